What follows belongs to an exercise in optimizing a design on an open flow for small area; a production flow would make more cautious choices. Where RTL was checked, it was by simulation tests only, not by an equivalence proof against the original. Runs are listed by start time; runs that overlapped did not see each other's results, and the first one shown may already differ from the original design. Some runs may be left out. An edit can pass the tests and still lose a function that they never use. For runs 2, 3 and 22, only the layout was checked, not whether the RTL still works. The clock cells of run 17 come from the design's own scripts or RTL, not from TritonCTS. The clock input has no modelled driver; a real chip could not lean on it and would need a root buffer or a full tree. Power and IR drop assume default switching activity.

File: design/flow/design.v
`default_nettype none
package ep_reg_pkg;
  typedef logic [16-1:0] reg_addr_t;
  typedef logic [32-1:0] reg_data_t;
  typedef struct packed {
    reg_addr_t addr;
    logic      wren;      
    reg_data_t wr_data;   
  } reg_req_t;
endpackage
`default_nettype wire
`default_nettype none
package ep_dma_pkg;
  typedef logic [64-1:0] dma_word_t;
  typedef logic [$clog2(16):0] tx_level_t;
endpackage
`default_nettype wire
`timescale 1ns/1ns
`default_nettype none
module ep_user_app (
  input  wire logic                  trn_clk_c,
  input  wire logic                  rst_n,
  input  wire logic                  link_up_n,
  input  wire logic                  req,
  input  wire logic [48:0]           reg_req,    
  output logic                       ack,
  output logic [31:0]                rd_data,
  output logic                       tx_valid,
  output logic [63:0]                tx_data,
  input  wire logic                  tx_ready
);
  logic        clr;
  logic [15:0] addr;
  logic        wren;
  logic [31:0] wr_data;
  assign clr     = !rst_n || link_up_n;
  assign addr    = reg_req[48:33];
  assign wren    = reg_req[32];
  assign wr_data = reg_req[31:0];
  logic [1:0] st;
  logic       cmd_valid;
  always_ff @(posedge trn_clk_c) begin
    if (clr) begin
      st <= 2'b00;
    end else begin
      st[0] <= !st[1] && (st[0] || req);
      st[1] <= st[0] || (st[1] && req);
    end
  end
  assign cmd_valid = st[0] && !st[1];
  assign ack       = st[1] && !st[0];
  logic        ctrl_en;
  logic [31:0] scratch;
  logic        hit_ctrl, hit_scr, hit_lo, hit_hi, hit_id;
  logic        sel_scr, sel_id, rd_one;    
  assign hit_ctrl = (addr == 16'h0000);
  assign hit_scr  = (addr == 16'h0001);
  assign hit_lo   = (addr == 16'h0002);
  assign hit_hi   = (addr == 16'h0003);
  assign hit_id   = (addr == 16'h0220);
  always_ff @(posedge trn_clk_c) begin
    if (clr) begin
      ctrl_en <= 1'b0;
      scratch <= '0;
    end else if (cmd_valid && wren) begin
      if (hit_ctrl) ctrl_en <= wr_data[0];
      if (hit_scr)  scratch <= wr_data;
    end
  end
  always_ff @(posedge trn_clk_c) begin
    if (cmd_valid) begin
      sel_scr <= !wren && hit_scr;
      sel_id  <= !wren && hit_id;
      rd_one  <= !wren && hit_ctrl && ctrl_en;
    end
  end
  assign rd_data = ({32{sel_scr}} & scratch)
                 | ({32{sel_id}} & 32'h8888_7777)
                 | {31'b0, rd_one};
  logic [63:0] head;
  logic [3:0]  level;
  logic        push;
  logic [1:0]  pat_load;
  logic        go, pop;
  logic [3:0]  addend;
  logic [63:0] sum;
  assign pat_load[0] = cmd_valid && wren && hit_lo;
  assign pat_load[1] = cmd_valid && wren && hit_hi;
  assign tx_valid = (level != 4'd0);
  assign pop      = tx_valid && tx_ready;
  assign go       = ctrl_en && !(level >= 4'(16 - 2));
  assign addend = (pat_load != 2'b00) ? (level + {3'b0, push}) : {3'b0, pop};
  assign sum    = head + {60'b0, addend};
  always_ff @(posedge trn_clk_c) begin
    if (clr) begin
      head  <= '0;
      level <= '0;
      push  <= 1'b0;
    end else begin
      head[31:0]  <= pat_load[0] ? wr_data : sum[31:0];
      head[63:32] <= pat_load[1] ? wr_data : sum[63:32];
      if (pat_load != 2'b00) begin
        level <= '0;
        push  <= 1'b0;
      end else begin
        level <= level + {3'b0, push} - {3'b0, pop};
        push  <= go;
      end
    end
  end
  assign tx_data = head;
endmodule
`default_nettype wire
File: design/flow/run.sh
#!/bin/bash
# synth_recipe.tcl (not shown) runs the flow's synth.tcl, then flattens the netlist and writes it again
# the make line also repeats each setting of config.mk as NAME=value (left out here)
make -C /OpenROAD-flow-scripts/flow DESIGN_CONFIG=/design/flow/config.mk WORK_HOME=/design/flow/orfs CLKGATE_MAP_FILE= SYNTH_SCRIPT=/design/flow/synth_recipe.tcl finish
File: design/flow/config.mk
export PLATFORM = sky130hd
export DESIGN_NAME = ep_user_app
export DESIGN_NICKNAME = ep_user_app
export VERILOG_FILES = /design/flow/design.v
export SDC_FILE = /design/flow/constraint.sdc
export NUM_CORES = 4
export LEC_CHECK = 0
export CAP_MARGIN = 20
export CORE_MARGIN = 2
export CORE_UTILIZATION = 40
export SLEW_MARGIN = 20
File: design/flow/constraint.sdc
create_clock -name core_clock -period 5.0 [get_ports {trn_clk_c}]
set_input_delay 1.0000 -clock core_clock [delete_from_list [all_inputs] [get_ports {trn_clk_c}]]
set_output_delay 1.0000 -clock core_clock [all_outputs]
set_load 0.01 [all_outputs]
==> results.sh, run 1 <==
export IMPL_status="complete, no violations"
export IMPL_worstSetupPathType="primary input to flip-flop"
export IMPL_via_per_inst=5.35
export IMPL_first_iter_violations=443
export IMPL_numCtsBuffers=9
export IMPL_final_net_count=891
export IMPL_synth_area_leaders="dfxtp_1, nand2_1, xnor2_1, a21oi_1, o21ai_0"
export IMPL_synth_top_area_cell="dfxtp_1"
export IMPL_slew_viol_final=0
export IMPL_hold_path_class="flip-flop to flip-flop"
export IMPL_synth_cell_types=50
export IMPL_numPortBuffers=151
export IMPL_io_pins=152
export IMPL_syn_avg_cell_area_um2=7.96
export IMPL_ys_seq_area_share_pct=39.2
export IMPL_synth_common_cells="nand2_1, dfxtp_1, a21oi_1"
export IMPL_crit_path_start_kind="primary input"
export IMPL_min_period_ns=4.29
export IMPL_postRouteAntennaNets=0
export IMPL_ys_warn_count=1
export IMPL_drv_cap=0
export IMPL_post_drt_wl_per_cell_um=17.4
export IMPL_die_area_mm2=0.0148
export IMPL_cp_end_kind="flip-flop"
export IMPL_worstMarginPinSlew_ns=0.964
export IMPL_root_buffer="clkbuf_16"
export IMPL_synth_nets=759
export IMPL_seq_area_mm2=0.00217
export IMPL_whs_endpoint="scratch[29]"
export IMPL_holdPathStages=2
export IMPL_grt_overflow=0
export IMPL_fin_crit_sh_pct=85.7
export IMPL_rsz0062_at_grt="false"
export IMPL_tns_ns=0
export IMPL_start_util_pct=40.4
export IMPL_post_cts_resized=0
export IMPL_hold_worst_slack_ns=0.453
export IMPL_multi_input_area_mm2=0.00313
export IMPL_dr_pass1_iters=5
export IMPL_drc=0
export IMPL_synth_ff_type="dfxtp_1"
export IMPL_arrival_ns=4.50
export IMPL_track_usage_pct=24.2
export IMPL_core_mm2=0.0137
export IMPL_r2r_end="head[55]"
export IMPL_area_delta_synth_final_pct=34.4
export IMPL_fp_dieW_um=122
export IMPL_clock_sinks=107
export IMPL_cts_htree_levels=3
export IMPL_rrSetupSlack_ns=1.52
export IMPL_dp_slack_ns=0.372
export IMPL_via_count=5407
export IMPL_syn_area_mm2=0.00554
export IMPL_dp_hpwl_mm=13.2
export IMPL_rows=43
export IMPL_skew_ns=0.00761
export IMPL_reg2reg_from="st[1]"
export IMPL_required_ns=5.21
export IMPL_synthArstFlopShare_pct=0
export IMPL_cts_hold_buffers=0
export IMPL_clkTransAtPathRegs_ns=0.07
export IMPL_maxSlewHeadroom_pct=35.1
export IMPL_fmax_ghz=0.233
export IMPL_p_leak_nw=2.36
export IMPL_worst_slack_ns=0.713
export IMPL_grt_max_degree=36
export IMPL_synth_seq_cells=107
export IMPL_grt_pass1_vias=5324
export IMPL_routed_wl_mm=17.6
export IMPL_hold_start="scratch[29]"
export IMPL_final_util_pct=54.3
export IMPL_post_synth_top_count_cell="nand2_1"
export IMPL_drive_gt1_share_pct=4.57
export IMPL_grt_pass1_wl_mm=28.0
export IMPL_synth_edf_count=3
export IMPL_clock_path_buffers=2
export IMPL_die_y_um=122
export IMPL_synth_top_area_share_pct=37.6
export IMPL_place_congestion=0.875
export IMPL_max_vdd_ir_drop_mv=0.149
export IMPL_cp_max_fo=14
export IMPL_netlist_instances=696
export IMPL_rr_worst_depth=11
export IMPL_p_per_area_mw_per_mm2=226
export IMPL_setup_viol=0
export IMPL_clock_latency_ns=0.35
export IMPL_antenna_found_initial=0
export IMPL_finalHoldViolations=0
export IMPL_cts_tree="done"
export IMPL_power_w=0.00168
export IMPL_fillers=1316
export IMPL_cts_setup_buffers=0
export IMPL_antennaDiodeCount=0
[where the power goes]
part           switching [W]  internal [W]  total, W
logic              0.0000526     0.0000551  0.000108
clock network       0.000317      0.000396  0.000712
registers         0.00000555      0.000857  0.000862
[flip-flops by register name, indices dropped and copies added, names as in the netlist]
register	flops
head	64
scratch	32
rd_one	1
level	4
ctrl_en	1
st	2
sel_scr	1
sel_id	1
push	1
[metrics by stage]
stage	instances	instance area, um2
after floorplan	696	5540
after global placement	997	7170
after detailed placement	997	7170
after CTS	1011	7450
after global routing	1011	7450
final	1011	7450
[logic make-up (layout without fill, tap and decap cells)]
group / count (synthesis) / count (layout) / synth area share (%)
compound gates: 147 / 147 / 14.9
xor+xnor: 64 / 64 / 10.1
fa+ha+maj: 9 / 9 / 2.17
buf+inv: 55 / 190 / 4.40
flops: 107 / 107 / 39.2
mux: 1 / 1 / 0.181
simple gates: 313 / 313 / 29.0
[layout make-up]
type                       instances  area share (%)
clock buffer                      11            3.26
multi-input combinational        534            42.0
clock inverter                     3           0.538
inverter                          16           0.806
tap                              180            3.02
timing repair buffer             160            21.2
sequential                       107            29.2
[critical path, stage by stage]
cell and delay [ns]:
clkdlybuf4s50_1 0.40, nor4_1 0.44, and2_1 0.24, nand4_1 0.29, o21ai_0 0.27, ha_1 0.25, a211o_1 0.20, a21oi_1 0.18
or4_1 0.57, buf_4 0.23, nor3_1 0.23, xnor2_1 0.14, o21ai_1 0.07
[how the worst max path moves through the flow]
stage,start,cells after the start,end,slack (ns)
2_1_floorplan,reg_req[41],13,head[43],1.24
3_3_place_gp,reg_req[47],13,head[55],0.47
3_5_place_dp,reg_req[37],13,head[49],0.37
4_1_cts,reg_req[47],13,head[55],0.73
5_1_grt,reg_req[47],14,head[44],0.38
6_report,reg_req[47],13,head[55],0.71
[metal layers]
layer / routed length (um) / global-route usage, % / vias to the layer above
met2: 7980 / 38.8 / 174
met1: 8320 / 33.6 / 2540
met3: 1020 / 3.79 / 18
met5: 0 / 0 / -
li1: - / - / 2675
met4: 298 / 7.47 / 0
[layout by cell type, fill, tap and decap left out, drive strengths merged, types with 9 or more instances in the layout]
| cell | instances |
|---|---|
| nand3 | 27 |
| clkdlybuf4s50 | 151 |
| xor2 | 16 |
| nor3 | 18 |
| clkbuf | 11 |
| dfxtp | 104 |
| xnor2 | 48 |
| buf | 9 |
| a211oi | 11 |
| nor4 | 21 |
| inv | 16 |
| nand4 | 18 |
| a21oi | 62 |
| nor2 | 43 |
| nand2 | 125 |
| and2 | 22 |
| o21ai | 50 |
| a21o | 17 |
==> inputs of run 2 (changes only) <==
--- a/design/flow/design.v
+++ b/design/flow/design.v
@@ -58,14 +58,11 @@
   assign hit_lo   = (addr == 16'h0002);
   assign hit_hi   = (addr == 16'h0003);
   assign hit_id   = (addr == 16'h0220);
+  logic [31:0] wd;
+  assign wd = clr ? 32'b0 : wr_data;
   always_ff @(posedge trn_clk_c) begin
-    if (clr) begin
-      ctrl_en <= 1'b0;
-      scratch <= '0;
-    end else if (cmd_valid && wren) begin
-      if (hit_ctrl) ctrl_en <= wr_data[0];
-      if (hit_scr)  scratch <= wr_data;
-    end
+    if (clr || (cmd_valid && wren && hit_ctrl)) ctrl_en <= wd[0];
+    if (clr || (cmd_valid && wren && hit_scr))  scratch <= wd;
   end
   always_ff @(posedge trn_clk_c) begin
     if (cmd_valid) begin
@@ -92,13 +89,12 @@
   assign addend = (pat_load != 2'b00) ? (level + {3'b0, push}) : {3'b0, pop};
   assign sum    = head + {60'b0, addend};
   always_ff @(posedge trn_clk_c) begin
+    head[31:0]  <= (clr || pat_load[0]) ? wd : sum[31:0];
+    head[63:32] <= (clr || pat_load[1]) ? wd : sum[63:32];
     if (clr) begin
-      head  <= '0;
       level <= '0;
       push  <= 1'b0;
     end else begin
-      head[31:0]  <= pat_load[0] ? wr_data : sum[31:0];
-      head[63:32] <= pat_load[1] ? wr_data : sum[63:32];
       if (pat_load != 2'b00) begin
         level <= '0;
         push  <= 1'b0;
--- a/design/flow/config.mk
+++ b/design/flow/config.mk
@@ -5,7 +5,9 @@
 export SDC_FILE = /design/flow/constraint.sdc
 export NUM_CORES = 4
 export LEC_CHECK = 0
+export ABC_AREA = 1
 export CAP_MARGIN = 20
 export CORE_MARGIN = 2
 export CORE_UTILIZATION = 40
+export CTS_BUF_LIST = sky130_fd_sc_hd__clkbuf_4 sky130_fd_sc_hd__clkbuf_8
 export SLEW_MARGIN = 20
==> results.sh, run 2 <==
export IMPL_status="complete, no violations"
export IMPL_cts_tree="done"
export IMPL_area_delta_synth_final_pct=29.6
export IMPL_place_congestion=0.953
export IMPL_clkTransAtPathRegs_ns=0.11
export IMPL_finalHoldViolations=0
export IMPL_cp_end_kind="flip-flop"
export IMPL_via_count=6543
export IMPL_clock_latency_ns=0.39
export IMPL_required_ns=5.30
export IMPL_post_drt_wl_per_cell_um=16.5
export IMPL_largest_registers="head (64), scratch (32), level (4)"
export IMPL_syn_area_mm2=0.00644
export IMPL_synth_ff_type="dfxtp_1"
export IMPL_numPortBuffers=151
export IMPL_hold_start="st[1]"
export IMPL_synth_top_area_share_pct=23.0
export IMPL_track_usage_pct=26.6
export IMPL_routed_wl_mm=22.4
export IMPL_tns_ns=0
export IMPL_max_vdd_ir_drop_mv=0.135
export IMPL_final_cell_mix="nand2_1, nor2_1, clkdlybuf4s50_1"
export IMPL_antenna_found_initial=2
export IMPL_via_per_inst=4.82
export IMPL_placed_area_mm2=0.00812
export IMPL_p_leak_nw=3.59
export IMPL_reg2reg_from="st[0]"
export IMPL_numCtsBuffers=9
export IMPL_hold_path_class="flip-flop to flip-flop"
export IMPL_synth_seq_cells=107
export IMPL_rr_worst_depth=19
export IMPL_drc=0
export IMPL_grt_max_degree=36
export IMPL_die_y_um=131
export IMPL_muxShareOfSynthArea_pct=0
export IMPL_synth_comb_area_leader="simple AND/OR/NAND/NOR gates"
export IMPL_crit_path_start_kind="primary input"
export IMPL_drive_gt1_share_pct=4.12
export IMPL_syn_avg_cell_area_um2=6.50
export IMPL_grt_overflow=0
export IMPL_io_pins=152
export IMPL_synth_top_area_cell="nand2_1"
export IMPL_ys_warn_count=1
export IMPL_synth_area_leaders="nand2_1, dfxtp_1, edfxtp_1, nor2_1, inv_1"
export IMPL_post_cts_resized=0
export IMPL_setup_viol=0
export IMPL_synthArstFlopShare_pct=0
export IMPL_swShare_pct=26.9
export IMPL_layout_commonest_cell="nand2_1"
export IMPL_critPathLaunch="reg_req[44]"
export IMPL_worstSetupPathType="primary input to flip-flop"
export IMPL_maxSlewHeadroom_pct=30.8
export IMPL_synth_fa_ha_area_share_pct=1.87
export IMPL_synth_xor_area_share_pct=3.94
export IMPL_grt_pass1_vias=5852
export IMPL_top_register="head"
export IMPL_start_util_pct=40.7
export IMPL_final_net_count=1200
export IMPL_ys_seq_area_share_pct=38.9
export IMPL_cts_hold_buffers=0
export IMPL_synthSimpleGateAreaFrac_pct=40.5
export IMPL_grt_pass1_wl_mm=33.5
export IMPL_fp_dieW_um=131
export IMPL_die_area_mm2=0.0171
export IMPL_rsz0062_at_grt="false"
export IMPL_fin_crit_sh_pct=75.1
export IMPL_first_iter_violations=447
export IMPL_cts_setup_buffers=0
export IMPL_cts_htree_levels=3
export IMPL_switching_power_w=0.000504
export IMPL_worstMarginPinSlew_ns=1.04
export IMPL_synth_edf_count=36
export IMPL_root_buffer="clkbuf_8"
export IMPL_synth_common_cells="nand2_1, nor2_1, inv_1"
export IMPL_netlist_instances=991
export IMPL_power_internal_w=0.00137
export IMPL_post_synth_top_count_cell="nand2_1"
export IMPL_arrival_ns=4.05
export IMPL_combPwrFrac_pct=13.3
export IMPL_dp_hpwl_mm=17.7
export IMPL_skew_ns=0.00966
export IMPL_seq_power_share_pct=53.7
export IMPL_fmax_ghz=0.266
export IMPL_core_mm2=0.0158
export IMPL_synth_cell_types=36
export IMPL_synth_nets=1054
export IMPL_design_area_mm2=0.00835
export IMPL_clock_sinks=107
export IMPL_holdPathStages=1
export IMPL_slew_viol_final=0
export IMPL_hold_worst_slack_ns=0.495
export IMPL_rows=46
export IMPL_clkPwrFrac_pct=33.0
export IMPL_r2r_end="head[58]"
export IMPL_antennaDiodeCount=0
export IMPL_p_per_area_mw_per_mm2=225
export IMPL_clock_path_buffers=2
export IMPL_cp_max_fo=6
export IMPL_drv_cap=0
export IMPL_largest_reg_flops=64
export IMPL_dr_pass1_iters=5
export IMPL_min_period_ns=3.75
export IMPL_rrSetupSlack_ns=1.91
export IMPL_synth_compound_area_share_pct=5.81
export IMPL_whs_endpoint="st[0]"
export IMPL_postRouteAntennaNets=0
## run 2: logic make-up (layout without fill, tap and decap cells)
| group | count (synthesis) | in the layout |
|---|---|---|
| and+or+nand+nor | 646 | 646 |
| AOI/OAI and AO/OA | 60 | 60 |
| DFF | 107 | 107 |
| buffers and inverters | 140 | 291 |
| xor gates and xnor gates | 29 | 29 |
| adders and majority gates | 9 | 9 |
## run 2: area by class of cell
type,instances,area (um2)
sequential,107,2500
tap,216,270
fill,1648,7480
multi-input combinational,744,3360
timing repair buffer,154,1530
clock buffer,11,139
clock inverter,5,85.1
inverter,121,454
## run 2: layer usage
| metal | track usage, % | share of wire [%] |
|---|---|---|
| met2 | 40.8 | 43 |
| met1 | 38.7 | 49 |
| met3 | 5.37 | 6.7 |
| met4 | 6.20 | 1.5 |
| met5 | 0 | 0 |
## run 2: power by group through the flow
stage	registers (W)	clock network, W	logic (W)
floorplan	0.00102	0	0.000104
global placement	0.00103	0	0.000249
detailed placement	0.00102	0	0.000250
CTS	0.00101	0.000626	0.000252
global route	0.00101	0.000662	0.000274
finish	0.00101	0.000619	0.000250
## run 2: worst max path at each step
stage                  to  cells past startpoint  slack [ns]
3_3_place_gp     head[58]                     18        0.99
6_report         head[58]                     18        1.25
3_5_place_dp     head[58]                     18        0.87
4_1_cts          head[58]                     18        1.29
5_1_grt          head[58]                     18        0.98
2_1_floorplan  scratch[0]                      4        0.58
## run 2: per-stage QoR
step	power [W]	instances	setup slack, ns	utilization, %
finish	0.00188	1358	1.25	52.7
global route	0.00195	1358	0.976	52.7
CTS	0.00188	1358	1.29	52.7
detailed placement	0.00128	1342	0.870	51.3
global placement	0.00127	1342	0.987	51.3
floorplan	0.00112	991	0.581	-
## run 2: critical path, cell delays in order
cell and delay [ns]:
clkdlybuf4s50_1 0.39, or2_1 0.27, nor3_4 0.34, nand3_1 0.18, nand2_1 0.12, nand2_1 0.05
o21ai_0 0.08, ha_1 0.22, fa_1 0.21, nand3_1 0.09, nand2_1 0.19, nand3_1 0.23
nor2_1 0.37, nand2_1 0.09, nand2_1 0.07, nand2_1 0.04, nand2_1 0.06, nand2_1 0.06
==> inputs of run 3 (changes only) <==
==> design/flow/flow/run.sh (new file) <==
#!/bin/bash
# Standard ORFS layout; only the port buffers use the smallest buffer cell.
set -euo pipefail
export BUFFER_PORTS_ARGS="-buffer_cell sky130_fd_sc_hd__buf_1"
bash standard.sh "BUFFER_PORTS_ARGS=$BUFFER_PORTS_ARGS" finish > standard_flow.log 2>&1
==> design/flow/standard.sh (new file) <==
#!/bin/bash
# synth_recipe.tcl (not shown) runs the flow's synth.tcl, then flattens the netlist and writes it again
# the make line also repeats each setting of config.mk as NAME=value (left out here)
make -C /OpenROAD-flow-scripts/flow DESIGN_CONFIG=/design/flow/config.mk WORK_HOME=/design/flow/orfs CLKGATE_MAP_FILE= SYNTH_SCRIPT=/design/flow/synth_recipe.tcl "${@:-finish}"
removed: design/flow/run.sh
==> results.sh, run 3 <==
export IMPL_cts_htree_levels=3
export IMPL_combPwrFrac_pct=10.8
export IMPL_synth_compound_area_share_pct=5.81
export IMPL_dr_pass1_iters=5
export IMPL_ys_warn_count=1
export IMPL_track_usage_pct=25.7
export IMPL_synth_edf_count=36
export IMPL_p_leak_nw=3.19
export IMPL_swShare_pct=29.5
export IMPL_syn_avg_cell_area_um2=6.50
export IMPL_final_net_count=1199
export IMPL_p_per_area_mw_per_mm2=231
export IMPL_drv_cap=0
export IMPL_clock_sinks=107
export IMPL_drive_gt1_share_pct=3.94
export IMPL_rows=46
export IMPL_postRouteAntennaNets=0
export IMPL_largest_reg_flops=64
export IMPL_crit_family="simple AND/OR/NAND/NOR gates"
export IMPL_synthSimpleGateAreaFrac_pct=40.5
export IMPL_design_area_mm2=0.00735
export IMPL_numPortBuffers=151
export IMPL_slew_viol_final=0
export IMPL_cts_setup_buffers=0
export IMPL_first_iter_violations=422
export IMPL_synthArstFlopShare_pct=0
export IMPL_synth_fa_ha_area_share_pct=1.87
export IMPL_drc=0
export IMPL_die_y_um=131
export IMPL_fmax_ghz=0.292
export IMPL_antennaDiodeCount=0
export IMPL_via_per_inst=4.82
export IMPL_worstSetupPathType="primary input to flip-flop"
export IMPL_synth_common_cells="nand2_1, nor2_1, inv_1"
export IMPL_clkTransAtPathRegs_ns=0.11
export IMPL_cts_tree="done"
export IMPL_synth_xor_area_share_pct=3.94
export IMPL_synth_seq_cells=107
export IMPL_tns_ns=0
export IMPL_cpMaxStageDelayCell="nor2_1"
export IMPL_largest_registers="head (64), scratch (32), level (4)"
export IMPL_hold_path_class="flip-flop to flip-flop"
export IMPL_via_count=6542
export IMPL_muxShareOfSynthArea_pct=0
export IMPL_grt_overflow=0
export IMPL_switching_power_w=0.000500
export IMPL_fin_crit_sh_pct=68.4
export IMPL_cp_max_fo=6
export IMPL_core_mm2=0.0158
export IMPL_synth_top_area_share_pct=23.0
export IMPL_rsz0062_at_grt="false"
export IMPL_crit_path_cell_trace="buf_1 -> or2_1 -> nor3_4 -> nand3_1 -> nand2_1 -> nand2_1 -> o21ai_0 -> ha_1 -> fa_1 -> nand3_1 -> nand2_1 -> nand3_1 -> nor2_1 -> nand2_1 -> nand2_1 -> nand2_1 -> nand2_1 -> nand2_1"
export IMPL_placed_area_mm2=0.00717
export IMPL_path_buf_inv=1
export IMPL_synth_cell_types=36
export IMPL_grt_max_degree=36
export IMPL_min_period_ns=3.42
export IMPL_routed_wl_mm=21.5
export IMPL_synth_area_leaders="nand2_1, dfxtp_1, edfxtp_1, nor2_1, inv_1"
export IMPL_cts_hold_buffers=0
export IMPL_top_register="head"
export IMPL_setup_viol=0
export IMPL_post_synth_top_count_cell="nand2_1"
export IMPL_clock_latency_ns=0.39
export IMPL_root_buffer="clkbuf_8"
export IMPL_max_vdd_ir_drop_mv=0.110
export IMPL_power_internal_w=0.00119
export IMPL_antenna_found_initial=1
export IMPL_syn_area_mm2=0.00644
export IMPL_start_util_pct=40.7
export IMPL_synth_comb_area_leader="simple AND/OR/NAND/NOR gates"
export IMPL_post_drt_wl_per_cell_um=15.9
export IMPL_clock_path_buffers=2
export IMPL_synth_ff_type="dfxtp_1"
export IMPL_cpMostUsedCell="nand2_1"
export IMPL_grt_pass1_vias=5866
export IMPL_layout_commonest_cell="nand2_1"
export IMPL_synth_top_area_cell="nand2_1"
export IMPL_post_cts_resized=0
export IMPL_slowest_delay_ns=0.37
export IMPL_netlist_instances=991
export IMPL_dp_hpwl_mm=17.2
export IMPL_ys_seq_area_share_pct=38.9
export IMPL_fillers=1768
export IMPL_maxSlewHeadroom_pct=30.6
export IMPL_required_ns=5.29
export IMPL_die_area_mm2=0.0171
export IMPL_finalHoldViolations=0
export IMPL_fp_dieW_um=131
export IMPL_area_delta_synth_final_pct=14.1
export IMPL_skew_ns=0.0106
export IMPL_seq_power_share_pct=59.3
export IMPL_grt_pass1_wl_mm=32.4
export IMPL_final_cell_mix="nand2_1, nor2_1, buf_1"
export IMPL_arrival_ns=3.71
export IMPL_io_pins=152
export IMPL_place_congestion=0.940
export IMPL_worstMarginPinSlew_ns=1.04
export IMPL_cp_end_kind="flip-flop"
export IMPL_crit_path_start_kind="primary input"
export IMPL_numCtsBuffers=9
export IMPL_clkPwrFrac_pct=29.9
export IMPL_status="complete, no violations"
export IMPL_synth_nets=1054
-- run 3: cell counts after synthesis --
Identical to the previous run, type by type.
-- run 3: final cells by class --
type | count | area [um2] | share of cell area (%)
multi-input combinational | 744 | 3360 | 45.8
sequential | 107 | 2500 | 34.1
timing repair buffer | 153 | 582 | 7.92
inverter | 121 | 454 | 6.18
tap | 216 | 270 | 3.68
clock buffer | 9 | 124 | 1.69
clock inverter | 7 | 52.6 | 0.715
-- run 3: power groups by stage --
| stage | clock [W] | sequential [W] | combinational [W] |
|---|---|---|---|
| floorplan | 0 | 0.00102 | 0.000104 |
| global placement | 0 | 0.00102 | 0.000182 |
| detailed placement | 0 | 0.00102 | 0.000184 |
| CTS | 0.000521 | 0.00100 | 0.000185 |
| global route | 0.000553 | 0.00101 | 0.000208 |
| finish | 0.000506 | 0.00101 | 0.000183 |
-- run 3: kinds of logic after synthesis --
| logic type | after synthesis |
|---|---|
| adder cells (fa/ha/maj) | 9 |
| flip-flops | 107 |
| AO/OA/AOI/OAI | 60 |
| AND/OR/NAND/NOR | 646 |
| buffers and inverters | 140 |
| XOR/XNOR | 29 |
-- run 3: metal layers --
metal  track usage (%)  share of wire [%]  vias to the layer above
li1                  -                  -                     3360
met1              37.0                 49                     2945
met2              38.9                 42                      203
met3              3.09                6.0                       34
met4              11.0                3.2                        0
met5                 0                  0                        -
-- run 3: path summary, 6_finish.rpt --
check | startpoint | endpoint | slack [ns] | depth (start not counted)
max | reg_req[44] | head[58] | 1.58 | 18
min | st[0] | st[1] | 0.50 | 2
max reg2reg | st[0] | head[58] | 1.90 | 16
min reg2reg | st[0] | st[1] | 0.50 | 2
-- run 3: tightest hold or removal path: stages, from the launching register on --
cell,delay [ns]
dfxtp_1,0.34
inv_2,0.06
a211oi_1,0.06
-- run 3: through the flow --
step,hold slack [ns],std cells,total power [W],util [%],setup slack [ns]
final,0.499,1357,0.00169,46.4,1.58
after global routing,0.531,1357,0.00177,46.4,1.25
after CTS,0.499,1357,0.00171,46.4,1.61
after detailed placement,0.470,1341,0.00121,45.3,1.20
after global placement,0.472,1341,0.00121,45.3,1.32
after floorplan,0.447,991,0.00112,-,0.581
==> inputs of run 4 (changes only) <==
--- a/design/flow/design.v
+++ b/design/flow/design.v
@@ -87,7 +87,25 @@
   assign pop      = tx_valid && tx_ready;
   assign go       = ctrl_en && !(level >= 4'(16 - 2));
   assign addend = (pat_load != 2'b00) ? (level + {3'b0, push}) : {3'b0, pop};
-  assign sum    = head + {60'b0, addend};
+  logic [4:0]  lo_sum;
+  logic [14:0] grp_ones;                  
+  logic [15:0] below_ones;                
+  logic [59:0] run_ones;                  
+  assign lo_sum = {1'b0, head[3:0]} + {1'b0, addend};
+  always_comb begin
+    below_ones[0] = 1'b1;
+    for (int k = 0; k < 15; k++) begin
+      grp_ones[k]       = &head[4*k+4 +: 4];
+      below_ones[k + 1] = below_ones[k] & grp_ones[k];
+    end
+    for (int k = 0; k < 15; k++) begin
+      run_ones[4*k]     = below_ones[k];
+      run_ones[4*k + 1] = below_ones[k] & head[4*k+4];
+      run_ones[4*k + 2] = below_ones[k] & (&head[4*k+4 +: 2]);
+      run_ones[4*k + 3] = below_ones[k] & (&head[4*k+4 +: 3]);
+    end
+  end
+  assign sum = {head[63:4] ^ ({60{lo_sum[4]}} & run_ones), lo_sum[3:0]};
   always_ff @(posedge trn_clk_c) begin
     head[31:0]  <= (clr || pat_load[0]) ? wd : sum[31:0];
     head[63:32] <= (clr || pat_load[1]) ? wd : sum[63:32];
==> design/flow/flow/run.sh (replaced) <==
#!/bin/bash
# ORFS layout through standard.sh, with three changes:
#  - synthesis: no Kogge-Stone carry map, no full/half-adder cell map, and an
#    area-leaning ABC script (flow/abc_area.script); registers are unchanged
#  - port buffers use the smallest buffer cell
set -euo pipefail
W=$(pwd)
export MY_ABC_SCRIPT=$W/flow/abc_area.script
export BUFFER_PORTS_ARGS="-buffer_cell sky130_fd_sc_hd__buf_1"
bash standard.sh \
  "SYNTH_SCRIPT=$W/flow/synth.tcl" \
  "SYNTH_OPERATIONS_ARGS=-nofsm" \
  "ADDER_MAP_FILE=" \
  "BUFFER_PORTS_ARGS=$BUFFER_PORTS_ARGS" \
  finish > standard_flow.log 2>&1
==> design/flow/flow/abc_area.script (new file) <==
strash
&get -n
&st
&syn3
&dch -f
&nf -a -R 1000
&put
topo
==> design/flow/flow/synth.tcl (new file) <==
proc synth {args} { yosys synth -nofsm -noshare {*}$args }
proc abc {args} {
  set i [lsearch -exact $args -script]
  if {$i >= 0 && [info exists ::env(MY_ABC_SCRIPT)] && $::env(MY_ABC_SCRIPT) ne ""} {
    set args [lreplace $args [expr {$i + 1}] [expr {$i + 1}] $::env(MY_ABC_SCRIPT)]
  }
  yosys abc {*}$args
}
source $::env(SCRIPTS_DIR)/synth.tcl
# left out here: clear keep_hierarchy, flatten, clean up, hide names made inside functions, write 1_2_yosys.v
--- a/design/flow/config.mk
+++ b/design/flow/config.mk
@@ -5,7 +5,6 @@
 export SDC_FILE = /design/flow/constraint.sdc
 export NUM_CORES = 4
 export LEC_CHECK = 0
-export ABC_AREA = 1
 export CAP_MARGIN = 20
 export CORE_MARGIN = 2
 export CORE_UTILIZATION = 40
==> results.sh, run 4 <==
export IMPL_synth_seq_cells=107
export IMPL_synth_top_area_cell="dfxtp_1"
export IMPL_largest_registers="head (64), scratch (32), level (4)"
export IMPL_numCtsBuffers=9
export IMPL_met3_length_um=612
export IMPL_required_ns=5.25
export IMPL_grt_max_degree=61
export IMPL_seq_power_share_pct=56.0
export IMPL_synth_area_leaders="dfxtp_1, edfxtp_1, a21oi_1, nor2_1, xnor2_1"
export IMPL_grt_overflow=0
export IMPL_muxShareOfSynthArea_pct=0
export IMPL_postRouteAntennaNets=0
export IMPL_cts_tree="done"
export IMPL_p_per_area_mw_per_mm2=308
export IMPL_cts_hold_buffers=0
export IMPL_netlist_instances=530
export IMPL_synth_fa_ha_area_share_pct=0.207
export IMPL_fp_dieW_um=114
export IMPL_post_drt_wl_per_cell_um=15.5
export IMPL_worstSetupPathType="primary input to flip-flop"
export IMPL_skew_ns=0.0175
export IMPL_p_leak_nw=2.19
export IMPL_rsz0062_at_grt="false"
export IMPL_switching_power_w=0.000521
export IMPL_fmax_ghz=0.221
export IMPL_synth_top_area_share_pct=29.4
export IMPL_synth_xor_area_share_pct=8.33
export IMPL_via_count=4400
export IMPL_core_mm2=0.0119
export IMPL_clock_path_buffers=2
export IMPL_antennaDiodeCount=0
export IMPL_arrival_ns=4.78
export IMPL_synth_common_cells="dfxtp_1, nor2_1, a21oi_1"
export IMPL_cp_max_fo=11
export IMPL_crit_path_start_kind="primary input"
export IMPL_crit_path_cell_trace="buf_1 -> nor4_1 -> nand3_1 -> nor4_2 -> nand3_1 -> a21oi_1 -> a21oi_1 -> nand2_1 -> clkinv_1 -> maj3_1 -> o21ai_0 -> a21oi_2 -> buf_4 -> and2_0 -> and4_1 -> and2_0 -> and3_1 -> a31o_1 -> nand3_1 -> o21ai_0"
export IMPL_design_area_mm2=0.00597
export IMPL_largest_reg_flops=64
export IMPL_ys_seq_area_share_pct=51.7
export IMPL_place_congestion=0.843
export IMPL_power_internal_w=0.00131
export IMPL_dp_slack_ns=-0.0734
export IMPL_die_y_um=114
export IMPL_drc=0
export IMPL_antenna_found_initial=0
export IMPL_wl_met1_mm=6.23
export IMPL_dr_pass1_iters=4
export IMPL_ys_warn_count=1
export IMPL_synthArstFlopShare_pct=0
export IMPL_slowest_delay_ns=0.41
export IMPL_start_util_pct=40.6
export IMPL_clkTransAtPathRegs_ns=0.11
export IMPL_die_area_mm2=0.0130
export IMPL_slew_viol_final=0
export IMPL_rows=40
export IMPL_via_per_inst=5.13
export IMPL_dp_hpwl_mm=9.72
export IMPL_syn_area_mm2=0.00484
export IMPL_first_iter_violations=216
export IMPL_maxSlewHeadroom_pct=49.5
export IMPL_synth_comb_area_leader="simple AND/OR/NAND/NOR gates"
export IMPL_synth_ff_type="dfxtp_1"
export IMPL_status="complete, no violations"
export IMPL_synth_cell_types=33
export IMPL_worst_slack_ns=0.465
export IMPL_power_w=0.00183
export IMPL_io_pins=152
export IMPL_clkPwrFrac_pct=30.7
export IMPL_hold_path_class="flip-flop to flip-flop"
export IMPL_finalHoldViolations=0
export IMPL_clock_sinks=107
export IMPL_combPwrFrac_pct=13.3
export IMPL_fin_crit_sh_pct=90.7
export IMPL_root_buffer="clkbuf_8"
export IMPL_grt_pass1_vias=4029
export IMPL_final_net_count=760
export IMPL_area_delta_synth_final_pct=23.4
export IMPL_cp_end_kind="flip-flop"
export IMPL_cts_setup_buffers=0
export IMPL_drv_cap=0
export IMPL_synthSimpleGateAreaFrac_pct=22.9
export IMPL_syn_avg_cell_area_um2=9.12
export IMPL_routed_wl_mm=13.3
export IMPL_track_usage_pct=20.4
export IMPL_clock_latency_ns=0.39
export IMPL_worstMarginPinSlew_ns=0.757
export IMPL_synth_edf_count=36
export IMPL_synth_compound_area_share_pct=14.8
export IMPL_final_cell_mix="buf_1, dfxtp_1, nor2_1"
export IMPL_drive_gt1_share_pct=5.06
export IMPL_setup_viol=0
export IMPL_cpMaxStageDelayCell="maj3_1"
export IMPL_numPortBuffers=151
export IMPL_placed_area_mm2=0.00573
export IMPL_top_register="head"
export IMPL_post_synth_top_count_cell="dfxtp_1"
export IMPL_swShare_pct=28.4
export IMPL_cts_htree_levels=3
export IMPL_cpMostUsedCell="nand3_1"
export IMPL_layout_commonest_cell="buf_1"
export IMPL_grt_pass1_wl_mm=20.5
export IMPL_max_vdd_ir_drop_mv=0.118
export IMPL_synth_nets=584
export IMPL_min_period_ns=4.53
export IMPL_wl_met2_mm=6.22
export IMPL_fillers=1190
export IMPL_top_layer_used="met4"
[run 4: cell count changes in the layout (fill, tap and decap cells not counted), sizes merged, moves of 7 or more]
cell / previous run / this run
and2: 1 / 33
a21oi: 5 / 58
clkinv: 3 / 29
xnor2: 13 / 28
nor2: 161 / 66
ha: 8 / 0
a21o: 0 / 29
and3: 1 / 12
nand2: 397 / 50
buf: 153 / 165
o21ai: 47 / 21
nand3: 49 / 21
inv: 123 / 2
nor2b: 0 / 7
[run 4: final timing paths]
path	start	slack, ns	endpoint	depth (start not counted)
setup reg to reg	st[0]	0.79	head[22]	19
setup / recovery	reg_req[46]	0.47	head[22]	20
hold / removal	st[1]	0.47	st[0]	1
hold reg to reg	st[1]	0.47	st[0]	1
[run 4: metrics by stage]
| stage | utilization [%] | hold slack, ns | cells | setup TNS (ns) |
|---|---|---|---|---|
| floorplan | - | 0.422 | 530 | 0 |
| global placement | 47.9 | 0.433 | 840 | 0 |
| detailed placement | 48.1 | 0.454 | 841 | -0.134 |
| CTS | 49.8 | 0.473 | 857 | 0 |
| global route | 50.1 | 0.507 | 858 | 0 |
| finish | 50.1 | 0.467 | 858 | 0 |
[run 4: cell type report]
cell class | count | area, um2 | share of cell area (%)
Clock buffer | 10 | 138 | 2.31
Timing Repair Buffer | 165 | 699 | 11.7
Inverter | 26 | 97.6 | 1.64
Tap cell | 147 | 184 | 3.08
Sequential cell | 107 | 2500 | 41.9
Clock inverter | 6 | 70.1 | 1.17
Multi-Input combinational cell | 397 | 2270 | 38.1
[run 4: timing repair]
| action | CTS | global route |
|---|---|---|
| hold endpoints to repair | 0 | 0 |
| resized for setup | 0 | 2 |
| endpoints found under the setup margin | 0 | 4 |
[run 4: cell families (layout without fill, tap and decap cells)]
kind of cell / after synthesis / after routing
buffers and inverters: 26 / 207
and+or+nand+nor: 228 / 228
adders and majority gates: 1 / 1
AOI/OAI and AO/OA: 122 / 122
DFF: 107 / 107
xor gates and xnor gates: 46 / 46
[run 4: layer usage]
| metal | GRT usage (%) | vias up |
|---|---|---|
| li1 | - | 2207 |
| met1 | 27.7 | 2049 |
| met2 | 32.9 | 128 |
| met3 | 3.24 | 16 |
| met4 | 7.80 | 0 |
| met5 | 0 | - |
[run 4: power groups by stage]
stage | logic (W) | clock network, W | registers (W)
after floorplan | 0.000125 | 0 | 0.00106
after global routing | 0.000272 | 0.000611 | 0.00104
after detailed placement | 0.000241 | 0 | 0.00105
after CTS | 0.000243 | 0.000578 | 0.00103
final | 0.000244 | 0.000563 | 0.00103
after global placement | 0.000237 | 0 | 0.00105
[run 4: critical path, delay by kind of cell]
kind	cells	cell delay (ns)
fa+ha+maj	1	0.41
simple gates	10	2.00
buf+inv	3	0.35
compound gates	6	1.04
==> inputs of run 5 (changes only) <==
--- a/design/flow/design.v
+++ b/design/flow/design.v
@@ -60,10 +60,12 @@
   assign hit_id   = (addr == 16'h0220);
   logic [31:0] wd;
   assign wd = clr ? 32'b0 : wr_data;
+  logic [31:0] scratch_n;
   always_ff @(posedge trn_clk_c) begin
     if (clr || (cmd_valid && wren && hit_ctrl)) ctrl_en <= wd[0];
-    if (clr || (cmd_valid && wren && hit_scr))  scratch <= wd;
+    if (clr || (cmd_valid && wren && hit_scr))  scratch_n <= ~wd;
   end
+  assign scratch = ~scratch_n;
   always_ff @(posedge trn_clk_c) begin
     if (cmd_valid) begin
       sel_scr <= !wren && hit_scr;
--- a/design/flow/flow/run.sh
+++ b/design/flow/flow/run.sh
@@ -3,6 +3,7 @@
 #  - synthesis: no Kogge-Stone carry map, no full/half-adder cell map, and an
 #    area-leaning ABC script (flow/abc_area.script); registers are unchanged
 #  - port buffers use the smallest buffer cell
+#  - clock tree synthesis without dummy loads
 set -euo pipefail
 W=$(pwd)
 export MY_ABC_SCRIPT=$W/flow/abc_area.script
@@ -12,4 +13,5 @@
   "SYNTH_OPERATIONS_ARGS=-nofsm" \
   "ADDER_MAP_FILE=" \
   "BUFFER_PORTS_ARGS=$BUFFER_PORTS_ARGS" \
+  "CTS_ARGS=-sink_clustering_enable -repair_clock_nets -dont_use_dummy_load -buf_list {sky130_fd_sc_hd__clkbuf_4 sky130_fd_sc_hd__clkbuf_8}" \
   finish > standard_flow.log 2>&1
--- a/design/flow/config.mk
+++ b/design/flow/config.mk
@@ -7,6 +7,6 @@
 export LEC_CHECK = 0
 export CAP_MARGIN = 20
 export CORE_MARGIN = 2
-export CORE_UTILIZATION = 40
+export CORE_UTILIZATION = 65
 export CTS_BUF_LIST = sky130_fd_sc_hd__clkbuf_4 sky130_fd_sc_hd__clkbuf_8
 export SLEW_MARGIN = 20
==> results.sh, run 5 <==
export IMPL_status="complete, no violations"
export IMPL_arrival_ns=4.84
export IMPL_first_iter_violations=274
export IMPL_crit_end="head[62]"
export IMPL_maxSlewHeadroom_pct=33.9
export IMPL_track_usage_pct=32.1
export IMPL_fp_dieW_um=89.0
export IMPL_setup_viol=0
export IMPL_grt_max_degree=51
export IMPL_drc=0
export IMPL_grt_pass1_vias=4111
export IMPL_worstMarginPinSlew_ns=0.986
export IMPL_crit_path_start_kind="primary input"
export IMPL_start_util_pct=67.9
export IMPL_die_y_um=89.0
export IMPL_synth_ff_type="dfxtp_1"
export IMPL_routed_wl_mm=12.7
export IMPL_postRouteAntennaNets=0
export IMPL_synth_area_leaders="dfxtp_1, edfxtp_1, o21ai_0, nand2_1, xnor2_1"
export IMPL_cp_max_fo=5
export IMPL_clock_path_buffers=2
export IMPL_r2r_end="head[62]"
export IMPL_hold_path_class="flip-flop to flip-flop"
export IMPL_synth_edf_count=36
export IMPL_synth_fa_ha_area_share_pct=0.213
export IMPL_fin_cells=783
export IMPL_synthArstFlopShare_pct=0
export IMPL_met3_length_mm=1.11
export IMPL_top_register="head"
export IMPL_layout_commonest_cell="buf_1"
export IMPL_dp_slack_ns=-0.150
export IMPL_worstSetupPathType="primary input to flip-flop"
export IMPL_grt_pass1_wl_mm=19.6
export IMPL_cts_tree="done"
export IMPL_synth_comb_area_leader="simple AND/OR/NAND/NOR gates"
export IMPL_fillers=489
export IMPL_ys_warn_count=1
export IMPL_critPathLaunch="reg_req[46]"
export IMPL_largest_reg_flops=64
export IMPL_drv_cap=0
export IMPL_top_layer_used="met4"
export IMPL_synth_cell_types=35
export IMPL_clock_sinks=107
export IMPL_synth_top_area_share_pct=30.3
export IMPL_clkTransAtPathRegs_ns=0.11
export IMPL_synthSimpleGateAreaFrac_pct=24.4
export IMPL_die_area_mm2=0.00791
export IMPL_dp_hpwl_mm=9.03
export IMPL_wl_met2_mm=6.16
export IMPL_clock_latency_ns=0.37
export IMPL_cp_end_kind="flip-flop"
export IMPL_holdPathStages=1
export IMPL_synth_compound_area_share_pct=15.5
export IMPL_core_mm2=0.00691
export IMPL_slew_viol_final=0
export IMPL_hold_worst_slack_ns=0.434
export IMPL_syn_area_mm2=0.00469
export IMPL_max_vdd_ir_drop_mv=0.220
export IMPL_root_buffer="clkbuf_8"
export IMPL_antenna_found_initial=0
export IMPL_post_drt_wl_per_cell_um=16.3
export IMPL_wl_met1_mm=5.25
export IMPL_largest_registers="head (64), scratch_n (32), level (4)"
export IMPL_syn_avg_cell_area_um2=9.16
export IMPL_via_per_inst=5.88
export IMPL_power_w=0.00162
export IMPL_required_ns=5.23
export IMPL_rows=30
export IMPL_synth_top_area_cell="dfxtp_1"
export IMPL_synth_common_cells="nand2_1, dfxtp_1, o21ai_0"
export IMPL_synth_nets=566
export IMPL_final_cell_mix="buf_1, nand2_1, dfxtp_1"
export IMPL_cts_htree_levels=3
export IMPL_skew_ns=0.0402
export IMPL_fmax_ghz=0.217
export IMPL_rr_worst_depth=20
export IMPL_min_period_ns=4.60
export IMPL_post_synth_top_count_cell="nand2_1"
export IMPL_p_leak_nw=1.99
export IMPL_worst_slack_ns=0.398
export IMPL_dr_pass1_iters=5
export IMPL_reg2reg_from="st[0]"
export IMPL_netlist_instances=512
export IMPL_final_net_count=743
export IMPL_muxShareOfSynthArea_pct=0.213
export IMPL_cts_hold_buffers=0
export IMPL_p_per_area_mw_per_mm2=285
export IMPL_io_pins=152
export IMPL_numCtsBuffers=9
export IMPL_fin_crit_sh_pct=92.0
export IMPL_grt_overflow=0
export IMPL_rrSetupSlack_ns=1.18
export IMPL_synth_xor_area_share_pct=5.79
export IMPL_synth_seq_cells=107
export IMPL_finalHoldViolations=0
export IMPL_ys_seq_area_share_pct=53.3
export IMPL_rsz0062_at_grt="false"
export IMPL_antennaDiodeCount=0
export IMPL_via_count=4602
export IMPL_area_delta_synth_final_pct=21.1
export IMPL_numPortBuffers=151
export IMPL_drive_gt1_share_pct=4.66
export IMPL_place_congestion=0.887
export IMPL_placedCellCount=774
[run 5: worst min path at each step]
| stage | startpoint | to | slack [ns] |
|---|---|---|---|
| floorplan | st[1] | st[0] | 0.42 |
| global placement | st[1] | st[0] | 0.43 |
| global route | st[1] | st[0] | 0.46 |
| finish | st[1] | st[0] | 0.43 |
| detailed placement | st[1] | st[0] | 0.44 |
| CTS | st[1] | st[0] | 0.44 |
[run 5: cells by family after synthesis]
group / after synthesis
muxes: 1
and+or+nand+nor: 237
xor gates and xnor gates: 31
buffers and inverters: 7
DFF: 107
adders and majority gates: 1
AOI/OAI and AO/OA: 128
[run 5: critical path: stages]
cell	delay [ns]
buf_1	0.07
nor4_1	0.28
nand3_1	0.12
or3_1	0.37
nor3_2	0.18
nand4_1	0.22
mux2i_1	0.24
nand2_1	0.11
clkinv_1	0.07
maj3_1	0.21
a21o_1	0.12
o21ai_0	0.14
a21oi_2	0.20
and3_1	0.20
nand4_1	0.19
clkinv_1	0.11
nand2_1	0.10
nor2_1	0.19
nand3_2	0.15
nor2_4	0.16
nand3_1	0.13
xnor2_1	0.14
nand2_1	0.06
o21ai_0	0.09
[run 5: where the power goes]
| part | total, W | internal [W] | switching (W) |
|---|---|---|---|
| clock network | 0.000421 | 0.000163 | 0.000259 |
| registers | 0.00100 | 0.000955 | 0.0000473 |
| logic | 0.000195 | 0.0000723 | 0.000122 |
| total | 0.00162 | 0.00119 | 0.000428 |
[run 5: routing by layer]
metal / track usage (%) / up-vias
met5: 0 / -
met4: 11.3 / 0
met3: 5.45 / 23
met2: 53.6 / 230
met1: 42.8 / 2153
li1: - / 2196
[run 5: area by class of cell]
class | count | area [um2] | share of cell area, %
Inverter | 7 | 26.3 | 0.463
Clock buffer | 9 | 124 | 2.18
Sequential cell | 107 | 2500 | 44.1
Tap cell | 96 | 120 | 2.11
Timing Repair Buffer | 166 | 699 | 12.3
Multi-Input combinational cell | 398 | 2210 | 38.9
[run 5: timing repair]
action                                  in CTS  in global routing
setup buffers                                0                  0
hold endpoints to repair                     0                  0
endpoints found under the setup margin       0                  3
gates resized for setup                      0                  4
[run 5: stage by stage]
stage | instance area (um2) | setup TNS, ns | utilization [%]
final | 5680 | 0 | 82.2
after floorplan | 4690 | 0 | -
after global placement | 5510 | 0 | 79.8
after global routing | 5680 | 0 | 82.2
after detailed placement | 5540 | -0.383 | 80.2
after CTS | 5660 | 0 | 82.0
==> inputs of run 6 (changes only) <==
--- a/design/flow/flow/run.sh
+++ b/design/flow/flow/run.sh
@@ -1,5 +1,5 @@
 #!/bin/bash
-# ORFS layout through standard.sh, with three changes:
+# ORFS layout through standard.sh, with these changes:
 #  - synthesis: no Kogge-Stone carry map, no full/half-adder cell map, and an
 #    area-leaning ABC script (flow/abc_area.script); registers are unchanged
 #  - port buffers use the smallest buffer cell
==> design/flow/flow/abc_area.script (replaced) <==
strash
dc2
strash
&get -n
&st
&syn3
&dc2
&dch -f
&nf -a -R 1000
&put
strash
dc2
strash
&get -n
&st
&dch -f
&nf -a -R 1000
&put
topo
==> results.sh, run 6 <==
export IMPL_lastStage="clock tree synthesis (4_1_cts)"
export IMPL_clock_path_buffers=2
export IMPL_first_error="[ERROR DPL-0038] Utilization greater than 100%, impossible to legalize"
export IMPL_rows=30
export IMPL_io_pins=152
export IMPL_cts_htree_levels=3
export IMPL_root_buffer="clkbuf_8"
export IMPL_numCtsBuffers=9
export IMPL_placedCellCount=750
export IMPL_place_congestion=0.830
export IMPL_ys_warn_count=1
export IMPL_start_util_pct=67.2
export IMPL_cts_hold_buffers=0
export IMPL_netlist_instances=449
export IMPL_syn_area_mm2=0.00454
export IMPL_status="stopped before the end"
export IMPL_ys_seq_area_share_pct=55.1
export IMPL_synth_top_area_cell="dfxtp_1"
export IMPL_synth_common_cells="dfxtp_1, nand2_1, a22oi_1"
export IMPL_clock_sinks=107
export IMPL_post_synth_top_count_cell="dfxtp_1"
export IMPL_numPortBuffers=151
export IMPL_post_cts_resized=25
export IMPL_dp_hpwl_mm=9.59
export IMPL_cts_setup_buffers=77
export IMPL_synth_edf_count=36
export IMPL_synth_top_area_share_pct=31.3
export IMPL_fp_dieW_um=87.6
export IMPL_synth_seq_cells=107
export IMPL_syn_avg_cell_area_um2=10.1
export IMPL_synth_ff_type="dfxtp_1"
export IMPL_synth_area_leaders="dfxtp_1, edfxtp_1, a22oi_1, xnor2_1, nand2_1"
export IMPL_die_y_um=87.6
export IMPL_placed_area_mm2=0.00613
export IMPL_synth_cell_types=30
export IMPL_synth_nets=503
export IMPL_synthArstFlopShare_pct=0
-- run 6: worst min path at each step --
stage                     start    end  slack [ns]  cells past startpoint
after floorplan           st[1]  st[0]        0.42                      1
after global placement    st[1]  st[0]        0.50                      2
after detailed placement  st[1]  st[0]        0.51                      2
-- run 6: kinds of logic after synthesis --
kind of cell / after synthesis / synth area share, %
AOI/OAI and AO/OA: 112 / 17.8
xor gates and xnor gates: 52 / 10.0
adders and majority gates: 2 / 0.441
buffers and inverters: 18 / 1.49
DFF: 107 / 55.1
muxes: 1 / 0.221
and+or+nand+nor: 157 / 14.9
-- run 6: power by group through the flow --
stage	clock network [W]	logic (W)	registers, W
after floorplan	0	0.0000496	0.000951
after global placement	0	0.000104	0.000951
after detailed placement	0	0.000108	0.000953
-- run 6: through the flow --
stage	setup slack [ns]	util, %	power [W]
global placement	-2.72	90.8	0.00105
floorplan	-3.13	-	0.00100
detailed placement	-3.08	90.8	0.00106
==> inputs of run 7 (changes only) <==
==> design/flow/config.mk (replaced) <==
export PLATFORM = sky130hd
export DESIGN_NAME = ep_user_app
export DESIGN_NICKNAME = ep_user_app
export VERILOG_FILES = /design/flow/design.v
export SDC_FILE = /design/flow/constraint.sdc
export NUM_CORES = 4
export LEC_CHECK = 0
export CAP_MARGIN = 0
export CORE_MARGIN = 2
export CORE_UTILIZATION = 75
export CTS_BUF_LIST = sky130_fd_sc_hd__clkbuf_4 sky130_fd_sc_hd__clkbuf_8
export SLEW_MARGIN = 0
==> results.sh, run 7 <==
export IMPL_status="stopped before the end"
export IMPL_lastStage="detailed placement (3_5_place_dp)"
export IMPL_first_error="[ERROR DPL-0038] Utilization greater than 100%, impossible to legalize"
export IMPL_synth_area_leaders="dfxtp_1, edfxtp_1, a22oi_1, xnor2_1, nand2_1"
export IMPL_synth_top_area_share_pct=31.3
export IMPL_synth_nets=503
export IMPL_synthArstFlopShare_pct=0
export IMPL_synth_ff_type="dfxtp_1"
export IMPL_die_y_um=81.8
export IMPL_synth_seq_cells=107
export IMPL_rows=28
export IMPL_synth_edf_count=36
export IMPL_synth_common_cells="dfxtp_1, nand2_1, a22oi_1"
export IMPL_place_congestion=0.861
export IMPL_start_util_pct=77.1
export IMPL_fp_dieW_um=81.8
export IMPL_io_pins=152
export IMPL_post_synth_top_count_cell="dfxtp_1"
export IMPL_synth_cell_types=30
export IMPL_netlist_instances=449
export IMPL_numPortBuffers=151
export IMPL_ys_seq_area_share_pct=55.1
export IMPL_synth_top_area_cell="dfxtp_1"
export IMPL_syn_avg_cell_area_um2=10.1
export IMPL_ys_warn_count=1
export IMPL_syn_area_mm2=0.00454
==> run 7: cell counts after synthesis <==
No cell type changed its count.
==> run 7: kinds of logic after synthesis <==
| family | count (synthesis) | synth area share, % |
|---|---|---|
| simple gates | 157 | 14.9 |
| compound gates | 112 | 17.8 |
| flops | 107 | 55.1 |
| xor+xnor | 52 | 10.0 |
| buf+inv | 18 | 1.49 |
| fa+ha+maj | 2 | 0.441 |
| mux | 1 | 0.221 |
==> run 7: how the worst max path moves through the flow <==
stage	from	end	slack, ns	cells after the start
3_3_place_gp	reg_req[46]	head[63]	-2.77	47
2_1_floorplan	reg_req[46]	head[63]	-3.13	46
==> run 7: power by group through the flow <==
stage / Clock, W / Sequential [W] / Combinational, W
global placement: 0 / 0.000951 / 0.000102
floorplan: 0 / 0.000951 / 0.0000496
==> run 7: stage by stage <==
step                    area, um2  cells  hold slack, ns  power [W]
after floorplan              4920    449           0.422    0.00100
after global placement       6100    742           0.499    0.00105
==> inputs of run 8 (changes only) <==
==> design/flow/flow/abc_area.script (replaced) <==
strash
&get -n
&st
&syn3
&dch -f
&nf -a -R 2000 -E 1000
&put
topo
==> design/flow/config.mk (replaced) <==
export PLATFORM = sky130hd
export DESIGN_NAME = ep_user_app
export DESIGN_NICKNAME = ep_user_app
export VERILOG_FILES = /design/flow/design.v
export SDC_FILE = /design/flow/constraint.sdc
export NUM_CORES = 4
export LEC_CHECK = 0
export CAP_MARGIN = 20
export CORE_MARGIN = 2
export CORE_UTILIZATION = 65
export CTS_BUF_LIST = sky130_fd_sc_hd__clkbuf_4 sky130_fd_sc_hd__clkbuf_8
export SLEW_MARGIN = 20
==> results.sh, run 8 <==
export IMPL_cp_max_fo=5
export IMPL_finalHoldViolations=0
export IMPL_fin_crit_sh_pct=91.5
export IMPL_final_cell_mix="buf_1, nand2_1, dfxtp_1"
export IMPL_max_vdd_ir_drop_mv=0.196
export IMPL_combPwrFrac_pct=10.5
export IMPL_cp_end_kind="flip-flop"
export IMPL_fp_dieW_um=88.6
export IMPL_largest_registers="head (64), scratch_n (32), level (4)"
export IMPL_die_y_um=88.6
export IMPL_first_iter_violations=343
export IMPL_seq_power_share_pct=63.1
export IMPL_drc=0
export IMPL_power_internal_w=0.00117
export IMPL_swShare_pct=24.9
export IMPL_p_per_area_mw_per_mm2=277
export IMPL_synth_compound_area_share_pct=15.7
export IMPL_clkTransAtPathRegs_ns=0.11
export IMPL_synth_ff_type="dfxtp_1"
export IMPL_die_area_mm2=0.00784
export IMPL_drv_cap=0
export IMPL_grt_overflow=0
export IMPL_seq_area_mm2=0.00250
export IMPL_skew_ns=0.0354
export IMPL_layout_commonest_cell="buf_1"
export IMPL_synthArstFlopShare_pct=0
export IMPL_via_count=4529
export IMPL_synth_comb_area_leader="simple AND/OR/NAND/NOR gates"
export IMPL_routed_wl_mm=12.4
export IMPL_arrival_ns=4.86
export IMPL_ys_warn_count=1
export IMPL_cts_hold_buffers=0
export IMPL_largest_reg_flops=64
export IMPL_status="complete, no violations"
export IMPL_synth_fa_ha_area_share_pct=0.431
export IMPL_top_register="head"
export IMPL_muxShareOfSynthArea_pct=0.431
export IMPL_hold_path_class="flip-flop to flip-flop"
export IMPL_synthSimpleGateAreaFrac_pct=23.9
export IMPL_grt_max_degree=33
export IMPL_clock_sinks=107
export IMPL_min_period_ns=4.57
export IMPL_multi_input_area_mm2=0.00217
export IMPL_antenna_found_initial=0
export IMPL_fillers=476
export IMPL_syn_area_mm2=0.00465
export IMPL_post_drt_wl_per_cell_um=16.2
export IMPL_slew_viol_final=0
export IMPL_place_congestion=0.871
export IMPL_via_per_inst=5.94
export IMPL_track_usage_pct=30.9
export IMPL_setup_viol=0
export IMPL_fin_cells=763
export IMPL_synth_nets=547
export IMPL_placedCellCount=753
export IMPL_fmax_ghz=0.219
export IMPL_synth_edf_count=36
export IMPL_synth_common_cells="dfxtp_1, nand2_1, nor2_1"
export IMPL_drive_gt1_share_pct=4.50
export IMPL_cts_htree_levels=3
export IMPL_crit_path_start_kind="primary input"
export IMPL_synth_area_leaders="dfxtp_1, edfxtp_1, nand2_1, o21ai_0, xnor2_1"
export IMPL_synth_top_area_cell="dfxtp_1"
export IMPL_numPortBuffers=151
export IMPL_syn_avg_cell_area_um2=9.43
export IMPL_synth_xor_area_share_pct=5.47
export IMPL_antennaDiodeCount=0
export IMPL_worstMarginPinSlew_ns=1.02
export IMPL_clock_latency_ns=0.36
export IMPL_dr_pass1_iters=5
export IMPL_numCtsBuffers=9
export IMPL_core_mm2=0.00687
export IMPL_dp_slack_ns=-0.111
export IMPL_rows=30
export IMPL_worstSetupPathType="primary input to flip-flop"
export IMPL_root_buffer="clkbuf_8"
export IMPL_clkPwrFrac_pct=26.5
export IMPL_grt_pass1_vias=4027
export IMPL_synth_top_area_share_pct=30.6
export IMPL_clock_path_buffers=2
export IMPL_synth_cell_types=34
export IMPL_dp_hpwl_mm=8.65
export IMPL_netlist_instances=493
export IMPL_cts_tree="done"
export IMPL_ys_seq_area_share_pct=53.9
export IMPL_grt_pass1_wl_mm=18.9
export IMPL_postRouteAntennaNets=0
export IMPL_post_cts_resized=0
export IMPL_cts_setup_buffers=0
export IMPL_final_net_count=723
export IMPL_io_pins=152
export IMPL_required_ns=5.29
export IMPL_switching_power_w=0.000388
export IMPL_area_delta_synth_final_pct=20.9
export IMPL_p_leak_nw=1.91
export IMPL_synth_seq_cells=107
export IMPL_start_util_pct=67.7
export IMPL_worst_slack_ns=0.427
export IMPL_maxSlewHeadroom_pct=31.6
==> run 8: stage by stage <==
step	util [%]	power (W)	hold slack (ns)	TNS (ns)	cell area, um2
final	81.8	0.00156	0.461	0	5620
after global routing	81.8	0.00161	0.494	-0.00308	5620
after CTS	81.2	0.00155	0.469	0	5580
after detailed placement	79.4	0.00116	0.443	-0.344	5460
after global placement	79.4	0.00115	0.429	0	5460
after floorplan	-	0.00108	0.422	0	4650
==> run 8: worst max-delay path, stage by stage <==
cell     delay [ns]
buf_1          0.07
nor4_1         0.28
nand2_1        0.09
nor3_1         0.17
nand2_1        0.14
nor3_2         0.21
nand3_2        0.18
mux2i_1        0.26
nand2_1        0.15
o21ai_1        0.20
maj3_1         0.23
maj3_2         0.21
and3_1         0.23
and4_1         0.25
nand2_1        0.08
nor2_1         0.13
and2_0         0.17
nand2_1        0.11
nor2_2         0.16
nand4_1        0.14
xnor2_1        0.17
nor2_1         0.06
a21oi_1        0.16
==> run 8: path summary, 6_finish.rpt <==
path / from / to / slack (ns) / cells past startpoint
min reg2reg: st[1] / st[0] / 0.46 / 1
min: st[1] / st[0] / 0.46 / 1
max: reg_req[37] / head[63] / 0.43 / 23
max reg2reg: st[0] / head[63] / 1.11 / 19
==> run 8: cell families (layout without fill, tap and decap cells) <==
logic type                 count (synthesis)  count (layout)
xor gates and xnor gates                  29              29
buffers and inverters                      3             177
muxes                                      2               2
DFF                                      107             107
adders and majority gates                  2               2
AOI/OAI and AO/OA                        120             120
and+or+nand+nor                          230             230
==> run 8: area by class of cell <==
type | count | share of cell area (%)
tap | 96 | 2.14
inverter | 3 | 0.200
clock buffer | 9 | 2.20
sequential | 107 | 44.5
timing repair buffer | 165 | 12.3
multi-input combinational | 383 | 38.6
==> run 8: layer usage <==
layer | routed length (um) | track usage [%]
met1 | 5070 | 40.4
met5 | 0 | 0
met3 | 1050 | 5.04
met2 | 5970 | 52.1
met4 | 272 | 11.3
==> run 8: power groups by stage <==
stage | Clock (W) | Combinational, W | Sequential (W)
after CTS | 0.000412 | 0.000160 | 0.000981
after global routing | 0.000441 | 0.000180 | 0.000987
final | 0.000412 | 0.000163 | 0.000982
after detailed placement | 0 | 0.000159 | 0.00100
after floorplan | 0 | 0.0000788 | 0.00100
after global placement | 0 | 0.000154 | 0.000998
==> inputs of run 9 (changes only) <==
--- a/design/flow/flow/run.sh
+++ b/design/flow/flow/run.sh
@@ -13,5 +13,5 @@
   "SYNTH_OPERATIONS_ARGS=-nofsm" \
   "ADDER_MAP_FILE=" \
   "BUFFER_PORTS_ARGS=$BUFFER_PORTS_ARGS" \
-  "CTS_ARGS=-sink_clustering_enable -repair_clock_nets -dont_use_dummy_load -buf_list {sky130_fd_sc_hd__clkbuf_4 sky130_fd_sc_hd__clkbuf_8}" \
+  "CTS_ARGS=-sink_clustering_enable -repair_clock_nets -dont_use_dummy_load -buf_list {sky130_fd_sc_hd__clkbuf_4} -root_buf sky130_fd_sc_hd__clkbuf_8 -sink_clustering_size 12 -sink_clustering_max_diameter 40" \
   finish > standard_flow.log 2>&1
==> results.sh, run 9 <==
export IMPL_synth_nets=547
export IMPL_synth_top_area_cell="dfxtp_1"
export IMPL_skew_ns=0.0354
export IMPL_grt_overflow=0
export IMPL_synth_ff_type="dfxtp_1"
export IMPL_grt_pass1_wl_mm=18.9
export IMPL_crit_path_start_kind="primary input"
export IMPL_syn_area_mm2=0.00465
export IMPL_arrival_ns=4.86
export IMPL_synth_common_cells="dfxtp_1, nand2_1, nor2_1"
export IMPL_cpMostUsedCell="nand2_1"
export IMPL_cts_htree_levels=3
export IMPL_worstMarginPinSlew_ns=1.02
export IMPL_status="complete, no violations"
export IMPL_synth_top_area_share_pct=30.6
export IMPL_clock_latency_ns=0.36
export IMPL_die_area_mm2=0.00784
export IMPL_numPortBuffers=151
export IMPL_layout_commonest_cell="buf_1"
export IMPL_numCtsBuffers=9
export IMPL_area_delta_synth_final_pct=20.9
export IMPL_largest_registers="head (64), scratch_n (32), level (4)"
export IMPL_clkTransAtPathRegs_ns=0.11
export IMPL_p_per_area_mw_per_mm2=277
export IMPL_crit_path_cell_trace="buf_1 -> nor4_1 -> nand2_1 -> nor3_1 -> nand2_1 -> nor3_2 -> nand3_2 -> mux2i_1 -> nand2_1 -> o21ai_1 -> maj3_1 -> maj3_2 -> and3_1 -> and4_1 -> nand2_1 -> nor2_1 -> and2_0 -> nand2_1 -> nor2_2 -> nand4_1 -> xnor2_1 -> nor2_1 -> a21oi_1"
export IMPL_drc=0
export IMPL_io_pins=152
export IMPL_ys_seq_area_share_pct=53.9
export IMPL_synth_edf_count=36
export IMPL_cpMaxStageDelayCell="nor4_1"
export IMPL_antennaDiodeCount=0
export IMPL_power_w=0.00156
export IMPL_fin_crit_sh_pct=91.5
export IMPL_track_usage_pct=30.9
export IMPL_max_vdd_ir_drop_mv=0.196
export IMPL_root_buffer="clkbuf_8"
export IMPL_core_mm2=0.00687
export IMPL_dp_hpwl_mm=8.65
export IMPL_synthArstFlopShare_pct=0
export IMPL_start_util_pct=67.7
export IMPL_grt_pass1_vias=4027
export IMPL_hold_path_class="flip-flop to flip-flop"
export IMPL_drive_gt1_share_pct=4.50
export IMPL_postRouteAntennaNets=0
export IMPL_cp_max_fo=5
export IMPL_p_leak_nw=1.91
export IMPL_syn_avg_cell_area_um2=9.43
export IMPL_setup_viol=0
export IMPL_top_register="head"
export IMPL_synth_seq_cells=107
export IMPL_netlist_instances=493
export IMPL_antenna_found_initial=0
export IMPL_dr_pass1_iters=5
export IMPL_maxSlewHeadroom_pct=31.6
export IMPL_via_count=4529
export IMPL_clock_path_buffers=2
export IMPL_final_net_count=723
export IMPL_rows=30
export IMPL_cp_end_kind="flip-flop"
export IMPL_place_congestion=0.871
export IMPL_crit_family="simple AND/OR/NAND/NOR gates"
export IMPL_slowest_delay_ns=0.28
export IMPL_cts_hold_buffers=0
export IMPL_fp_dieW_um=88.6
export IMPL_post_drt_wl_per_cell_um=16.2
export IMPL_via_per_inst=5.94
export IMPL_worstSetupPathType="primary input to flip-flop"
export IMPL_tns_ns=0
export IMPL_drv_cap=0
export IMPL_synth_area_leaders="dfxtp_1, edfxtp_1, nand2_1, o21ai_0, xnor2_1"
export IMPL_first_iter_violations=343
export IMPL_slew_viol_final=0
export IMPL_die_y_um=88.6
export IMPL_finalHoldViolations=0
export IMPL_synth_cell_types=34
export IMPL_fmax_ghz=0.219
export IMPL_final_cell_mix="buf_1, nand2_1, dfxtp_1"
export IMPL_required_ns=5.29
export IMPL_routed_wl_mm=12.4
export IMPL_largest_reg_flops=64
export IMPL_ys_warn_count=1
export IMPL_min_period_ns=4.57
export IMPL_clock_sinks=107
export IMPL_cts_tree="done"
export IMPL_grt_max_degree=33
export IMPL_path_buf_inv=1
-- run 9: path summary, 6_finish.rpt --
path	endpoint	slack [ns]	cells after the start	from
setup reg to reg	head[63]	1.11	19	st[0]
setup / recovery	head[63]	0.43	23	reg_req[37]
hold / removal	st[0]	0.46	1	st[1]
hold reg to reg	st[0]	0.46	1	st[1]
-- run 9: area by class of cell --
type,count,area [um2]
sequential,107,2500
multi-input combinational,383,2170
fill,476,1250
timing repair buffer,165,692
clock buffer,9,124
tap,96,120
inverter,3,11.3
-- run 9: metrics by stage --
step                hold WS, ns  instance area, um2  setup slack [ns]  util (%)  cells
floorplan                 0.422                4650            0.0629         -    493
global placement          0.429                5460             0.104      79.4    753
detailed placement        0.443                5460            -0.111      79.4    753
CTS                       0.469                5580             0.218      81.2    762
global route              0.494                5620          -0.00308      81.8    763
finish                    0.461                5620             0.427      81.8    763
-- run 9: logic make-up (layout without fill, tap and decap cells) --
family,count (synthesis),in the layout,share of synthesized area (%)
buffers and inverters,3,177,0.242
muxes,2,2,0.431
adders and majority gates,2,2,0.431
xor gates and xnor gates,29,29,5.47
AOI/OAI and AO/OA,120,120,15.7
DFF,107,107,53.9
and+or+nand+nor,230,230,23.9
-- run 9: repair_timing --
item | 4_1_cts | 5_1_grt
setup buffers | 0 | 0
gates resized for setup | 0 | 4
setup endpoints to repair | 0 | 6
-- run 9: power by group --
part | internal, W | leakage, nW | switching, W | total [W]
clock | 0.000162 | 0.0647 | 0.000249 | 0.000412
sequential | 0.000946 | 0.916 | 0.0000361 | 0.000982
combinational | 0.0000602 | 0.929 | 0.000103 | 0.000163
-- run 9: routing by layer --
metal / up-vias / GRT usage [%] / wire [um]
met5: - / 0 / 0
met4: 0 / 11.3 / 272
met3: 23 / 5.04 / 1050
met2: 245 / 52.1 / 5970
met1: 2096 / 40.4 / 5070
li1: 2165 / - / -
==> inputs of run 10 (changes only) <==
--- a/design/flow/flow/run.sh
+++ b/design/flow/flow/run.sh
@@ -13,5 +13,5 @@
   "SYNTH_OPERATIONS_ARGS=-nofsm" \
   "ADDER_MAP_FILE=" \
   "BUFFER_PORTS_ARGS=$BUFFER_PORTS_ARGS" \
-  "CTS_ARGS=-sink_clustering_enable -repair_clock_nets -dont_use_dummy_load -buf_list {sky130_fd_sc_hd__clkbuf_4} -root_buf sky130_fd_sc_hd__clkbuf_8 -sink_clustering_size 12 -sink_clustering_max_diameter 40" \
+  "CTS_ARGS=-sink_clustering_enable -repair_clock_nets -dont_use_dummy_load -buf_list {sky130_fd_sc_hd__clkbuf_4 sky130_fd_sc_hd__clkbuf_8}" \
   finish > standard_flow.log 2>&1
--- a/design/flow/config.mk
+++ b/design/flow/config.mk
@@ -7,6 +7,6 @@
 export LEC_CHECK = 0
 export CAP_MARGIN = 20
 export CORE_MARGIN = 2
-export CORE_UTILIZATION = 65
+export CORE_UTILIZATION = 70
 export CTS_BUF_LIST = sky130_fd_sc_hd__clkbuf_4 sky130_fd_sc_hd__clkbuf_8
 export SLEW_MARGIN = 20
==> results.sh, run 10 <==
export IMPL_swShare_pct=25.2
export IMPL_syn_area_mm2=0.00465
export IMPL_layout_commonest_cell="buf_1"
export IMPL_arrival_ns=4.82
export IMPL_via_count=4675
export IMPL_routed_wl_mm=13.0
export IMPL_grt_overflow=0
export IMPL_skew_ns=0.0236
export IMPL_track_usage_pct=35.3
export IMPL_top_register="head"
export IMPL_cts_tree="done"
export IMPL_post_drt_wl_per_cell_um=17.5
export IMPL_die_y_um=85.5
export IMPL_combPwrFrac_pct=10.3
export IMPL_slew_viol_final=0
export IMPL_worstMarginPinSlew_ns=1.10
export IMPL_postRouteAntennaNets=0
export IMPL_first_iter_violations=343
export IMPL_switching_power_w=0.000393
export IMPL_numCtsBuffers=9
export IMPL_io_pins=152
export IMPL_cts_htree_levels=3
export IMPL_synth_cell_types=34
export IMPL_grt_max_degree=42
export IMPL_p_per_area_mw_per_mm2=279
export IMPL_drc=0
export IMPL_cts_hold_buffers=0
export IMPL_netlist_instances=493
export IMPL_clock_path_buffers=2
export IMPL_synth_top_area_share_pct=30.6
export IMPL_syn_avg_cell_area_um2=9.43
export IMPL_start_util_pct=72.8
export IMPL_maxSlewHeadroom_pct=26.3
export IMPL_synth_ff_type="dfxtp_1"
export IMPL_synth_area_leaders="dfxtp_1, edfxtp_1, nand2_1, o21ai_0, xnor2_1"
export IMPL_seq_area_mm2=0.00250
export IMPL_synthArstFlopShare_pct=0
export IMPL_dr_pass1_iters=6
export IMPL_synth_top_area_cell="dfxtp_1"
export IMPL_power_w=0.00156
export IMPL_ys_warn_count=1
export IMPL_crit_path_start_kind="primary input"
export IMPL_fmax_ghz=0.219
export IMPL_rsz0062_at_grt="false"
export IMPL_antennaDiodeCount=0
export IMPL_largest_reg_flops=64
export IMPL_max_vdd_ir_drop_mv=0.231
export IMPL_drive_gt1_share_pct=4.66
export IMPL_required_ns=5.25
export IMPL_core_mm2=0.00639
export IMPL_largest_registers="head (64), scratch_n (32), level (4)"
export IMPL_final_util_pct=87.4
export IMPL_grt_pass1_vias=4342
export IMPL_place_congestion=0.859
export IMPL_setup_viol=0
export IMPL_numPortBuffers=151
export IMPL_fin_crit_sh_pct=91.3
export IMPL_root_buffer="clkbuf_8"
export IMPL_grt_pass1_wl_mm=20.2
export IMPL_synth_nets=547
export IMPL_fp_dieW_um=85.5
export IMPL_clock_latency_ns=0.36
export IMPL_synth_common_cells="dfxtp_1, nand2_1, nor2_1"
export IMPL_drv_cap=0
export IMPL_antenna_found_initial=0
export IMPL_final_net_count=721
export IMPL_fillers=367
export IMPL_synth_seq_cells=107
export IMPL_power_internal_w=0.00117
export IMPL_cp_max_fo=5
export IMPL_clock_sinks=107
export IMPL_clkTransAtPathRegs_ns=0.10
export IMPL_seq_power_share_pct=63.1
export IMPL_rows=29
export IMPL_synth_edf_count=36
export IMPL_p_leak_nw=1.89
export IMPL_ys_seq_area_share_pct=53.9
export IMPL_die_area_mm2=0.00731
export IMPL_multi_input_area_mm2=0.00219
export IMPL_hold_path_class="flip-flop to flip-flop"
export IMPL_area_delta_synth_final_pct=20.1
export IMPL_via_per_inst=6.30
export IMPL_worstSetupPathType="primary input to flip-flop"
export IMPL_finalHoldViolations=0
export IMPL_dp_hpwl_mm=9.09
export IMPL_cp_end_kind="flip-flop"
export IMPL_clkPwrFrac_pct=26.6
export IMPL_min_period_ns=4.57
export IMPL_status="complete, no violations"
export IMPL_final_cell_mix="buf_1, nand2_1, dfxtp_1"
## run 10: cell types whose count changed in the layout (fill, tap and decap cells not counted), sizes merged
cell / delta
buf: -2
## run 10: worst paths after layout
path                                  start        to  slack (ns)  depth (start not counted)
worst max-delay path            reg_req[46]  head[60]        0.43                         23
worst min-delay path                  st[1]     st[0]        0.49                          1
worst max register to register        st[0]  head[60]        0.96                         19
worst min register to register        st[1]     st[0]        0.49                          1
## run 10: timing repair
item,4_1_cts,5_1_grt
setup buffers,0,0
setup endpoints to repair,0,22
gates resized for setup,0,8
## run 10: metrics by stage
step	instance area (um2)	setup TNS [ns]	worst slack, ns	instances	hold WS (ns)
2_1_floorplan	4650	0	0.0629	493	0.422
3_3_place_gp	5430	0	0.0992	733	0.431
3_5_place_dp	5430	-0.835	-0.235	733	0.465
4_1_cts	5550	0	0.0616	742	0.479
5_1_grt	5580	0	0.0640	742	0.509
6_report	5580	0	0.434	742	0.491
## run 10: power groups by stage
stage           logic, W  registers, W  clock network, W
6_report        0.000161      0.000983          0.000414
4_1_cts         0.000158      0.000982          0.000408
3_5_place_dp    0.000157       0.00100                 0
5_1_grt         0.000177      0.000988          0.000438
2_1_floorplan  0.0000788       0.00100                 0
3_3_place_gp    0.000151      0.000998                 0
## run 10: worst max-delay path, cell delays in order
cell and delay [ns]:
buf_1 0.08, nor4_2 0.26, nand2_1 0.09, nor3_2 0.13, nand2_1 0.15, nor3_4 0.22
nand3_2 0.19, mux2i_2 0.20, nand2_1 0.17, o21ai_1 0.12, maj3_1 0.39, maj3_2 0.33
and3_1 0.21, and4_1 0.23, nand2_1 0.09, nor2_1 0.05, and2_0 0.17, nand2_1 0.14
nor2_2 0.07, buf_4 0.14, or2_0 0.20, nand3_1 0.09, o21ai_0 0.08
## run 10: area by class of cell
class / count / share of cell area (%)
clock buffer: 9 / 2.22
inverter: 3 / 0.202
multi-input combinational: 383 / 39.3
sequential: 107 / 44.8
tap: 77 / 1.73
timing repair buffer: 163 / 11.8
## run 10: cells by family after synthesis
logic type,share of synthesized area (%)
simple gates,23.9
buf+inv,0.242
flops,53.9
xor+xnor,5.47
fa+ha+maj,0.431
compound gates,15.7
mux,0.431
## run 10: routing by layer
layer | vias to the layer above | GRT usage [%] | part of all wire, %
li1 | 2152 | - | -
met1 | 2142 | 44.6 | 38
met2 | 330 | 60.5 | 48
met3 | 51 | 5.74 | 10
met4 | 0 | 13.9 | 3.1
met5 | - | 0 | 0
==> inputs of run 11 (changes only) <==
--- a/design/flow/config.mk
+++ b/design/flow/config.mk
@@ -5,8 +5,8 @@
 export SDC_FILE = /design/flow/constraint.sdc
 export NUM_CORES = 4
 export LEC_CHECK = 0
-export CAP_MARGIN = 20
+export CAP_MARGIN = 5
 export CORE_MARGIN = 2
 export CORE_UTILIZATION = 70
 export CTS_BUF_LIST = sky130_fd_sc_hd__clkbuf_4 sky130_fd_sc_hd__clkbuf_8
-export SLEW_MARGIN = 20
+export SLEW_MARGIN = 5
==> results.sh, run 11 <==
export IMPL_status="complete, no violations"
export IMPL_via_per_inst=6.30
export IMPL_fin_crit_sh_pct=91.3
export IMPL_clkTransAtPathRegs_ns=0.10
export IMPL_p_per_area_mw_per_mm2=279
export IMPL_ys_warn_count=1
export IMPL_numCtsBuffers=9
export IMPL_io_pins=152
export IMPL_hold_path_class="flip-flop to flip-flop"
export IMPL_cp_max_fo=5
export IMPL_worstSetupPathType="primary input to flip-flop"
export IMPL_core_mm2=0.00639
export IMPL_rows=29
export IMPL_grt_pass1_wl_mm=20.2
export IMPL_skew_ns=0.0236
export IMPL_drv_cap=0
export IMPL_first_iter_violations=343
export IMPL_track_usage_pct=35.3
export IMPL_synth_ff_type="dfxtp_1"
export IMPL_synthArstFlopShare_pct=0
export IMPL_synth_top_area_share_pct=30.6
export IMPL_rrSetupSlack_ns=0.96
export IMPL_antenna_found_initial=0
export IMPL_arrival_ns=4.82
export IMPL_drive_gt1_share_pct=4.66
export IMPL_slew_viol_final=0
export IMPL_crit_path_start_kind="primary input"
export IMPL_p_leak_nw=1.89
export IMPL_layout_commonest_cell="buf_1"
export IMPL_cp_end_kind="flip-flop"
export IMPL_dr_pass1_iters=6
export IMPL_rsz0062_at_grt="false"
export IMPL_maxSlewHeadroom_pct=26.3
export IMPL_ys_seq_area_share_pct=53.9
export IMPL_synth_top_area_cell="dfxtp_1"
export IMPL_antennaDiodeCount=0
export IMPL_cpMaxStageDelayCell="maj3_1"
export IMPL_synth_common_cells="dfxtp_1, nand2_1, nor2_1"
export IMPL_synth_nets=547
export IMPL_cts_tree="done"
export IMPL_clock_latency_ns=0.36
export IMPL_dp_slack_ns=-0.235
export IMPL_die_area_mm2=0.00731
export IMPL_fmax_ghz=0.219
export IMPL_post_drt_wl_per_cell_um=17.5
export IMPL_die_y_um=85.5
export IMPL_synth_edf_count=36
export IMPL_place_congestion=0.859
export IMPL_setup_viol=0
export IMPL_synth_seq_cells=107
export IMPL_crit_path_cell_trace="buf_1 -> nor4_2 -> nand2_1 -> nor3_2 -> nand2_1 -> nor3_4 -> nand3_2 -> mux2i_2 -> nand2_1 -> o21ai_1 -> maj3_1 -> maj3_2 -> and3_1 -> and4_1 -> nand2_1 -> nor2_1 -> and2_0 -> nand2_1 -> nor2_2 -> buf_4 -> or2_0 -> nand3_1 -> o21ai_0"
export IMPL_worstMarginPinSlew_ns=1.10
export IMPL_syn_avg_cell_area_um2=9.43
export IMPL_via_count=4675
export IMPL_clock_sinks=107
export IMPL_min_period_ns=4.57
export IMPL_slowest_delay_ns=0.39
export IMPL_synth_cell_types=34
export IMPL_synth_area_leaders="dfxtp_1, edfxtp_1, nand2_1, o21ai_0, xnor2_1"
export IMPL_cts_setup_buffers=0
export IMPL_cpMostUsedCell="nand2_1"
export IMPL_grt_pass1_vias=4342
export IMPL_grt_overflow=0
export IMPL_postRouteAntennaNets=0
export IMPL_largest_registers="head (64), scratch_n (32), level (4)"
export IMPL_cts_htree_levels=3
export IMPL_largest_reg_flops=64
export IMPL_worst_slack_ns=0.434
export IMPL_hold_worst_slack_ns=0.491
export IMPL_fp_dieW_um=85.5
export IMPL_clock_path_buffers=2
export IMPL_start_util_pct=72.8
export IMPL_area_delta_synth_final_pct=20.1
export IMPL_netlist_instances=493
export IMPL_top_register="head"
export IMPL_syn_area_mm2=0.00465
export IMPL_max_vdd_ir_drop_mv=0.231
export IMPL_final_cell_mix="buf_1, nand2_1, dfxtp_1"
export IMPL_routed_wl_mm=13.0
export IMPL_drc=0
export IMPL_root_buffer="clkbuf_8"
export IMPL_grt_max_degree=42
export IMPL_numPortBuffers=151
export IMPL_dp_hpwl_mm=9.09
export IMPL_required_ns=5.25
export IMPL_final_net_count=721
export IMPL_finalHoldViolations=0
-- run 11: cell counts in the layout (fill, tap and decap cells not counted) --
Identical to the previous run, type by type.
-- run 11: through the flow --
step	area, um2	cells	total power, W	TNS [ns]	utilization, %
after floorplan	4650	493	0.00108	0	-
after global placement	5430	733	0.00115	0	85.0
after detailed placement	5430	733	0.00116	-0.835	85.0
after CTS	5550	742	0.00155	0	86.9
after global routing	5580	742	0.00160	0	87.4
final	5580	742	0.00156	0	87.4
-- run 11: power by group --
| group | switching (W) | internal (W) | total [W] |
|---|---|---|---|
| combinational | 0.000103 | 0.0000577 | 0.000161 |
| sequential | 0.0000376 | 0.000946 | 0.000983 |
| clock | 0.000252 | 0.000162 | 0.000414 |
-- run 11: cells by family (layout without fill, tap and decap cells) --
kind of cell,Yosys count,in the layout,synth area share (%)
AND/OR/NAND/NOR,230,230,23.9
AO/OA/AOI/OAI,120,120,15.7
flip-flops,107,107,53.9
XOR/XNOR,29,29,5.47
buffers and inverters,3,175,0.242
adder cells (fa/ha/maj),2,2,0.431
multiplexers,2,2,0.431
-- run 11: final timing paths --
kind | cells after the start | from | end
setup / recovery | 23 | reg_req[46] | head[60]
hold / removal | 1 | st[1] | st[0]
setup reg to reg | 19 | st[0] | head[60]
hold reg to reg | 1 | st[1] | st[0]
-- run 11: layout make-up --
class	instances	area [um2]
sequential	107	2500
multi-input combinational	383	2190
fill	367	803
timing repair buffer	163	657
clock buffer	9	124
tap	77	96.3
inverter	3	11.3
-- run 11: what timing repair did --
| action | in CTS | in global routing |
|---|---|---|
| setup endpoints to repair | 0 | 22 |
| hold buffers | 0 | 0 |
| gates resized for setup | 0 | 8 |
-- run 11: worst max-delay path, delay by kind of cell --
kind	cells	cell delay (ns)
buf+inv	2	0.22
compound gates	2	0.20
simple gates	16	2.46
mux	1	0.20
fa+ha+maj	2	0.72
-- run 11: metal layers --
| layer | up-vias | track usage (%) | part of all wire [%] |
|---|---|---|---|
| met5 | - | 0 | 0 |
| met3 | 51 | 5.74 | 10 |
| met2 | 330 | 60.5 | 48 |
| met1 | 2142 | 44.6 | 38 |
| li1 | 2152 | - | - |
| met4 | 0 | 13.9 | 3.1 |
==> inputs of run 12 (changes only) <==
--- a/design/flow/config.mk
+++ b/design/flow/config.mk
@@ -5,8 +5,8 @@
 export SDC_FILE = /design/flow/constraint.sdc
 export NUM_CORES = 4
 export LEC_CHECK = 0
-export CAP_MARGIN = 5
+export CAP_MARGIN = 10
 export CORE_MARGIN = 2
 export CORE_UTILIZATION = 70
 export CTS_BUF_LIST = sky130_fd_sc_hd__clkbuf_4 sky130_fd_sc_hd__clkbuf_8
-export SLEW_MARGIN = 5
+export SLEW_MARGIN = 10
==> results.sh, run 12 <==
export IMPL_rows=29
export IMPL_syn_area_mm2=0.00465
export IMPL_fmax_ghz=0.219
export IMPL_layout_commonest_cell="buf_1"
export IMPL_place_congestion=0.859
export IMPL_largest_reg_flops=64
export IMPL_drv_cap=0
export IMPL_cts_htree_levels=3
export IMPL_die_area_mm2=0.00731
export IMPL_clkPwrFrac_pct=26.6
export IMPL_design_area_mm2=0.00558
export IMPL_io_pins=152
export IMPL_fillers=367
export IMPL_final_util_pct=87.4
export IMPL_ys_warn_count=1
export IMPL_rr_worst_depth=19
export IMPL_drive_gt1_share_pct=4.66
export IMPL_min_period_ns=4.57
export IMPL_status="complete, no violations"
export IMPL_largest_registers="head (64), scratch_n (32), level (4)"
export IMPL_synth_nets=547
export IMPL_worstSetupPathType="primary input to flip-flop"
export IMPL_via_per_inst=6.30
export IMPL_synth_area_leaders="dfxtp_1, edfxtp_1, nand2_1, o21ai_0, xnor2_1"
export IMPL_skew_ns=0.0236
export IMPL_maxSlewHeadroom_pct=26.3
export IMPL_fin_cells=742
export IMPL_syn_avg_cell_area_um2=9.43
export IMPL_worst_slack_ns=0.434
export IMPL_netlist_instances=493
export IMPL_combPwrFrac_pct=10.3
export IMPL_synth_ff_type="dfxtp_1"
export IMPL_grt_max_degree=42
export IMPL_finalHoldViolations=0
export IMPL_dp_hpwl_mm=9.09
export IMPL_tns_ns=0
export IMPL_clock_latency_ns=0.36
export IMPL_ys_seq_area_share_pct=53.9
export IMPL_final_net_count=721
export IMPL_antennaDiodeCount=0
export IMPL_placed_area_mm2=0.00543
export IMPL_p_leak_nw=1.89
export IMPL_area_delta_synth_final_pct=20.1
export IMPL_drc=0
export IMPL_grt_pass1_vias=4342
export IMPL_post_drt_wl_per_cell_um=17.5
export IMPL_final_cell_mix="buf_1, nand2_1, dfxtp_1"
export IMPL_rsz0062_at_grt="false"
export IMPL_core_mm2=0.00639
export IMPL_hold_path_class="flip-flop to flip-flop"
export IMPL_worstMarginPinSlew_ns=1.10
export IMPL_swShare_pct=25.2
export IMPL_numCtsBuffers=9
export IMPL_setup_viol=0
export IMPL_first_iter_violations=343
export IMPL_synth_common_cells="dfxtp_1, nand2_1, nor2_1"
export IMPL_r2r_end="head[60]"
export IMPL_whs_endpoint="st[0]"
export IMPL_synth_edf_count=36
export IMPL_dr_pass1_iters=6
export IMPL_cp_max_fo=5
export IMPL_grt_pass1_wl_mm=20.2
export IMPL_synthArstFlopShare_pct=0
export IMPL_fp_dieW_um=85.5
export IMPL_holdPathStages=1
export IMPL_fin_crit_sh_pct=91.3
export IMPL_synth_cell_types=34
export IMPL_cp_end_kind="flip-flop"
export IMPL_seq_area_mm2=0.00250
export IMPL_multi_input_area_mm2=0.00219
export IMPL_dp_slack_ns=-0.235
export IMPL_clock_path_buffers=2
export IMPL_cts_tree="done"
export IMPL_required_ns=5.25
export IMPL_switching_power_w=0.000393
export IMPL_synth_top_area_share_pct=30.6
export IMPL_numPortBuffers=151
export IMPL_clock_sinks=107
export IMPL_synth_top_area_cell="dfxtp_1"
export IMPL_seq_power_share_pct=63.1
export IMPL_root_buffer="clkbuf_8"
export IMPL_postRouteAntennaNets=0
export IMPL_p_per_area_mw_per_mm2=279
export IMPL_max_vdd_ir_drop_mv=0.231
export IMPL_top_register="head"
export IMPL_antenna_found_initial=0
export IMPL_routed_wl_mm=13.0
export IMPL_hold_start="st[1]"
export IMPL_synth_seq_cells=107
export IMPL_power_internal_w=0.00117
export IMPL_grt_overflow=0
export IMPL_die_y_um=85.5
export IMPL_slew_viol_final=0
export IMPL_track_usage_pct=35.3
export IMPL_rrSetupSlack_ns=0.96
export IMPL_via_count=4675
export IMPL_reg2reg_from="st[0]"
export IMPL_clkTransAtPathRegs_ns=0.10
export IMPL_arrival_ns=4.82
export IMPL_placedCellCount=733
export IMPL_start_util_pct=72.8
export IMPL_crit_path_start_kind="primary input"
==> run 12: cell counts after synthesis <==
No cell type changed its count.
==> run 12: worst max-delay path: stages <==
cell and delay (ns):
buf_1 0.08, nor4_2 0.26, nand2_1 0.09, nor3_2 0.13, nand2_1 0.15, nor3_4 0.22
nand3_2 0.19, mux2i_2 0.20, nand2_1 0.17, o21ai_1 0.12, maj3_1 0.39, maj3_2 0.33
and3_1 0.21, and4_1 0.23, nand2_1 0.09, nor2_1 0.05, and2_0 0.17, nand2_1 0.14
nor2_2 0.07, buf_4 0.14, or2_0 0.20, nand3_1 0.09, o21ai_0 0.08
==> run 12: routing by layer <==
layer | share of wire [%] | up-vias | track usage [%] | wire (um)
met5 | 0 | - | 0 | 0
met4 | 3.1 | 0 | 13.9 | 406
met3 | 10 | 51 | 5.74 | 1340
met2 | 48 | 330 | 60.5 | 6250
met1 | 38 | 2142 | 44.6 | 4980
li1 | - | 2152 | - | -
==> run 12: layout make-up <==
type,count,share of cell area [%]
inverters,3,0.202
multi-input cells,383,39.3
clock buffers,9,2.22
well taps,77,1.73
flip-flops and latches,107,44.8
repair buffers,163,11.8
==> run 12: cell families (layout without fill, tap and decap cells) <==
logic type               Yosys count  count (layout)  share of synthesized area (%)
AO/OA/AOI/OAI                    120             120                           15.7
XOR/XNOR                          29              29                           5.47
adder cells (fa/ha/maj)            2               2                          0.431
buffers and inverters              3             175                          0.242
multiplexers                       2               2                          0.431
flip-flops                       107             107                           53.9
AND/OR/NAND/NOR                  230             230                           23.9
==> run 12: how the worst max path moves through the flow <==
stage / startpoint / to / slack [ns] / cells past startpoint
2_1_floorplan: reg_req[37] / head[62] / 0.06 / 22
3_3_place_gp: reg_req[37] / head[63] / 0.1 / 23
3_5_place_dp: reg_req[46] / head[63] / -0.24 / 23
4_1_cts: reg_req[46] / head[63] / 0.06 / 23
5_1_grt: reg_req[46] / head[62] / 0.06 / 23
6_report: reg_req[46] / head[60] / 0.43 / 23
==> run 12: metrics by stage <==
step / hold slack (ns) / total power, W
after detailed placement: 0.465 / 0.00116
after global placement: 0.431 / 0.00115
final: 0.491 / 0.00156
after floorplan: 0.422 / 0.00108
after global routing: 0.509 / 0.00160
after CTS: 0.479 / 0.00155
==> run 12: what timing repair did <==
| item | in CTS | in global routing |
|---|---|---|
| resized for setup | 0 | 8 |
| endpoints found under the setup margin | 0 | 22 |
| setup buffers | 0 | 0 |
| hold buffers | 0 | 0 |
==> run 12: power by group through the flow <==
stage	clock network (W)	logic, W	registers, W
3_5_place_dp	0	0.000157	0.00100
5_1_grt	0.000438	0.000177	0.000988
6_report	0.000414	0.000161	0.000983
2_1_floorplan	0	0.0000788	0.00100
4_1_cts	0.000408	0.000158	0.000982
3_3_place_gp	0	0.000151	0.000998
==> inputs of run 13 (changes only) <==
--- a/design/flow/flow/run.sh
+++ b/design/flow/flow/run.sh
@@ -13,5 +13,5 @@
   "SYNTH_OPERATIONS_ARGS=-nofsm" \
   "ADDER_MAP_FILE=" \
   "BUFFER_PORTS_ARGS=$BUFFER_PORTS_ARGS" \
-  "CTS_ARGS=-sink_clustering_enable -repair_clock_nets -dont_use_dummy_load -buf_list {sky130_fd_sc_hd__clkbuf_4 sky130_fd_sc_hd__clkbuf_8}" \
+  "CTS_ARGS=-sink_clustering_enable -repair_clock_nets -dont_use_dummy_load -buf_list {sky130_fd_sc_hd__clkbuf_8} -sink_clustering_size 30 -sink_clustering_max_diameter 100" \
   finish > standard_flow.log 2>&1
--- a/design/flow/config.mk
+++ b/design/flow/config.mk
@@ -7,6 +7,6 @@
 export LEC_CHECK = 0
 export CAP_MARGIN = 10
 export CORE_MARGIN = 2
-export CORE_UTILIZATION = 70
+export CORE_UTILIZATION = 65
 export CTS_BUF_LIST = sky130_fd_sc_hd__clkbuf_4 sky130_fd_sc_hd__clkbuf_8
 export SLEW_MARGIN = 10
==> results.sh, run 13 <==
export IMPL_cts_htree_levels=3
export IMPL_cpMaxStageDelayCell="nor4_1"
export IMPL_synth_top_area_cell="dfxtp_1"
export IMPL_top_register="head"
export IMPL_worstSetupPathType="primary input to flip-flop"
export IMPL_synth_common_cells="dfxtp_1, nand2_1, nor2_1"
export IMPL_synth_edf_count=36
export IMPL_min_period_ns=4.59
export IMPL_clock_path_buffers=2
export IMPL_multi_input_area_mm2=0.00217
export IMPL_grt_max_degree=33
export IMPL_hold_path_class="flip-flop to flip-flop"
export IMPL_p_leak_nw=1.90
export IMPL_clock_sinks=107
export IMPL_die_area_mm2=0.00784
export IMPL_synth_xor_area_share_pct=5.47
export IMPL_cts_tree="done"
export IMPL_setup_viol=0
export IMPL_synth_area_leaders="dfxtp_1, edfxtp_1, nand2_1, o21ai_0, xnor2_1"
export IMPL_arrival_ns=4.81
export IMPL_slew_viol_final=0
export IMPL_place_congestion=0.871
export IMPL_fin_crit_sh_pct=91.8
export IMPL_drive_gt1_share_pct=4.35
export IMPL_postRouteAntennaNets=0
export IMPL_fin_cells=762
export IMPL_cp_max_fo=5
export IMPL_fp_dieW_um=88.6
export IMPL_slowest_delay_ns=0.28
export IMPL_root_buffer="clkbuf_8"
export IMPL_placedCellCount=753
export IMPL_worst_slack_ns=0.409
export IMPL_area_delta_synth_final_pct=20.4
export IMPL_ys_warn_count=1
export IMPL_synth_seq_cells=107
export IMPL_routed_wl_mm=12.4
export IMPL_cts_hold_buffers=0
export IMPL_final_cell_mix="buf_1, nand2_1, dfxtp_1"
export IMPL_drv_cap=0
export IMPL_synth_compound_area_share_pct=15.7
export IMPL_ys_seq_area_share_pct=53.9
export IMPL_start_util_pct=67.7
export IMPL_post_drt_wl_per_cell_um=16.2
export IMPL_clkTransAtPathRegs_ns=0.11
export IMPL_numCtsBuffers=9
export IMPL_clock_latency_ns=0.37
export IMPL_largest_reg_flops=64
export IMPL_skew_ns=0.0371
export IMPL_antenna_found_initial=0
export IMPL_via_per_inst=5.89
export IMPL_grt_pass1_vias=4027
export IMPL_grt_pass1_wl_mm=18.9
export IMPL_track_usage_pct=30.9
export IMPL_netlist_instances=493
export IMPL_numPortBuffers=151
export IMPL_worstMarginPinSlew_ns=1.13
export IMPL_synth_cell_types=34
export IMPL_cpMostUsedCell="nand2_1"
export IMPL_antennaDiodeCount=0
export IMPL_max_vdd_ir_drop_mv=0.196
export IMPL_tns_ns=0
export IMPL_layout_commonest_cell="buf_1"
export IMPL_core_mm2=0.00687
export IMPL_rrSetupSlack_ns=1.09
export IMPL_fmax_ghz=0.218
export IMPL_synthArstFlopShare_pct=0
export IMPL_synth_top_area_share_pct=30.6
export IMPL_synth_fa_ha_area_share_pct=0.431
export IMPL_crit_path_cell_trace="buf_1 -> nor4_1 -> nand2_1 -> nor3_1 -> nand2_1 -> nor3_2 -> nand3_2 -> mux2i_1 -> nand2_1 -> o21ai_1 -> maj3_1 -> maj3_2 -> and3_1 -> and4_1 -> nand2_1 -> nor2_1 -> and2_0 -> nand2_1 -> nor2_2 -> nand4_1 -> xnor2_1 -> nor2_1 -> a21oi_1"
export IMPL_synth_comb_area_leader="simple AND/OR/NAND/NOR gates"
export IMPL_muxShareOfSynthArea_pct=0.431
export IMPL_dp_slack_ns=-0.111
export IMPL_final_net_count=722
export IMPL_io_pins=152
export IMPL_via_count=4491
export IMPL_finalHoldViolations=0
export IMPL_crit_path_start_kind="primary input"
export IMPL_status="complete, no violations"
export IMPL_synth_nets=547
export IMPL_dp_hpwl_mm=8.65
export IMPL_rows=30
export IMPL_placed_area_mm2=0.00546
export IMPL_die_y_um=88.6
export IMPL_maxSlewHeadroom_pct=24.2
export IMPL_syn_area_mm2=0.00465
export IMPL_first_iter_violations=321
export IMPL_fillers=486
export IMPL_required_ns=5.22
export IMPL_synthSimpleGateAreaFrac_pct=23.9
export IMPL_cp_end_kind="flip-flop"
export IMPL_design_area_mm2=0.00559
export IMPL_drc=0
export IMPL_seq_area_mm2=0.00250
export IMPL_dr_pass1_iters=5
export IMPL_p_per_area_mw_per_mm2=278
export IMPL_grt_overflow=0
export IMPL_synth_ff_type="dfxtp_1"
export IMPL_syn_avg_cell_area_um2=9.43
export IMPL_cts_setup_buffers=0
export IMPL_largest_registers="head (64), scratch_n (32), level (4)"
run 13: through the flow:
stage,power [W],hold WS (ns),utilization [%]
floorplan,0.00108,0.422,-
global placement,0.00115,0.429,79.4
detailed placement,0.00116,0.443,79.4
CTS,0.00155,0.469,81.2
global route,0.00161,0.494,81.4
finish,0.00155,0.463,81.4
run 13: where the power goes:
| part | switching, W | internal (W) |
|---|---|---|
| Combinational | 0.000102 | 0.0000580 |
| Clock | 0.000250 | 0.000162 |
| Sequential | 0.0000362 | 0.000946 |
| Total | 0.000388 | 0.00117 |
run 13: worst paths after layout:
path,startpoint,endpoint,cells past startpoint
worst min-delay path,st[1],st[0],1
worst max register to register,st[0],head[63],19
worst min register to register,st[1],st[0],1
worst max-delay path,reg_req[37],head[63],23
run 13: cells by family (layout without fill, tap and decap cells):
kind of cell / after synthesis / after routing
flip-flops: 107 / 107
adder cells (fa/ha/maj): 2 / 2
buffers and inverters: 3 / 176
AO/OA/AOI/OAI: 120 / 120
XOR/XNOR: 29 / 29
AND/OR/NAND/NOR: 230 / 230
multiplexers: 2 / 2
run 13: timing repair:
action	4_1_cts	5_1_grt
endpoints found under the setup margin	0	6
endpoints found under the hold margin	0	0
gates resized for setup	0	4
run 13: area by class of cell:
type	count	area share (%)
clock buffers	9	2.21
inverters	3	0.201
multi-input cells	383	38.8
flip-flops and latches	107	44.7
well taps	96	2.15
repair buffers	164	11.9
run 13: critical path: cells and delay by family:
family / cells / cell delay (ns)
simple gates: 16 / 2.61
buf+inv: 1 / 0.07
fa+ha+maj: 2 / 0.44
mux: 1 / 0.26
compound gates: 2 / 0.28
xor+xnor: 1 / 0.15
run 13: routing by layer:
metal	track usage [%]	part of all wire, %	vias to the layer above
met5	0	0	-
met1	40.4	42	2097
met3	5.04	7.8	20
li1	-	-	2158
met4	11.3	2.0	0
met2	52.1	48	216
==> inputs of run 14 (changes only) <==
--- a/design/flow/flow/run.sh
+++ b/design/flow/flow/run.sh
@@ -13,5 +13,5 @@
   "SYNTH_OPERATIONS_ARGS=-nofsm" \
   "ADDER_MAP_FILE=" \
   "BUFFER_PORTS_ARGS=$BUFFER_PORTS_ARGS" \
-  "CTS_ARGS=-sink_clustering_enable -repair_clock_nets -dont_use_dummy_load -buf_list {sky130_fd_sc_hd__clkbuf_8} -sink_clustering_size 30 -sink_clustering_max_diameter 100" \
+  "CTS_ARGS=-sink_clustering_enable -repair_clock_nets -dont_use_dummy_load -buf_list {sky130_fd_sc_hd__clkbuf_4 sky130_fd_sc_hd__clkbuf_8} -sink_clustering_size 20 -sink_clustering_max_diameter 80" \
   finish > standard_flow.log 2>&1
==> results.sh, run 14 <==
export IMPL_clkPwrFrac_pct=26.5
export IMPL_largest_registers="head (64), scratch_n (32), level (4)"
export IMPL_cts_htree_levels=3
export IMPL_synth_nets=547
export IMPL_setup_viol=0
export IMPL_numCtsBuffers=9
export IMPL_netlist_instances=493
export IMPL_skew_ns=0.0371
export IMPL_cp_max_fo=5
export IMPL_critPathLaunch="reg_req[37]"
export IMPL_power_internal_w=0.00117
export IMPL_post_drt_wl_per_cell_um=16.2
export IMPL_grt_pass1_vias=4027
export IMPL_maxSlewHeadroom_pct=24.2
export IMPL_drive_gt1_share_pct=4.35
export IMPL_clock_latency_ns=0.37
export IMPL_crit_path_start_kind="primary input"
export IMPL_multi_input_area_mm2=0.00217
export IMPL_max_vdd_ir_drop_mv=0.196
export IMPL_synth_cell_types=34
export IMPL_antenna_found_initial=0
export IMPL_io_pins=152
export IMPL_root_buffer="clkbuf_8"
export IMPL_fmax_ghz=0.218
export IMPL_ys_seq_area_share_pct=53.9
export IMPL_start_util_pct=67.7
export IMPL_finalHoldViolations=0
export IMPL_die_y_um=88.6
export IMPL_first_iter_violations=321
export IMPL_top_register="head"
export IMPL_combPwrFrac_pct=10.3
export IMPL_cp_end_kind="flip-flop"
export IMPL_layout_commonest_cell="buf_1"
export IMPL_cts_hold_buffers=0
export IMPL_synth_top_area_cell="dfxtp_1"
export IMPL_p_leak_nw=1.90
export IMPL_synth_common_cells="dfxtp_1, nand2_1, nor2_1"
export IMPL_arrival_ns=4.81
export IMPL_via_per_inst=5.89
export IMPL_fin_crit_sh_pct=91.8
export IMPL_synth_seq_cells=107
export IMPL_die_area_mm2=0.00784
export IMPL_required_ns=5.22
export IMPL_grt_max_degree=33
export IMPL_worstMarginPinSlew_ns=1.13
export IMPL_slowest_delay_ns=0.28
export IMPL_fillers=486
export IMPL_dr_pass1_iters=5
export IMPL_worstSetupPathType="primary input to flip-flop"
export IMPL_synth_area_leaders="dfxtp_1, edfxtp_1, nand2_1, o21ai_0, xnor2_1"
export IMPL_synthArstFlopShare_pct=0
export IMPL_status="complete, no violations"
export IMPL_synth_ff_type="dfxtp_1"
export IMPL_syn_area_mm2=0.00465
export IMPL_drc=0
export IMPL_clock_sinks=107
export IMPL_hold_path_class="flip-flop to flip-flop"
export IMPL_min_period_ns=4.59
export IMPL_final_net_count=722
export IMPL_syn_avg_cell_area_um2=9.43
export IMPL_ys_warn_count=1
export IMPL_cpMostUsedCell="nand2_1"
export IMPL_rr_worst_depth=19
export IMPL_cpMaxStageDelayCell="nor4_1"
export IMPL_seq_power_share_pct=63.2
export IMPL_synth_top_area_share_pct=30.6
export IMPL_slew_viol_final=0
export IMPL_antennaDiodeCount=0
export IMPL_cts_tree="done"
export IMPL_drv_cap=0
export IMPL_clock_path_buffers=2
export IMPL_core_mm2=0.00687
export IMPL_placedCellCount=753
export IMPL_design_area_mm2=0.00559
export IMPL_postRouteAntennaNets=0
export IMPL_rows=30
export IMPL_clkTransAtPathRegs_ns=0.11
export IMPL_crit_end="head[63]"
export IMPL_place_congestion=0.871
export IMPL_synth_edf_count=36
export IMPL_crit_path_cell_trace="buf_1 -> nor4_1 -> nand2_1 -> nor3_1 -> nand2_1 -> nor3_2 -> nand3_2 -> mux2i_1 -> nand2_1 -> o21ai_1 -> maj3_1 -> maj3_2 -> and3_1 -> and4_1 -> nand2_1 -> nor2_1 -> and2_0 -> nand2_1 -> nor2_2 -> nand4_1 -> xnor2_1 -> nor2_1 -> a21oi_1"
export IMPL_area_delta_synth_final_pct=20.4
export IMPL_via_count=4491
export IMPL_switching_power_w=0.000388
export IMPL_track_usage_pct=30.9
export IMPL_p_per_area_mw_per_mm2=278
export IMPL_dp_hpwl_mm=8.65
export IMPL_placed_area_mm2=0.00546
export IMPL_fin_cells=762
export IMPL_swShare_pct=25.0
export IMPL_final_cell_mix="buf_1, nand2_1, dfxtp_1"
export IMPL_r2r_end="head[63]"
export IMPL_fp_dieW_um=88.6
export IMPL_grt_pass1_wl_mm=18.9
export IMPL_reg2reg_from="st[0]"
export IMPL_seq_area_mm2=0.00250
export IMPL_numPortBuffers=151
export IMPL_rrSetupSlack_ns=1.09
export IMPL_grt_overflow=0
export IMPL_routed_wl_mm=12.4
export IMPL_largest_reg_flops=64
[run 14: cell counts after synthesis]
Identical to the previous run, type by type.
[run 14: power groups by stage]
stage               clock network [W]  logic (W)  registers [W]
floorplan                           0  0.0000788        0.00100
global placement                    0   0.000154       0.000998
detailed placement                  0   0.000159        0.00100
CTS                          0.000412   0.000160       0.000981
global route                 0.000441   0.000177       0.000988
finish                       0.000412   0.000160       0.000982
[run 14: repair_timing]
item / in CTS / in global routing
gates resized for setup: 0 / 4
endpoints found under the setup margin: 0 / 6
setup buffers: 0 / 0
[run 14: critical path: cells and delay by family]
| kind | cells | cell delay (ns) |
|---|---|---|
| compound gates | 2 | 0.28 |
| xor+xnor | 1 | 0.15 |
| fa+ha+maj | 2 | 0.44 |
| buf+inv | 1 | 0.07 |
| mux | 1 | 0.26 |
| simple gates | 16 | 2.61 |
[run 14: worst min-delay path by stage]
stage                     startpoint     to  slack (ns)  cells after the start
final                          st[1]  st[0]        0.46                      1
after detailed placement       st[1]  st[0]        0.44                      1
after CTS                      st[1]  st[0]        0.47                      1
after global placement         st[1]  st[0]        0.43                      1
after global routing           st[1]  st[0]        0.49                      1
after floorplan                st[1]  st[0]        0.42                      1
[run 14: cell families (layout without fill, tap and decap cells)]
family                     Yosys count  in the layout  synth area share, %
AOI/OAI and AO/OA                  120            120                 15.7
xor gates and xnor gates            29             29                 5.47
muxes                                2              2                0.431
and+or+nand+nor                    230            230                 23.9
DFF                                107            107                 53.9
buffers and inverters                3            176                0.242
adders and majority gates            2              2                0.431
[run 14: final cells by class]
type | count | share of cell area (%)
sequential | 107 | 44.7
clock buffer | 9 | 2.21
timing repair buffer | 164 | 11.9
multi-input combinational | 383 | 38.8
tap | 96 | 2.15
inverter | 3 | 0.201
[run 14: through the flow]
stage / hold slack, ns / setup WS (ns) / total power, W / TNS, ns / utilization, %
6_report: 0.463 / 0.409 / 0.00155 / 0 / 81.4
5_1_grt: 0.494 / -0.00308 / 0.00161 / -0.00308 / 81.4
4_1_cts: 0.469 / 0.218 / 0.00155 / 0 / 81.2
3_5_place_dp: 0.443 / -0.111 / 0.00116 / -0.344 / 79.4
3_3_place_gp: 0.429 / 0.104 / 0.00115 / 0 / 79.4
2_1_floorplan: 0.422 / 0.0629 / 0.00108 / 0 / -
[run 14: per-layer routing]
metal | vias up | track usage, % | part of all wire (%) | wire length, um
met4 | 0 | 11.3 | 2.0 | 242
met3 | 20 | 5.04 | 7.8 | 966
li1 | 2158 | - | - | -
met1 | 2097 | 40.4 | 42 | 5200
met5 | - | 0 | 0 | 0
met2 | 216 | 52.1 | 48 | 5960
==> inputs of run 15 (changes only) <==
==> design/flow/flow/run.sh (replaced) <==
#!/bin/bash
# ORFS layout through standard.sh, with these changes:
#  - synthesis: no Kogge-Stone carry map, no full/half-adder cell map, and an
#    area-leaning ABC script (flow/abc_area.script); registers are unchanged
#  - port buffers use the smallest buffer cell
#  - a one-level clock tree of four buffers (flow/pre_cts.tcl) in place of
#    TritonCTS
set -euo pipefail
W=$(pwd)
export MY_ABC_SCRIPT=$W/flow/abc_area.script
export BUFFER_PORTS_ARGS="-buffer_cell sky130_fd_sc_hd__buf_1"
bash standard.sh \
  "SYNTH_SCRIPT=$W/flow/synth.tcl" \
  "SYNTH_OPERATIONS_ARGS=-nofsm" \
  "ADDER_MAP_FILE=" \
  "BUFFER_PORTS_ARGS=$BUFFER_PORTS_ARGS" \
  "PRE_CTS_TCL=$W/flow/pre_cts.tcl" \
  finish > standard_flow.log 2>&1
==> design/flow/flow/pre_cts.tcl (new file) <==
# Sourced by ORFS's cts.tcl before clock tree synthesis (PRE_CTS_TCL).
# Builds a one-level clock tree: the flip-flops are split into four clusters
# by position (k-means), each driven by one clock buffer placed at its
# centre, and the four buffers are driven by the clock port. TritonCTS's
# H-tree for this design has a root and eight leaf buffers.
proc manual_cts {K cell} {
  set block [ord::get_db_block]
  set pins {}
  foreach inst [get_cells *] {
    if {[string match *dfxtp* [get_property $inst ref_name]]} {
      foreach p [get_pins -of_objects $inst] {
        if {[get_property $p lib_pin_name] eq "CLK"} {
          set o [sta::sta_to_db_inst $inst]
          set bb [$o getBBox]
          lappend pins [list $p [expr {([$bb xMin] + [$bb xMax]) / 2.0}] [expr {([$bb yMin] + [$bb yMax]) / 2.0}]]
        }
      }
    }
  }
  # init centers spread along x
  set sorted [lsort -real -index 1 $pins]
  set n [llength $sorted]
  set cs {}
  for {set k 0} {$k < $K} {incr k} {
    set e [lindex $sorted [expr {int(($k + 0.5) * $n / $K)}]]
    lappend cs [list [lindex $e 1] [lindex $e 2]]
  }
  for {set it 0} {$it < 30} {incr it} {
    set groups {}
    for {set k 0} {$k < $K} {incr k} { lappend groups {} }
    foreach e $pins {
      set best 0; set bd 1e30
      for {set k 0} {$k < $K} {incr k} {
        set c [lindex $cs $k]
        set d [expr {abs([lindex $e 1] - [lindex $c 0]) + abs([lindex $e 2] - [lindex $c 1])}]
        if {$d < $bd} { set bd $d; set best $k }
      }
      lset groups $best [concat [lindex $groups $best] [list $e]]
    }
    set cs {}
    foreach g $groups {
      set sx 0; set sy 0
      foreach e $g { set sx [expr {$sx + [lindex $e 1]}]; set sy [expr {$sy + [lindex $e 2]}] }
      set m [llength $g]
      if {$m == 0} { set m 1 }
      lappend cs [list [expr {$sx / $m}] [expr {$sy / $m}]]
    }
  }
  set dbu [$block getDbUnitsPerMicron]
  for {set k 0} {$k < $K} {incr k} {
    set g [lindex $groups $k]
    set lp {}
    foreach e $g { lappend lp [lindex $e 0] }
    set c [lindex $cs $k]
    puts "cluster $k: [llength $lp] sinks at [expr {[lindex $c 0] / $dbu}] [expr {[lindex $c 1] / $dbu}]"
    insert_buffer -buffer_cell $cell -net trn_clk_c -load_pins $lp \
      -location [list [expr {[lindex $c 0] / $dbu}] [expr {[lindex $c 1] / $dbu}]] \
      -buffer_name clkbuf_m$k -net_name clknet_m$k
  }
}

manual_cts 4 sky130_fd_sc_hd__clkbuf_16
foreach k {0 1 2 3} {
  [[ord::get_db_block] findNet clknet_m$k] setSigType CLOCK
}
[[ord::get_db_block] findNet trn_clk_c] setSigType CLOCK

# The tree is built; make the flow's clock_tree_synthesis call a no-op.
rename clock_tree_synthesis my_tritoncts_unused
proc clock_tree_synthesis {args} {
  puts "clock tree built by flow/pre_cts.tcl"
  set_propagated_clock [all_clocks]
}
==> results.sh, run 15 <==
export IMPL_dp_slack_ns=-0.111
export IMPL_synth_fa_ha_area_share_pct=0.431
export IMPL_dp_hpwl_mm=8.65
export IMPL_syn_avg_cell_area_um2=9.43
export IMPL_synth_nets=547
export IMPL_synth_top_area_cell="dfxtp_1"
export IMPL_io_pins=152
export IMPL_ys_warn_count=1
export IMPL_rows=30
export IMPL_synthSimpleGateAreaFrac_pct=23.9
export IMPL_synth_seq_cells=107
export IMPL_synth_cell_types=34
export IMPL_ys_seq_area_share_pct=53.9
export IMPL_synth_area_leaders="dfxtp_1, edfxtp_1, nand2_1, o21ai_0, xnor2_1"
export IMPL_die_y_um=88.6
export IMPL_place_congestion=0.871
export IMPL_fp_dieW_um=88.6
export IMPL_synth_common_cells="dfxtp_1, nand2_1, nor2_1"
export IMPL_netlist_instances=493
export IMPL_status="stopped before the end"
export IMPL_synth_top_area_share_pct=30.6
export IMPL_syn_area_mm2=0.00465
export IMPL_first_error="Error: cts.tcl, 6 invalid command name \"NULL\""
export IMPL_numPortBuffers=151
export IMPL_start_util_pct=67.7
export IMPL_muxShareOfSynthArea_pct=0.431
export IMPL_synth_edf_count=36
export IMPL_lastStage="clock tree synthesis (4_1_cts)"
export IMPL_synth_compound_area_share_pct=15.7
export IMPL_synth_ff_type="dfxtp_1"
export IMPL_synth_comb_area_leader="simple AND/OR/NAND/NOR gates"
export IMPL_synth_xor_area_share_pct=5.47
export IMPL_synthArstFlopShare_pct=0
[run 15: cell counts after synthesis]
No cell type changed its count.
[run 15: kinds of logic after synthesis]
kind of cell	count (synthesis)
flops	107
compound gates	120
fa+ha+maj	2
simple gates	230
buf+inv	3
mux	2
xor+xnor	29
[run 15: through the flow]
step | power [W] | cells | utilization, % | instance area (um2) | setup TNS, ns
after floorplan | 0.00108 | 493 | - | 4650 | 0
after detailed placement | 0.00116 | 753 | 79.4 | 5460 | -0.344
after global placement | 0.00115 | 753 | 79.4 | 5460 | 0
[run 15: power groups by stage]
| stage | sequential [W] | clock [W] | combinational (W) |
|---|---|---|---|
| 2_1_floorplan | 0.00100 | 0 | 0.0000788 |
| 3_3_place_gp | 0.000998 | 0 | 0.000154 |
| 3_5_place_dp | 0.00100 | 0 | 0.000159 |
[run 15: worst max-delay path by stage]
stage / startpoint / end / slack, ns
after global placement: reg_req[46] / head[63] / 0.10
after floorplan: reg_req[37] / head[62] / 0.06
after detailed placement: reg_req[37] / head[63] / -0.11
==> inputs of run 16 (changes only) <==
==> design/flow/flow/run.sh (replaced) <==
#!/bin/bash
# ORFS layout through standard.sh, with these changes:
#  - synthesis: no Kogge-Stone carry map, no full/half-adder cell map, and an
#    area-leaning ABC script (flow/abc_area.script); registers are unchanged
#  - port buffers use the smallest buffer cell
#  - clock tree synthesis without dummy loads
set -euo pipefail
W=$(pwd)
export MY_ABC_SCRIPT=$W/flow/abc_area.script
export BUFFER_PORTS_ARGS="-buffer_cell sky130_fd_sc_hd__buf_1"
bash standard.sh \
  "SYNTH_SCRIPT=$W/flow/synth.tcl" \
  "SYNTH_OPERATIONS_ARGS=-nofsm" \
  "ADDER_MAP_FILE=" \
  "BUFFER_PORTS_ARGS=$BUFFER_PORTS_ARGS" \
  "CTS_ARGS=-sink_clustering_enable -repair_clock_nets -dont_use_dummy_load -buf_list {sky130_fd_sc_hd__clkbuf_4 sky130_fd_sc_hd__clkbuf_8}" \
  finish > standard_flow.log 2>&1
removed: design/flow/flow/pre_cts.tcl
==> results.sh, run 16 <==
export IMPL_synth_seq_cells=107
export IMPL_rr_worst_depth=19
export IMPL_setup_viol=0
export IMPL_syn_area_mm2=0.00465
export IMPL_die_y_um=88.6
export IMPL_met2_usage_pct=52.1
export IMPL_final_net_count=722
export IMPL_min_period_ns=4.59
export IMPL_clock_path_buffers=2
export IMPL_synthArstFlopShare_pct=0
export IMPL_ys_seq_area_share_pct=53.9
export IMPL_layout_commonest_cell="buf_1"
export IMPL_arrival_ns=4.81
export IMPL_worstMarginPinSlew_ns=1.13
export IMPL_path_buf_inv=1
export IMPL_use_met1_pct=40.4
export IMPL_synth_area_leaders="dfxtp_1, edfxtp_1, nand2_1, o21ai_0, xnor2_1"
export IMPL_cts_tree="done"
export IMPL_synth_edf_count=36
export IMPL_top_usage_layer="met2"
export IMPL_routed_wl_mm=12.4
export IMPL_crit_family="simple AND/OR/NAND/NOR gates"
export IMPL_grtUsageMet3_pct=5.04
export IMPL_synth_top_area_cell="dfxtp_1"
export IMPL_crit_path_start_kind="primary input"
export IMPL_drv_cap=0
export IMPL_via_per_inst=5.89
export IMPL_numCtsBuffers=9
export IMPL_fmax_ghz=0.218
export IMPL_hold_start="st[1]"
export IMPL_r2r_end="head[63]"
export IMPL_whs_endpoint="st[0]"
export IMPL_grt_pass1_wl_mm=18.9
export IMPL_fin_crit_sh_pct=91.8
export IMPL_area_delta_synth_final_pct=20.4
export IMPL_antenna_found_initial=0
export IMPL_slowest_delay_ns=0.28
export IMPL_syn_avg_cell_area_um2=9.43
export IMPL_placedCellCount=753
export IMPL_post_cts_resized=0
export IMPL_dp_hpwl_mm=8.65
export IMPL_p_per_area_mw_per_mm2=278
export IMPL_antennaDiodeCount=0
export IMPL_fin_cells=762
export IMPL_top_register="head"
export IMPL_grt_max_degree=33
export IMPL_cp_end_kind="flip-flop"
export IMPL_placed_area_mm2=0.00546
export IMPL_max_vdd_ir_drop_mv=0.196
export IMPL_track_usage_pct=30.9
export IMPL_clock_latency_ns=0.37
export IMPL_cts_hold_buffers=0
export IMPL_power_w=0.00155
export IMPL_core_mm2=0.00687
export IMPL_reg2reg_from="st[0]"
export IMPL_netlist_instances=493
export IMPL_start_util_pct=67.7
export IMPL_cp_max_fo=5
export IMPL_synth_top_area_share_pct=30.6
export IMPL_synth_cell_types=34
export IMPL_p_leak_nw=1.90
export IMPL_status="complete, no violations"
export IMPL_drive_gt1_share_pct=4.35
export IMPL_required_ns=5.22
export IMPL_synth_nets=547
export IMPL_root_buffer="clkbuf_8"
export IMPL_grt_overflow=0
export IMPL_synth_common_cells="dfxtp_1, nand2_1, nor2_1"
export IMPL_clkTransAtPathRegs_ns=0.11
export IMPL_design_area_mm2=0.00559
export IMPL_fp_dieW_um=88.6
export IMPL_final_cell_mix="buf_1, nand2_1, dfxtp_1"
export IMPL_rows=30
export IMPL_finalHoldViolations=0
export IMPL_first_iter_violations=321
export IMPL_maxSlewHeadroom_pct=24.2
export IMPL_clock_sinks=107
export IMPL_postRouteAntennaNets=0
export IMPL_rrSetupSlack_ns=1.09
export IMPL_cts_setup_buffers=0
export IMPL_ys_warn_count=1
export IMPL_io_pins=152
export IMPL_numPortBuffers=151
export IMPL_cpMostUsedCell="nand2_1"
export IMPL_skew_ns=0.0371
export IMPL_dr_pass1_iters=5
export IMPL_via_count=4491
export IMPL_synth_ff_type="dfxtp_1"
export IMPL_slew_viol_final=0
export IMPL_tns_ns=0
export IMPL_largest_registers="head (64), scratch_n (32), level (4)"
export IMPL_drc=0
export IMPL_hold_path_class="flip-flop to flip-flop"
export IMPL_die_area_mm2=0.00784
export IMPL_holdPathStages=1
export IMPL_crit_path_cell_trace="buf_1 -> nor4_1 -> nand2_1 -> nor3_1 -> nand2_1 -> nor3_2 -> nand3_2 -> mux2i_1 -> nand2_1 -> o21ai_1 -> maj3_1 -> maj3_2 -> and3_1 -> and4_1 -> nand2_1 -> nor2_1 -> and2_0 -> nand2_1 -> nor2_2 -> nand4_1 -> xnor2_1 -> nor2_1 -> a21oi_1"
export IMPL_largest_reg_flops=64
export IMPL_cpMaxStageDelayCell="nor4_1"
export IMPL_grt_pass1_vias=4027
export IMPL_post_drt_wl_per_cell_um=16.2
export IMPL_place_congestion=0.871
export IMPL_cts_htree_levels=3
export IMPL_worstSetupPathType="primary input to flip-flop"
[run 16: worst register-to-register path, cell delays in order (launching register included)]
cell     delay, ns
dfxtp_1       0.37
nor2b_1       0.36
and2_0        0.23
nand3_2       0.15
mux2i_1       0.26
nand2_1       0.16
o21ai_1       0.21
maj3_1        0.23
maj3_2        0.21
and3_1        0.23
and4_1        0.25
nand2_1       0.08
nor2_1        0.13
and2_0        0.16
nand2_1       0.12
nor2_2        0.16
nand4_1       0.14
xnor2_1       0.15
nor2_1        0.11
a21oi_1       0.07
[run 16: logic make-up (layout without fill, tap and decap cells)]
| kind of cell | after synthesis | after routing | share of synthesized area, % |
|---|---|---|---|
| mux | 2 | 2 | 0.431 |
| fa+ha+maj | 2 | 2 | 0.431 |
| simple gates | 230 | 230 | 23.9 |
| flops | 107 | 107 | 53.9 |
| xor+xnor | 29 | 29 | 5.47 |
| compound gates | 120 | 120 | 15.7 |
| buf+inv | 3 | 176 | 0.242 |
[run 16: area by class of cell]
class | count | area (um2)
sequential | 107 | 2500
multi-input combinational | 383 | 2170
fill | 486 | 1280
timing repair buffer | 164 | 664
clock buffer | 9 | 124
tap | 96 | 120
inverter | 3 | 11.3
[run 16: power breakdown]
part	switching (W)	total (W)	internal [W]
clock	0.000250	0.000412	0.000162
combinational	0.000102	0.000160	0.0000580
sequential	0.0000362	0.000982	0.000946
total	0.000388	0.00155	0.00117
[run 16: worst max path at each step]
stage | cells past startpoint | startpoint | to | slack [ns]
6_report | 23 | reg_req[37] | head[63] | 0.41
4_1_cts | 23 | reg_req[37] | head[63] | 0.22
5_1_grt | 23 | reg_req[37] | head[63] | -0.003
3_5_place_dp | 23 | reg_req[37] | head[63] | -0.11
2_1_floorplan | 22 | reg_req[37] | head[62] | 0.06
3_3_place_gp | 23 | reg_req[46] | head[63] | 0.10
[run 16: routing by layer]
| layer | share of wire [%] | wire length, um | vias to the layer above |
|---|---|---|---|
| met5 | 0 | 0 | - |
| met4 | 2.0 | 242 | 0 |
| met3 | 7.8 | 966 | 20 |
| met2 | 48 | 5960 | 216 |
| met1 | 42 | 5200 | 2097 |
| li1 | - | - | 2158 |
[run 16: metrics by stage]
stage	hold slack (ns)	utilization, %	worst slack [ns]
detailed placement	0.443	79.4	-0.111
finish	0.463	81.4	0.409
global placement	0.429	79.4	0.104
CTS	0.469	81.2	0.218
global route	0.494	81.4	-0.00308
floorplan	0.422	-	0.0629
==> inputs of run 17 (changes only) <==
==> design/flow/flow/run.sh (replaced) <==
#!/bin/bash
# ORFS layout through standard.sh, with these changes:
#  - synthesis: no Kogge-Stone carry map, no full/half-adder cell map, and an
#    area-leaning ABC script (flow/abc_area.script); registers are unchanged
#  - port buffers use the smallest buffer cell
#  - a one-level clock tree of four buffers (flow/pre_cts.tcl) in place of
#    TritonCTS
set -euo pipefail
W=$(pwd)
export MY_ABC_SCRIPT=$W/flow/abc_area.script
export BUFFER_PORTS_ARGS="-buffer_cell sky130_fd_sc_hd__buf_1"
bash standard.sh \
  "SYNTH_SCRIPT=$W/flow/synth.tcl" \
  "SYNTH_OPERATIONS_ARGS=-nofsm" \
  "ADDER_MAP_FILE=" \
  "BUFFER_PORTS_ARGS=$BUFFER_PORTS_ARGS" \
  "PRE_CTS_TCL=$W/flow/pre_cts.tcl" \
  finish > standard_flow.log 2>&1
==> design/flow/flow/pre_cts.tcl (new file) <==
# Sourced by ORFS's cts.tcl before clock tree synthesis (PRE_CTS_TCL).
# Builds a one-level clock tree: the flip-flops are split into four clusters
# by position (k-means), each driven by one clock buffer placed at its
# centre, and the four buffers are driven by the clock port. TritonCTS's
# H-tree for this design has a root and eight leaf buffers.
proc manual_cts {K cell} {
  set block [ord::get_db_block]
  set pins {}
  foreach inst [get_cells *] {
    if {[string match *dfxtp* [get_property $inst ref_name]]} {
      foreach p [get_pins -of_objects $inst] {
        if {[get_property $p lib_pin_name] eq "CLK"} {
          set o [sta::sta_to_db_inst $inst]
          set bb [$o getBBox]
          lappend pins [list $p [expr {([$bb xMin] + [$bb xMax]) / 2.0}] [expr {([$bb yMin] + [$bb yMax]) / 2.0}]]
        }
      }
    }
  }
  # init centers spread along x
  set sorted [lsort -real -index 1 $pins]
  set n [llength $sorted]
  set cs {}
  for {set k 0} {$k < $K} {incr k} {
    set e [lindex $sorted [expr {int(($k + 0.5) * $n / $K)}]]
    lappend cs [list [lindex $e 1] [lindex $e 2]]
  }
  for {set it 0} {$it < 30} {incr it} {
    set groups {}
    for {set k 0} {$k < $K} {incr k} { lappend groups {} }
    foreach e $pins {
      set best 0; set bd 1e30
      for {set k 0} {$k < $K} {incr k} {
        set c [lindex $cs $k]
        set d [expr {abs([lindex $e 1] - [lindex $c 0]) + abs([lindex $e 2] - [lindex $c 1])}]
        if {$d < $bd} { set bd $d; set best $k }
      }
      lset groups $best [concat [lindex $groups $best] [list $e]]
    }
    set cs {}
    foreach g $groups {
      set sx 0; set sy 0
      foreach e $g { set sx [expr {$sx + [lindex $e 1]}]; set sy [expr {$sy + [lindex $e 2]}] }
      set m [llength $g]
      if {$m == 0} { set m 1 }
      lappend cs [list [expr {$sx / $m}] [expr {$sy / $m}]]
    }
  }
  set dbu [$block getDbUnitsPerMicron]
  for {set k 0} {$k < $K} {incr k} {
    set g [lindex $groups $k]
    set lp {}
    foreach e $g { lappend lp [lindex $e 0] }
    set c [lindex $cs $k]
    puts "cluster $k: [llength $lp] sinks at [expr {[lindex $c 0] / $dbu}] [expr {[lindex $c 1] / $dbu}]"
    insert_buffer -buffer_cell $cell -net trn_clk_c -load_pins $lp \
      -location [list [expr {[lindex $c 0] / $dbu}] [expr {[lindex $c 1] / $dbu}]] \
      -buffer_name clkbuf_m$k -net_name clknet_m$k
  }
}

manual_cts 4 sky130_fd_sc_hd__clkbuf_16
foreach net [get_nets -of_objects [get_pins -of_objects [get_cells clkbuf_m*]]] {
  [sta::sta_to_db_net $net] setSigType CLOCK
}

# The tree is built; make the flow's clock_tree_synthesis call a no-op.
rename clock_tree_synthesis my_tritoncts_unused
proc clock_tree_synthesis {args} {
  puts "clock tree built by flow/pre_cts.tcl"
  set_propagated_clock [all_clocks]
}
==> results.sh, run 17 <==
export IMPL_status="complete, no violations"
export IMPL_multi_input_area_mm2=0.00220
export IMPL_required_ns=5.05
export IMPL_syn_avg_cell_area_um2=9.43
export IMPL_largest_reg_flops=64
export IMPL_max_vdd_ir_drop_mv=0.250
export IMPL_clock_latency_ns=0.17
export IMPL_final_cell_mix="buf_1, dfxtp_1, nand2_1"
export IMPL_rrSetupSlack_ns=1.14
export IMPL_cpMaxStageDelayCell="maj3_1"
export IMPL_switching_power_w=0.000349
export IMPL_grt_pass1_wl_mm=18.8
export IMPL_synth_area_leaders="dfxtp_1, edfxtp_1, nand2_1, o21ai_0, xnor2_1"
export IMPL_synth_common_cells="dfxtp_1, nand2_1, nor2_1"
export IMPL_area_delta_synth_final_pct=20.7
export IMPL_first_iter_violations=248
export IMPL_rr_worst_depth=19
export IMPL_slew_viol_final=0
export IMPL_synth_cell_types=34
export IMPL_path_buf_inv=2
export IMPL_ys_seq_area_share_pct=53.9
export IMPL_core_mm2=0.00687
export IMPL_seq_area_mm2=0.00250
export IMPL_finalHoldViolations=0
export IMPL_swShare_pct=23.2
export IMPL_power_internal_w=0.00115
export IMPL_start_util_pct=67.7
export IMPL_clkPwrFrac_pct=23.8
export IMPL_dp_hpwl_mm=8.65
export IMPL_drive_gt1_share_pct=4.53
export IMPL_rows=30
export IMPL_post_drt_wl_per_cell_um=16.3
export IMPL_numPortBuffers=151
export IMPL_synth_top_area_share_pct=30.6
export IMPL_combPwrFrac_pct=10.8
export IMPL_netlist_instances=493
export IMPL_synth_top_area_cell="dfxtp_1"
export IMPL_min_period_ns=4.74
export IMPL_p_leak_nw=1.89
export IMPL_crit_family="simple AND/OR/NAND/NOR gates"
export IMPL_r2r_end="head[60]"
export IMPL_critPathLaunch="reg_req[37]"
export IMPL_placedCellCount=753
export IMPL_worst_slack_ns=0.260
export IMPL_grt_overflow=0
export IMPL_setup_viol=0
export IMPL_clkTransAtPathRegs_ns=0.11
export IMPL_track_usage_pct=29.8
export IMPL_crit_end="head[60]"
export IMPL_fmax_ghz=0.211
export IMPL_worst_path_stages=23
export IMPL_p_per_area_mw_per_mm2=267
export IMPL_io_pins=152
export IMPL_tns_ns=0
export IMPL_place_congestion=0.871
export IMPL_postRouteAntennaNets=0
export IMPL_synth_ff_type="dfxtp_1"
export IMPL_seq_power_share_pct=65.5
export IMPL_skew_ns=0.0169
export IMPL_worstSetupPathType="primary input to flip-flop"
export IMPL_fillers=480
export IMPL_grt_pass1_vias=4023
export IMPL_die_area_mm2=0.00784
export IMPL_slowest_delay_ns=0.37
export IMPL_cp_end_kind="flip-flop"
export IMPL_antennaDiodeCount=0
export IMPL_drv_cap=0
export IMPL_top_register="head"
export IMPL_cpMostUsedCell="nand2_1"
export IMPL_layout_commonest_cell="buf_1"
export IMPL_fin_cells=758
export IMPL_crit_path_cell_trace="buf_1 -> nor4_1 -> nand2_1 -> nor3_1 -> nand2_1 -> nor3_4 -> nand3_4 -> mux2i_2 -> nand2_2 -> o21ai_2 -> maj3_1 -> maj3_2 -> and3_2 -> and4_1 -> nand2_1 -> nor2_1 -> and2_0 -> nand2_2 -> nor2_4 -> buf_4 -> or2_0 -> nand3_1 -> o21ai_0"
export IMPL_dp_slack_ns=-0.111
export IMPL_grt_max_degree=33
export IMPL_via_count=4480
export IMPL_routed_wl_mm=12.3
export IMPL_final_net_count=718
export IMPL_die_y_um=88.6
export IMPL_syn_area_mm2=0.00465
export IMPL_synth_edf_count=36
export IMPL_dr_pass1_iters=5
export IMPL_fin_crit_sh_pct=94.8
export IMPL_fp_dieW_um=88.6
export IMPL_antenna_found_initial=0
export IMPL_arrival_ns=4.79
export IMPL_hold_path_class="flip-flop to flip-flop"
export IMPL_largest_registers="head (64), scratch_n (32), level (4)"
export IMPL_synthArstFlopShare_pct=0
export IMPL_worstMarginPinSlew_ns=1.14
export IMPL_synth_seq_cells=107
export IMPL_synth_nets=547
export IMPL_reg2reg_from="st[0]"
export IMPL_crit_path_start_kind="primary input"
export IMPL_ys_warn_count=1
export IMPL_maxSlewHeadroom_pct=23.9
export IMPL_drc=0
export IMPL_cp_max_fo=5
export IMPL_via_per_inst=5.91
## run 17: cell counts after synthesis
Identical to the previous run, type by type.
## run 17: power by group through the flow
| stage | combinational (W) | clock, W | sequential (W) |
|---|---|---|---|
| floorplan | 0.0000788 | 0 | 0.00100 |
| global placement | 0.000154 | 0 | 0.000998 |
| detailed placement | 0.000159 | 0 | 0.00100 |
| CTS | 0.000160 | 0.000352 | 0.000981 |
| global route | 0.000178 | 0.000383 | 0.000988 |
| finish | 0.000162 | 0.000356 | 0.000982 |
## run 17: how the worst min path moves through the flow
stage / startpoint / endpoint / depth (start not counted)
global placement: st[1] / st[0] / 1
floorplan: st[1] / st[0] / 1
global route: st[1] / st[0] / 1
finish: st[1] / st[0] / 1
detailed placement: st[1] / st[0] / 1
CTS: st[1] / st[0] / 1
## run 17: kinds of logic (layout without fill, tap and decap cells)
family,Yosys count,in the layout,synth area share (%)
XOR/XNOR,29,29,5.47
AND/OR/NAND/NOR,230,230,23.9
buffers and inverters,3,172,0.242
multiplexers,2,2,0.431
AO/OA/AOI/OAI,120,120,15.7
flip-flops,107,107,53.9
adder cells (fa/ha/maj),2,2,0.431
## run 17: through the flow
step | utilization, % | instance area, um2 | hold WS [ns] | total power, W
floorplan | - | 4650 | 0.422 | 0.00108
global placement | 79.4 | 5460 | 0.429 | 0.00115
detailed placement | 79.4 | 5460 | 0.443 | 0.00116
CTS | 80.9 | 5560 | 0.470 | 0.00149
global route | 81.7 | 5610 | 0.497 | 0.00155
finish | 81.7 | 5610 | 0.473 | 0.00150
## run 17: final cells by class, without the clock buffers
cell class                      instances  share of cell area (%)
Sequential cell                       107                    44.6
Multi-Input combinational cell        383                    39.3
Timing Repair Buffer                  165                    12.0
Tap cell                               96                    2.14
Inverter                                3                   0.201
## run 17: per-layer routing
metal | up-vias | routed length (um) | track usage (%) | part of all wire [%]
li1 | 2157 | - | - | -
met1 | 2103 | 5150 | 40.0 | 42
met2 | 193 | 6010 | 52.1 | 49
met3 | 27 | 898 | 2.80 | 7.3
met4 | 0 | 288 | 7.58 | 2.3
met5 | - | 0 | 0 | 0
## run 17: repair_timing
item / in CTS / in global routing
hold buffers: 0 / 0
setup buffers: 0 / 1
setup endpoints to repair: 0 / 9
gates resized for setup: 0 / 12
==> inputs of run 18 (changes only) <==
==> design/flow/flow/run.sh (replaced) <==
#!/bin/bash
# ORFS layout through standard.sh, with these changes:
#  - synthesis: no Kogge-Stone carry map, no full/half-adder cell map, and an
#    area-leaning ABC script (flow/abc_area.script); registers are unchanged
#  - port buffers use the smallest buffer cell
#  - clock tree synthesis without dummy loads
set -euo pipefail
W=$(pwd)
export MY_ABC_SCRIPT=$W/flow/abc_area.script
export BUFFER_PORTS_ARGS="-buffer_cell sky130_fd_sc_hd__buf_1"
bash standard.sh \
  "SYNTH_SCRIPT=$W/flow/synth.tcl" \
  "SYNTH_OPERATIONS_ARGS=-nofsm" \
  "ADDER_MAP_FILE=" \
  "BUFFER_PORTS_ARGS=$BUFFER_PORTS_ARGS" \
  "CTS_ARGS=-sink_clustering_enable -repair_clock_nets -dont_use_dummy_load -buf_list {sky130_fd_sc_hd__clkbuf_4 sky130_fd_sc_hd__clkbuf_8}" \
  finish > standard_flow.log 2>&1
==> design/flow/flow/abc_area.script (replaced) <==
strash
&get -n
&st
&syn3
&dch -f
&nf -a -R 1000
&st
&dch -f
&nf -a -R 1000
&put
topo
removed: design/flow/flow/pre_cts.tcl
==> results.sh, run 18 <==
export IMPL_status="complete, no violations"
export IMPL_largest_reg_flops=64
export IMPL_routed_wl_mm=13.3
export IMPL_synth_seq_cells=107
export IMPL_synth_top_area_cell="dfxtp_1"
export IMPL_cts_htree_levels=3
export IMPL_finalHoldViolations=0
export IMPL_netlist_instances=488
export IMPL_drc=0
export IMPL_min_period_ns=4.69
export IMPL_maxSlewHeadroom_pct=22.7
export IMPL_largest_registers="head (64), scratch_n (32), level (4)"
export IMPL_die_y_um=88.2
export IMPL_power_w=0.00148
export IMPL_power_internal_w=0.00113
export IMPL_worstSetupPathType="primary input to flip-flop"
export IMPL_root_buffer="clkbuf_8"
export IMPL_via_count=4789
export IMPL_clkPwrFrac_pct=28.0
export IMPL_synth_area_leaders="dfxtp_1, edfxtp_1, o32ai_1, nor2_1, o21ai_0"
export IMPL_core_mm2=0.00683
export IMPL_placedCellCount=755
export IMPL_skew_ns=0.0228
export IMPL_grt_overflow=0
export IMPL_fp_dieW_um=88.2
export IMPL_synth_edf_count=36
export IMPL_io_pins=152
export IMPL_cpMaxStageDelayCell="maj3_1"
export IMPL_top_register="head"
export IMPL_place_congestion=0.908
export IMPL_final_net_count=724
export IMPL_synth_nets=542
export IMPL_crit_family="simple AND/OR/NAND/NOR gates"
export IMPL_start_util_pct=67.4
export IMPL_fin_crit_sh_pct=93.7
export IMPL_seq_power_share_pct=63.9
export IMPL_clock_sinks=107
export IMPL_required_ns=5.25
export IMPL_grt_pass1_wl_mm=20.1
export IMPL_antennaDiodeCount=0
export IMPL_switching_power_w=0.000350
export IMPL_final_util_pct=82.6
export IMPL_syn_area_mm2=0.00461
export IMPL_rows=30
export IMPL_post_synth_top_count_cell="dfxtp_1"
export IMPL_cp_max_fo=5
export IMPL_synth_common_cells="dfxtp_1, nor2_1, nand2_1"
export IMPL_setup_viol=0
export IMPL_multi_input_area_mm2=0.00214
export IMPL_track_usage_pct=33.5
export IMPL_die_area_mm2=0.00777
export IMPL_first_iter_violations=352
export IMPL_p_per_area_mw_per_mm2=262
export IMPL_synth_ff_type="dfxtp_1"
export IMPL_max_vdd_ir_drop_mv=0.182
export IMPL_grt_pass1_vias=4218
export IMPL_path_buf_inv=2
export IMPL_numCtsBuffers=9
export IMPL_cts_tree="done"
export IMPL_layout_commonest_cell="buf_1"
export IMPL_via_per_inst=6.27
export IMPL_dr_pass1_iters=5
export IMPL_crit_path_start_kind="primary input"
export IMPL_syn_avg_cell_area_um2=9.44
export IMPL_fmax_ghz=0.213
export IMPL_synth_cell_types=33
export IMPL_area_delta_synth_final_pct=22.6
export IMPL_fillers=468
export IMPL_antenna_found_initial=0
export IMPL_synthArstFlopShare_pct=0
export IMPL_p_leak_nw=1.88
export IMPL_cp_end_kind="flip-flop"
export IMPL_ys_seq_area_share_pct=54.3
export IMPL_numPortBuffers=151
export IMPL_crit_path_cell_trace="buf_1 -> nor4_1 -> nand3_1 -> or3_1 -> nor3_2 -> and4_4 -> a21oi_1 -> a21oi_1 -> nand2_1 -> maj3_1 -> nor2_2 -> a21oi_1 -> nor2_1 -> nor2_1 -> buf_4 -> nor3_4 -> nand2_2 -> nor4_4 -> and3_4 -> and2_0 -> and3_2 -> and3_1 -> nor2_1 -> o32ai_1"
export IMPL_grt_max_degree=33
export IMPL_slowest_delay_ns=0.41
export IMPL_drv_cap=0
export IMPL_final_cell_mix="buf_1, dfxtp_1, nor2_1"
export IMPL_ys_warn_count=1
export IMPL_clkTransAtPathRegs_ns=0.08
export IMPL_tns_ns=0
export IMPL_clock_path_buffers=2
export IMPL_dp_hpwl_mm=9.51
export IMPL_postRouteAntennaNets=0
export IMPL_synth_top_area_share_pct=30.9
export IMPL_cts_setup_buffers=0
export IMPL_cts_hold_buffers=0
export IMPL_rsz0062_at_grt="false"
export IMPL_arrival_ns=4.94
export IMPL_hold_path_class="flip-flop to flip-flop"
export IMPL_clock_latency_ns=0.36
export IMPL_worstMarginPinSlew_ns=1.16
export IMPL_combPwrFrac_pct=8.1
export IMPL_fin_cells=764
export IMPL_slew_viol_final=0
export IMPL_post_drt_wl_per_cell_um=17.4
export IMPL_seq_area_mm2=0.00250
export IMPL_drive_gt1_share_pct=6.29
export IMPL_post_cts_resized=0
export IMPL_swShare_pct=23.6
run 18: power groups by stage:
stage                     Sequential [W]  Clock, W  Combinational [W]
after floorplan                 0.000965         0          0.0000603
after global placement          0.000965         0           0.000114
after detailed placement        0.000966         0           0.000117
after CTS                       0.000946  0.000413           0.000118
after global routing            0.000950  0.000441           0.000132
final                           0.000947  0.000416           0.000119
run 18: metal layers:
layer / part of all wire [%] / global-route usage, %
met5: 0 / 0
met4: 3.5 / 15.2
met3: 9.2 / 6.13
met2: 48 / 54.7
met1: 39 / 43.6
run 18: area by class of cell:
cell class	count	area share (%)
clock buffer	9	2.19
inverter	10	0.665
multi-input combinational	371	38.0
sequential	107	44.3
tap	96	2.13
timing repair buffer	171	12.7
run 18: cell families after synthesis:
group | after synthesis | synth area share [%]
and+or+nand+nor | 211 | 22.3
buffers and inverters | 10 | 0.815
xor gates and xnor gates | 12 | 2.28
AOI/OAI and AO/OA | 147 | 20.0
adders and majority gates | 1 | 0.217
DFF | 107 | 54.3
run 18: per-stage QoR:
step / worst slack [ns] / hold slack, ns / instance area, um2
2_1_floorplan: -0.00694 / 0.422 / 4640
3_3_place_gp: 0.0432 / 0.432 / 5490
3_5_place_dp: -0.0669 / 0.443 / 5490
4_1_cts: 0.290 / 0.462 / 5620
5_1_grt: 0.0331 / 0.482 / 5650
6_report: 0.314 / 0.459 / 5650
run 18: worst paths after layout:
| kind | slack, ns | start | cells after the start | end |
|---|---|---|---|---|
| max reg2reg | 1.07 | st[0] | 20 | head[46] |
| min reg2reg | 0.46 | st[1] | 1 | st[0] |
| min | 0.46 | st[1] | 1 | st[0] |
| max | 0.31 | reg_req[46] | 24 | head[46] |
==> inputs of run 19 (changes only) <==
==> design/flow/flow/abc_area.script (replaced) <==
strash
&get -n
&st
&syn3
&dch -f
&nf -a -R 2000 -E 1000
&put
topo
--- a/design/flow/config.mk
+++ b/design/flow/config.mk
@@ -9,4 +9,5 @@
 export CORE_MARGIN = 2
 export CORE_UTILIZATION = 65
 export CTS_BUF_LIST = sky130_fd_sc_hd__clkbuf_4 sky130_fd_sc_hd__clkbuf_8
+export GPL_ROUTABILITY_DRIVEN = 0
 export SLEW_MARGIN = 10
==> results.sh, run 19 <==
export IMPL_synth_edf_count=36
export IMPL_grt_pass1_wl_mm=18.9
export IMPL_final_cell_mix="buf_1, nand2_1, dfxtp_1"
export IMPL_synth_area_leaders="dfxtp_1, edfxtp_1, nand2_1, o21ai_0, xnor2_1"
export IMPL_final_util_pct=81.4
export IMPL_hold_start="st[1]"
export IMPL_dp_hpwl_mm=8.65
export IMPL_fillers=486
export IMPL_multi_input_area_mm2=0.00217
export IMPL_post_cts_resized=0
export IMPL_synth_nets=547
export IMPL_arrival_ns=4.81
export IMPL_r2r_end="head[63]"
export IMPL_numPortBuffers=151
export IMPL_die_y_um=88.6
export IMPL_path_buf_inv=1
export IMPL_grt_overflow=0
export IMPL_post_drt_wl_per_cell_um=16.2
export IMPL_postRouteAntennaNets=0
export IMPL_setup_viol=0
export IMPL_top_register="head"
export IMPL_worstMarginPinSlew_ns=1.13
export IMPL_layout_commonest_cell="buf_1"
export IMPL_p_per_area_mw_per_mm2=278
export IMPL_p_leak_nw=1.90
export IMPL_met2_usage_pct=52.1
export IMPL_ys_seq_area_share_pct=53.9
export IMPL_io_pins=152
export IMPL_clkTransAtPathRegs_ns=0.11
export IMPL_clock_sinks=107
export IMPL_finalHoldViolations=0
export IMPL_reg2reg_from="st[0]"
export IMPL_syn_avg_cell_area_um2=9.43
export IMPL_crit_path_start_kind="primary input"
export IMPL_synth_ff_type="dfxtp_1"
export IMPL_status="complete, no violations"
export IMPL_use_met1_pct=40.4
export IMPL_slowest_delay_ns=0.28
export IMPL_antenna_found_initial=0
export IMPL_root_buffer="clkbuf_8"
export IMPL_largest_reg_flops=64
export IMPL_start_util_pct=67.7
export IMPL_cts_htree_levels=3
export IMPL_core_mm2=0.00687
export IMPL_via_count=4491
export IMPL_netlist_instances=493
export IMPL_area_delta_synth_final_pct=20.4
export IMPL_cp_max_fo=5
export IMPL_die_area_mm2=0.00784
export IMPL_routed_wl_mm=12.4
export IMPL_skew_ns=0.0371
export IMPL_dr_pass1_iters=5
export IMPL_hold_worst_slack_ns=0.463
export IMPL_rows=30
export IMPL_max_vdd_ir_drop_mv=0.196
export IMPL_synth_seq_cells=107
export IMPL_cpMostUsedCell="nand2_1"
export IMPL_drc=0
export IMPL_grtUsageMet3_pct=5.04
export IMPL_via_per_inst=5.89
export IMPL_largest_registers="head (64), scratch_n (32), level (4)"
export IMPL_worstSetupPathType="primary input to flip-flop"
export IMPL_synthArstFlopShare_pct=0
export IMPL_cts_hold_buffers=0
export IMPL_final_net_count=722
export IMPL_grt_max_degree=33
export IMPL_drive_gt1_share_pct=4.35
export IMPL_whs_endpoint="st[0]"
export IMPL_slew_viol_final=0
export IMPL_seq_area_mm2=0.00250
export IMPL_rrSetupSlack_ns=1.09
export IMPL_required_ns=5.22
export IMPL_fin_cells=762
export IMPL_synth_common_cells="dfxtp_1, nand2_1, nor2_1"
export IMPL_numCtsBuffers=9
export IMPL_synth_cell_types=34
export IMPL_clock_path_buffers=2
export IMPL_crit_family="simple AND/OR/NAND/NOR gates"
export IMPL_holdPathStages=1
export IMPL_hold_path_class="flip-flop to flip-flop"
export IMPL_cts_tree="done"
export IMPL_crit_path_cell_trace="buf_1 -> nor4_1 -> nand2_1 -> nor3_1 -> nand2_1 -> nor3_2 -> nand3_2 -> mux2i_1 -> nand2_1 -> o21ai_1 -> maj3_1 -> maj3_2 -> and3_1 -> and4_1 -> nand2_1 -> nor2_1 -> and2_0 -> nand2_1 -> nor2_2 -> nand4_1 -> xnor2_1 -> nor2_1 -> a21oi_1"
export IMPL_first_iter_violations=321
export IMPL_synth_top_area_share_pct=30.6
export IMPL_cts_setup_buffers=0
export IMPL_fin_crit_sh_pct=91.8
export IMPL_rr_worst_depth=19
export IMPL_track_usage_pct=30.9
export IMPL_grt_pass1_vias=4027
export IMPL_cp_end_kind="flip-flop"
export IMPL_fp_dieW_um=88.6
export IMPL_top_usage_layer="met2"
export IMPL_clock_latency_ns=0.37
export IMPL_placedCellCount=753
export IMPL_ys_warn_count=1
export IMPL_maxSlewHeadroom_pct=24.2
export IMPL_min_period_ns=4.59
export IMPL_cpMaxStageDelayCell="nor4_1"
export IMPL_syn_area_mm2=0.00465
export IMPL_drv_cap=0
export IMPL_antennaDiodeCount=0
export IMPL_fmax_ghz=0.218
export IMPL_synth_top_area_cell="dfxtp_1"
## run 19: worst max path at each step
stage                 from       end  cells after the start
2_1_floorplan  reg_req[37]  head[62]                     22
3_3_place_gp   reg_req[46]  head[63]                     23
3_5_place_dp   reg_req[37]  head[63]                     23
4_1_cts        reg_req[37]  head[63]                     23
5_1_grt        reg_req[37]  head[63]                     23
6_report       reg_req[37]  head[63]                     23
## run 19: worst reg2reg max path: cells and delay by family, from the launching register on
family                   cells  cell delay (ns)
AO/OA/AOI/OAI                2             0.28
XOR/XNOR                     1             0.15
adder cells (fa/ha/maj)      2             0.44
flip-flops                   1             0.37
multiplexers                 1             0.26
AND/OR/NAND/NOR             13             2.28
## run 19: final cells by class
cell class	instances	share of cell area (%)
clock buffers	9	2.21
inverters	3	0.201
multi-input cells	383	38.8
flip-flops and latches	107	44.7
well taps	96	2.15
repair buffers	164	11.9
## run 19: cells by family (layout without fill, tap and decap cells)
logic type / Yosys count / after routing / share of synthesized area (%)
xor+xnor: 29 / 29 / 5.47
flops: 107 / 107 / 53.9
simple gates: 230 / 230 / 23.9
buf+inv: 3 / 176 / 0.242
mux: 2 / 2 / 0.431
fa+ha+maj: 2 / 2 / 0.431
compound gates: 120 / 120 / 15.7
## run 19: per-layer routing
| metal | vias to the layer above | wire length, um |
|---|---|---|
| met5 | - | 0 |
| met4 | 0 | 242 |
| met3 | 20 | 966 |
| met2 | 216 | 5960 |
| met1 | 2097 | 5200 |
| li1 | 2158 | - |
## run 19: power breakdown
| group | switching, W | total [W] | internal [W] | leakage (nW) |
|---|---|---|---|---|
| clock | 0.000250 | 0.000412 | 0.000162 | 0.0647 |
| sequential | 0.0000362 | 0.000982 | 0.000946 | 0.916 |
| combinational | 0.000102 | 0.000160 | 0.0000580 | 0.916 |
## run 19: per-stage QoR
step,worst slack (ns),total power (W),cell area (um2),setup TNS (ns)
floorplan,0.0629,0.00108,4650,0
global placement,0.104,0.00115,5460,0
detailed placement,-0.111,0.00116,5460,-0.344
CTS,0.218,0.00155,5580,0
global route,-0.00308,0.00161,5590,-0.00308
finish,0.409,0.00155,5590,0
==> inputs of run 20 (changes only) <==
--- a/design/flow/config.mk
+++ b/design/flow/config.mk
@@ -7,7 +7,6 @@
 export LEC_CHECK = 0
 export CAP_MARGIN = 10
 export CORE_MARGIN = 2
-export CORE_UTILIZATION = 65
+export CORE_UTILIZATION = 60
 export CTS_BUF_LIST = sky130_fd_sc_hd__clkbuf_4 sky130_fd_sc_hd__clkbuf_8
-export GPL_ROUTABILITY_DRIVEN = 0
 export SLEW_MARGIN = 10
==> results.sh, run 20 <==
export IMPL_antennaDiodeCount=0
export IMPL_synth_common_cells="dfxtp_1, nand2_1, nor2_1"
export IMPL_ys_warn_count=1
export IMPL_worstMarginPinSlew_ns=1.13
export IMPL_netlist_instances=493
export IMPL_setup_viol=0
export IMPL_hold_path_class="flip-flop to flip-flop"
export IMPL_grt_pass1_wl_mm=19.3
export IMPL_combPwrFrac_pct=10.2
export IMPL_finalHoldViolations=0
export IMPL_drv_cap=0
export IMPL_numPortBuffers=151
export IMPL_root_buffer="clkbuf_8"
export IMPL_synth_area_leaders="dfxtp_1, edfxtp_1, nand2_1, o21ai_0, xnor2_1"
export IMPL_worst_slack_ns=0.393
export IMPL_met3_length_um=759
export IMPL_clkTransAtPathRegs_ns=0.09
export IMPL_swShare_pct=25.3
export IMPL_cts_tree="done"
export IMPL_via_count=4334
export IMPL_postRouteAntennaNets=0
export IMPL_dr_pass1_iters=5
export IMPL_cts_htree_levels=3
export IMPL_fillers=641
export IMPL_wl_met2_mm=5.96
export IMPL_hold_worst_slack_ns=0.464
export IMPL_synth_nets=547
export IMPL_skew_ns=0.0377
export IMPL_slew_viol_final=0
export IMPL_final_cell_mix="buf_1, nand2_1, dfxtp_1"
export IMPL_die_y_um=92.0
export IMPL_fp_dieW_um=92.0
export IMPL_fin_crit_sh_pct=92.1
export IMPL_core_mm2=0.00761
export IMPL_fmax_ghz=0.217
export IMPL_status="complete, no violations"
export IMPL_track_usage_pct=29.1
export IMPL_largest_registers="head (64), scratch_n (32), level (4)"
export IMPL_top_register="head"
export IMPL_top_layer_used="met4"
export IMPL_p_leak_nw=1.92
export IMPL_first_iter_violations=269
export IMPL_antenna_found_initial=0
export IMPL_final_net_count=726
export IMPL_synth_top_area_share_pct=30.6
export IMPL_synth_edf_count=36
export IMPL_io_pins=152
export IMPL_rsz0062_at_grt="false"
export IMPL_clock_sinks=107
export IMPL_rows=32
export IMPL_dp_hpwl_mm=8.90
export IMPL_numCtsBuffers=9
export IMPL_place_congestion=0.869
export IMPL_synth_seq_cells=107
export IMPL_synth_cell_types=34
export IMPL_drc=0
export IMPL_syn_avg_cell_area_um2=9.43
export IMPL_seq_power_share_pct=62.9
export IMPL_clock_latency_ns=0.38
export IMPL_crit_path_start_kind="primary input"
export IMPL_p_per_area_mw_per_mm2=277
export IMPL_synth_top_area_cell="dfxtp_1"
export IMPL_grt_overflow=0
export IMPL_power_internal_w=0.00117
export IMPL_clkPwrFrac_pct=26.9
export IMPL_clock_path_buffers=2
export IMPL_area_delta_synth_final_pct=21.2
export IMPL_die_area_mm2=0.00846
export IMPL_grt_pass1_vias=4065
export IMPL_required_ns=5.23
export IMPL_syn_area_mm2=0.00465
export IMPL_maxSlewHeadroom_pct=24.5
export IMPL_worstSetupPathType="primary input to flip-flop"
export IMPL_cts_setup_buffers=0
export IMPL_ys_seq_area_share_pct=53.9
export IMPL_synth_ff_type="dfxtp_1"
export IMPL_wl_met1_mm=5.35
export IMPL_synthArstFlopShare_pct=0
export IMPL_min_period_ns=4.61
export IMPL_power_w=0.00156
export IMPL_arrival_ns=4.83
export IMPL_rrSetupSlack_ns=1.05
export IMPL_via_per_inst=5.61
export IMPL_cp_end_kind="flip-flop"
export IMPL_cp_max_fo=5
export IMPL_largest_reg_flops=64
export IMPL_drive_gt1_share_pct=4.93
export IMPL_design_area_mm2=0.00563
export IMPL_routed_wl_mm=12.3
export IMPL_placed_area_mm2=0.00549
export IMPL_post_drt_wl_per_cell_um=15.9
export IMPL_max_vdd_ir_drop_mv=0.185
export IMPL_grt_max_degree=33
export IMPL_dp_slack_ns=-0.0933
export IMPL_layout_commonest_cell="buf_1"
export IMPL_start_util_pct=61.1
export IMPL_switching_power_w=0.000395
run 20: cell families after synthesis:
family,after synthesis,share of synthesized area (%)
AND/OR/NAND/NOR,230,23.9
AO/OA/AOI/OAI,120,15.7
flip-flops,107,53.9
XOR/XNOR,29,5.47
buffers and inverters,3,0.242
multiplexers,2,0.431
adder cells (fa/ha/maj),2,0.431
run 20: power groups by stage:
stage	Clock [W]	Sequential [W]	Combinational (W)
global placement	0	0.000999	0.000156
global route	0.000450	0.000987	0.000177
finish	0.000420	0.000982	0.000160
floorplan	0	0.00100	0.0000788
detailed placement	0	0.00100	0.000160
CTS	0.000426	0.000981	0.000160
run 20: worst max-delay path, stage by stage:
cell,delay (ns)
buf_1,0.07
nor4_1,0.29
nand2_1,0.09
nor3_1,0.21
nand2_1,0.14
nor3_2,0.19
nand3_2,0.19
nor3_2,0.33
nor2_1,0.08
o21ai_0,0.21
maj3_1,0.25
maj3_2,0.21
and3_1,0.24
and4_1,0.24
nand2_1,0.08
nor2_1,0.13
and2_0,0.17
nand2_1,0.12
nor2_2,0.16
nand4_1,0.13
xnor2_1,0.14
nor2_1,0.09
a21oi_1,0.06
run 20: what timing repair did:
action                                 in CTS  in global routing
setup endpoints to repair                   0                  4
gates resized for setup                     0                  3
endpoints found under the hold margin       0                  0
hold buffers                                0                  0
run 20: routing by layer:
| metal | GRT usage (%) | up-vias |
|---|---|---|
| li1 | - | 2168 |
| met1 | 38.0 | 1992 |
| met2 | 48.8 | 156 |
| met3 | 4.52 | 18 |
| met4 | 11.1 | 0 |
| met5 | 0 | - |
run 20: per-stage QoR:
stage          TNS [ns]  util, %  cells
2_1_floorplan         0        -    493
3_3_place_gp          0     72.2    763
3_5_place_dp     -0.172     72.2    763
4_1_cts               0     73.8    772
5_1_grt               0     74.0    772
6_report              0     74.0    772
run 20: path summary, 6_finish.rpt:
check	end	startpoint	depth (start not counted)
setup / recovery	head[63]	reg_req[37]	23
setup reg to reg	head[63]	st[0]	19
hold reg to reg	st[0]	st[1]	1
hold / removal	st[0]	st[1]	1
run 20: layout make-up:
type | instances | area [um2] | share of cell area, %
Sequential cell | 107 | 2500 | 44.4
Multi-Input combinational cell | 383 | 2170 | 38.6
Timing Repair Buffer | 168 | 694 | 12.3
Tap cell | 102 | 128 | 2.27
Clock buffer | 9 | 124 | 2.20
Inverter | 3 | 11.3 | 0.200
==> inputs of run 21 (changes only) <==
--- a/design/flow/config.mk
+++ b/design/flow/config.mk
@@ -7,6 +7,6 @@
 export LEC_CHECK = 0
 export CAP_MARGIN = 10
 export CORE_MARGIN = 2
-export CORE_UTILIZATION = 60
+export CORE_UTILIZATION = 68
 export CTS_BUF_LIST = sky130_fd_sc_hd__clkbuf_4 sky130_fd_sc_hd__clkbuf_8
 export SLEW_MARGIN = 10
==> results.sh, run 21 <==
export IMPL_top_register="head"
export IMPL_ys_seq_area_share_pct=53.9
export IMPL_numCtsBuffers=9
export IMPL_synth_ff_type="dfxtp_1"
export IMPL_die_area_mm2=0.00751
export IMPL_syn_area_mm2=0.00465
export IMPL_cpMaxStageDelayCell="nor4_1"
export IMPL_numPortBuffers=151
export IMPL_min_period_ns=4.53
export IMPL_tns_ns=0
export IMPL_clock_path_buffers=2
export IMPL_clock_latency_ns=0.36
export IMPL_ys_warn_count=1
export IMPL_clock_sinks=107
export IMPL_cts_setup_buffers=0
export IMPL_slowest_delay_ns=0.28
export IMPL_rrSetupSlack_ns=0.95
export IMPL_cpMostUsedCell="nand2_1"
export IMPL_dp_hpwl_mm=8.64
export IMPL_netlist_instances=493
export IMPL_postRouteAntennaNets=0
export IMPL_holdPathStages=1
export IMPL_grt_overflow=0
export IMPL_drive_gt1_share_pct=4.65
export IMPL_clkTransAtPathRegs_ns=0.10
export IMPL_first_iter_violations=324
export IMPL_p_leak_nw=1.89
export IMPL_fin_crit_sh_pct=90.6
export IMPL_final_cell_mix="buf_1, nand2_1, dfxtp_1"
export IMPL_worst_slack_ns=0.471
export IMPL_area_delta_synth_final_pct=20.4
export IMPL_muxShareOfSynthArea_pct=0.431
export IMPL_worstSetupPathType="primary input to flip-flop"
export IMPL_cp_end_kind="flip-flop"
export IMPL_root_buffer="clkbuf_8"
export IMPL_rsz0062_at_grt="false"
export IMPL_worstMarginPinSlew_ns=1.15
export IMPL_syn_avg_cell_area_um2=9.43
export IMPL_grt_pass1_wl_mm=19.4
export IMPL_grt_max_degree=33
export IMPL_synth_seq_cells=107
export IMPL_start_util_pct=69.2
export IMPL_crit_path_start_kind="primary input"
export IMPL_placedCellCount=738
export IMPL_synth_fa_ha_area_share_pct=0.431
export IMPL_cp_max_fo=5
export IMPL_crit_path_cell_trace="buf_1 -> nor4_1 -> nand2_1 -> nor3_1 -> nand2_1 -> nor3_2 -> nand3_2 -> mux2i_2 -> nand2_1 -> o21ai_1 -> maj3_1 -> maj3_2 -> and3_1 -> and4_1 -> nand2_1 -> nor2_1 -> and2_0 -> nand2_1 -> nor2_4 -> nand4_1 -> xnor2_1 -> nor2_1 -> a21oi_1"
export IMPL_dp_slack_ns=-0.181
export IMPL_drc=0
export IMPL_synth_compound_area_share_pct=15.7
export IMPL_skew_ns=0.0323
export IMPL_final_net_count=723
export IMPL_fp_dieW_um=86.7
export IMPL_finalHoldViolations=0
export IMPL_synthArstFlopShare_pct=0
export IMPL_antennaDiodeCount=0
export IMPL_drv_cap=0
export IMPL_via_per_inst=6.14
export IMPL_required_ns=5.22
export IMPL_antenna_found_initial=0
export IMPL_slew_viol_final=0
export IMPL_synth_xor_area_share_pct=5.47
export IMPL_rr_worst_depth=19
export IMPL_cts_hold_buffers=0
export IMPL_synth_cell_types=34
export IMPL_synth_nets=547
export IMPL_fin_cells=747
export IMPL_setup_viol=0
export IMPL_synth_common_cells="dfxtp_1, nand2_1, nor2_1"
export IMPL_routed_wl_mm=12.7
export IMPL_fmax_ghz=0.221
export IMPL_cts_tree="done"
export IMPL_synth_comb_area_leader="simple AND/OR/NAND/NOR gates"
export IMPL_largest_registers="head (64), scratch_n (32), level (4)"
export IMPL_rows=30
export IMPL_synth_area_leaders="dfxtp_1, edfxtp_1, nand2_1, o21ai_0, xnor2_1"
export IMPL_layout_commonest_cell="buf_1"
export IMPL_core_mm2=0.00672
export IMPL_synth_top_area_cell="dfxtp_1"
export IMPL_post_cts_resized=0
export IMPL_synthSimpleGateAreaFrac_pct=23.9
export IMPL_synth_top_area_share_pct=30.6
export IMPL_arrival_ns=4.75
export IMPL_largest_reg_flops=64
export IMPL_post_drt_wl_per_cell_um=17.0
export IMPL_p_per_area_mw_per_mm2=280
export IMPL_place_congestion=0.866
export IMPL_synth_edf_count=36
export IMPL_status="complete, no violations"
export IMPL_dr_pass1_iters=5
export IMPL_io_pins=152
export IMPL_grt_pass1_vias=4137
export IMPL_hold_path_class="flip-flop to flip-flop"
export IMPL_max_vdd_ir_drop_mv=0.159
export IMPL_maxSlewHeadroom_pct=22.7
export IMPL_die_y_um=86.7
export IMPL_power_w=0.00157
export IMPL_via_count=4590
export IMPL_track_usage_pct=33.2
export IMPL_cts_htree_levels=3
run 21: cell counts after synthesis:
No cell type changed its count.
run 21: metrics by stage:
step	hold slack (ns)	cell area, um2	utilization [%]
floorplan	0.422	4650	-
global placement	0.431	5440	81.0
detailed placement	0.466	5440	81.0
CTS	0.498	5570	82.9
global route	0.535	5600	83.3
finish	0.497	5600	83.3
run 21: cell families after synthesis:
group | after synthesis
compound gates | 120
buf+inv | 3
simple gates | 230
fa+ha+maj | 2
flops | 107
mux | 2
xor+xnor | 29
run 21: cell type report:
type | count | area, um2
clock buffer | 9 | 124
fill | 440 | 1120
inverter | 3 | 11.3
multi-input combinational | 383 | 2190
sequential | 107 | 2500
tap | 80 | 100
timing repair buffer | 165 | 672
run 21: critical path, delay by kind of cell:
family	cells	cell delay [ns]
XOR/XNOR	1	0.14
adder cells (fa/ha/maj)	2	0.45
multiplexers	1	0.24
AO/OA/AOI/OAI	2	0.25
buffers and inverters	1	0.07
AND/OR/NAND/NOR	16	2.59
run 21: per-layer routing:
layer  vias to the layer above  wire length (um)  global-route usage, %
met4                         0               361                   17.0
met5                         -                 0                      0
met3                        37              1030                   5.52
met2                       259              6140                   54.3
li1                       2150                 -                      -
met1                      2144              5200                   42.7
run 21: final timing paths:
path	start	end
worst max-delay path	reg_req[46]	head[63]
worst min-delay path	st[1]	st[0]
worst max register to register	head[5]	head[63]
worst min register to register	st[1]	st[0]
run 21: report_power, final:
part | internal (W) | switching, W
clock network | 0.000163 | 0.000259
registers | 0.000946 | 0.0000373
logic | 0.0000581 | 0.000102
==> inputs of run 22 (changes only) <==
--- a/design/flow/design.v
+++ b/design/flow/design.v
@@ -52,7 +52,8 @@
   logic        ctrl_en;
   logic [31:0] scratch;
   logic        hit_ctrl, hit_scr, hit_lo, hit_hi, hit_id;
-  logic        sel_scr, sel_id, rd_one;    
+  logic [1:0]  rsel;
+  logic        sel_scr, sel_id;
   assign hit_ctrl = (addr == 16'h0000);
   assign hit_scr  = (addr == 16'h0001);
   assign hit_lo   = (addr == 16'h0002);
@@ -68,14 +69,15 @@
   assign scratch = ~scratch_n;
   always_ff @(posedge trn_clk_c) begin
     if (cmd_valid) begin
-      sel_scr <= !wren && hit_scr;
-      sel_id  <= !wren && hit_id;
-      rd_one  <= !wren && hit_ctrl && ctrl_en;
+      rsel[1] <= !wren && (hit_scr || hit_id);
+      rsel[0] <= !wren && (hit_id || (hit_ctrl && ctrl_en));
     end
   end
+  assign sel_scr = rsel[1] && !rsel[0];
+  assign sel_id  = rsel[1] && rsel[0];
   assign rd_data = ({32{sel_scr}} & scratch)
                  | ({32{sel_id}} & 32'h8888_7777)
-                 | {31'b0, rd_one};
+                 | {31'b0, rsel[0]};
   logic [63:0] head;
   logic [3:0]  level;
   logic        push;
--- a/design/flow/config.mk
+++ b/design/flow/config.mk
@@ -7,6 +7,6 @@
 export LEC_CHECK = 0
 export CAP_MARGIN = 10
 export CORE_MARGIN = 2
-export CORE_UTILIZATION = 68
+export CORE_UTILIZATION = 65
 export CTS_BUF_LIST = sky130_fd_sc_hd__clkbuf_4 sky130_fd_sc_hd__clkbuf_8
 export SLEW_MARGIN = 10
==> results.sh, run 22 <==
export IMPL_switching_power_w=0.000392
export IMPL_drc=0
export IMPL_p_leak_nw=1.85
export IMPL_skew_ns=0.0254
export IMPL_post_synth_top_count_cell="nand2_1"
export IMPL_track_usage_pct=32.5
export IMPL_place_congestion=0.922
export IMPL_arrival_ns=4.77
export IMPL_io_pins=152
export IMPL_clock_path_buffers=2
export IMPL_cts_htree_levels=3
export IMPL_die_area_mm2=0.00779
export IMPL_rows=30
export IMPL_ys_seq_area_share_pct=53.6
export IMPL_seq_power_share_pct=62.8
export IMPL_start_util_pct=67.5
export IMPL_grt_pass1_vias=4109
export IMPL_slew_viol_final=0
export IMPL_clkPwrFrac_pct=27.0
export IMPL_status="complete, no violations"
export IMPL_synth_common_cells="nand2_1, dfxtp_1, nor2_1, o21ai_0, a21oi_1"
export IMPL_dp_slack_ns=0.0299
export IMPL_ys_warn_count=1
export IMPL_cts_setup_buffers=0
export IMPL_routed_wl_mm=12.8
export IMPL_clock_latency_ns=0.36
export IMPL_postRouteAntennaNets=0
export IMPL_antenna_found_initial=0
export IMPL_combPwrFrac_pct=10.2
export IMPL_via_per_inst=5.98
export IMPL_final_util_pct=81.3
export IMPL_finalHoldViolations=0
export IMPL_maxSlewHeadroom_pct=26.1
export IMPL_largest_registers="head (64), scratch_n (32), level (4)"
export IMPL_final_cell_mix="buf_1, nand2_1, dfxtp_1"
export IMPL_fillers=490
export IMPL_fmax_ghz=0.222
export IMPL_largest_reg_flops=64
export IMPL_antennaDiodeCount=0
export IMPL_cts_tree="done"
export IMPL_swShare_pct=25.4
export IMPL_max_vdd_ir_drop_mv=0.168
export IMPL_synth_top_area_share_pct=30.8
export IMPL_worstMarginPinSlew_ns=1.10
export IMPL_area_delta_synth_final_pct=20.3
export IMPL_syn_avg_cell_area_um2=9.25
export IMPL_setup_viol=0
export IMPL_fp_dieW_um=88.3
export IMPL_post_drt_wl_per_cell_um=16.7
export IMPL_fin_crit_sh_pct=90.2
export IMPL_drive_gt1_share_pct=3.87
export IMPL_numCtsBuffers=9
export IMPL_synth_ff_type="dfxtp_1"
export IMPL_syn_area_mm2=0.00461
export IMPL_dr_pass1_iters=6
export IMPL_grt_pass1_wl_mm=19.4
export IMPL_p_per_area_mw_per_mm2=279
export IMPL_netlist_instances=499
export IMPL_root_buffer="clkbuf_8"
export IMPL_worst_slack_ns=0.491
export IMPL_core_mm2=0.00683
export IMPL_power_internal_w=0.00115
export IMPL_hold_path_class="flip-flop to flip-flop"
export IMPL_numPortBuffers=151
export IMPL_synth_seq_cells=106
export IMPL_final_net_count=728
export IMPL_crit_path_start_kind="primary input"
export IMPL_synth_cell_types=34
export IMPL_layout_commonest_cell="buf_1"
export IMPL_clock_sinks=106
export IMPL_dp_hpwl_mm=9.14
export IMPL_cp_end_kind="flip-flop"
export IMPL_synth_nets=553
export IMPL_worstSetupPathType="primary input to flip-flop"
export IMPL_via_count=4595
export IMPL_drv_cap=0
export IMPL_first_iter_violations=359
export IMPL_clkTransAtPathRegs_ns=0.09
export IMPL_required_ns=5.27
export IMPL_synth_top_area_cell="dfxtp_1"
export IMPL_cp_max_fo=11
export IMPL_synthArstFlopShare_pct=0
export IMPL_synth_area_leaders="dfxtp_1, edfxtp_1, nand2_1, o21ai_0, a21oi_1"
export IMPL_min_period_ns=4.51
export IMPL_top_register="head"
export IMPL_die_y_um=88.3
export IMPL_grt_overflow=0
export IMPL_synth_edf_count=35
export IMPL_grt_max_degree=38
==> run 22: cell types whose count changed after synthesis, sizes merged, moves of 2 or more <==
cell	before	now
o211ai	2	4
nand2b	7	5
nor2	50	47
a21oi	28	40
nor4	2	5
clkinv	3	8
a21o	1	4
xnor2	24	22
o21bai	15	0
nand3	27	30
nand2	71	74
or2	11	6
==> run 22: worst paths after layout <==
path / end / cells after the start / startpoint / slack [ns]
worst max-delay path: head[43] / 20 / reg_req[46] / 0.49
worst min-delay path: st[0] / 1 / st[1] / 0.46
worst max register to register: head[43] / 16 / st[0] / 1.09
worst min register to register: st[0] / 1 / st[1] / 0.46
==> run 22: metal layers <==
| metal | GRT usage (%) | vias to the layer above | share of wire, % |
|---|---|---|---|
| met2 | 55.0 | 238 | 48 |
| met4 | 16.0 | 0 | 3.0 |
| met1 | 41.2 | 2135 | 40 |
| li1 | - | 2184 | - |
| met5 | 0 | - | 0 |
| met3 | 4.57 | 38 | 8.3 |
==> run 22: cells by family after synthesis <==
| kind of cell | Yosys count | synth area share (%) |
|---|---|---|
| flops | 106 | 53.6 |
| fa+ha+maj | 2 | 0.434 |
| mux | 2 | 0.434 |
| buf+inv | 8 | 0.651 |
| simple gates | 229 | 23.8 |
| compound gates | 126 | 16.2 |
| xor+xnor | 26 | 4.93 |
==> run 22: area by class of cell <==
class	count	area, um2	share of cell area [%]
multi-input combinational	385	2140	38.6
sequential	106	2470	44.5
clock buffer	9	124	2.23
tap	96	120	2.16
timing repair buffer	164	664	12.0
inverter	8	30.0	0.541
==> run 22: what timing repair did <==
item,CTS,global route
setup endpoints to repair,0,9
hold buffers,0,0
resized for setup,0,3
==> run 22: power groups by stage <==
stage / Sequential, W / Combinational [W] / Clock, W
6_report: 0.000971 / 0.000158 / 0.000417
3_3_place_gp: 0.000987 / 0.000151 / 0
2_1_floorplan: 0.000993 / 0.0000759 / 0
4_1_cts: 0.000970 / 0.000157 / 0.000414
3_5_place_dp: 0.000989 / 0.000156 / 0
5_1_grt: 0.000976 / 0.000174 / 0.000442
==> run 22: stage by stage <==
| stage | cells | area [um2] | total power [W] | setup TNS (ns) | hold WS [ns] |
|---|---|---|---|---|---|
| 4_1_cts | 768 | 5540 | 0.00154 | 0 | 0.462 |
| 6_report | 768 | 5550 | 0.00155 | 0 | 0.461 |
| 5_1_grt | 768 | 5550 | 0.00159 | -0.0703 | 0.502 |
| 3_5_place_dp | 759 | 5420 | 0.00115 | 0 | 0.441 |
| 3_3_place_gp | 759 | 5420 | 0.00114 | 0 | 0.431 |
| 2_1_floorplan | 499 | 4610 | 0.00107 | 0 | 0.422 |
==> run 22: worst max-delay path, stage by stage <==
cell and delay (ns):
buf_1 0.07, nor4_1 0.28, nand2_1 0.10, nor3_2 0.16, nand2_1 0.07, nor3_1 0.20, nand3_1 0.20, buf_4 0.20
nor3b_1 0.36, maj3_1 0.30, maj3_1 0.23, buf_4 0.19, nor2b_1 0.29, and2_0 0.29, nand2_1 0.10, nor3_1 0.14
buf_4 0.17, nand4_1 0.11, nor2b_1 0.17, o22ai_1 0.14
==> inputs of run 23 (changes only) <==
--- a/design/flow/design.v
+++ b/design/flow/design.v
@@ -79,7 +79,7 @@
                  | ({32{sel_id}} & 32'h8888_7777)
                  | {31'b0, rsel[0]};
   logic [63:0] head;
-  logic [3:0]  level;
+  logic [3:0]  ahead;
   logic        push;
   logic [1:0]  pat_load;
   logic        go, pop;
@@ -87,10 +87,10 @@
   logic [63:0] sum;
   assign pat_load[0] = cmd_valid && wren && hit_lo;
   assign pat_load[1] = cmd_valid && wren && hit_hi;
-  assign tx_valid = (level != 4'd0);
+  assign tx_valid = (ahead != 4'd0) && !(ahead == 4'd1 && push);
   assign pop      = tx_valid && tx_ready;
-  assign go       = ctrl_en && !(level >= 4'(16 - 2));
-  assign addend = (pat_load != 2'b00) ? (level + {3'b0, push}) : {3'b0, pop};
+  assign go       = ctrl_en && !((ahead == 4'd15) || (ahead == 4'd14 && !push));
+  assign addend = (pat_load != 2'b00) ? ahead : {3'b0, pop};
   logic [4:0]  lo_sum;
   logic [14:0] grp_ones;                  
   logic [15:0] below_ones;                
@@ -114,14 +114,14 @@
     head[31:0]  <= (clr || pat_load[0]) ? wd : sum[31:0];
     head[63:32] <= (clr || pat_load[1]) ? wd : sum[63:32];
     if (clr) begin
-      level <= '0;
+      ahead <= '0;
       push  <= 1'b0;
     end else begin
       if (pat_load != 2'b00) begin
-        level <= '0;
+        ahead <= '0;
         push  <= 1'b0;
       end else begin
-        level <= level + {3'b0, push} - {3'b0, pop};
+        ahead <= ahead + {3'b0, go} - {3'b0, pop};
         push  <= go;
       end
     end
==> results.sh, run 23 <==
export IMPL_combPwrFrac_pct=10.5
export IMPL_dp_hpwl_mm=9.05
export IMPL_post_drt_wl_per_cell_um=16.4
export IMPL_root_buffer="clkbuf_8"
export IMPL_max_vdd_ir_drop_mv=0.174
export IMPL_p_per_area_mw_per_mm2=280
export IMPL_grt_overflow=0
export IMPL_routed_wl_mm=12.7
export IMPL_syn_avg_cell_area_um2=9.09
export IMPL_numPortBuffers=151
export IMPL_synth_nets=560
export IMPL_clock_sinks=106
export IMPL_dp_slack_ns=-0.101
export IMPL_grt_pass1_vias=4210
export IMPL_die_area_mm2=0.00777
export IMPL_clock_path_buffers=2
export IMPL_fmax_ghz=0.219
export IMPL_start_util_pct=67.3
export IMPL_antenna_found_initial=0
export IMPL_arrival_ns=4.80
export IMPL_numCtsBuffers=9
export IMPL_first_iter_violations=340
export IMPL_drive_gt1_share_pct=3.99
export IMPL_synth_top_area_share_pct=30.9
export IMPL_drv_cap=0
export IMPL_finalHoldViolations=0
export IMPL_track_usage_pct=32.6
export IMPL_fin_crit_sh_pct=91.3
export IMPL_synth_ff_type="dfxtp_1"
export IMPL_synth_cell_types=28
export IMPL_layout_commonest_cell="buf_1"
export IMPL_swShare_pct=25.5
export IMPL_fillers=464
export IMPL_skew_ns=0.0329
export IMPL_cp_max_fo=12
export IMPL_final_cell_mix="buf_1, nand2_1, dfxtp_1"
export IMPL_cts_htree_levels=3
export IMPL_synth_seq_cells=106
export IMPL_synthArstFlopShare_pct=0
export IMPL_clock_latency_ns=0.37
export IMPL_hold_path_class="flip-flop to flip-flop"
export IMPL_ys_seq_area_share_pct=53.8
export IMPL_syn_area_mm2=0.00460
export IMPL_area_delta_synth_final_pct=20.5
export IMPL_synth_edf_count=35
export IMPL_grt_pass1_wl_mm=19.4
export IMPL_antennaDiodeCount=0
export IMPL_rr_worst_depth=21
export IMPL_synth_area_leaders="dfxtp_1, edfxtp_1, nand2_1, a21oi_1, o21ai_0"
export IMPL_cts_tree="done"
export IMPL_dr_pass1_iters=5
export IMPL_cp_end_kind="flip-flop"
export IMPL_clkPwrFrac_pct=27.0
export IMPL_final_net_count=733
export IMPL_p_leak_nw=1.88
export IMPL_setup_viol=0
export IMPL_crit_path_start_kind="primary input"
export IMPL_fin_cells=773
export IMPL_via_per_inst=5.94
export IMPL_rows=30
export IMPL_netlist_instances=506
export IMPL_cts_setup_buffers=0
export IMPL_power_internal_w=0.00116
export IMPL_worst_slack_ns=0.434
export IMPL_hold_worst_slack_ns=0.460
export IMPL_die_y_um=88.1
export IMPL_holdPathStages=1
export IMPL_largest_registers="head (64), scratch_n (32), ahead (4)"
export IMPL_rsz0062_at_grt="false"
export IMPL_maxSlewHeadroom_pct=25.1
export IMPL_clkTransAtPathRegs_ns=0.08
export IMPL_postRouteAntennaNets=0
export IMPL_post_synth_top_count_cell="nand2_1"
export IMPL_ys_warn_count=1
export IMPL_seq_power_share_pct=62.5
export IMPL_place_congestion=0.866
export IMPL_grt_max_degree=40
export IMPL_io_pins=152
export IMPL_drc=0
export IMPL_fp_dieW_um=88.1
export IMPL_largest_reg_flops=64
export IMPL_worstSetupPathType="primary input to flip-flop"
export IMPL_core_mm2=0.00683
export IMPL_status="complete, no violations"
export IMPL_min_period_ns=4.57
export IMPL_slew_viol_final=0
export IMPL_synth_common_cells="nand2_1, dfxtp_1, a21oi_1"
export IMPL_required_ns=5.23
export IMPL_synth_top_area_cell="dfxtp_1"
export IMPL_worstMarginPinSlew_ns=1.12
export IMPL_switching_power_w=0.000395
export IMPL_placedCellCount=763
export IMPL_via_count=4591
export IMPL_top_register="head"
[run 23: changes by cell type after synthesis, moves of 3 or more]
cell / change
a21o_1: -3
xnor2_1: -5
nand3_1: +5
nand4_1: -8
a21oi_1: +9
or2_0: +7
and2_0: +3
o21ai_0: -8
o32ai_1: +4
and3_1: +8
nor3_1: -3
nand2_1: +8
[run 23: cell type report]
type	count	area, um2	area share, %
clock buffers	9	124	2.23
multi-input cells	391	2140	38.5
flip-flops and latches	106	2470	44.6
inverters	9	33.8	0.609
well taps	96	120	2.17
repair buffers	162	657	11.9
[run 23: path summary, 6_finish.rpt]
path	slack, ns	to	startpoint
max	0.43	head[14]	reg_req[37]
max reg2reg	1.03	head[63]	st[0]
min reg2reg	0.46	st[0]	st[1]
min	0.46	st[0]	st[1]
[run 23: cell families (layout without fill, tap and decap cells)]
group                     Yosys count  after routing  share of synthesized area [%]
AOI/OAI and AO/OA                 118            118                           14.9
muxes                               1              1                          0.218
xor gates and xnor gates           23             23                           4.38
and+or+nand+nor                   249            249                           26.0
DFF                               106            106                           53.8
buffers and inverters               9            180                          0.734
[run 23: timing repair]
action                     in CTS  in global routing
resized for setup               0                  7
hold buffers                    0                  0
setup endpoints to repair       0                 19
hold endpoints to repair        0                  0
[run 23: metal layers]
| layer | global-route usage [%] | part of all wire [%] |
|---|---|---|
| met4 | 15.0 | 2.7 |
| met2 | 55.2 | 49 |
| met1 | 40.8 | 40 |
| met5 | 0 | 0 |
| met3 | 5.75 | 7.8 |
[run 23: power groups by stage]
stage	registers, W	clock network, W	logic [W]
2_1_floorplan	0.000992	0	0.0000805
5_1_grt	0.000975	0.000450	0.000180
3_3_place_gp	0.000986	0	0.000153
3_5_place_dp	0.000988	0	0.000160
6_report	0.000970	0.000419	0.000163
4_1_cts	0.000969	0.000417	0.000160
[run 23: per-stage QoR]
step | power (W) | util (%) | setup TNS, ns | cell area [um2]
2_1_floorplan | 0.00107 | - | 0 | 4600
3_3_place_gp | 0.00114 | 78.8 | 0 | 5380
3_5_place_dp | 0.00115 | 78.8 | -0.208 | 5380
4_1_cts | 0.00155 | 80.6 | 0 | 5500
5_1_grt | 0.00160 | 81.1 | 0 | 5540
6_report | 0.00155 | 81.1 | 0 | 5540
[run 23: worst max-delay path: stages]
cell and delay, ns:
buf_1 0.08, nor4_2 0.28, nand2_1 0.10, nor3_2 0.17, nand2_1 0.09, nor3_2 0.14
and3_1 0.19, buf_4 0.17, o21ai_0 0.13, nand2_1 0.14, a21oi_1 0.09, or2_1 0.25
a31oi_1 0.18, a21oi_1 0.06, a21oi_1 0.12, buf_4 0.19, nor2b_1 0.07, and2_0 0.16
and3_1 0.23, and3_1 0.24, and3_2 0.26, and3_1 0.20, o211ai_1 0.14, o21ai_0 0.12
==> inputs of run 24 (changes only) <==
==> design/flow/flow/abc_area.script (replaced) <==
strash
&get -n
&st
&syn3
&dch -f
&nf -a -R 2000 -E 1000 -F 8 -A 6
&put
topo
==> results.sh, run 24 <==
export IMPL_numPortBuffers=151
export IMPL_crit_path_start_kind="primary input"
export IMPL_clock_latency_ns=0.37
export IMPL_syn_avg_cell_area_um2=9.16
export IMPL_finalHoldViolations=0
export IMPL_antennaDiodeCount=0
export IMPL_grt_pass1_wl_mm=18.2
export IMPL_antenna_found_initial=0
export IMPL_layout_commonest_cell="buf_1"
export IMPL_rr_worst_depth=18
export IMPL_synth_comb_area_leader="simple AND/OR/NAND/NOR gates"
export IMPL_cp_end_kind="flip-flop"
export IMPL_top_register="head"
export IMPL_p_per_area_mw_per_mm2=284
export IMPL_io_pins=152
export IMPL_rows=30
export IMPL_max_vdd_ir_drop_mv=0.235
export IMPL_synth_xor_area_share_pct=5.35
export IMPL_cts_hold_buffers=0
export IMPL_via_per_inst=5.70
export IMPL_synth_ff_type="dfxtp_1"
export IMPL_dp_slack_ns=0.0730
export IMPL_ys_warn_count=1
export IMPL_root_buffer="clkbuf_8"
export IMPL_place_congestion=0.824
export IMPL_ys_seq_area_share_pct=54.0
export IMPL_netlist_instances=500
export IMPL_p_leak_nw=1.89
export IMPL_cpMaxStageDelayCell="and3_1"
export IMPL_numCtsBuffers=9
export IMPL_clkTransAtPathRegs_ns=0.09
export IMPL_reg2reg_from="head[5]"
export IMPL_fin_crit_sh_pct=90.8
export IMPL_grt_overflow=0
export IMPL_synth_cell_types=29
export IMPL_cp_max_fo=5
export IMPL_grt_max_degree=42
export IMPL_status="complete, no violations"
export IMPL_synth_common_cells="nand2_1, dfxtp_1, a21oi_1"
export IMPL_synthArstFlopShare_pct=0
export IMPL_hold_path_class="flip-flop to flip-flop"
export IMPL_rsz0062_at_grt="false"
export IMPL_synthSimpleGateAreaFrac_pct=24.2
export IMPL_post_synth_top_count_cell="nand2_1"
export IMPL_synth_seq_cells=106
export IMPL_postRouteAntennaNets=0
export IMPL_start_util_pct=67.4
export IMPL_slew_viol_final=0
export IMPL_cpMostUsedCell="nand2_1"
export IMPL_via_count=4364
export IMPL_fp_dieW_um=88.0
export IMPL_final_cell_mix="buf_1, nand2_1, dfxtp_1"
export IMPL_clock_path_buffers=2
export IMPL_routed_wl_mm=11.7
export IMPL_dr_pass1_iters=7
export IMPL_drc=0
export IMPL_tns_ns=0
export IMPL_post_drt_wl_per_cell_um=15.3
export IMPL_whs_endpoint="st[0]"
export IMPL_synth_compound_area_share_pct=14.3
export IMPL_worst_slack_ns=0.461
export IMPL_core_mm2=0.00679
export IMPL_die_y_um=88.0
export IMPL_synth_top_area_share_pct=31.0
export IMPL_drive_gt1_share_pct=3.44
export IMPL_largest_registers="head (64), scratch_n (32), ahead (4)"
export IMPL_dp_hpwl_mm=8.48
export IMPL_synth_edf_count=35
export IMPL_synth_fa_ha_area_share_pct=0
export IMPL_grt_pass1_vias=4009
export IMPL_slowest_delay_ns=0.27
export IMPL_cts_htree_levels=3
export IMPL_drv_cap=0
export IMPL_first_iter_violations=254
export IMPL_muxShareOfSynthArea_pct=1.31
export IMPL_fillers=487
export IMPL_synth_top_area_cell="dfxtp_1"
export IMPL_final_net_count=725
export IMPL_synth_nets=554
export IMPL_skew_ns=0.0304
export IMPL_r2r_end="head[62]"
export IMPL_holdPathStages=1
export IMPL_largest_reg_flops=64
export IMPL_syn_area_mm2=0.00458
export IMPL_worstMarginPinSlew_ns=1.16
export IMPL_maxSlewHeadroom_pct=22.2
export IMPL_setup_viol=0
export IMPL_required_ns=5.22
export IMPL_synth_area_leaders="dfxtp_1, edfxtp_1, nand2_1, a21oi_1, o21ai_0"
export IMPL_rrSetupSlack_ns=0.61
export IMPL_clock_sinks=106
export IMPL_die_area_mm2=0.00774
export IMPL_arrival_ns=4.76
export IMPL_area_delta_synth_final_pct=20.0
export IMPL_hold_start="st[1]"
export IMPL_worstSetupPathType="primary input to flip-flop"
export IMPL_track_usage_pct=30.5
export IMPL_min_period_ns=4.54
export IMPL_cts_tree="done"
export IMPL_fmax_ghz=0.220
==> run 24: cell types whose count changed in the layout (fill, tap and decap cells not counted), sizes merged, moves of 3 or more <==
cell,delta
a21oi,+3
and2,-3
mux2i,+5
nand2,-5
nor2,-4
o21ai,+6
o32ai,-9
or3b,+3
xor2,+5
==> run 24: worst max path at each step <==
stage	start	endpoint	cells past startpoint
6_report	reg_req[37]	head[62]	25
5_1_grt	reg_req[37]	head[39]	25
4_1_cts	reg_req[37]	head[62]	25
3_5_place_dp	reg_req[37]	head[62]	25
3_3_place_gp	reg_req[37]	head[62]	25
2_1_floorplan	reg_req[37]	head[62]	24
==> run 24: report_power, final <==
part           total, W  internal, W  leakage, nW  switching (W)
Clock          0.000414     0.000162       0.0647       0.000252
Combinational  0.000171    0.0000625        0.920       0.000109
Sequential     0.000977     0.000940        0.909      0.0000367
==> run 24: cells by family after synthesis <==
group / after synthesis
AND/OR/NAND/NOR: 232
AO/OA/AOI/OAI: 118
flip-flops: 106
XOR/XNOR: 28
buffers and inverters: 10
multiplexers: 6
==> run 24: per-stage QoR <==
step	hold WS (ns)	cells	total power (W)	util [%]	area, um2
global placement	0.431	756	0.00116	79.0	5370
global route	0.523	765	0.00161	80.9	5500
detailed placement	0.445	756	0.00117	79.0	5370
finish	0.472	765	0.00156	80.9	5500
floorplan	0.422	500	0.00109	-	4580
CTS	0.466	765	0.00156	80.8	5490
==> run 24: cell type report <==
type / instances / area, um2 / share of cell area (%)
multi-input combinational: 384 / 2110 / 38.4
inverter: 10 / 37.5 / 0.683
sequential: 106 / 2470 / 45.0
timing repair buffer: 160 / 634 / 11.5
clock buffer: 9 / 124 / 2.25
tap: 96 / 120 / 2.18
==> run 24: layer usage <==
metal | track usage, % | part of all wire (%) | vias to the layer above
li1 | - | - | 2129
met1 | 38.1 | 41 | 2038
met2 | 53.7 | 50 | 184
met3 | 6.88 | 8.1 | 13
met4 | 7.69 | 0.77 | 0
met5 | 0 | 0 | -
==> run 24: what timing repair did <==
| action | 4_1_cts | 5_1_grt |
|---|---|---|
| setup buffers | 0 | 0 |
| gates resized for setup | 0 | 2 |
| endpoints found under the setup margin | 0 | 4 |
==> run 24: critical path, delay by kind of cell <==
family	cells	cell delay, ns
buf+inv	2	0.16
simple gates	16	2.73
compound gates	6	0.74
xor+xnor	1	0.15
==> inputs of run 25 (changes only) <==
--- a/design/flow/config.mk
+++ b/design/flow/config.mk
@@ -7,6 +7,6 @@
 export LEC_CHECK = 0
 export CAP_MARGIN = 10
 export CORE_MARGIN = 2
-export CORE_UTILIZATION = 65
+export CORE_UTILIZATION = 62
 export CTS_BUF_LIST = sky130_fd_sc_hd__clkbuf_4 sky130_fd_sc_hd__clkbuf_8
 export SLEW_MARGIN = 10
==> results.sh, run 25 <==
export IMPL_status="complete, no violations"
export IMPL_cpMostUsedCell="and3_1"
export IMPL_synth_top_area_share_pct=31.0
export IMPL_synth_nets=554
export IMPL_antenna_found_initial=0
export IMPL_fin_crit_sh_pct=91.4
export IMPL_die_area_mm2=0.00809
export IMPL_cp_end_kind="flip-flop"
export IMPL_p_leak_nw=1.89
export IMPL_synth_seq_cells=106
export IMPL_cpMaxStageDelayCell="nor4_1"
export IMPL_drv_cap=0
export IMPL_clock_latency_ns=0.36
export IMPL_min_period_ns=4.57
export IMPL_worst_slack_ns=0.432
export IMPL_design_area_mm2=0.00549
export IMPL_synth_edf_count=35
export IMPL_crit_end="head[14]"
export IMPL_numPortBuffers=151
export IMPL_syn_avg_cell_area_um2=9.16
export IMPL_worstMarginPinSlew_ns=1.08
export IMPL_io_pins=152
export IMPL_final_net_count=724
export IMPL_swShare_pct=25.3
export IMPL_synth_cell_types=29
export IMPL_numCtsBuffers=9
export IMPL_place_congestion=0.806
export IMPL_clock_path_buffers=2
export IMPL_first_iter_violations=168
export IMPL_finalHoldViolations=0
export IMPL_rows=31
export IMPL_arrival_ns=4.80
export IMPL_track_usage_pct=29.1
export IMPL_p_per_area_mw_per_mm2=284
export IMPL_rsz0062_at_grt="false"
export IMPL_tns_ns=0
export IMPL_fmax_ghz=0.219
export IMPL_largest_registers="head (64), scratch_n (32), ahead (4)"
export IMPL_syn_area_mm2=0.00458
export IMPL_cts_hold_buffers=0
export IMPL_cp_max_fo=10
export IMPL_seq_power_share_pct=62.5
export IMPL_fin_cells=767
export IMPL_dp_hpwl_mm=8.36
export IMPL_clock_sinks=106
export IMPL_ys_seq_area_share_pct=54.0
export IMPL_rrSetupSlack_ns=0.63
export IMPL_cts_tree="done"
export IMPL_maxSlewHeadroom_pct=27.5
export IMPL_grt_pass1_wl_mm=18.9
export IMPL_start_util_pct=63.5
export IMPL_slew_viol_final=0
export IMPL_synth_top_area_cell="dfxtp_1"
export IMPL_reg2reg_from="head[4]"
export IMPL_top_register="head"
export IMPL_fp_dieW_um=90.0
export IMPL_routed_wl_mm=11.7
export IMPL_crit_path_cell_trace="buf_1 -> nor4_1 -> nand2_1 -> nor3_2 -> nand2_1 -> nor3_1 -> and3_1 -> o21ai_0 -> nand2_1 -> a21oi_1 -> or2_1 -> a31oi_1 -> a21oi_1 -> a21oi_1 -> clkinv_1 -> buf_4 -> and3_1 -> and3_1 -> and3_1 -> and3_1 -> o211ai_1 -> o21ai_0"
export IMPL_cts_htree_levels=3
export IMPL_antennaDiodeCount=0
export IMPL_switching_power_w=0.000395
export IMPL_placed_area_mm2=0.00536
export IMPL_via_count=4283
export IMPL_clkPwrFrac_pct=26.5
export IMPL_grt_overflow=0
export IMPL_ys_warn_count=1
export IMPL_post_cts_resized=0
export IMPL_slowest_delay_ns=0.28
export IMPL_dr_pass1_iters=4
export IMPL_post_drt_wl_per_cell_um=15.2
export IMPL_crit_path_start_kind="primary input"
export IMPL_netlist_instances=500
export IMPL_hold_worst_slack_ns=0.458
export IMPL_setup_viol=0
export IMPL_critPathLaunch="reg_req[37]"
export IMPL_r2r_end="head[62]"
export IMPL_skew_ns=0.0232
export IMPL_rr_worst_depth=18
export IMPL_die_y_um=90.0
export IMPL_root_buffer="clkbuf_8"
export IMPL_postRouteAntennaNets=0
export IMPL_power_internal_w=0.00116
export IMPL_drc=0
export IMPL_required_ns=5.23
export IMPL_drive_gt1_share_pct=3.29
export IMPL_synthArstFlopShare_pct=0
export IMPL_combPwrFrac_pct=11.0
export IMPL_clkTransAtPathRegs_ns=0.08
export IMPL_layout_commonest_cell="buf_1"
export IMPL_synth_ff_type="dfxtp_1"
export IMPL_placedCellCount=758
export IMPL_grt_max_degree=43
export IMPL_core_mm2=0.00721
export IMPL_grt_pass1_vias=3969
export IMPL_final_cell_mix="buf_1, nand2_1, dfxtp_1"
export IMPL_max_vdd_ir_drop_mv=0.175
export IMPL_largest_reg_flops=64
export IMPL_worstSetupPathType="primary input to flip-flop"
export IMPL_dp_slack_ns=-0.0305
export IMPL_fillers=579
export IMPL_cts_setup_buffers=0
export IMPL_synth_common_cells="nand2_1, dfxtp_1, a21oi_1"
export IMPL_hold_path_class="flip-flop to flip-flop"
export IMPL_synth_area_leaders="dfxtp_1, edfxtp_1, nand2_1, a21oi_1, o21ai_0"
export IMPL_area_delta_synth_final_pct=19.9
export IMPL_post_synth_top_count_cell="nand2_1"
export IMPL_via_per_inst=5.58
==> run 25: worst min-delay path by stage <==
| stage | from | endpoint | slack [ns] | depth (start not counted) |
|---|---|---|---|---|
| CTS | st[1] | st[0] | 0.46 | 1 |
| detailed placement | st[1] | st[0] | 0.44 | 1 |
| floorplan | st[1] | st[0] | 0.42 | 1 |
| global placement | st[1] | st[0] | 0.43 | 1 |
| global route | st[1] | st[0] | 0.49 | 1 |
| finish | st[1] | st[0] | 0.46 | 1 |
==> run 25: final cells by class <==
type	instances	area, um2	share of cell area (%)
Clock buffer	9	124	2.25
Timing Repair Buffer	159	627	11.4
Sequential cell	106	2470	45.0
Multi-Input combinational cell	384	2110	38.4
Inverter	10	37.5	0.683
Tap cell	99	124	2.25
==> run 25: cells by family (layout without fill, tap and decap cells) <==
group / Yosys count / count (layout) / share of synthesized area [%]
simple gates: 232 / 232 / 24.2
compound gates: 118 / 118 / 14.3
flops: 106 / 106 / 54.0
xor+xnor: 28 / 28 / 5.35
buf+inv: 10 / 178 / 0.819
mux: 6 / 6 / 1.31
==> run 25: metal layers <==
metal	share of wire [%]	global-route usage [%]	up-vias	wire length [um]
met5	0	0	-	0
met4	1.8	11.3	0	214
met3	7.1	4.78	18	828
met2	49	49.9	139	5700
met1	42	37.1	1985	4950
li1	-	-	2141	-
==> run 25: power by group through the flow <==
stage | Combinational (W) | Sequential, W | Clock (W)
global route | 0.000191 | 0.000982 | 0.000449
floorplan | 0.0000868 | 0.00100 | 0
finish | 0.000171 | 0.000976 | 0.000414
detailed placement | 0.000170 | 0.000994 | 0
CTS | 0.000171 | 0.000975 | 0.000417
global placement | 0.000167 | 0.000993 | 0
==> run 25: per-stage QoR <==
step	utilization (%)	total power, W
6_report	76.2	0.00156
5_1_grt	76.2	0.00162
4_1_cts	76.0	0.00156
3_5_place_dp	74.3	0.00116
3_3_place_gp	74.3	0.00116
2_1_floorplan	-	0.00109
==> run 25: worst max-delay path, delay by kind of cell <==
family,cells,cell delay (ns)
AOI/OAI and AO/OA,7,0.96
buffers and inverters,3,0.43
and+or+nand+nor,12,2.40
==> inputs of run 26 (changes only) <==
--- a/design/flow/config.mk
+++ b/design/flow/config.mk
@@ -7,6 +7,6 @@
 export LEC_CHECK = 0
 export CAP_MARGIN = 10
 export CORE_MARGIN = 2
-export CORE_UTILIZATION = 62
+export CORE_UTILIZATION = 70
 export CTS_BUF_LIST = sky130_fd_sc_hd__clkbuf_4 sky130_fd_sc_hd__clkbuf_8
 export SLEW_MARGIN = 10
==> results.sh, run 26 <==
export IMPL_power_internal_w=0.00116
export IMPL_post_synth_top_count_cell="nand2_1"
export IMPL_post_drt_wl_per_cell_um=16.3
export IMPL_synth_ff_type="dfxtp_1"
export IMPL_top_usage_layer="met2"
export IMPL_syn_area_mm2=0.00458
export IMPL_cts_tree="done"
export IMPL_antennaDiodeCount=0
export IMPL_area_delta_synth_final_pct=19.3
export IMPL_die_y_um=84.9
export IMPL_worstSetupPathType="primary input to flip-flop"
export IMPL_hold_path_class="flip-flop to flip-flop"
export IMPL_ys_warn_count=1
export IMPL_fin_crit_sh_pct=91.9
export IMPL_clock_latency_ns=0.37
export IMPL_synthArstFlopShare_pct=0
export IMPL_worstMarginPinSlew_ns=1.11
export IMPL_synth_seq_cells=106
export IMPL_cts_hold_buffers=0
export IMPL_routed_wl_mm=12.2
export IMPL_drive_gt1_share_pct=3.30
export IMPL_core_mm2=0.00635
export IMPL_grt_overflow=0
export IMPL_switching_power_w=0.000402
export IMPL_min_period_ns=4.60
export IMPL_drc=0
export IMPL_met2_usage_pct=56.0
export IMPL_root_buffer="clkbuf_8"
export IMPL_cts_htree_levels=3
export IMPL_synth_top_area_share_pct=31.0
export IMPL_largest_reg_flops=64
export IMPL_clock_path_buffers=2
export IMPL_fmax_ghz=0.218
export IMPL_combPwrFrac_pct=10.9
export IMPL_fillers=368
export IMPL_synth_cell_types=29
export IMPL_track_usage_pct=33.4
export IMPL_drv_cap=0
export IMPL_via_per_inst=6.10
export IMPL_synth_nets=554
export IMPL_swShare_pct=25.7
export IMPL_top_register="head"
export IMPL_max_vdd_ir_drop_mv=0.213
export IMPL_final_net_count=723
export IMPL_clkTransAtPathRegs_ns=0.10
export IMPL_grt_pass1_wl_mm=19.2
export IMPL_synth_area_leaders="dfxtp_1, edfxtp_1, nand2_1, a21oi_1, o21ai_0"
export IMPL_p_per_area_mw_per_mm2=287
export IMPL_io_pins=152
export IMPL_clkPwrFrac_pct=26.6
export IMPL_start_util_pct=72.2
export IMPL_die_area_mm2=0.00721
export IMPL_seq_area_mm2=0.00247
export IMPL_design_area_mm2=0.00546
export IMPL_grtUsageMet3_pct=4.96
export IMPL_dp_hpwl_mm=8.39
export IMPL_p_leak_nw=1.89
export IMPL_synth_common_cells="nand2_1, dfxtp_1, a21oi_1"
export IMPL_use_met1_pct=43.3
export IMPL_antenna_found_initial=0
export IMPL_crit_path_start_kind="primary input"
export IMPL_numPortBuffers=151
export IMPL_grt_pass1_vias=4118
export IMPL_largest_registers="head (64), scratch_n (32), ahead (4)"
export IMPL_rrSetupSlack_ns=0.67
export IMPL_skew_ns=0.0346
export IMPL_final_util_pct=86.0
export IMPL_synth_edf_count=35
export IMPL_finalHoldViolations=0
export IMPL_layout_commonest_cell="buf_1"
export IMPL_grt_max_degree=47
export IMPL_clock_sinks=106
export IMPL_slew_viol_final=0
export IMPL_fp_dieW_um=84.9
export IMPL_dr_pass1_iters=5
export IMPL_multi_input_area_mm2=0.00211
export IMPL_cp_max_fo=5
export IMPL_status="complete, no violations"
export IMPL_placed_area_mm2=0.00533
export IMPL_cts_setup_buffers=0
export IMPL_via_count=4536
export IMPL_required_ns=5.25
export IMPL_synth_top_area_cell="dfxtp_1"
export IMPL_maxSlewHeadroom_pct=25.4
export IMPL_final_cell_mix="buf_1, nand2_1, dfxtp_1"
export IMPL_seq_power_share_pct=62.4
export IMPL_numCtsBuffers=9
export IMPL_ys_seq_area_share_pct=54.0
export IMPL_place_congestion=0.851
export IMPL_first_iter_violations=349
export IMPL_syn_avg_cell_area_um2=9.16
export IMPL_netlist_instances=500
export IMPL_rows=29
export IMPL_cp_end_kind="flip-flop"
export IMPL_postRouteAntennaNets=0
export IMPL_arrival_ns=4.84
export IMPL_setup_viol=0
-- run 26: layout make-up --
type	instances	area share, %
inverter	10	0.687
clock buffer	9	2.27
tap	77	1.76
timing repair buffer	158	11.3
multi-input combinational	384	38.7
sequential	106	45.2
-- run 26: power groups by stage --
stage               registers, W  clock network, W  logic (W)
global route            0.000983          0.000439   0.000190
CTS                     0.000976          0.000409   0.000170
finish                  0.000978          0.000417   0.000171
detailed placement      0.000995                 0   0.000169
floorplan                0.00100                 0  0.0000868
global placement        0.000993                 0   0.000164
-- run 26: path summary, 6_finish.rpt --
| kind | from | endpoint | depth (start not counted) |
|---|---|---|---|
| worst min-delay path | st[1] | st[0] | 1 |
| worst max register to register | head[4] | head[62] | 18 |
| worst max-delay path | reg_req[37] | head[62] | 25 |
| worst min register to register | st[1] | st[0] | 1 |
-- run 26: cell families after synthesis --
family	count (synthesis)	share of synthesized area, %
AOI/OAI and AO/OA	118	14.3
buffers and inverters	10	0.819
DFF	106	54.0
xor gates and xnor gates	28	5.35
and+or+nand+nor	232	24.2
muxes	6	1.31
-- run 26: worst max-delay path, stage by stage --
cell and delay, ns:
buf_1 0.07, nor4_1 0.28, nand2_1 0.10, nor3_2 0.18
nand2_1 0.11, nor3_2 0.13, and3_1 0.21, nand2_1 0.06
o21ai_0 0.09, nand2_1 0.13, a21oi_1 0.17, and2_1 0.21
o21ai_0 0.11, a21oi_1 0.21, a21oi_1 0.12, clkinv_1 0.10
and3_1 0.25, nor2b_1 0.24, nand3_1 0.21, nor2_2 0.19
and3_1 0.26, nand3_1 0.14, xnor2_1 0.15, nand2_1 0.07
o21ai_0 0.07
-- run 26: through the flow --
step	worst slack [ns]	TNS [ns]	power, W	hold slack, ns	cells
after global routing	-0.0362	-0.0431	0.00161	0.519	744
final	0.404	0	0.00157	0.487	744
after CTS	0.278	0	0.00156	0.489	744
after global placement	0.236	0	0.00116	0.430	735
after detailed placement	-0.0356	-0.0356	0.00116	0.446	735
after floorplan	0.154	0	0.00109	0.422	500
-- run 26: metal layers --
layer | wire length, um | vias up
met1 | 4720 | 2071
li1 | - | 2124
met5 | 0 | -
met4 | 380 | 0
met3 | 1190 | 44
met2 | 5870 | 297
-- run 26: timing repair --
item,in CTS,in global routing
gates resized for setup,0,5
setup endpoints to repair,0,17
hold endpoints to repair,0,0

-- afterwards: timing with drivers on the ports --
The flow's constraints put no driver on any port. The routed layouts listed below were extracted and timed again, unchanged, in two steps.
Step 1 sets driving cells, clkbuf_16 on the clock port and buf_2 on the other inputs (assumed; they add their load-dependent delay and slew).
Step 2 moves the port delays by t, midway between the first and last clock arrival at a register: inputs arrive t later, outputs are due t later. That takes back most of the time a late clock gives input paths.
a / b / c = ideal / step 1 / step 2; a / b = the first two.
run | t, ns | slack for setup (ns) | slew at the worst register clock pin (ns) | pins driven straight from the clock port
run 1 | 0.393 | 0.713 / 0.726 / 0.333 | 0.07 / 0.07 | 1
run 2 | 0.428 | 1.247 / 1.267 / 0.839 | 0.11 / 0.11 | 1
run 3 | 0.426 | 1.578 / 1.590 / 1.164 | 0.11 / 0.11 | 1
run 4 | 0.412 | 0.465 / 0.480 / 0.067 | 0.11 / 0.11 | 1
run 5 | 0.385 | 0.398 / 0.411 / 0.026 | 0.11 / 0.11 | 1
run 8 | 0.376 | 0.427 / 0.431 / 0.056 | 0.11 / 0.11 | 1
run 9 | 0.376 | 0.427 / 0.431 / 0.056 | 0.11 / 0.11 | 1
run 10 | 0.384 | 0.434 / 0.439 / 0.055 | 0.10 / 0.10 | 1
run 11 | 0.384 | 0.434 / 0.439 / 0.055 | 0.10 / 0.10 | 1
run 12 | 0.384 | 0.434 / 0.439 / 0.055 | 0.10 / 0.10 | 1
run 13 | 0.376 | 0.409 / 0.414 / 0.038 | 0.11 / 0.11 | 1
run 14 | 0.376 | 0.409 / 0.414 / 0.038 | 0.11 / 0.11 | 1
run 16 | 0.376 | 0.409 / 0.414 / 0.038 | 0.11 / 0.11 | 1
run 17 | 0.240 | 0.260 / 0.317 / 0.076 | 0.11 / 0.11 | 4
run 18 | 0.385 | 0.314 / 0.323 / -0.061 | 0.10 / 0.10 | 1
run 19 | 0.376 | 0.409 / 0.414 / 0.038 | 0.11 / 0.11 | 1
run 20 | 0.397 | 0.393 / 0.404 / 0.007 | 0.12 / 0.12 | 1
run 21 | 0.379 | 0.471 / 0.480 / 0.101 | 0.10 / 0.10 | 1
run 22 | 0.382 | 0.491 / 0.502 / 0.121 | 0.10 / 0.10 | 1
run 23 | 0.385 | 0.434 / 0.444 / 0.060 | 0.10 / 0.10 | 1
run 24 | 0.385 | 0.461 / 0.472 / 0.087 | 0.10 / 0.10 | 1
run 25 | 0.383 | 0.432 / 0.442 / 0.059 | 0.10 / 0.10 | 1
run 26 | 0.388 | 0.404 / 0.412 / 0.025 | 0.10 / 0.10 | 1
Met with ideal ports but missed after step 2: setup timing in run 18. For run 3, which loses most, drivers alone change the setup slack by +0.012 ns; drivers and shift together by -0.414 ns.
